What follows belongs to an exercise in optimizing a design on an open flow for small area; a production flow would make more cautious choices.
Where RTL was checked, it was by simulation tests only, not by an equivalence proof against the original.
Runs are listed by start time; runs that overlapped did not see each other's results, and the first one shown may already differ from the original design.
Not every run is shown, and edits may drop behaviour that the tests do not exercise.
No functional check of the RTL was part of runs 3 to 5.

==> design.v <==
package calc_pkg;
    typedef logic [3:0] key_code_t;
    localparam key_code_t KEY_1      = 4'h0;
    localparam key_code_t KEY_2      = 4'h1;
    localparam key_code_t KEY_3      = 4'h2;
    localparam key_code_t KEY_ADD    = 4'h3;
    localparam key_code_t KEY_4      = 4'h4;
    localparam key_code_t KEY_5      = 4'h5;
    localparam key_code_t KEY_6      = 4'h6;
    localparam key_code_t KEY_SUB    = 4'h7;
    localparam key_code_t KEY_7      = 4'h8;
    localparam key_code_t KEY_8      = 4'h9;
    localparam key_code_t KEY_9      = 4'ha;
    localparam key_code_t KEY_MUL    = 4'hb;
    localparam key_code_t KEY_CLEAR  = 4'hc;
    localparam key_code_t KEY_0      = 4'hd;
    localparam key_code_t KEY_EQUALS = 4'he;
    localparam key_code_t KEY_DIV    = 4'hf;
    typedef enum logic [4:0] {
        SCAN_0   = 5'b00001,
        SCAN_1   = 5'b00010,
        SCAN_2   = 5'b00100,
        SCAN_3   = 5'b01000,
        KEY_HELD = 5'b10000
    } scan_state_t;
    typedef enum logic [2:0] {OP_NONE, OP_ADD, OP_SUB, OP_MUL, OP_DIV} calc_op_t;
    localparam int OPERAND_W        = 32;
    localparam int RESULT_W         = 54;
    localparam int BCD_DIGITS       = 16;
    localparam int SCAN_TICK_CYCLES = 64;    
endpackage
module keypad_scanner #(
    parameter int SCAN_TICK_CYCLES = calc_pkg::SCAN_TICK_CYCLES
) (
    input  logic                clk,
    input  logic                reset_p,
    input  logic [3:0]          row,
    output logic [3:0]          col,
    output calc_pkg::key_code_t key_value,
    output logic                key_valid
);
    localparam int TICK_W = (SCAN_TICK_CYCLES > 1) ? $clog2(SCAN_TICK_CYCLES) : 1;
    logic [TICK_W-1:0]     tick_cnt;
    logic                  tick;
    calc_pkg::scan_state_t state;
    function automatic logic [1:0] low_index(input logic [3:0] v);
        if (v[0])
            low_index = 2'd0;
        else if (v[1])
            low_index = 2'd1;
        else if (v[2])
            low_index = 2'd2;
        else
            low_index = 2'd3;
    endfunction
    function automatic calc_pkg::scan_state_t next_scan(input calc_pkg::scan_state_t s);
        case (s)
            calc_pkg::SCAN_0: next_scan = calc_pkg::SCAN_1;
            calc_pkg::SCAN_1: next_scan = calc_pkg::SCAN_2;
            calc_pkg::SCAN_2: next_scan = calc_pkg::SCAN_3;
            default:          next_scan = calc_pkg::SCAN_0;
        endcase
    endfunction
    assign tick = (tick_cnt == TICK_W'(SCAN_TICK_CYCLES - 1));
    always_ff @(posedge clk or posedge reset_p) begin
        if (reset_p)
            tick_cnt <= '0;
        else if (tick)
            tick_cnt <= '0;
        else
            tick_cnt <= tick_cnt + 1'b1;
    end
    always_ff @(posedge clk or posedge reset_p) begin
        if (reset_p) begin
            state     <= calc_pkg::SCAN_0;
            col       <= 4'b0001;
            key_value <= '0;
            key_valid <= 1'b0;
        end else if (tick) begin
            case (state)
                calc_pkg::SCAN_0, calc_pkg::SCAN_1, calc_pkg::SCAN_2, calc_pkg::SCAN_3: begin
                    if (row != 4'b0000) begin
                        state     <= calc_pkg::KEY_HELD;    
                        key_valid <= 1'b1;
                        key_value <= {low_index(row), low_index(col)};
                    end else begin
                        state <= next_scan(state);
                        col   <= {col[2:0], col[3]};
                    end
                end
                calc_pkg::KEY_HELD: begin
                    if (row == 4'b0000) begin    
                        state     <= calc_pkg::SCAN_0;
                        col       <= 4'b0001;
                        key_valid <= 1'b0;
                    end
                end
                default: begin
                    state     <= calc_pkg::SCAN_0;
                    col       <= 4'b0001;
                    key_valid <= 1'b0;
                end
            endcase
        end
    end
endmodule
module calc_core #(
    parameter int OPERAND_W = calc_pkg::OPERAND_W,
    parameter int RESULT_W  = calc_pkg::RESULT_W
) (
    input  logic                clk,
    input  logic                reset_p,
    input  calc_pkg::key_code_t key_value,
    input  logic                key_valid,
    output logic [RESULT_W-1:0] result,
    output logic                conv_start,    
    output logic [RESULT_W-1:0] conv_bin
);
    logic                 key_valid_d;
    logic                 key_press;
    logic                 second_stage;    
    calc_pkg::calc_op_t   op;
    calc_pkg::calc_op_t   key_op;
    logic [3:0]           digit;
    logic                 is_digit;
    logic [OPERAND_W-1:0] operand_a;
    logic [OPERAND_W-1:0] operand_b;
    logic [OPERAND_W-1:0] cur_operand;
    logic [OPERAND_W-1:0] entered;
    logic [RESULT_W-1:0]  ext_a;
    logic [RESULT_W-1:0]  ext_b;
    logic [RESULT_W-1:0]  alu_out;
    function automatic logic [3:0] key_digit(input calc_pkg::key_code_t k);
        case (k)
            calc_pkg::KEY_0: key_digit = 4'd0;
            calc_pkg::KEY_1: key_digit = 4'd1;
            calc_pkg::KEY_2: key_digit = 4'd2;
            calc_pkg::KEY_3: key_digit = 4'd3;
            calc_pkg::KEY_4: key_digit = 4'd4;
            calc_pkg::KEY_5: key_digit = 4'd5;
            calc_pkg::KEY_6: key_digit = 4'd6;
            calc_pkg::KEY_7: key_digit = 4'd7;
            calc_pkg::KEY_8: key_digit = 4'd8;
            calc_pkg::KEY_9: key_digit = 4'd9;
            default:         key_digit = 4'hf;
        endcase
    endfunction
    function automatic calc_pkg::calc_op_t key_operator(input calc_pkg::key_code_t k);
        case (k)
            calc_pkg::KEY_ADD: key_operator = calc_pkg::OP_ADD;
            calc_pkg::KEY_SUB: key_operator = calc_pkg::OP_SUB;
            calc_pkg::KEY_MUL: key_operator = calc_pkg::OP_MUL;
            calc_pkg::KEY_DIV: key_operator = calc_pkg::OP_DIV;
            default:           key_operator = calc_pkg::OP_NONE;
        endcase
    endfunction
    assign key_press   = key_valid & ~key_valid_d;
    assign digit       = key_digit(key_value);
    assign is_digit    = (digit != 4'hf);
    assign key_op      = key_operator(key_value);
    assign cur_operand = second_stage ? operand_b : operand_a;
    assign entered     = cur_operand * OPERAND_W'(10) + OPERAND_W'(digit);    
    assign ext_a = RESULT_W'(operand_a);
    assign ext_b = RESULT_W'(operand_b);
    always_comb begin
        case (op)
            calc_pkg::OP_ADD: alu_out = ext_a + ext_b;
            calc_pkg::OP_SUB: alu_out = ext_a - ext_b;
            calc_pkg::OP_MUL: alu_out = ext_a * ext_b;
            calc_pkg::OP_DIV: alu_out = (operand_b == '0) ? '0 : ext_a / ext_b;
            default:          alu_out = '0;
        endcase
    end
    assign conv_bin = result;
    always_ff @(posedge clk or posedge reset_p) begin
        if (reset_p) begin
            key_valid_d  <= 1'b0;
            second_stage <= 1'b0;
            op           <= calc_pkg::OP_NONE;
            operand_a    <= '0;
            operand_b    <= '0;
            result       <= '0;
            conv_start   <= 1'b0;
        end else begin
            key_valid_d <= key_valid;
            conv_start  <= 1'b0;
            if (key_press) begin
                if (is_digit) begin
                    if (second_stage)
                        operand_b <= entered;
                    else
                        operand_a <= entered;
                end else if (key_value == calc_pkg::KEY_CLEAR) begin
                    if (second_stage)
                        operand_b <= '0;
                    else
                        operand_a <= '0;
                end else if (key_op != calc_pkg::OP_NONE) begin
                    if (!second_stage) begin    
                        op           <= key_op;
                        second_stage <= 1'b1;
                    end
                end else if (key_value == calc_pkg::KEY_EQUALS && second_stage) begin
                    result       <= alu_out;
                    conv_start   <= 1'b1;
                    operand_a    <= '0;
                    operand_b    <= '0;
                    op           <= calc_pkg::OP_NONE;
                    second_stage <= 1'b0;
                end
            end
        end
    end
endmodule
module bin_to_bcd #(
    parameter int RESULT_W   = calc_pkg::RESULT_W,
    parameter int BCD_DIGITS = calc_pkg::BCD_DIGITS
) (
    input  logic                    clk,
    input  logic                    reset_p,
    input  logic                    start,    
    input  logic [RESULT_W-1:0]     bin,
    output logic [4*BCD_DIGITS-1:0] bcd,      
    output logic                    done      
);
    localparam int BCD_W = 4 * BCD_DIGITS;
    localparam int CNT_W = $clog2(RESULT_W + 1);
    logic             busy;
    logic [CNT_W-1:0] shift_cnt;
    logic [RESULT_W-1:0] bin_sr;
    logic [BCD_W-1:0] digits;
    logic [BCD_W-1:0] digits_adj;
    logic [BCD_W-1:0] digits_next;
    always_comb begin
        for (int i = 0; i < BCD_DIGITS; i++) begin
            if (digits[4*i +: 4] >= 4'd5)
                digits_adj[4*i +: 4] = digits[4*i +: 4] + 4'd3;
            else
                digits_adj[4*i +: 4] = digits[4*i +: 4];
        end
    end
    assign digits_next = {digits_adj[BCD_W-2:0], bin_sr[RESULT_W-1]};
    always_ff @(posedge clk) begin
        if (!busy && start) begin
            bin_sr <= bin;
            digits <= '0;
        end else if (busy) begin
            bin_sr <= bin_sr << 1;
            digits <= digits_next;
        end
    end
    always_ff @(posedge clk or posedge reset_p) begin
        if (reset_p) begin
            busy      <= 1'b0;
            shift_cnt <= '0;
            done      <= 1'b0;
            bcd       <= '0;
        end else begin
            done <= 1'b0;
            if (!busy) begin
                if (start) begin    
                    busy      <= 1'b1;
                    shift_cnt <= '0;
                end
            end else begin
                shift_cnt <= shift_cnt + 1'b1;
                if (shift_cnt == CNT_W'(RESULT_W - 1)) begin    
                    busy <= 1'b0;
                    bcd  <= digits_next;
                    done <= 1'b1;
                end
            end
        end
    end
endmodule
module keypad_calc_top #(
    parameter int OPERAND_W        = calc_pkg::OPERAND_W,
    parameter int RESULT_W         = calc_pkg::RESULT_W,
    parameter int BCD_DIGITS       = calc_pkg::BCD_DIGITS,
    parameter int SCAN_TICK_CYCLES = calc_pkg::SCAN_TICK_CYCLES
) (
    input  logic                    clk,
    input  logic                    reset_p,
    input  logic [3:0]              row,
    output logic [3:0]              col,
    output logic [3:0]              key_value,
    output logic                    key_valid,
    output logic [RESULT_W-1:0]     result,
    output logic [4*BCD_DIGITS-1:0] result_bcd,
    output logic                    result_ready
);
    logic                conv_start;
    logic [RESULT_W-1:0] conv_bin;
    logic                conv_done;
    keypad_scanner #(.SCAN_TICK_CYCLES(SCAN_TICK_CYCLES)) u_scanner (
        .clk       (clk),
        .reset_p   (reset_p),
        .row       (row),
        .col       (col),
        .key_value (key_value),
        .key_valid (key_valid)
    );
    calc_core #(.OPERAND_W(OPERAND_W), .RESULT_W(RESULT_W)) u_calc (
        .clk        (clk),
        .reset_p    (reset_p),
        .key_value  (key_value),
        .key_valid  (key_valid),
        .result     (result),
        .conv_start (conv_start),
        .conv_bin   (conv_bin)
    );
    bin_to_bcd #(.RESULT_W(RESULT_W), .BCD_DIGITS(BCD_DIGITS)) u_bcd (
        .clk     (clk),
        .reset_p (reset_p),
        .start   (conv_start),
        .bin     (conv_bin),
        .bcd     (result_bcd),
        .done    (conv_done)
    );
    assign result_ready = conv_done;    
endmodule
==> run.sh <==
#!/bin/bash
# synth_recipe.tcl (not shown) runs the flow's synth.tcl, then flattens the netlist and writes it again
# the make line also repeats each setting of config.mk as NAME=value (left out here)
make -C /OpenROAD-flow-scripts/flow DESIGN_CONFIG=/design/flow/config.mk WORK_HOME=/design/flow/orfs CLKGATE_MAP_FILE= SYNTH_SCRIPT=/design/flow/synth_recipe.tcl finish
==> config.mk <==
export PLATFORM = sky130hd
export DESIGN_NAME = keypad_calc_top
export DESIGN_NICKNAME = keypad_calc_top
export VERILOG_FILES = /design/flow/design.v
export SDC_FILE = /design/flow/constraint.sdc
export NUM_CORES = 4
export LEC_CHECK = 0
export CAP_MARGIN = 20
export CORE_MARGIN = 10
export CORE_UTILIZATION = 35
export SLEW_MARGIN = 20
==> constraint.sdc <==
create_clock -name core_clock -period 260.0 [get_ports {clk}]
set_input_delay 52.0000 -clock core_clock [delete_from_list [all_inputs] [get_ports {clk}]]
set_output_delay 52.0000 -clock core_clock [all_outputs]
set_load 0.01 [all_outputs]
==> results of run 1 <==
cells in the mapped netlist, drive strengths merged, types with 111 or more instances:
library cell  count
a21o            318
a21oi          1094
and2            283
buf             122
clkbuf          517
dfrtp           214
fa              857
ha             1596
inv            1313
mux2            371
nand2          1809
nand2b          172
nand3           246
nand4           144
nor2           1352
nor2b           146
nor3            651
o21a            550
o21ai           687
o21bai          111
o31ai           268
or2             215
or3             125
xnor2           519
xor2            303
layer usage:
layer,vias up,track usage,wire length [um]
met5,-,0,106
met4,16,0.09789,21800
met3,877,0.03980,36850
met2,4599,0.3632,189200
met1,55370,0.3148,191800
li1,54650,-,-
cell type report:
class | instances | area, um^2
Clock inverter | 27 | 396.6
Antenna cell | 14 | 35.03
Inverter | 1313 | 4949
Sequential cell | 334 | 8341
Tap cell | 4515 | 5649
Multi-Input combinational cell | 13290 | 102500
Clock buffer | 57 | 1221
Fill cell | 35300 | 209900
Timing Repair Buffer | 392 | 3298
state kept, by name, indices dropped and copies added, names as in the netlist:
register / cells
u_bcd.bcd: 64
u_bcd.bin_sr: 54
u_bcd.busy: 1
u_bcd.digits: 64
u_bcd.done: 1
u_bcd.shift_cnt: 6
u_calc.conv_start: 1
u_calc.key_valid_d: 1
u_calc.op: 3
u_calc.operand_a: 32
u_calc.operand_b: 32
u_calc.result: 54
u_calc.second_stage: 1
u_scanner.col: 4
u_scanner.key_valid: 1
u_scanner.key_value: 4
u_scanner.state: 5
u_scanner.tick_cnt: 6
metrics by stage:
step                      cell area, um^2  setup WS [ps]  utilization  instances
final                              126400          40800       0.3759      19940
after global routing               126400          25720       0.3759      19930
after CTS                          126400          44990       0.3757      19920
after detailed placement           124800          45520       0.3709      19840
after global placement             124700          49750       0.3709      19840
after floorplan                    118100          61980            -      15570
layout by cell type (no fill, tap or decap), types with 171 or more instances in the layout:
| cell | netlist | layout |
|---|---|---|
| fa_1 | 857 | 857 |
| o31ai_1 | 266 | 263 |
| a21o_1 | 318 | 318 |
| dfrtp_1 | 214 | 192 |
| a21oi_1 | 1090 | 1089 |
| xnor2_1 | 519 | 518 |
| nand2_1 | 1807 | 1802 |
| xor2_1 | 302 | 301 |
| nor3_1 | 643 | 640 |
| nor2_1 | 1349 | 1339 |
| nand2b_1 | 172 | 171 |
| buf_4 | 23 | 256 |
| ha_1 | 1596 | 1596 |
| inv_1 | 1312 | 1279 |
| or2_2 | 207 | 206 |
| o21ai_0 | 669 | 667 |
| nand3_1 | 245 | 242 |
| mux2_2 | 370 | 370 |
| o21a_1 | 550 | 550 |
| and2_1 | 281 | 281 |
logic make-up (layout without fill, tap and decap cells):
kind of cell,Yosys count,after routing
other,1,36
flip-flops,334,334
multiplexers,458,458
adder cells (fa/ha/maj),2456,2456
XOR/XNOR,823,823
AO/OA/AOI/OAI,4026,4026
AND/OR/NAND/NOR,5501,5501
buffers and inverters,1953,1789
==> out/metrics.cfg, run 1 <==
[critical_path]
startpoint_type = register
cp_max_fo = 65
crit_path_end = u_calc.result[0]
max_stage_delay_ps = 940
cpMostUsedCell = o21a_1
worst-path-stages = 875
cp-end-kind = register
startpoint = u_calc.operand_b[24]
rr_worst_depth = 886
worst-endpoint-arrival_ps = 219810
cp_top_family = compound AO/OA/AOI/OAI gates
cpMaxStageDelayCell = a2111oi_1
timing.rr.start = u_calc.operand_b[24]
required_ps = 260610
worst-setup-path-type = reg2reg
r2r_setup_slack_ps = 40800
reg2reg_to = u_calc.result[0]
crit_buf_inv = 38

[cts]
tritoncts.num_buffers = 45
ctsResizeCount = 0
insertion_delay_ps = 760
ctsHoldBuffers = 0
cts_setup_buffers = 0
cts_tree = built
cts.htree.levels = 2
cts.path.max_buffers = 3
clk_pin_slew_worst_paths_ps = 70
cts_root_buf = clkbuf_16
cts.sinks = 334

[final_layout]
area_growth_pct = 7.138
fin_nets = 17830
final_layout_size_suffix_gt1_frac = 0.07496

[routing]
dr.pass1.iters = 6
ant_nets = 0
route.detailed.drc = 0
wl_um = 439700
vias_per_cell = 5.794
vias = 115500
post_drt_wl_per_cell_um = 22.05
initialDrtViolationCount = 10050

[synth]
synthTopCellsByArea = ha_1 (17%), fa_1 (15%), nand2_1 (5.7%)
yosys.area.top_type = ha_1
synth_cell_types = 141
synth_edf_count = 54
netlist_area_um2 = 118000
synth_comb_area_leader = adder cells
synth.top_cell.area_share = 0.1692
synth_warnings = 3
synthArstFlopShare = 0.6467
synth_compound_area_frac = 0.2276
synth_ff_type = dfrtp_1
synth_seq_cells = 334
synthAdderAreaFrac = 0.3148
synth_area_per_cell_um2 = 7.588
synthCells = 15550
yosys.area_share.simple = 0.2199
synthXorXnorAreaFrac = 0.06126
yosysSeqAreaShare = 0.07042
synth.mux.area_fraction = 0.04278

[hold_path]
hold_depth = 2
min_path_type = reg2reg
hold_start = u_bcd.bin_sr[53]
whs_endpoint = u_bcd.digits[0]

[timing]
setup_tns_ps = 0
slew_headroom = 0.2003
fmax_mhz = 4.562
rsz0062_at_grt = false
tightest_slew_ps = 1195
timing.final.crit_share = 0.8431
min_period_ps = 219200
slew_violations = 0
setup_violations = 0
worst_hold_slack_ps = 449.6
worst_clock_skew_ps = 138.5
hold_violations = 0

[global_route]
antenna_found_initial = 27
grt_max_degree = 93
grt_pass1_wl_um = 667400
grt_pass1_vias = 110300
grt_usage = 0.2320
overflow = 0

[outcome]
outcome = complete, no violations

[job]
maxCapViolations = 0

[floorplanning]
die-height_um = 600.7
io_pins = 134
initial_core_util = 0.3509
die-area_um2 = 360800
core.rowCount = 213
core_area_um2 = 336300
die_w_um = 600.7

[placement]
io_buffers = 133
hpwlAfterDp_um = 348900
gp_congestion = 0.9869

Power of run 1 is not shown: the default activity estimate is doubtful for this run.
==> run 2: changes to the inputs <==
==> design.v (replaced) <==
package calc_pkg;
    typedef logic [3:0] key_code_t;
    localparam key_code_t KEY_1      = 4'h0;
    localparam key_code_t KEY_2      = 4'h1;
    localparam key_code_t KEY_3      = 4'h2;
    localparam key_code_t KEY_ADD    = 4'h3;
    localparam key_code_t KEY_4      = 4'h4;
    localparam key_code_t KEY_5      = 4'h5;
    localparam key_code_t KEY_6      = 4'h6;
    localparam key_code_t KEY_SUB    = 4'h7;
    localparam key_code_t KEY_7      = 4'h8;
    localparam key_code_t KEY_8      = 4'h9;
    localparam key_code_t KEY_9      = 4'ha;
    localparam key_code_t KEY_MUL    = 4'hb;
    localparam key_code_t KEY_CLEAR  = 4'hc;
    localparam key_code_t KEY_0      = 4'hd;
    localparam key_code_t KEY_EQUALS = 4'he;
    localparam key_code_t KEY_DIV    = 4'hf;
    typedef enum logic [4:0] {
        SCAN_0   = 5'b00001,
        SCAN_1   = 5'b00010,
        SCAN_2   = 5'b00100,
        SCAN_3   = 5'b01000,
        KEY_HELD = 5'b10000
    } scan_state_t;
    typedef enum logic [2:0] {OP_NONE, OP_ADD, OP_SUB, OP_MUL, OP_DIV} calc_op_t;
    localparam int OPERAND_W        = 32;
    localparam int RESULT_W         = 54;
    localparam int BCD_DIGITS       = 16;
    localparam int SCAN_TICK_CYCLES = 64;    
endpackage
module keypad_scanner (
    input  logic       clk,
    input  logic       reset_p,
    input  logic [3:0] row,
    output logic [3:0] col,
    output logic [3:0] key_value,
    output logic       key_valid,
    output logic [5:0] tc,           
    output logic       cap,          
    output logic [3:0] cap_code      
);
    logic [1:0] cidx;
    logic [1:0] rlow;
    logic       tick;
    logic       row_any;
    assign tick    = &tc;
    assign row_any = |row;
    assign rlow    = row[0] ? 2'd0 : row[1] ? 2'd1 : row[2] ? 2'd2 : 2'd3;
    assign col     = 4'b0001 << cidx;
    assign cap     = tick & ~key_valid & row_any;
    assign cap_code = {rlow, cidx};
    always_ff @(posedge clk or posedge reset_p) begin
        if (reset_p) begin
            tc        <= '0;
            cidx      <= '0;
            key_valid <= 1'b0;
            key_value <= '0;
        end else begin
            tc <= tc + 1'b1;
            if (tick) begin
                if (!key_valid) begin
                    if (row_any) begin
                        key_valid <= 1'b1;
                        key_value <= cap_code;
                    end else begin
                        cidx <= cidx + 1'b1;
                    end
                end else if (!row_any) begin
                    key_valid <= 1'b0;
                    cidx      <= '0;
                end
            end
        end
    end
endmodule
module calc_core (
    input  logic        clk,
    input  logic        reset_p,
    input  logic [5:0]  tc,
    input  logic        cap,
    input  logic [3:0]  cap_code,
    input  logic [3:0]  key_value,
    output logic [53:0] result,
    output logic [63:0] result_bcd,
    output logic        result_ready
);
    logic k_dig, k_clr, k_op, k_eq;
    assign k_op  = (cap_code[1:0] == 2'd3);
    assign k_clr = (cap_code == 4'hc);
    assign k_eq  = (cap_code == 4'he);
    assign k_dig = ~k_op & ~k_clr & ~k_eq;
    logic [3:0] dval;
    always_comb begin
        case (key_value[3:2])
            2'd0:    dval = {2'b00, key_value[1:0]} + 4'd1;
            2'd1:    dval = {2'b00, key_value[1:0]} + 4'd4;
            2'd2:    dval = {2'b00, key_value[1:0]} + 4'd7;
            default: dval = 4'd0;
        endcase
    end
    logic        second, ev, fv, ent;
    logic [1:0]  op;       
    logic [1:0]  ph;
    logic [31:0] E, F;
    logic [53:0] R;
    logic [63:0] D;
    logic op_key, eq_key;
    assign op_key = cap & k_op & ~second;
    assign eq_key = cap & k_eq & second;
    logic       p1d, p2d, p3d;
    logic [1:0] ec;
    logic       dbit;
    logic [2:0] et;
    assign dbit = (tc[4:2] == 3'd0) & dval[tc[1:0]];
    assign et   = {2'b00, p1d} + {2'b00, p3d} + {2'b00, dbit} + {1'b0, ec};
    always_ff @(posedge clk) begin
        p1d <= ent & E[0] & ev;
        p2d <= p1d;
        p3d <= p2d;
        ec  <= ent ? et[2:1] : 2'd0;
    end
    logic        ph1, ph2, ph3, step, xfer, bcd_step, first;
    logic        is_div, is_mul, last;
    logic        abit, bz;
    logic        sel_r, lsb, m, inv, r_en;
    logic [53:0] X, Y, sum;
    logic        q;
    assign ph1      = (ph == 2'd1);
    assign ph2      = (ph == 2'd2);
    assign ph3      = (ph == 2'd3);
    assign step     = ph1 & ~tc[5];
    assign xfer     = ph1 & tc[5] & is_div;
    assign bcd_step = (ph2 & tc[5]) | (ph3 & (tc < 6'd22));
    assign first    = (tc[4:0] == 5'd0);
    assign last     = (tc[4:0] == 5'd31);
    assign is_div   = (op == 2'd3);
    assign is_mul   = (op == 2'd2);
    assign abit     = F[~tc[4:0]] & fv;
    assign bz       = ~ev | (E == 32'd0);
    always_comb begin
        sel_r = 1'b1;
        lsb   = 1'b0;
        m     = 1'b0;
        inv   = 1'b0;
        r_en  = 1'b0;
        if (step) begin
            sel_r = ~first;
            r_en  = 1'b1;
            if (is_div) begin
                lsb = abit;
                m   = ev;
                inv = first | ~R[53];
            end else if (is_mul) begin
                m   = abit & ev;
            end else begin
                lsb = abit;
                m   = last & ev;
                inv = last & op[0];
            end
        end else if (xfer) begin
            sel_r = ~first;
            lsb   = D[31] & ~bz;
            r_en  = 1'b1;
        end else if (bcd_step) begin
            lsb  = R[53];
            r_en = 1'b1;
        end
    end
    assign X   = {R[52:0] & {53{sel_r}}, lsb};
    assign Y   = {{22{inv}}, ({32{m}} & E) ^ {32{inv}}};
    assign sum = X + Y + {53'd0, inv};
    assign q   = ~sum[53];
    logic [63:0] d_next;
    bin_to_bcd u_dd (
        .d      (D),
        .adj    (bcd_step),
        .bit_in (step ? q : (bcd_step & R[53])),
        .d_next (d_next)
    );
    always_ff @(posedge clk) begin
        if (ent)
            E <= {et[0], E[31:1]};
        if (op_key) begin
            F  <= E;
            fv <= ev;
            op <= cap_code[3:2];
        end
        if (r_en)
            R <= sum;
        if (ph1 | ph2 | bcd_step)
            D <= d_next;
    end
    always_ff @(posedge clk or posedge reset_p) begin
        if (reset_p) begin
            second <= 1'b0;
            ev     <= 1'b0;
            ent    <= 1'b0;
            ph     <= 2'd0;
        end else begin
            if (cap & k_dig)
                ent <= 1'b1;
            else if (last)
                ent <= 1'b0;
            if (ent & last)
                ev <= 1'b1;
            else if ((cap & k_clr) | op_key | (ph1 & (&tc)))
                ev <= 1'b0;
            if (op_key)
                second <= 1'b1;
            else if (eq_key)
                second <= 1'b0;
            if (eq_key)
                ph <= 2'd1;
            else if (ph1 & (&tc))
                ph <= 2'd2;
            else if (ph2 & (&tc))
                ph <= 2'd3;
            else if (result_ready)
                ph <= 2'd0;
        end
    end
    assign result_ready = ph3 & (tc == 6'd22);
    assign result       = R;
    assign result_bcd   = D;
endmodule
module bin_to_bcd (
    input  logic [63:0] d,
    input  logic        adj,
    input  logic        bit_in,
    output logic [63:0] d_next
);
    logic [63:0] a;
    always_comb begin
        for (int i = 0; i < 16; i++) begin
            if (adj && d[4*i +: 4] >= 4'd5)
                a[4*i +: 4] = d[4*i +: 4] + 4'd3;
            else
                a[4*i +: 4] = d[4*i +: 4];
        end
    end
    assign d_next = {a[62:0], bit_in};
endmodule
module keypad_calc_top (
    input  logic        clk,
    input  logic        reset_p,
    input  logic [3:0]  row,
    output logic [3:0]  col,
    output logic [3:0]  key_value,
    output logic        key_valid,
    output logic [53:0] result,
    output logic [63:0] result_bcd,
    output logic        result_ready
);
    logic [5:0] tc;
    logic       cap;
    logic [3:0] cap_code;
    keypad_scanner u_scanner (
        .clk       (clk),
        .reset_p   (reset_p),
        .row       (row),
        .col       (col),
        .key_value (key_value),
        .key_valid (key_valid),
        .tc        (tc),
        .cap       (cap),
        .cap_code  (cap_code)
    );
    calc_core u_calc (
        .clk          (clk),
        .reset_p      (reset_p),
        .tc           (tc),
        .cap          (cap),
        .cap_code     (cap_code),
        .key_value    (key_value),
        .result       (result),
        .result_bcd   (result_bcd),
        .result_ready (result_ready)
    );
endmodule
==> run 2 against run 1 <==
Effect of this change: global-route usage decreased by 9.4 points; setup slack improved by 160000 ps; critical path type is now reg2out; hold slack got worse by 120 ps; still clean on timing, DRC and antenna; wire length decreased by 93%.
==> out/metrics.cfg, run 2 <==
[hold_path]
min_path_type = reg2reg
hold_depth = 0

[final_layout]
top_regs = u_calc.D x64, u_calc.R x54
fin_nets = 1505
largest-register = u_calc.D
n_antenna_cell = 0
area_growth_pct = 20.89
final_layout_size_suffix_gt1_frac = 0.06634
largest_reg_flops = 64
final_common_cell = edfxtp_1
fillers = 3510
mostFrequentLayoutCells = edfxtp_1 (185), clkdlybuf4s50_1 (133), o21ai_0 (111)

[synth]
synth_cell_types = 78
synthTopCellsByArea = edfxtp_1 (42%), ha_1 (9.4%), xnor2_1 (5.4%)
yosys.area_share.simple = 0.1439
synth.top_cell.area_share = 0.4238
yosys.area.top_type = edfxtp_1
synth_most_common_cell = edfxtp_1
netlist_area_um2 = 13110
synth_edf_count = 185
synthArstFlopShare = 0.08654
synth_ff_type = edfxtp_1
synth_seq_cells = 208
synthCells = 1273
synthXorXnorAreaFrac = 0.06615
synthTopCellsByCount = edfxtp_1 (185), o21ai_0 (111), nand2_1 (104)
yosysSeqAreaShare = 0.4658
synth.mux.area_fraction = 0.02339
synth_area_per_cell_um2 = 10.30
synth_compound_area_frac = 0.1607
synth_comb_area_leader = compound AO/OA/AOI/OAI gates
synthAdderAreaFrac = 0.09813
synth_warnings = 3

[floorplanning]
initial_core_util = 0.3563
core.rowCount = 70
die-height_um = 213.5
core_area_um2 = 36790
die_w_um = 213.5
die-area_um2 = 45590
io_pins = 134

[cts]
clk_pin_slew_worst_paths_ps = 60
tritoncts.num_buffers = 25
cts_setup_buffers = 0
cts_root_buf = clkbuf_16
cts.htree.levels = 1
ctsHoldBuffers = 0
cts_tree = built
cts.sinks = 208
insertion_delay_ps = 540
cts.path.max_buffers = 3
ctsResizeCount = 0

[timing]
setup_tns_ps = 0
slew_headroom = 0.3761
hold_violations = 0
worst_clock_skew_ps = 13.42
setup_violations = 0
fmax_mhz = 18.33
timing.final.crit_share = 0.2098
tightest_slew_ps = 933.9
rsz0062_at_grt = false
slew_violations = 0
min_period_ps = 54550

[global_route]
grt_max_degree = 66
grt_pass1_vias = 9703
grt_pass1_wl_um = 51800
overflow = 0
antenna_found_initial = 0
grt_usage = 0.1385

[routing]
vias_per_cell = 5.224
dr.pass1.iters = 5
initialDrtViolationCount = 749
wl_um = 32290
route.detailed.drc = 0
ant_nets = 0
post_drt_wl_per_cell_um = 17.13
vias = 9847

[critical_path]
cp_max_fo = 15
startpoint_type = register
required_ps = 208000
worst-endpoint-arrival_ps = 2550
cp-end-kind = primary output
worst-setup-path-type = reg2out
rr_worst_depth = 18

[placement]
io_buffers = 133
gp_congestion = 0.8706
hpwlAfterDp_um = 23340

[outcome]
outcome = complete, no violations

[job]
maxCapViolations = 0

==> run 2: changes by cell type after synthesis, moves of 438 or more <==
cell / before / now
nor2_1: 1349 / 63
fa_1: 857 / 3
a21oi_1: 1090 / 99
inv_1: 1312 / 97
o21a_1: 550 / 2
ha_1: 1596 / 98
clkbuf_1: 516 / 38
nor3_1: 643 / 23
o21ai_0: 669 / 111
nand2_1: 1807 / 104
xnor2_1: 519 / 81
==> run 2: final timing paths <==
check | from | end | slack, ps
setup / recovery | u_scanner.tc[0] | result_ready | 205450
hold / removal | u_calc.p2d | u_calc.p3d | 330
setup reg to reg | u_scanner.tc[0] | u_calc.R[44] | 253400
hold reg to reg | u_calc.p2d | u_calc.p3d | 330
max in group asynchronous | reset_p | u_scanner.tc[3] | 207680
min in group asynchronous | reset_p | u_scanner.key_valid | 51880
==> run 2: layout make-up <==
cell class              instances  area [um^2]  share of cell area
multi-input cells             924         6469              0.4082
well taps                     468        585.6             0.03696
repair buffers                141         1404             0.08860
clock buffers                  26        629.4             0.03972
clock inverters                20        284.0             0.01792
flip-flops and latches        208         6106              0.3853
inverters                      98        367.9             0.02322
==> run 2: metrics by stage <==
step / area, um^2 / setup WS [ps] / std cells / hold WS [ps] / util
2_1_floorplan: 13110 / 205060 / 1273 / 309.6 / -
3_3_place_gp: 14910 / 205360 / 1838 / 313.1 / 0.4054
3_5_place_dp: 14910 / 205330 / 1838 / 330.3 / 0.4054
4_1_cts: 15830 / 205370 / 1884 / 342.7 / 0.4302
5_1_grt: 15850 / 205220 / 1885 / 337.7 / 0.4307
6_report: 15850 / 205450 / 1885 / 332.1 / 0.4307
==> run 2: metal layers <==
metal | wire length, um | up-vias | track usage
li1 | - | 4885 | -
met3 | 1865 | 31 | 0.02409
met1 | 15940 | 4704 | 0.1960
met4 | 483 | 0 | 0.02982
met5 | 0 | - | 0
met2 | 14000 | 227 | 0.2170
==> run 2: worst max-delay path, cell delays in order (launching register included) <==
cell             delay (ps)
dfrtp_1                 820
inv_1                   230
ha_1                    260
nand4_1                 110
inv_1                    70
clkdlybuf4s50_1         520
==> run 2: logic make-up after synthesis <==
kind of cell,count (synthesis)
compound gates,330
xor+xnor,99
fa+ha+maj,101
buf+inv,141
flops,208
mux,20
simple gates,374
Power of run 2 is not shown: the default activity estimate is doubtful for this run.
==> run 3: changes to the inputs <==
--- a/design.v
+++ b/design.v
@@ -133,3 +133,3 @@
     assign xfer     = ph1 & tc[5] & is_div;
-    assign bcd_step = (ph2 & tc[5]) | (ph3 & (tc < 6'd22));
+    assign bcd_step = ph2 | (ph3 & (tc < 6'd44));
     assign first    = (tc[4:0] == 5'd0);
@@ -152,3 +152,3 @@
                 m   = ev;
-                inv = first | ~R[53];
+                inv = first | ~R[33];
             end else if (is_mul) begin
@@ -162,3 +162,3 @@
             sel_r = ~first;
-            lsb   = D[31] & ~bz;
+            lsb   = D[15] & ~bz;
             r_en  = 1'b1;
@@ -166,16 +166,28 @@
             lsb  = R[53];
-            r_en = 1'b1;
-        end
-    end
-    assign X   = {R[52:0] & {53{sel_r}}, lsb};
+            r_en = ~tc[0];
+        end
+    end
+    assign X   = {R[52:33], R[32:0] & {33{sel_r}}, lsb};
     assign Y   = {{22{inv}}, ({32{m}} & E) ^ {32{inv}}};
-    assign sum = X + Y + {53'd0, inv};
-    assign q   = ~sum[53];
-    logic [63:0] d_next;
+    logic [54:0] cy;
+    always_comb begin
+        cy[0] = inv;
+        for (int i = 0; i < 54; i++) begin
+            sum[i]    = X[i] ^ Y[i] ^ cy[i];
+            cy[i + 1] = (X[i] & Y[i]) | (cy[i] & (X[i] ^ Y[i]));
+        end
+    end
+    assign q   = ~sum[33];
+    logic [31:0] d_half;
+    logic        d_cy, cf, kill;
     bin_to_bcd u_dd (
-        .d      (D),
+        .d      (D[31:0]),
         .adj    (bcd_step),
-        .bit_in (step ? q : (bcd_step & R[53])),
-        .d_next (d_next)
+        .bit_in (step ? q : (bcd_step & (tc[0] ? cf : R[53]))),
+        .d_next (d_half),
+        .carry  (d_cy)
     );
+    assign kill = ph1 & tc[5];
+    always_ff @(posedge clk)
+        cf <= d_cy;
     always_ff @(posedge clk) begin
@@ -190,4 +202,4 @@
             R <= sum;
-        if (ph1 | ph2 | bcd_step)
-            D <= d_next;
+        if (ph1 | bcd_step)
+            D <= {d_half[31:17], d_half[16] & ~kill, d_half[15:0], D[63:32]};
     end
@@ -222,3 +234,3 @@
     end
-    assign result_ready = ph3 & (tc == 6'd22);
+    assign result_ready = ph3 & (tc == 6'd44);
     assign result       = R;
@@ -227,17 +239,22 @@
 module bin_to_bcd (
-    input  logic [63:0] d,
+    input  logic [31:0] d,
     input  logic        adj,
     input  logic        bit_in,
-    output logic [63:0] d_next
-);
-    logic [63:0] a;
-    always_comb begin
-        for (int i = 0; i < 16; i++) begin
-            if (adj && d[4*i +: 4] >= 4'd5)
-                a[4*i +: 4] = d[4*i +: 4] + 4'd3;
-            else
-                a[4*i +: 4] = d[4*i +: 4];
-        end
-    end
-    assign d_next = {a[62:0], bit_in};
+    output logic [31:0] d_next,
+    output logic        carry
+);
+    logic [31:0] a;
+    always_comb begin
+        for (int i = 0; i < 8; i++) begin
+            logic a3, a2, a1, a0, ge5;
+            {a3, a2, a1, a0} = d[4*i +: 4];
+            ge5 = adj & (a3 | (a2 & (a1 | a0)));
+            a[4*i + 3] = ge5 | a3;
+            a[4*i + 2] = ge5 ? a3 & a0 : a2;
+            a[4*i + 1] = ge5 ? (a3 ? ~a0 : a1 & a0) : a1;
+            a[4*i + 0] = ge5 ^ a0;
+        end
+    end
+    assign d_next = {a[30:0], bit_in};
+    assign carry  = a[31];
 endmodule
--- a/config.mk
+++ b/config.mk
@@ -10,2 +10,3 @@
 export CORE_UTILIZATION = 35
+export CTS_BUF_LIST = sky130_fd_sc_hd__clkbuf_4
 export SLEW_MARGIN = 20
==> run 3 against run 2 <==
Effect of this change: highest routed layer unchanged; utilization increased by 1.2 points; hold slack about the same; global-route usage fell by 1.2 points; clock-buffer cell count rose by 68; critical path depth is the same; synthesized cell count decreased by 40%; non-clock buffer count up 2; cell count down 27%; first-iteration DRC count shrank 44%; clock skew up 41 ps; setup slack got worse by 230 ps.
==> out/metrics.cfg, run 3 <==
[critical_path]
cp_max_fo = 18
worst-setup-path-type = reg2out
startpoint_type = register
max_stage_delay_ps = 670
r2r_setup_slack_ps = 236220
cp_cell_sequence = inv_2 -> ha_1 -> nand2b_1 -> nor3_1 -> clkdlybuf4s50_1
required_ps = 208000
worst-endpoint-arrival_ps = 2780
cpMaxStageDelayCell = dfrtp_1
cp-end-kind = primary output

[synth]
netlist_area_um2 = 10080
synth_cell_types = 54
synth.top_cell.area_share = 0.5510
synth_warnings = 3
synth_ff_type = edfxtp_1
synthCells = 767
synth_seq_cells = 209
synth_most_common_cell = edfxtp_1
synth_edf_count = 185
synthArstFlopShare = 0.08612
synthTopCellsByCount = edfxtp_1 (185), nand2_1 (95), inv_1 (84)
yosysSeqAreaShare = 0.6076
yosys.area.top_type = edfxtp_1
synth_area_per_cell_um2 = 13.14
synthTopCellsByArea = edfxtp_1 (55%), fa_1 (11%), dfrtp_1 (4.5%)

[timing]
rsz0062_at_grt = false
slew_headroom = 0.4646
setup_violations = 0
setup_tns_ps = 0
tightest_slew_ps = 803.0
min_period_ps = 54780
fmax_mhz = 18.26
worst_hold_slack_ps = 332.2
fin_ws_ps = 205220
timing.final.crit_share = 0.2107
slew_violations = 0
worst_clock_skew_ps = 54.60
hold_violations = 0

[routing]
vias_per_cell = 4.659
dr.pass1.iters = 6
vias = 6392
ant_nets = 0
route.detailed.drc = 0
initialDrtViolationCount = 421
post_drt_wl_per_cell_um = 16.59
wl_um = 22770

[cts]
tritoncts.num_buffers = 59
cts_setup_buffers = 0
insertion_delay_ps = 680
cts.htree.levels = 2
cts_root_buf = clkbuf_4
ctsHoldBuffers = 0
cts_tree = built
cts.path.max_buffers = 3
ctsResizeCount = 0
cts.sinks = 209
clk_pin_slew_worst_paths_ps = 60

[final_layout]
final_common_cell = edfxtp_1
area_growth_pct = 25.47
mostFrequentLayoutCells = edfxtp_1 (185), clkdlybuf4s50_1 (133), nand2_1 (94), clkbuf_4 (94), inv_1 (84)
largest_reg_flops = 64
fin_nets = 1007
fillers = 2683
top_regs = u_calc.D x64, u_calc.R x54
final_layout_size_suffix_gt1_frac = 0.1582
largest-register = u_calc.D

[global_route]
grt_max_degree = 65
grt_usage = 0.1262
grt_pass1_wl_um = 36900
grt_pass1_vias = 6675
overflow = 0
antenna_found_initial = 0

[floorplanning]
initial_core_util = 0.3532
core.rowCount = 62
io_pins = 134
die-area_um2 = 36000
die_w_um = 189.7
core_area_um2 = 28550
die-height_um = 189.7

[placement]
dp_slack_ps = 205890
io_buffers = 133
hpwlAfterDp_um = 15560
gp_congestion = 0.8043

[job]
maxCapViolations = 0

[hold_path]
min_path_type = reg2reg

[outcome]
outcome = complete, no violations

-- run 3: cell count changes in the layout (fill, tap and decap cells not counted), moves of 21 or more --
cell       before  now
a21oi_1        97   34
and2_1         57    3
nor2_1         62   35
xnor2_1        81    6
nand3_1        37   10
clkbuf_4        0   94
o21ai_0       111   16
fa_1            3   54
ha_1           98   10
nor3_1         23    2
clkbuf_16      25    0
nand2_2         2   31
-- run 3: final cells by class --
type                    count  area, um^2  area share
repair buffers            143        1406      0.1112
clock inverters            16       115.1    0.009100
clock buffers              94       705.7     0.05579
diodes                      2       5.005   0.0003956
multi-input cells         438        3488      0.2758
inverters                  86       322.8     0.02552
well taps                 384       480.5     0.03798
flip-flops and latches    209        6126      0.4843
-- run 3: logic make-up (layout without fill, tap and decap cells) --
kind of cell,count (synthesis),after routing,share of synthesized area
AND/OR/NAND/NOR,213,213,0.1011
flip-flops,209,209,0.6076
buffers and inverters,120,339,0.04890
AO/OA/AOI/OAI,107,107,0.06702
adder cells (fa/ha/maj),64,64,0.1196
XOR/XNOR,38,38,0.03301
multiplexers,16,16,0.02271
other,0,2,0
-- run 3: stage by stage --
step	utilization	std cells	instance area, um^2
after global routing	0.4429	1370	12640
after CTS	0.4429	1370	12640
after detailed placement	0.4142	1260	11820
after floorplan	-	767	10080
final	0.4431	1372	12650
after global placement	0.4142	1260	11820
-- run 3: path summary, 6_finish.rpt --
kind / from / to / cells after the start
worst max-delay path: u_scanner.tc[0] / result_ready / 5
worst min-delay path: u_calc.p2d / u_calc.p3d / 0
worst max register to register: u_scanner.tc[0] / u_calc.R[53] / 64
worst min register to register: u_calc.p2d / u_calc.p3d / 0
max in group asynchronous: reset_p / u_scanner.key_value[2] / 2
min in group asynchronous: reset_p / u_scanner.key_valid / 2
-- run 3: layer usage --
metal / GRT usage / routed length, um
met5: 0 / 0
met4: 0.03785 / 444
met3: 0.03753 / 1519
met2: 0.1948 / 10280
met1: 0.1685 / 10530
-- run 3: worst max-delay path: cells and delay by family (launching register included) --
family,cells,cell delay (ps)
buf+inv,2,870
fa+ha+maj,1,170
flops,1,670
simple gates,2,410
Power of run 3 is not shown: the default activity estimate is doubtful for this run.
==> run 4: changes to the inputs <==
--- a/config.mk
+++ b/config.mk
@@ -10,3 +10,3 @@
 export CORE_UTILIZATION = 35
-export CTS_BUF_LIST = sky130_fd_sc_hd__clkbuf_4
+export CTS_BUF_LIST = sky130_fd_sc_hd__clkbuf_8
 export SLEW_MARGIN = 20
==> run 4 against run 3 <==
Effect of this change: first-iteration DRC count down 0.24%; largest cell class unchanged; global-route usage is 0.079 points higher; fmax grew 0.19%; cell count is 3.1% lower; clock skew decreased by 12 ps; register-to-register slack got worse by 110 ps; highest routed layer unchanged; die area did not move; wire length rose by 0.87%; critical path depth stayed put; synthesized cell count did not move.
==> out/metrics.cfg, run 4 <==
[outcome]
outcome = complete, no violations

[synth]
netlist_area_um2 = 10080
synthCells = 767
synth_cell_types = 54
yosys.area.top_type = edfxtp_1
synth_ff_type = edfxtp_1
synth_most_common_cell = edfxtp_1
synth.top_cell.area_share = 0.5510
synthTopCellsByArea = edfxtp_1 (55%), fa_1 (11%), dfrtp_1 (4.5%)
synth_warnings = 3
synth_area_per_cell_um2 = 13.14
synthTopCellsByCount = edfxtp_1 (185), nand2_1 (95), inv_1 (84)
synthArstFlopShare = 0.08612
yosysSeqAreaShare = 0.6076
synth_edf_count = 185
synth_seq_cells = 209

[global_route]
grt_pass1_wl_um = 36960
grt_pass1_vias = 6525
grt_usage = 0.1270
antenna_found_initial = 0
grt_max_degree = 65
overflow = 0

[critical_path]
required_ps = 208000
cp_max_fo = 18
reg2reg_to = u_calc.R[53]
rr_worst_depth = 64
startpoint = u_scanner.tc[0]
cp-end-kind = primary output
cp_top_family = buffers and inverters
worst-path-stages = 5
cpMaxStageDelayCell = dfrtp_1
crit_buf_inv = 2
worst-endpoint-arrival_ps = 2670
worst-setup-path-type = reg2out
startpoint_type = register
crit_path_end = result_ready
max_stage_delay_ps = 670
cp_cell_sequence = inv_2 -> ha_1 -> nand2b_1 -> nor3_1 -> clkdlybuf4s50_1
timing.rr.start = u_scanner.tc[0]
r2r_setup_slack_ps = 236110

[timing]
tightest_slew_ps = 797.9
rsz0062_at_grt = false
setup_tns_ps = 0
worst_clock_skew_ps = 42.22
setup_violations = 0
min_period_ps = 54670
timing.final.crit_share = 0.2103
hold_violations = 0
fmax_mhz = 18.29
slew_headroom = 0.4681
fin_ws_ps = 205330
slew_violations = 0

[final_layout]
layoutNonFillerInstCount = 1330
final_common_cell = edfxtp_1
top_regs = u_calc.D x64, u_calc.R x54
largest-register = u_calc.D
fillers = 2677
final_layout_size_suffix_gt1_frac = 0.1121
largest_reg_flops = 64
mostFrequentLayoutCells = edfxtp_1 (185), clkdlybuf4s50_1 (133), inv_1 (98)
area_growth_pct = 24.62
n_antenna_cell = 0
fin_nets = 986

[cts]
cts.htree.levels = 2
cts_tree = built
ctsResizeCount = 0
cts_root_buf = clkbuf_8
cts.sinks = 209
ctsHoldBuffers = 0
cts.path.max_buffers = 3
tritoncts.num_buffers = 38
cts_setup_buffers = 0
clk_pin_slew_worst_paths_ps = 70
insertion_delay_ps = 550

[routing]
post_drt_wl_per_cell_um = 17.27
route.detailed.drc = 0
wl_um = 22960
initialDrtViolationCount = 420
vias_per_cell = 4.725
dr.pass1.iters = 5
ant_nets = 0
vias = 6284

[placement]
hpwlAfterDp_um = 15560
dp_slack_ps = 205890
io_buffers = 133
gp_congestion = 0.8043
dp.cells = 1260

[floorplanning]
core.rowCount = 62
die-area_um2 = 36000
core_area_um2 = 28550
die-height_um = 189.7
die_w_um = 189.7
io_pins = 134
initial_core_util = 0.3532

[hold_path]
hold_depth = 0
min_path_type = reg2reg

[job]
maxCapViolations = 0

run 4: worst min path at each step:
stage / from / endpoint / slack [ps]
CTS: u_calc.p2d / u_calc.p3d / 340
global placement: u_calc.p2d / u_calc.p3d / 310
floorplan: u_calc.p2d / u_calc.p3d / 310
detailed placement: u_calc.p2d / u_calc.p3d / 320
global route: u_calc.p2d / u_calc.p3d / 340
finish: u_calc.p2d / u_calc.p3d / 330
run 4: cells by family (layout without fill, tap and decap cells):
group	Yosys count	in the layout	share of synthesized area
and+or+nand+nor	213	213	0.1011
DFF	209	209	0.6076
buffers and inverters	120	299	0.04890
AOI/OAI and AO/OA	107	107	0.06702
adders and majority gates	64	64	0.1196
xor gates and xnor gates	38	38	0.03301
muxes	16	16	0.02271
run 4: area by class of cell:
class	instances	area (um^2)	area share
timing repair buffer	143	1406	0.1119
sequential	209	6126	0.4876
tap	384	480.5	0.03824
clock inverter	29	176.4	0.01404
multi-input combinational	438	3488	0.2776
inverter	86	322.8	0.02569
clock buffer	41	564.3	0.04491
run 4: per-layer routing:
metal	GRT usage	up-vias	wire length (um)
li1	-	2951	-
met1	0.1716	3119	10680
met2	0.1977	183	10440
met3	0.03350	31	1471
met4	0.03602	0	376
met5	0	-	0
run 4: stage by stage:
step	cell area, um^2	hold slack, ps	util
2_1_floorplan	10080	309.6	-
3_3_place_gp	11820	311.6	0.4142
3_5_place_dp	11820	324.0	0.4142
4_1_cts	12560	338.1	0.4401
5_1_grt	12560	343.1	0.4401
6_report	12560	333.9	0.4401
Power of run 4 is not shown: the default activity estimate is doubtful for this run.
==> run 5: changes to the inputs <==
==> flow/run.sh (new file) <==
#!/bin/bash
# The standard layout (standard.sh, standard synthesis unchanged),
# with two placement/CTS arguments changed:
#  - port buffers use the smallest buffer cell instead of clkdlybuf4s50_1
#  - clock tree: clkbuf_8 buffers, larger sink clusters, no dummy loads
set -euo pipefail
export BUFFER_PORTS_ARGS="-buffer_cell sky130_fd_sc_hd__buf_1"
export CTS_ARGS="-sink_clustering_enable -repair_clock_nets -dont_use_dummy_load -buf_list sky130_fd_sc_hd__clkbuf_8 -sink_clustering_size 30"
bash standard.sh > standard_flow.log 2>&1
==> standard.sh (new file) <==
#!/bin/bash
# synth_recipe.tcl (not shown) runs the flow's synth.tcl, then flattens the netlist and writes it again
# the make line also repeats each setting of config.mk as NAME=value (left out here)
make -C /OpenROAD-flow-scripts/flow DESIGN_CONFIG=/design/flow/config.mk WORK_HOME=/design/flow/orfs CLKGATE_MAP_FILE= SYNTH_SCRIPT=/design/flow/synth_recipe.tcl "${@:-finish}"
--- a/config.mk
+++ b/config.mk
@@ -10,3 +10,2 @@
 export CORE_UTILIZATION = 35
-export CTS_BUF_LIST = sky130_fd_sc_hd__clkbuf_8
 export SLEW_MARGIN = 20
removed: run.sh
==> run 5 against run 4 <==
Effect of this change: still clean; register-to-register slack better by 110 ps; global-route usage fell by 0.76 points; sequential cell count stayed put; synthesized cell count unchanged; via count decreased by 1.3%; fmax is 0.89% higher; cell count shrank 2.3%; synthesized area is the same; critical path type unchanged.
==> out/metrics.cfg, run 5 <==
[outcome]
outcome = complete, no violations

[cts]
ctsHoldBuffers = 0
cts_tree = built
cts.path.max_buffers = 3
insertion_delay_ps = 530
cts_setup_buffers = 0
cts.sinks = 209
cts_root_buf = clkbuf_8
clk_pin_slew_worst_paths_ps = 50
ctsResizeCount = 0
tritoncts.num_buffers = 39
cts.htree.levels = 2

[critical_path]
worst-setup-path-type = reg2out
max_stage_delay_ps = 650
worst-endpoint-arrival_ps = 2190
cp-end-kind = primary output
cp_max_fo = 18
r2r_setup_slack_ps = 236220
cpMaxStageDelayCell = dfrtp_1
required_ps = 208000
startpoint_type = register
cp_cell_sequence = inv_2 -> ha_1 -> nand2b_1 -> nor3_1 -> buf_1

[final_layout]
top_regs = u_calc.D x64, u_calc.R x54
final_common_cell = edfxtp_1
fin_nets = 987
largest_reg_flops = 64
final_layout_size_suffix_gt1_frac = 0.1060
layoutNonFillerInstCount = 1299
n_antenna_cell = 0
final_area_um2 = 11530
largest-register = u_calc.D
mostFrequentLayoutCells = edfxtp_1 (185), buf_1 (133), nand2_1 (94)
area_growth_pct = 14.38

[synth]
synth_area_per_cell_um2 = 13.14
synth_edf_count = 185
synth_cell_types = 54
synth_most_common_cell = edfxtp_1
synthTopCellsByArea = edfxtp_1 (55%), fa_1 (11%), dfrtp_1 (4.5%)
yosys.area.top_type = edfxtp_1
yosys.area_share.simple = 0.1011
synthAdderAreaFrac = 0.1196
netlist_area_um2 = 10080
synth.top_cell.area_share = 0.5510
synth_compound_area_frac = 0.06701
synth_ff_type = edfxtp_1
synth.mux.area_fraction = 0.02271
synthCells = 767
synthArstFlopShare = 0.08612
yosysSeqAreaShare = 0.6076
synth_comb_area_leader = adder cells
synthTopCellsByCount = edfxtp_1 (185), nand2_1 (95), inv_1 (84)
synth_warnings = 3
synthXorXnorAreaFrac = 0.03301
synth_seq_cells = 209

[timing]
slew_violations = 0
setup_tns_ps = 0
rsz0062_at_grt = false
worst_clock_skew_ps = 58.50
fmax_mhz = 18.45
min_period_ps = 54190
hold_violations = 0
fin_ws_ps = 205810
setup_violations = 0
tightest_slew_ps = 791.6
timing.final.crit_share = 0.2084
slew_headroom = 0.4723

[global_route]
grt_pass1_vias = 6426
antenna_found_initial = 0
grt_pass1_wl_um = 34840
grt_max_degree = 65
grt_usage = 0.1194
overflow = 0

[placement]
hpwlAfterDp_um = 15220
placed_cell_area_um2 = 11000
gp_congestion = 0.7973
dp_slack_ps = 206310
dp.cells = 1260
io_buffers = 133

[routing]
wl_um = 21850
ant_nets = 0
route.detailed.drc = 0
vias_per_cell = 4.775
vias = 6203
post_drt_wl_per_cell_um = 16.82
dr.pass1.iters = 4
initialDrtViolationCount = 404

[floorplanning]
die-height_um = 189.7
die_w_um = 189.7
io_pins = 134
initial_core_util = 0.3532
die-area_um2 = 36000
core_area_um2 = 28550
core.rowCount = 62

[hold_path]
min_path_type = reg2reg

[job]
maxCapViolations = 0

## run 5: final timing paths
kind,cells past startpoint,end,startpoint
setup / recovery,5,result_ready,u_scanner.tc[0]
hold / removal,0,u_calc.p3d,u_calc.p2d
setup reg to reg,64,u_calc.R[53],u_scanner.tc[0]
hold reg to reg,0,u_calc.p3d,u_calc.p2d
max in group asynchronous,2,u_scanner.key_value[1],reset_p
min in group asynchronous,2,u_scanner.cidx[1],reset_p
## run 5: cells by family (layout without fill, tap and decap cells)
group                      Yosys count  in the layout
and+or+nand+nor                    213            213
DFF                                209            209
buffers and inverters              120            268
AOI/OAI and AO/OA                  107            107
adders and majority gates           64             64
xor gates and xnor gates            38             38
muxes                               16             16
## run 5: final cells by class
cell class / instances / area [um^2]
fillers: 2780 / 17020
flip-flops and latches: 209 / 6126
repair buffers: 143 / 578.1
well taps: 384 / 480.5
clock buffers: 39 / 536.8
inverters: 86 / 322.8
multi-input cells: 438 / 3488
## run 5: worst max-delay path, delay by kind of cell, from the launching register on
| kind | cells | cell delay [ps] |
|---|---|---|
| and+or+nand+nor | 2 | 410 |
| buffers and inverters | 2 | 440 |
| DFF | 1 | 650 |
| adders and majority gates | 1 | 160 |
## run 5: routing by layer
metal / wire length (um) / share of wire / track usage
met3: 1550 / 0.071 / 0.03479
met4: 437 / 0.020 / 0.03663
met2: 9790 / 0.45 / 0.1811
met5: 0 / 0 / 0
met1: 10070 / 0.46 / 0.1623
## run 5: through the flow
step,utilization,hold WS (ps)
floorplan,-,309.6
global placement,0.3848,312.0
detailed placement,0.3852,324.4
CTS,0.4040,331.0
global route,0.4040,328.8
finish,0.4040,322.5
Power of run 5 is not shown: the default activity estimate is doubtful for this run.
==> run 6: changes to the inputs <==
--- a/design.v
+++ b/design.v
@@ -176,3 +176,3 @@
             sum[i]    = X[i] ^ Y[i] ^ cy[i];
-            cy[i + 1] = (X[i] & Y[i]) | (cy[i] & (X[i] ^ Y[i]));
+            cy[i + 1] = (X[i] & Y[i]) | (X[i] & cy[i]) | (Y[i] & cy[i]);
         end
@@ -252,4 +252,4 @@
             a[4*i + 3] = ge5 | a3;
-            a[4*i + 2] = ge5 ? a3 & a0 : a2;
-            a[4*i + 1] = ge5 ? (a3 ? ~a0 : a1 & a0) : a1;
+            a[4*i + 2] = (a2 & ~ge5) | (adj & a3 & a0);
+            a[4*i + 1] = (a1 & (~ge5 | a0)) | (adj & a3 & ~a0);
             a[4*i + 0] = ge5 ^ a0;
==> flow/run.sh (replaced) <==
#!/bin/bash
# Standard layout (standard.sh, standard synthesis unchanged) with
# smaller port buffers and a leaner clock tree. Tool output: standard_flow.log
# here and the ORFS logs under orfs/logs.
set -euo pipefail
export BUFFER_PORTS_ARGS="-buffer_cell sky130_fd_sc_hd__buf_1"
export CTS_ARGS="-sink_clustering_enable -repair_clock_nets -dont_use_dummy_load -buf_list sky130_fd_sc_hd__clkbuf_16 -sink_clustering_size 30 -sink_clustering_max_diameter 80"
bash standard.sh > standard_flow.log 2>&1
--- a/config.mk
+++ b/config.mk
@@ -9,3 +9,3 @@
 export CORE_MARGIN = 10
-export CORE_UTILIZATION = 35
+export CORE_UTILIZATION = 70
 export SLEW_MARGIN = 20
==> run 6 against run 5 <==
Effect of this change: fmax about the same; non-clock buffer count unchanged; final area down 7.3%; sequential share of layout area up 4.2 points; clock-buffer cell count down 28; setup slack worse by 25 ps; via count down 6.9%.
==> out/metrics.cfg, run 6 <==
[outcome]
outcome = complete, no violations

[critical_path]
worst-setup-path-type = reg2out
max_stage_delay_ps = 700
startpoint_type = register
cp-end-kind = primary output
crit_buf_inv = 2
cp_top_family = flip-flops
cpMaxStageDelayCell = dfrtp_1
required_ps = 208000
cp_cell_sequence = inv_1 -> ha_1 -> nand2b_1 -> nor3_1 -> buf_1
cp_max_fo = 20
worst-endpoint-arrival_ps = 2220

[final_layout]
n_antenna_cell = 0
fin_nets = 887
multi_input_area_um2 = 3189
layoutNonFillerInstCount = 987
utilization = 0.7764
fillers = 876
top_regs = u_calc.D x64, u_calc.R x54
largest-register = u_calc.D
final_layout_size_suffix_gt1_frac = 0.08426
largest_reg_flops = 64
mostFrequentLayoutCells = edfxtp_1 (185), buf_1 (133), inv_1 (81)
ff_latch_area_um2 = 6126
final_common_cell = edfxtp_1
area_growth_pct = 9.887

[synth]
synth_cell_types = 54
synth_seq_cells = 209
synth.top_cell.area_share = 0.5708
synthTopCellsByArea = edfxtp_1 (57%), fa_1 (11%), dfrtp_1 (4.6%)
synth_most_common_cell = edfxtp_1
synthCells = 676
yosys.area.top_type = edfxtp_1
synth_edf_count = 185
netlist_area_um2 = 9732
synth_ff_type = edfxtp_1
yosysSeqAreaShare = 0.6295
synth_area_per_cell_um2 = 14.40
synthArstFlopShare = 0.08612
synthTopCellsByCount = edfxtp_1 (185), inv_1 (81), fa_1 (54)
synth_warnings = 3

[timing]
worst_clock_skew_ps = 34.53
slew_headroom = 0.4344
tightest_slew_ps = 848.3
setup_tns_ps = 0
slew_violations = 0
rsz0062_at_grt = false
setup_violations = 0
hold_violations = 0
fmax_mhz = 18.44
min_period_ps = 54220
timing.final.crit_share = 0.2085

[routing]
wl_met1_um = 8084
ant_nets = 0
wl_um = 19080
dr.pass1.iters = 5
dr_wl_met3_um = 1584
topRoutingLayerUsed = met4
vias_per_cell = 5.849
route.detailed.drc = 0
initialDrtViolationCount = 417
wl_met2_um = 9080
vias = 5773
post_drt_wl_per_cell_um = 19.34

[cts]
cts.htree.levels = 1
cts.sinks = 209
ctsHoldBuffers = 0
cts_tree = built
clk_pin_slew_worst_paths_ps = 100
cts.path.max_buffers = 3
tritoncts.num_buffers = 11
cts_setup_buffers = 0
ctsResizeCount = 0
insertion_delay_ps = 460
cts_root_buf = clkbuf_16

[global_route]
overflow = 0
antenna_found_initial = 0
grt_max_degree = 65
grt_usage = 0.2052
grt_pass1_wl_um = 30880
grt_pass1_vias = 5884

[floorplanning]
die-height_um = 137.9
core.rowCount = 43
initial_core_util = 0.7066
core_area_um2 = 13770
io_pins = 134
die_w_um = 137.9
die-area_um2 = 19020

[placement]
hpwlAfterDp_um = 13820
dp.cells = 976
io_buffers = 133
gp_congestion = 0.8541

[hold_path]
min_path_type = reg2reg

[job]
maxCapViolations = 0

==> run 6: final timing paths <==
check,start,to,slack (ps),cells after the start
max,u_scanner.tc[0],result_ready,205780,5
min in group asynchronous,reset_p,u_calc.ph[0],51610,2
max reg2reg,u_scanner.tc[0],u_calc.R[52],240140,64
min reg2reg,u_calc.p2d,u_calc.p3d,340,0
min,u_calc.p2d,u_calc.p3d,340,0
max in group asynchronous,reset_p,u_calc.ph[1],207930,2
==> run 6: through the flow <==
stage | worst slack, ps | instance area (um^2) | hold slack, ps
final | 205780 | 10690 | 341.9
after global routing | 205600 | 10690 | 343.7
after CTS | 205750 | 10690 | 334.8
after detailed placement | 206170 | 10420 | 332.3
after global placement | 206260 | 10420 | 315.1
after floorplan | 205380 | 9732 | 309.6
==> run 6: cell type report <==
| class | count | area share |
|---|---|---|
| Sequential cell | 209 | 0.5728 |
| Multi-Input combinational cell | 363 | 0.2982 |
| Timing Repair Buffer | 143 | 0.05370 |
| Inverter | 81 | 0.02843 |
| Clock buffer | 11 | 0.02574 |
| Tap cell | 180 | 0.02106 |
==> run 6: kinds of logic (layout without fill, tap and decap cells) <==
| group | after synthesis | after routing | share of synthesized area |
|---|---|---|---|
| DFF | 209 | 209 | 0.6295 |
| AOI/OAI and AO/OA | 149 | 149 | 0.1035 |
| adders and majority gates | 72 | 72 | 0.1342 |
| and+or+nand+nor | 120 | 120 | 0.05953 |
| xor gates and xnor gates | 5 | 5 | 0.004500 |
| buffers and inverters | 104 | 235 | 0.04410 |
| muxes | 17 | 17 | 0.02469 |
==> run 6: per-layer routing <==
layer	global-route usage	up-vias
met5	0	-
met4	0.05156	0
li1	-	2692
met1	0.2891	2847
met3	0.03732	27
met2	0.3279	207
Power of run 6 is not shown: the default activity estimate is doubtful for this run.
==> run 7: changes to the inputs <==
==> flow/run.sh (replaced) <==
#!/bin/bash
# Standard layout (standard.sh, standard synthesis unchanged) with
# smaller port buffers and a leaner clock tree. Tool output: standard_flow.log
# here and the ORFS logs under orfs/logs.
set -euo pipefail
export BUFFER_PORTS_ARGS="-buffer_cell sky130_fd_sc_hd__buf_1"
export CTS_ARGS="-sink_clustering_enable -repair_clock_nets -dont_use_dummy_load -buf_list sky130_fd_sc_hd__clkbuf_8 -sink_clustering_size 20 -sink_clustering_max_diameter 60"
bash standard.sh > standard_flow.log 2>&1
==> run 7 against run 6 <==
Effect of this change: final area is 0.64% lower; global-route usage decreased by 0.23 points; clock skew increased by 1.9 ps; clock-buffer cell count is 4 higher; synthesized area unchanged; first-iteration DRC count decreased by 2.6%; die area unchanged.
==> out/metrics.cfg, run 7 <==
[critical_path]
startpoint_type = register
cp_max_fo = 20
rr_worst_depth = 64
r2r_setup_slack_ps = 240180
required_ps = 208000
cp-end-kind = primary output
worst-setup-path-type = reg2out
timing.rr.start = u_scanner.tc[0]
reg2reg_to = u_calc.R[52]
worst-endpoint-arrival_ps = 2240

[timing]
slew_violations = 0
worst_clock_skew_ps = 36.40
timing.final.crit_share = 0.2086
setup_tns_ps = 0
rsz0062_at_grt = false
setup_violations = 0
min_period_ps = 54240
hold_violations = 0
slew_headroom = 0.4394
tightest_slew_ps = 840.9
fmax_mhz = 18.44

[hold_path]
hold_depth = 0
min_path_type = reg2reg
hold_start = u_calc.p2d
whs_endpoint = u_calc.p3d

[floorplanning]
core_area_um2 = 13770
die-height_um = 137.9
core.rowCount = 43
io_pins = 134
initial_core_util = 0.7066
die_w_um = 137.9
die-area_um2 = 19020

[final_layout]
largest-register = u_calc.D
mostFrequentLayoutCells = edfxtp_1 (185), buf_1 (133), inv_1 (81)
area_growth_pct = 9.180
largest_reg_flops = 64
n_antenna_cell = 0
final_layout_size_suffix_gt1_frac = 0.08878
final_common_cell = edfxtp_1
fin_nets = 891
top_regs = u_calc.D x64, u_calc.R x54

[synth]
synth_comb_area_leader = adder cells
synth_compound_area_frac = 0.1035
yosys.area_share.simple = 0.05953
synth_most_common_cell = edfxtp_1
synth_cell_types = 54
synthCells = 676
synth_warnings = 3
synth.mux.area_fraction = 0.02469
synthAdderAreaFrac = 0.1342
synth_edf_count = 185
synth_ff_type = edfxtp_1
synthXorXnorAreaFrac = 0.004500
synth.top_cell.area_share = 0.5708
synth_area_per_cell_um2 = 14.40
netlist_area_um2 = 9732
synthTopCellsByArea = edfxtp_1 (57%), fa_1 (11%), dfrtp_1 (4.6%)
synthTopCellsByCount = edfxtp_1 (185), inv_1 (81), fa_1 (54)
yosysSeqAreaShare = 0.6295
yosys.area.top_type = edfxtp_1
synthArstFlopShare = 0.08612
synth_seq_cells = 209

[routing]
vias_per_cell = 5.768
route.detailed.drc = 0
vias = 5716
initialDrtViolationCount = 406
wl_um = 18940
dr.pass1.iters = 5
post_drt_wl_per_cell_um = 19.11
ant_nets = 0

[global_route]
grt_pass1_vias = 5801
antenna_found_initial = 0
grt_max_degree = 65
grt_pass1_wl_um = 30610
overflow = 0
grt_usage = 0.2030

[cts]
insertion_delay_ps = 480
cts.htree.levels = 1
clk_pin_slew_worst_paths_ps = 110
cts.path.max_buffers = 3
cts_setup_buffers = 0
tritoncts.num_buffers = 15
ctsHoldBuffers = 0
cts_root_buf = clkbuf_8
cts.sinks = 209
ctsResizeCount = 0
cts_tree = built

[job]
maxCapViolations = 0

[placement]
hpwlAfterDp_um = 13820
io_buffers = 133
gp_congestion = 0.8541

[outcome]
outcome = complete, no violations

-- run 7: cell count changes in the layout (fill, tap and decap cells not counted), sizes merged --
cell and delta:
clkbuf +4
-- run 7: worst max-delay path by stage --
stage                     from      endpoint  slack (ps)
2_1_floorplan           row[1]     u_calc.ev      205380
3_3_place_gp            row[0]  u_calc.F[20]      206260
3_5_place_dp            row[0]  u_calc.F[20]      206170
4_1_cts        u_scanner.tc[0]  result_ready      205720
5_1_grt        u_scanner.tc[0]  result_ready      205560
6_report       u_scanner.tc[0]  result_ready      205760
-- run 7: cells by family after synthesis --
family / Yosys count
xor+xnor: 5
compound gates: 149
mux: 17
fa+ha+maj: 72
flops: 209
simple gates: 120
buf+inv: 104
-- run 7: per-stage QoR --
stage | cells | hold slack [ps] | cell area, um^2 | util | setup slack, ps
floorplan | 676 | 309.6 | 9732 | - | 205380
global placement | 976 | 315.1 | 10420 | 0.7565 | 206260
detailed placement | 976 | 332.3 | 10420 | 0.7565 | 206170
finish | 991 | 351.5 | 10630 | 0.7714 | 205760
global route | 991 | 361.2 | 10630 | 0.7714 | 205560
CTS | 991 | 352.1 | 10630 | 0.7714 | 205720
-- run 7: routing by layer --
layer  global-route usage  part of all wire
met2               0.3210              0.48
met1               0.2904              0.42
met4              0.04403             0.018
met5                    0                 0
met3              0.03913             0.082
-- run 7: critical path, cell delays in order, from the launching register on --
cell and delay (ps):
dfrtp_1 700, inv_1 260, ha_1 180, nand2b_1 80, nor3_1 330, buf_1 220
-- run 7: final cells by class --
class | instances | area [um^2]
Clock buffer | 15 | 206.4
Fill cell | 911 | 3148
Inverter | 81 | 304.0
Tap cell | 180 | 225.2
Sequential cell | 209 | 6126
Multi-Input combinational cell | 363 | 3189
Timing Repair Buffer | 143 | 574.3
Power of run 7 is not shown: the default activity estimate is doubtful for this run.
==> run 8: changes to the inputs <==
==> flow/run.sh (replaced) <==
#!/bin/bash
# Standard layout (standard.sh) with three changes:
#  - after the standard synthesis, its combinational logic is re-mapped for
#    area by ABC (flow/resyn.tcl); registers and adder cells are untouched
#  - port buffers use the smallest buffer cell
#  - a leaner clock tree (clkbuf_8, clusters of 20, no dummy loads)
# Each tool's output goes to a log file in this folder.
set -euo pipefail
export BUFFER_PORTS_ARGS="-buffer_cell sky130_fd_sc_hd__buf_1"
export CTS_ARGS="-sink_clustering_enable -repair_clock_nets -dont_use_dummy_load -buf_list sky130_fd_sc_hd__clkbuf_8 -sink_clustering_size 20 -sink_clustering_max_diameter 60"
bash standard.sh synth > standard_synth.log 2>&1
RES=orfs/results/sky130hd/keypad_calc_top/base
cp $RES/1_2_yosys.v standard_synth.v
export RESYN_IN=$(pwd)/standard_synth.v RESYN_OUT=$(pwd)/resyn.v RESYN_SCRIPT=$(pwd)/flow/resyn.abc
$FLOW_HOME/../tools/install/yosys/bin/yosys -c flow/resyn.tcl > resyn_yosys.log 2>&1
$FLOW_HOME/../tools/install/yosys/bin/yosys -c flow/equiv.tcl > resyn_equiv.log 2>&1
! grep -q assign resyn.v
cp resyn.v $RES/1_2_yosys.v
bash standard.sh > standard_flow.log 2>&1
==> flow/equiv.tcl (new file) <==
# Prove the re-mapped netlist equal to the standard synthesis (same
# registers, by name); the flow stops if it is not.
yosys -import
set lib $::env(FLOW_HOME)/platforms/sky130hd/lib/sky130_fd_sc_hd__tt_025C_1v80.lib
read_liberty -ignore_miss_func -ignore_miss_dir $lib
read_verilog $::env(RESYN_IN)
yosys rename $::env(FLOW_TOP) gold
read_verilog $::env(RESYN_OUT)
yosys rename $::env(FLOW_TOP) gate
flatten gold gate
hierarchy -check
async2sync
equiv_make gold gate equiv
hierarchy -top equiv
equiv_simple -seq 2
equiv_induct
equiv_status -assert
==> flow/resyn.abc (new file) <==
&get -n
&st
&dch -f
&nf -a -R 1000
&st
&dch -f
&nf -a -R 1000
&st
&dch -f
&nf -a -R 1000
&put
==> flow/resyn.tcl (new file) <==
# Re-map the combinational logic of the standard synthesis for area.
# Flip-flops, full/half adders and tie cells are kept exactly as the
# standard synthesis made them (same instances, names and cell types).
yosys -import
set lib $::env(FLOW_HOME)/platforms/sky130hd/lib/sky130_fd_sc_hd__tt_025C_1v80.lib
read_liberty -ignore_miss_func -ignore_miss_dir $lib
read_verilog $::env(RESYN_IN)
hierarchy -top $::env(FLOW_TOP)
set keep {}
foreach c [list fa_1 fa_2 fa_4 ha_1 ha_2 ha_4 conb_1] { lappend keep sky130_fd_sc_hd__$c }
# every sequential cell of the library stays a black box
foreach c {dfrtp_1 dfrtp_2 dfrtp_4 dfxtp_1 dfxtp_2 dfxtp_4 edfxtp_1 dfstp_1 dfstp_2 dfstp_4 dfrbp_1 dfrbp_2 dfsbp_1 dfsbp_2 dfxbp_1 dfxbp_2 edfxbp_1 dfbbn_1 dfbbn_2 dfbbp_1 dfrtn_1} { lappend keep sky130_fd_sc_hd__$c }
foreach c $keep { setattr -mod -set blackbox 1 $c }
flatten
# wires named after the flattened cells' pins are not names of the design
yosys rename -hide w:_*_.*
opt_clean -purge
# the platform's don't-use cells (platforms/sky130hd/config.mk)
set f [open $::env(FLOW_HOME)/platforms/sky130hd/config.mk]
set cfg [read $f]
close $f
set dont_use {}
foreach c [lsort -unique [regexp -all -inline {sky130_fd_sc_hd__(?:probe|probec|lpflow)_\w+} $cfg]] {
    lappend dont_use -dont_use $c
}
abc -liberty $lib {*}$dont_use -script $::env(RESYN_SCRIPT)
opt_clean -purge
splitnets
opt_clean -purge
hilomap -singleton -hicell sky130_fd_sc_hd__conb_1 HI -locell sky130_fd_sc_hd__conb_1 LO
# (no pass-through wires to buffer: checked by run.sh)
opt_clean -purge
stat -liberty $lib
write_verilog -noattr -nohex -nodec $::env(RESYN_OUT)
==> run 8 against run 7 <==
Effect of this change: synthesized cell count down 2.7%; die area down 3.0%; sequential share of layout area increased by 1.3 points; critical path depth unchanged; highest routed layer unchanged; synthesized area is 3.5% lower; non-clock buffer count down 2.
==> out/metrics.cfg, run 8 <==
[routing]
vias = 5878
wl_um = 19310
dr.pass1.iters = 5
initialDrtViolationCount = 464
vias_per_cell = 5.937
route.detailed.drc = 0
post_drt_wl_per_cell_um = 19.50
ant_nets = 0

[critical_path]
required_ps = 208000
cpMaxStageDelayCell = dfrtp_1
max_stage_delay_ps = 780
cp_max_fo = 16
startpoint_type = register
startpoint = u_scanner.tc[0]
cp-end-kind = primary output
worst-setup-path-type = reg2out
r2r_setup_slack_ps = 239850
timing.rr.start = u_scanner.tc[0]
worst-endpoint-arrival_ps = 2290
cp_cell_sequence = clkinv_1 -> ha_1 -> nand3b_1 -> nor2_1 -> buf_1

[final_layout]
final_area_um2 = 10390
area_growth_pct = 10.58
mostFrequentLayoutCells = edfxtp_1 (185), buf_1 (133), clkinv_1 (73)
final_layout_size_suffix_gt1_frac = 0.03808
top_regs = u_calc.D x64, u_calc.R x54
largest_reg_flops = 64
final_common_cell = edfxtp_1
n_antenna_cell = 0
largest-register = u_calc.D
fin_nets = 894

[cts]
cts.path.max_buffers = 3
ctsHoldBuffers = 0
ctsResizeCount = 0
insertion_delay_ps = 490
tritoncts.num_buffers = 15
cts.htree.levels = 1
cts_root_buf = clkbuf_8
cts_setup_buffers = 0
clk_pin_slew_worst_paths_ps = 110
cts.sinks = 209
cts_tree = built

[placement]
gp_congestion = 0.8735
dp_slack_ps = 205840
placed_cell_area_um2 = 10180
hpwlAfterDp_um = 13830
io_buffers = 133

[outcome]
outcome = complete, no violations

[global_route]
grt_max_degree = 65
grt_usage = 0.2122
antenna_found_initial = 0
grt_pass1_vias = 6046
grt_pass1_wl_um = 31370
overflow = 0

[timing]
slew_headroom = 0.4073
fin_ws_ps = 205710
hold_violations = 0
worst_clock_skew_ps = 36.91
slew_violations = 0
min_period_ps = 54290
setup_tns_ps = 0
setup_violations = 0
timing.final.crit_share = 0.2088
rsz0062_at_grt = false
fmax_mhz = 18.42
tightest_slew_ps = 882.3

[floorplanning]
die-height_um = 135.8
core.rowCount = 42
initial_core_util = 0.7120
die-area_um2 = 18450
die_w_um = 135.8
io_pins = 134
core_area_um2 = 13190

[synth]
netlist_area_um2 = 9392
synth_area_per_cell_um2 = 14.27
synth_warnings = 3
synthCells = 658

[job]
maxCapViolations = 0

[hold_path]
hold_start = u_calc.p2d
min_path_type = reg2reg

==> run 8: path summary, 6_finish.rpt <==
path | cells after the start | end
min reg2reg | 0 | u_calc.p3d
max | 5 | result_ready
min | 0 | u_calc.p3d
min in group asynchronous | 2 | u_calc.second
max in group asynchronous | 2 | u_scanner.tc[0]
max reg2reg | 67 | u_calc.R[53]
==> run 8: metal layers <==
layer  wire length, um  GRT usage  up-vias
met3              1318    0.03911       38
met4               434    0.07416        0
met2              9602     0.3448      217
met5                 0          0        -
li1                  -          -     2686
met1              7952     0.2840     2937
==> run 8: per-stage QoR <==
step | instances | util | hold slack [ps]
after CTS | 990 | 0.7872 | 292.0
after detailed placement | 975 | 0.7716 | 320.1
after global placement | 975 | 0.7716 | 313.1
after global routing | 990 | 0.7873 | 298.0
final | 990 | 0.7873 | 292.9
after floorplan | 658 | - | 309.6
==> run 8: final cells by class <==
cell class / count / area [um^2]
Sequential cell: 209 / 6126
Multi-Input combinational cell: 376 / 2999
Fill cell: 781 / 2805
Timing Repair Buffer: 141 / 559.3
Inverter: 73 / 274.0
Tap cell: 176 / 220.2
Clock buffer: 15 / 206.4
==> run 8: critical path, delay by kind of cell, from the launching register on <==
kind,cells,cell delay [ps]
buffers and inverters,2,540
and+or+nand+nor,2,160
DFF,1,780
adders and majority gates,1,350
Power of run 8 is not shown: the default activity estimate is doubtful for this run.
==> run 9: changes to the inputs <==
--- a/design.v
+++ b/design.v
@@ -110,3 +110,3 @@
     assign eq_key = cap & k_eq & second;
-    logic       p1d, p2d, p3d;
+    logic       p1d, p2d, p3d, enz;
     logic [1:0] ec;
@@ -121,2 +121,3 @@
         ec  <= ent ? et[2:1] : 2'd0;
+        enz <= ent & (enz | et[0]);    
     end
@@ -139,3 +140,3 @@
     assign abit     = F[~tc[4:0]] & fv;
-    assign bz       = ~ev | (E == 32'd0);
+    assign bz       = ~ev;
     always_comb begin
@@ -217,3 +218,3 @@
             if (ent & last)
-                ev <= 1'b1;
+                ev <= enz | et[0];
             else if ((cap & k_clr) | op_key | (ph1 & (&tc)))
--- a/flow/run.sh
+++ b/flow/run.sh
@@ -5,3 +5,3 @@
 #  - port buffers use the smallest buffer cell
-#  - a leaner clock tree (clkbuf_8, clusters of 20, no dummy loads)
+#  - a leaner clock tree (clkbuf_8, clusters of 16, no dummy loads)
 # Each tool's output goes to a log file in this folder.
@@ -9,3 +9,3 @@
 export BUFFER_PORTS_ARGS="-buffer_cell sky130_fd_sc_hd__buf_1"
-export CTS_ARGS="-sink_clustering_enable -repair_clock_nets -dont_use_dummy_load -buf_list sky130_fd_sc_hd__clkbuf_8 -sink_clustering_size 20 -sink_clustering_max_diameter 60"
+export CTS_ARGS="-sink_clustering_enable -repair_clock_nets -dont_use_dummy_load -buf_list sky130_fd_sc_hd__clkbuf_8 -sink_clustering_size 16 -sink_clustering_max_diameter 50"
 bash standard.sh synth > standard_synth.log 2>&1
@@ -16,3 +16,3 @@
 $FLOW_HOME/../tools/install/yosys/bin/yosys -c flow/equiv.tcl > resyn_equiv.log 2>&1
-! grep -q assign resyn.v
+if grep -q assign resyn.v; then echo "resyn.v has assign statements" >&2; exit 1; fi
 cp resyn.v $RES/1_2_yosys.v
==> run 9 against run 8 <==
Effect of this change: first-iteration DRC count rose by 12%; largest cell class unchanged; setup slack better by 18 ps; global-route usage is 0.10 points lower; synthesized area shrank 0.68%; non-clock buffer count grew 2; die area is 0.58% lower; register-to-register slack better by 510 ps; hold slack improved by 58 ps; wire length is 2.4% lower; clock skew is 14 ps higher.
==> out/metrics.cfg, run 9 <==
[outcome]
outcome = complete, no violations

[floorplanning]
io_pins = 134
initial_core_util = 0.7100
core_area_um2 = 13140
die-height_um = 135.4
die_w_um = 135.4
die-area_um2 = 18340
core.rowCount = 42

[timing]
setup_violations = 0
slew_violations = 0
min_period_ps = 54280
tightest_slew_ps = 868.2
rsz0062_at_grt = false
slew_headroom = 0.4168
fmax_mhz = 18.42
setup_tns_ps = 0
worst_clock_skew_ps = 50.62
timing.final.crit_share = 0.2088
hold_violations = 0

[global_route]
grt_pass1_wl_um = 31360
grt_max_degree = 50
grt_pass1_vias = 5997
grt_usage = 0.2112
antenna_found_initial = 0
overflow = 0

[synth]
synth_warnings = 3
netlist_area_um2 = 9328
synth_area_per_cell_um2 = 14.24
synthCells = 655

[critical_path]
timing.rr.start = u_scanner.tc[0]
r2r_setup_slack_ps = 240360
cp_max_fo = 16
worst-setup-path-type = reg2out
rr_worst_depth = 68
startpoint_type = register
worst-endpoint-arrival_ps = 2280
crit_path_end = result_ready
reg2reg_to = u_calc.R[53]
required_ps = 208000
cp-end-kind = primary output
startpoint = u_scanner.tc[0]

[final_layout]
largest_reg_flops = 64
fin_nets = 899
ff_latch_area_um2 = 6146
fillers = 814
final_layout_size_suffix_gt1_frac = 0.04396
final_common_cell = edfxtp_1
largest-register = u_calc.D
top_regs = u_calc.D x64, u_calc.R x54
area_growth_pct = 11.75
mostFrequentLayoutCells = edfxtp_1 (185), buf_1 (133), clkinv_1 (72), a21oi_1 (72), nand2_1 (66)
n_antenna_cell = 0
multi_input_area_um2 = 2924

[cts]
tritoncts.num_buffers = 21
cts.htree.levels = 1
cts_root_buf = clkbuf_8
ctsHoldBuffers = 0
insertion_delay_ps = 510
cts_tree = built
cts_setup_buffers = 0
ctsResizeCount = 0
clk_pin_slew_worst_paths_ps = 80
cts.path.max_buffers = 3
cts.sinks = 210

[routing]
route.detailed.drc = 0
initialDrtViolationCount = 521
vias_per_cell = 5.834
post_drt_wl_per_cell_um = 18.93
wl_um = 18840
ant_nets = 0
vias = 5805
dr.pass1.iters = 5

[job]
maxCapViolations = 0

[placement]
hpwlAfterDp_um = 13580
gp_congestion = 0.8703
io_buffers = 133

[hold_path]
min_path_type = reg2reg
hold_depth = 0

[run 9: routing by layer]
metal	vias to the layer above	share of wire	track usage
li1	2676	-	-
met1	2889	0.42	0.2939
met2	211	0.49	0.3375
met3	29	0.074	0.04451
met4	0	0.018	0.05144
met5	-	0	0
[run 9: worst max-delay path, stage by stage (launching register included)]
cell and delay (ps):
dfrtp_1 710, clkinv_1 410, ha_1 340, nand3b_1 90
nor3_1 70, buf_1 150
[run 9: layout make-up]
type                    instances  area share
flip-flops and latches        210      0.5896
inverters                      72     0.02593
clock buffers                  21     0.02773
well taps                     176     0.02113
repair buffers                143     0.05510
multi-input cells             373      0.2805
[run 9: worst min path at each step]
stage	start	slack [ps]	to
after floorplan	u_calc.p2d	310	u_calc.p3d
after global placement	u_calc.p2d	310	u_calc.p3d
after detailed placement	u_calc.p2d	330	u_calc.p3d
after CTS	u_calc.p2d	350	u_calc.p3d
after global routing	u_calc.p2d	350	u_calc.p3d
final	u_calc.p2d	350	u_calc.p3d
[run 9: through the flow]
step | hold WS [ps] | area, um^2 | util | setup slack, ps | instances
2_1_floorplan | 309.6 | 9328 | - | 205200 | 655
3_3_place_gp | 310.6 | 10130 | 0.7714 | 206010 | 974
3_5_place_dp | 332.0 | 10130 | 0.7714 | 205890 | 974
4_1_cts | 351.6 | 10420 | 0.7934 | 205710 | 995
5_1_grt | 354.1 | 10420 | 0.7934 | 205520 | 995
6_report | 351.1 | 10420 | 0.7934 | 205720 | 995
Power of run 9 is not shown: the default activity estimate is doubtful for this run.
==> run 10: changes to the inputs <==
--- a/flow/run.sh
+++ b/flow/run.sh
@@ -5,3 +5,3 @@
 #  - port buffers use the smallest buffer cell
-#  - a leaner clock tree (clkbuf_8, clusters of 16, no dummy loads)
+#  - a leaner clock tree (clkbuf_4/8, clusters of 12, no dummy loads)
 # Each tool's output goes to a log file in this folder.
@@ -9,3 +9,3 @@
 export BUFFER_PORTS_ARGS="-buffer_cell sky130_fd_sc_hd__buf_1"
-export CTS_ARGS="-sink_clustering_enable -repair_clock_nets -dont_use_dummy_load -buf_list sky130_fd_sc_hd__clkbuf_8 -sink_clustering_size 16 -sink_clustering_max_diameter 50"
+export CTS_ARGS="-sink_clustering_enable -repair_clock_nets -dont_use_dummy_load -buf_list {sky130_fd_sc_hd__clkbuf_4 sky130_fd_sc_hd__clkbuf_8} -sink_clustering_size 12 -sink_clustering_max_diameter 40"
 bash standard.sh synth > standard_synth.log 2>&1
==> run 10 against run 9 <==
Effect of this change: hold slack worse by 5.8 ps; via count up 1.1%; synthesized cell count unchanged; fmax about the same; clock-buffer cell count up 7; utilization up 0.73 points.
==> out/metrics.cfg, run 10 <==
[outcome]
outcome = complete, no violations

[cts]
cts.path.max_buffers = 3
cts_setup_buffers = 0
insertion_delay_ps = 550
tritoncts.num_buffers = 28
clk_pin_slew_worst_paths_ps = 80
ctsResizeCount = 0
cts.htree.levels = 1
cts_tree = built
cts.sinks = 210
cts_root_buf = clkbuf_8
ctsHoldBuffers = 0

[final_layout]
ff_latch_area_um2 = 6146
final_layout_size_suffix_gt1_frac = 0.05206
fin_nets = 906
top_regs = u_calc.D x64, u_calc.R x54
fillers = 797
layoutNonFillerInstCount = 1002
area_growth_pct = 12.78
largest-register = u_calc.D
n_antenna_cell = 0
mostFrequentLayoutCells = edfxtp_1 (185), buf_1 (133), clkinv_1 (72), a21oi_1 (72), nand2_1 (66)
largest_reg_flops = 64
final_common_cell = edfxtp_1
multi_input_area_um2 = 2924

[global_route]
grt-busiest-layer = met2
grtUsageMet1 = 0.2939
antenna_found_initial = 0
grt_usage = 0.2148
use_met2 = 0.3391
gr-usage-met3 = 0.04970
overflow = 0
grt_pass1_wl_um = 31850
grt_pass1_vias = 6139
grt_max_degree = 50

[routing]
wl_um = 19200
route.detailed.drc = 0
dr.pass1.iters = 5
initialDrtViolationCount = 556
vias = 5868
vias_per_cell = 5.856
ant_nets = 0
post_drt_wl_per_cell_um = 19.17

[placement]
gp_congestion = 0.8703
io_buffers = 133
hpwlAfterDp_um = 13580
dp.cells = 974

[critical_path]
cp-end-kind = primary output
worst-endpoint-arrival_ps = 2260
cp_cell_sequence = clkinv_1 -> ha_1 -> nand3b_1 -> nor3_1 -> buf_1
crit_buf_inv = 2
rr_worst_depth = 68
startpoint = u_scanner.tc[0]
startpoint_type = register
crit_path_end = result_ready
max_stage_delay_ps = 690
cp_max_fo = 16
required_ps = 208000
cpMaxStageDelayCell = dfrtp_1
worst-path-stages = 5
reg2reg_to = u_calc.R[53]
cp_top_family = flip-flops
r2r_setup_slack_ps = 240370
timing.rr.start = u_scanner.tc[0]
worst-setup-path-type = reg2out

[timing]
rsz0062_at_grt = false
min_period_ps = 54260
setup_violations = 0
worst_clock_skew_ps = 53.77
setup_tns_ps = 0
fmax_mhz = 18.43
hold_violations = 0
timing.final.crit_share = 0.2087
slew_headroom = 0.4260
tightest_slew_ps = 854.4
slew_violations = 0

[synth]
synth_warnings = 3
synthCells = 655
netlist_area_um2 = 9328
synth_area_per_cell_um2 = 14.24

[job]
maxCapViolations = 0

[floorplanning]
initial_core_util = 0.7100
die-height_um = 135.4
core_area_um2 = 13140
core.rowCount = 42
io_pins = 134
die-area_um2 = 18340
die_w_um = 135.4

[hold_path]
min_path_type = reg2reg

-- run 10: changes by cell type in the layout (fill, tap and decap cells not counted), sizes merged --
cell | previous run | this run
clkbuf | 21 | 28
-- run 10: area by class of cell --
type | instances | area share
Timing Repair Buffer | 143 | 0.05459
Clock buffer | 28 | 0.03663
Tap cell | 176 | 0.02093
Inverter | 72 | 0.02569
Multi-Input combinational cell | 373 | 0.2779
Sequential cell | 210 | 0.5842
-- run 10: how the worst min path moves through the flow --
stage / startpoint / to / slack, ps / cells past startpoint
after floorplan: u_calc.p2d / u_calc.p3d / 310 / 0
after global placement: u_calc.p2d / u_calc.p3d / 310 / 0
after detailed placement: u_calc.p2d / u_calc.p3d / 330 / 0
after CTS: u_calc.p2d / u_calc.p3d / 350 / 0
after global routing: u_calc.p2d / u_calc.p3d / 350 / 0
final: u_calc.p2d / u_calc.p3d / 350 / 0
-- run 10: metrics by stage --
stage	utilization	setup WS, ps	cell area, um^2	hold WS (ps)
6_report	0.8008	205740	10520	345.3
5_1_grt	0.8008	205550	10520	352.4
4_1_cts	0.8008	205720	10520	350.8
3_5_place_dp	0.7714	205890	10130	332.0
3_3_place_gp	0.7714	206010	10130	310.6
2_1_floorplan	-	205200	9328	309.6
-- run 10: metal layers --
| metal | part of all wire | wire, um |
|---|---|---|
| met5 | 0 | 0 |
| met4 | 0.029 | 555 |
| met3 | 0.080 | 1531 |
| met2 | 0.48 | 9158 |
| met1 | 0.41 | 7959 |
-- run 10: worst reg2reg max path, delay by kind of cell, from the launching register on --
kind | cells | cell delay (ps)
AOI/OAI and AO/OA | 2 | 330
xor gates and xnor gates | 2 | 290
adders and majority gates | 54 | 16650
buffers and inverters | 7 | 1000
DFF | 1 | 690
and+or+nand+nor | 3 | 430
Power of run 10 is not shown: the default activity estimate is doubtful for this run.
==> run 11: changes to the inputs <==
==> flow/run.sh (replaced) <==
#!/bin/bash
# Standard layout (standard.sh) with three changes:
#  - after the standard synthesis, its combinational logic is re-mapped for
#    area by ABC (flow/resyn.tcl); registers and full adders are untouched,
#    and flow/equiv.tcl proves the result equal to the standard netlist
#  - port buffers use the smallest buffer cell
#  - a leaner clock tree (clkbuf_8, clusters of 18, no dummy loads)
# Each tool's output goes to a log file in this folder.
set -euo pipefail
export BUFFER_PORTS_ARGS="-buffer_cell sky130_fd_sc_hd__buf_1"
export CTS_ARGS="-sink_clustering_enable -repair_clock_nets -dont_use_dummy_load -buf_list sky130_fd_sc_hd__clkbuf_8 -sink_clustering_size 18 -sink_clustering_max_diameter 55"
bash standard.sh synth > standard_synth.log 2>&1
RES=orfs/results/sky130hd/keypad_calc_top/base
cp $RES/1_2_yosys.v standard_synth.v
export RESYN_IN=$(pwd)/standard_synth.v RESYN_OUT=$(pwd)/resyn.v RESYN_SCRIPT=$(pwd)/flow/resyn.abc
$FLOW_HOME/../tools/install/yosys/bin/yosys -c flow/resyn.tcl > resyn_yosys.log 2>&1
$FLOW_HOME/../tools/install/yosys/bin/yosys -c flow/equiv.tcl > resyn_equiv.log 2>&1
if grep -q -e assign -e '\$lut' resyn.v; then echo "resyn.v is not a plain cell netlist" >&2; exit 1; fi
cp resyn.v $RES/1_2_yosys.v
bash standard.sh > standard_flow.log 2>&1
==> flow/resyn.abc (replaced) <==
strash
dc2
dch -f
map -a
mfs2 -a
strash
dch -f
map -a
topo
--- a/flow/resyn.tcl
+++ b/flow/resyn.tcl
@@ -1,3 +1,3 @@
 # Re-map the combinational logic of the standard synthesis for area.
-# Flip-flops, full/half adders and tie cells are kept exactly as the
+# Flip-flops, full adders and tie cells are kept exactly as the
 # standard synthesis made them (same instances, names and cell types).
@@ -9,3 +9,3 @@
 set keep {}
-foreach c [list fa_1 fa_2 fa_4 ha_1 ha_2 ha_4 conb_1] { lappend keep sky130_fd_sc_hd__$c }
+foreach c [list fa_1 fa_2 fa_4 conb_1] { lappend keep sky130_fd_sc_hd__$c }
 # every sequential cell of the library stays a black box
==> run 11 against run 10 <==
Effect of this change: critical path depth stayed put; clock-buffer cell count decreased by 12; highest routed layer unchanged; synthesized area down 2.0%; via count up 1.9%; clock skew fell by 4.1 ps; non-clock buffer count unchanged; utilization decreased by 0.11 points; cell count fell by 0.50%; register-to-register slack got worse by 650 ps; fmax increased by 0.54%; first-iteration DRC count is 17% higher.
==> out/metrics.cfg, run 11 <==
[final_layout]
utilization = 0.7997
top_regs = u_calc.D x64, u_calc.R x54
fillers = 750
final_common_cell = edfxtp_1
largest_reg_flops = 64
ff_latch_area_um2 = 6146
final_area_um2 = 10170
final_layout_size_suffix_gt1_frac = 0.03636
area_growth_pct = 11.25
fin_nets = 887
n_antenna_cell = 0
multi_input_area_um2 = 2635
mostFrequentLayoutCells = edfxtp_1 (185), buf_1 (133), clkinv_1 (102)
largest-register = u_calc.D

[cts]
cts_tree = built
cts.path.max_buffers = 3
tritoncts.num_buffers = 16
clk_pin_slew_worst_paths_ps = 110
cts_setup_buffers = 0
cts.sinks = 210
cts_root_buf = clkbuf_8
cts.htree.levels = 1
ctsHoldBuffers = 0
insertion_delay_ps = 510
ctsResizeCount = 0

[critical_path]
cp_max_fo = 8
cpMostUsedCell = clkinv_1
required_ps = 208000
worst-setup-path-type = reg2out
startpoint_type = register
timing.rr.start = u_scanner.tc[0]
cp-end-kind = primary output
r2r_setup_slack_ps = 239720
reg2reg_to = u_calc.R[53]
cp_cell_sequence = clkinv_1 -> nor2_1 -> nand4_1 -> clkinv_1 -> buf_1
rr_worst_depth = 69
cpMaxStageDelayCell = dfrtp_1
max_stage_delay_ps = 500
worst-endpoint-arrival_ps = 1960

[outcome]
outcome = complete, no violations

[timing]
rsz0062_at_grt = false
fmax_mhz = 18.53
tightest_slew_ps = 925.3
worst_clock_skew_ps = 49.68
timing.final.crit_share = 0.2076
min_period_ps = 53960
slew_headroom = 0.3784
setup_violations = 0
slew_violations = 0
hold_violations = 0
setup_tns_ps = 0

[global_route]
antenna_found_initial = 0
grt_pass1_vias = 6061
grt_max_degree = 65
grt_usage = 0.2231
overflow = 0
grt_pass1_wl_um = 32460

[floorplanning]
io_pins = 134
die-height_um = 134.3
die-area_um2 = 18040
core_area_um2 = 12720
core.rowCount = 41
die_w_um = 134.3
initial_core_util = 0.7188

[routing]
ant_nets = 0
route.detailed.drc = 0
vias_per_cell = 5.998
dr.pass1.iters = 5
post_drt_wl_per_cell_um = 20.14
vias = 5980
initialDrtViolationCount = 651
wl_um = 20080

[synth]
synth_warnings = 3
synth_area_per_cell_um2 = 13.73
synthCells = 666
netlist_area_um2 = 9145

[placement]
gp_congestion = 0.9141
hpwlAfterDp_um = 14160
placed_cell_area_um2 = 9953
io_buffers = 133

[job]
maxCapViolations = 0

[hold_path]
whs_endpoint = u_calc.p3d
hold_depth = 0
hold_start = u_calc.p2d
min_path_type = reg2reg

-- run 11: area by class of cell --
cell class	instances	area share
Clock buffer	16	0.02165
Inverter	102	0.03763
Multi-Input combinational cell	354	0.2590
Sequential cell	210	0.6041
Tap cell	172	0.02115
Timing Repair Buffer	143	0.05645
-- run 11: metrics by stage --
step / hold WS [ps] / setup WS (ps) / instances
global placement: 312.6 / 205950 / 981
finish: 351.6 / 206040 / 997
detailed placement: 318.6 / 205840 / 981
floorplan: 309.6 / 204180 / 666
CTS: 344.2 / 206030 / 997
global route: 362.4 / 205830 / 997
-- run 11: worst max-delay path: cells and delay by family (launching register included) --
kind / cells / cell delay [ps]
and+or+nand+nor: 2 / 420
buffers and inverters: 3 / 530
DFF: 1 / 500
-- run 11: worst max-delay path by stage --
stage	from	end	slack, ps	cells after the start
floorplan	row[1]	u_calc.F[0]	204180	6
global placement	row[1]	u_calc.F[4]	205950	8
detailed placement	row[1]	u_calc.F[10]	205840	8
CTS	u_scanner.tc[2]	result_ready	206030	5
global route	u_scanner.tc[2]	result_ready	205830	5
finish	u_scanner.tc[2]	result_ready	206040	5
-- run 11: metal layers --
metal,wire length [um],GRT usage,vias to the layer above,share of wire
met3,1833,0.04854,36,0.091
met4,439,0.06590,0,0.022
met1,8018,0.3104,2958,0.40
met2,9785,0.3488,325,0.49
li1,-,-,2661,-
met5,0,0,-,0
Power of run 11 is not shown: the default activity estimate is doubtful for this run.
==> run 12: changes to the inputs <==
--- a/flow/run.sh
+++ b/flow/run.sh
@@ -6,3 +6,3 @@
 #  - port buffers use the smallest buffer cell
-#  - a leaner clock tree (clkbuf_8, clusters of 18, no dummy loads)
+#  - a leaner clock tree (clkbuf_4, clusters of 10, no dummy loads)
 # Each tool's output goes to a log file in this folder.
@@ -10,3 +10,3 @@
 export BUFFER_PORTS_ARGS="-buffer_cell sky130_fd_sc_hd__buf_1"
-export CTS_ARGS="-sink_clustering_enable -repair_clock_nets -dont_use_dummy_load -buf_list sky130_fd_sc_hd__clkbuf_8 -sink_clustering_size 18 -sink_clustering_max_diameter 55"
+export CTS_ARGS="-sink_clustering_enable -repair_clock_nets -dont_use_dummy_load -buf_list sky130_fd_sc_hd__clkbuf_4 -sink_clustering_size 10 -sink_clustering_max_diameter 40"
 bash standard.sh synth > standard_synth.log 2>&1
==> run 12 against run 11 <==
Effect of this change: largest cell class unchanged; hold slack worse by 3.6 ps; clock skew is 33 ps higher; sequential cell count stayed put; sequential share of layout area hardly changed; critical path type unchanged; wire length is 0.54% higher; fmax is 0.20% lower; synthesized area stayed put; first-iteration DRC count is 14% lower; utilization is 0.059 points higher; die area stayed put; non-clock buffer count stayed put; global-route usage is 0.21 points higher.
==> out/metrics.cfg, run 12 <==
[outcome]
outcome = complete, no violations

[cts]
cts_root_buf = clkbuf_4
cts.htree.levels = 1
cts.path.max_buffers = 3
ctsHoldBuffers = 0
cts_tree = built
cts_setup_buffers = 0
tritoncts.num_buffers = 30
insertion_delay_ps = 670
cts.sinks = 210
clk_pin_slew_worst_paths_ps = 90
ctsResizeCount = 0

[placement]
hpwlAfterDp_um = 14160
gp_congestion = 0.9141
io_buffers = 133

[routing]
dr.pass1.iters = 6
route.detailed.drc = 0
ant_nets = 0
vias_per_cell = 5.981
vias = 6053
wl_um = 20190
initialDrtViolationCount = 560
post_drt_wl_per_cell_um = 19.95

[floorplanning]
die_w_um = 134.3
core.rowCount = 41
initial_core_util = 0.7188
die-area_um2 = 18040
die-height_um = 134.3
io_pins = 134
core_area_um2 = 12720

[job]
maxCapViolations = 0

[timing]
tightest_slew_ps = 902.9
rsz0062_at_grt = false
hold_violations = 0
setup_tns_ps = 0
slew_violations = 0
worst_clock_skew_ps = 82.57
slew_headroom = 0.3934
timing.final.crit_share = 0.2080
fmax_mhz = 18.49
worst_hold_slack_ps = 348.0
min_period_ps = 54070
setup_violations = 0

[critical_path]
max_stage_delay_ps = 500
cp_cell_sequence = clkinv_1 -> nor2_1 -> nand4_1 -> clkinv_1 -> buf_1
startpoint_type = register
worst-endpoint-arrival_ps = 2070
cp-end-kind = primary output
cp_max_fo = 8
cpMostUsedCell = clkinv_1
reg2reg_to = u_calc.R[53]
r2r_setup_slack_ps = 239720
rr_worst_depth = 69
worst-setup-path-type = reg2out
required_ps = 208000
startpoint = u_scanner.tc[2]
cpMaxStageDelayCell = dfrtp_1
timing.rr.start = u_scanner.tc[0]

[hold_path]
hold_start = u_calc.p2d
min_path_type = reg2reg
whs_endpoint = u_calc.p3d
hold_depth = 0

[global_route]
antenna_found_initial = 1
grt_pass1_vias = 6162
overflow = 0
grt_usage = 0.2252
grt_max_degree = 65
grt_pass1_wl_um = 32720

[final_layout]
area_growth_pct = 11.33
fin_nets = 901
final_common_cell = edfxtp_1
final_layout_size_suffix_gt1_frac = 0.05244
mostFrequentLayoutCells = edfxtp_1 (185), buf_1 (133), clkinv_1 (102)
largest_reg_flops = 64
largest-register = u_calc.D
top_regs = u_calc.D x64, u_calc.R x54
fillers = 756
ff_latch_area_um2 = 6146
multi_input_area_um2 = 2635

[synth]
synth_warnings = 3
synth_area_per_cell_um2 = 13.73
netlist_area_um2 = 9145
synthCells = 666

## run 12: cell count changes in the layout (fill, tap and decap cells not counted)
cell,change
clkbuf_4,+30
clkbuf_8,-16
diode_2,+1
## run 12: final cells by class
class	count	area share
Antenna cell	1	0.0002458
Clock buffer	30	0.02212
Inverter	102	0.03761
Multi-Input combinational cell	354	0.2588
Sequential cell	210	0.6037
Tap cell	172	0.02114
Timing Repair Buffer	143	0.05641
## run 12: metrics by stage
| stage | cells | area [um^2] | utilization | worst slack (ps) |
|---|---|---|---|---|
| 3_3_place_gp | 981 | 9953 | 0.7824 | 205950 |
| 4_1_cts | 1011 | 10180 | 0.8001 | 205920 |
| 2_1_floorplan | 666 | 9145 | - | 204180 |
| 5_1_grt | 1012 | 10180 | 0.8003 | 205710 |
| 6_report | 1012 | 10180 | 0.8003 | 205930 |
| 3_5_place_dp | 981 | 9953 | 0.7824 | 205840 |
## run 12: how the worst max path moves through the flow
stage	slack [ps]	end	cells past startpoint
after floorplan	204180	u_calc.F[0]	6
after global placement	205950	u_calc.F[4]	8
after detailed placement	205840	u_calc.F[10]	8
after CTS	205920	result_ready	5
after global routing	205710	result_ready	5
final	205930	result_ready	5
## run 12: worst max-delay path: cells and delay by family (launching register included)
family | cells | cell delay (ps)
and+or+nand+nor | 2 | 430
DFF | 1 | 500
buffers and inverters | 3 | 530
## run 12: layer usage
layer,up-vias,wire (um),part of all wire,GRT usage
met3,43,1765,0.087,0.05751
met4,0,414,0.021,0.07074
met1,2988,8277,0.41,0.3115
met2,312,9728,0.48,0.3458
li1,2710,-,-,-
met5,-,0,0,0
Power of run 12 is not shown: the default activity estimate is doubtful for this run.
==> run 13: changes to the inputs <==
--- a/flow/run.sh
+++ b/flow/run.sh
@@ -6,3 +6,3 @@
 #  - port buffers use the smallest buffer cell
-#  - a leaner clock tree (clkbuf_4, clusters of 10, no dummy loads)
+#  - a leaner clock tree (clkbuf_8, clusters of 18, no dummy loads)
 # Each tool's output goes to a log file in this folder.
@@ -10,3 +10,3 @@
 export BUFFER_PORTS_ARGS="-buffer_cell sky130_fd_sc_hd__buf_1"
-export CTS_ARGS="-sink_clustering_enable -repair_clock_nets -dont_use_dummy_load -buf_list sky130_fd_sc_hd__clkbuf_4 -sink_clustering_size 10 -sink_clustering_max_diameter 40"
+export CTS_ARGS="-sink_clustering_enable -repair_clock_nets -dont_use_dummy_load -buf_list sky130_fd_sc_hd__clkbuf_8 -sink_clustering_size 18 -sink_clustering_max_diameter 55"
 bash standard.sh synth > standard_synth.log 2>&1
==> flow/resyn.abc (replaced) <==
strash
dc2
dch -f
map -a
mfs2 -a
strash
&get -n
&st
&dch -f
&nf -a -R 1000
&put
topo
--- a/config.mk
+++ b/config.mk
@@ -7,5 +7,6 @@
 export LEC_CHECK = 0
-export CAP_MARGIN = 20
+export CAP_MARGIN = 0
 export CORE_MARGIN = 10
 export CORE_UTILIZATION = 70
-export SLEW_MARGIN = 20
+export GPL_TIMING_DRIVEN = 0
+export SLEW_MARGIN = 0
==> run 13 against run 12 <==
Effect of this change: largest cell class unchanged; non-clock buffer count down 8; sequential share of layout area up 0.50 points; first-iteration DRC count down 2.9%; wire length down 9.4%; critical path depth unchanged; sequential cell count unchanged; synthesized cell count down 7.1%; critical path type unchanged; register-to-register slack worse by 610 ps; clock skew down 41 ps.
==> out/metrics.cfg, run 13 <==
[global_route]
gr-usage-met3 = 0.05004
antenna_found_initial = 0
grt_max_degree = 39
grt_pass1_wl_um = 30860
grt_pass1_vias = 5921
overflow = 0
grtUsageMet1 = 0.2846
grt-busiest-layer = met2
use_met2 = 0.3348
grt_usage = 0.2099

[final_layout]
largest_reg_flops = 64
mostFrequentLayoutCells = edfxtp_1 (185), buf_1 (133), nand2_1 (69)
fin_nets = 832
final_layout_size_suffix_gt1_frac = 0.03506
final_common_cell = edfxtp_1
largest-register = u_calc.D
top_regs = u_calc.D x64, u_calc.R x54
area_growth_pct = 11.08
n_antenna_cell = 0
fillers = 779

[critical_path]
required_ps = 208000
cp_max_fo = 15
worst-setup-path-type = reg2out
cp_cell_sequence = nand2_1 -> nor2_1 -> nand4b_1 -> clkinv_1 -> buf_1
max_stage_delay_ps = 700
cpMaxStageDelayCell = dfrtp_1
worst-endpoint-arrival_ps = 1880
cp-end-kind = primary output
startpoint_type = register

[floorplanning]
die-area_um2 = 17950
core_area_um2 = 12670
io_pins = 134
die-height_um = 134.0
initial_core_util = 0.7176
die_w_um = 134.0
core.rowCount = 41

[hold_path]
min_path_type = reg2reg

[cts]
cts.path.max_buffers = 3
cts_root_buf = clkbuf_8
ctsHoldBuffers = 0
tritoncts.num_buffers = 16
cts.htree.levels = 1
cts_tree = built
clk_pin_slew_worst_paths_ps = 110
insertion_delay_ps = 510
ctsResizeCount = 0
cts_setup_buffers = 0
cts.sinks = 210

[routing]
dr.pass1.iters = 5
ant_nets = 0
post_drt_wl_per_cell_um = 19.41
initialDrtViolationCount = 544
wl_um = 18280
vias_per_cell = 5.981
route.detailed.drc = 0
vias = 5634

[placement]
hpwlAfterDp_um = 12910
gp_congestion = 0.8185
io_buffers = 133

[timing]
fmax_mhz = 18.56
slew_headroom = 0.1812
min_period_ps = 53880
setup_tns_ps = 0
rsz0062_at_grt = false
hold_violations = 0
slew_violations = 0
tightest_slew_ps = 1228
worst_clock_skew_ps = 41.74
setup_violations = 0
timing.final.crit_share = 0.2072

[synth]
netlist_area_um2 = 9092
synth_warnings = 3
synthCells = 619
synth_area_per_cell_um2 = 14.69

[job]
maxCapViolations = 0

[outcome]
outcome = complete, no violations

[run 13: per-layer routing]
metal / vias up / part of all wire
met4: 0 / 0.021
met3: 43 / 0.088
met2: 274 / 0.48
met5: - / 0
li1: 2544 / -
met1: 2773 / 0.41
[run 13: area by class of cell]
class                      count  area (um^2)  share of cell area
clock buffer                  16        220.2             0.02180
inverter                      47        176.4             0.01747
multi-input combinational    362         2801              0.2774
sequential                   210         6147              0.6086
tap                          172        215.2             0.02131
timing repair buffer         135        539.3             0.05339
[run 13: critical path: cells and delay by family (launching register included)]
| family | cells | cell delay (ps) |
|---|---|---|
| buf+inv | 2 | 260 |
| flops | 1 | 700 |
| simple gates | 3 | 430 |
[run 13: final timing paths]
check / from / to / slack, ps / cells after the start
min reg2reg: u_calc.p2d / u_calc.p3d / 380 / 0
max in group asynchronous: reset_p / u_scanner.tc[4] / 208160 / 2
min: u_calc.p2d / u_calc.p3d / 380 / 0
max reg2reg: u_scanner.tc[0] / u_calc.R[53] / 239110 / 69
max: u_scanner.tc[2] / result_ready / 206120 / 5
min in group asynchronous: reset_p / u_scanner.tc[1] / 51470 / 2
[run 13: metrics by stage]
step	setup slack [ps]	instances	hold WS (ps)	area (um^2)	utilization
after floorplan	205380	619	309.6	9092	-
after global placement	204560	924	313.8	9807	0.7740
after detailed placement	205750	926	347.7	9868	0.7788
after CTS	206120	942	378.1	10090	0.7962
after global routing	205940	942	388.8	10100	0.7971
final	206120	942	375.1	10100	0.7971
Power of run 13 is not shown: the default activity estimate is doubtful for this run.
==> run 14: changes to the inputs <==
--- a/config.mk
+++ b/config.mk
@@ -10,3 +10,2 @@
 export CORE_UTILIZATION = 70
-export GPL_TIMING_DRIVEN = 0
 export SLEW_MARGIN = 0
==> run 14 against run 13 <==
Effect of this change: still clean on timing, DRC and antenna; fmax up 0.11%; via count up 0.34%; utilization about the same; global-route usage down 0.25 points; critical path depth unchanged; die area unchanged; clock-buffer cell count unchanged.
==> out/metrics.cfg, run 14 <==
[placement]
io_buffers = 133
dp.cells = 932
hpwlAfterDp_um = 13240
placed_cell_area_um2 = 9883
gp_congestion = 0.8272

[floorplanning]
die-area_um2 = 17950
core_area_um2 = 12670
die_w_um = 134.0
initial_core_util = 0.7176
die-height_um = 134.0
io_pins = 134
core.rowCount = 41

[final_layout]
final_layout_size_suffix_gt1_frac = 0.03866
area_growth_pct = 11.12
layoutNonFillerInstCount = 948
fillers = 785
largest_reg_flops = 64
top_regs = u_calc.D x64, u_calc.R x54
mostFrequentLayoutCells = edfxtp_1 (185), buf_1 (133), nand2_1 (69)
n_antenna_cell = 0
largest-register = u_calc.D
final_area_um2 = 10100
final_common_cell = edfxtp_1
fin_nets = 838

[timing]
rsz0062_at_grt = false
slew_headroom = 0.2744
setup_violations = 0
fmax_mhz = 18.58
worst_clock_skew_ps = 30.73
worst_hold_slack_ps = 352.5
hold_violations = 0
setup_tns_ps = 0
min_period_ps = 53820
timing.final.crit_share = 0.2070
tightest_slew_ps = 1082
slew_violations = 0

[cts]
cts_setup_buffers = 0
insertion_delay_ps = 500
ctsResizeCount = 0
clk_pin_slew_worst_paths_ps = 110
tritoncts.num_buffers = 16
ctsHoldBuffers = 0
cts_tree = built
cts_root_buf = clkbuf_8
cts.sinks = 210
cts.path.max_buffers = 3
cts.htree.levels = 1

[synth]
synthCells = 619
synth_area_per_cell_um2 = 14.69
synth_warnings = 3
netlist_area_um2 = 9092

[global_route]
grt_pass1_wl_um = 30300
grt_usage = 0.2074
antenna_found_initial = 0
grt_max_degree = 55
overflow = 0
grt_pass1_vias = 5820

[routing]
route.detailed.drc = 0
vias = 5653
initialDrtViolationCount = 505
dr.pass1.iters = 7
ant_nets = 0
wl_um = 18470
post_drt_wl_per_cell_um = 19.48
vias_per_cell = 5.963

[critical_path]
required_ps = 208000
worst-setup-path-type = reg2out
worst-endpoint-arrival_ps = 1820
cp_max_fo = 15
cp-end-kind = primary output
startpoint_type = register

[hold_path]
min_path_type = reg2reg

[outcome]
outcome = complete, no violations

[job]
maxCapViolations = 0

run 14: cell count changes in the layout (fill, tap and decap cells not counted), sizes merged:
cell  delta
buf      +6
run 14: area by class of cell:
cell class,count,area [um^2],area share
clock buffers,16,220.2,0.02180
multi-input cells,362,2786,0.2758
inverters,47,176.4,0.01746
flip-flops and latches,210,6146,0.6083
well taps,172,215.2,0.02130
repair buffers,141,559.3,0.05536
run 14: worst paths after layout:
| path | start | end | slack (ps) | depth (start not counted) |
|---|---|---|---|---|
| setup / recovery | u_scanner.tc[2] | result_ready | 206180 | 5 |
| hold / removal | u_calc.p2d | u_calc.p3d | 350 | 0 |
| setup reg to reg | u_scanner.tc[0] | u_calc.R[53] | 239830 | 70 |
| hold reg to reg | u_calc.p2d | u_calc.p3d | 350 | 0 |
| max in group asynchronous | reset_p | u_scanner.cidx[0] | 208170 | 2 |
| min in group asynchronous | reset_p | u_scanner.tc[1] | 51490 | 2 |
run 14: stage by stage:
stage / utilization / worst slack, ps
after global routing: 0.7974 / 205980
after global placement: 0.7800 / 206240
final: 0.7974 / 206180
after floorplan: - / 205380
after detailed placement: 0.7800 / 206140
after CTS: 0.7974 / 206160
run 14: worst max-delay path, stage by stage (launching register included):
cell and delay, ps:
dfrtp_1 650, nand2_1 140, nor2_1 110, nand4b_1 180, clkinv_1 90, buf_1 160
run 14: metal layers:
| metal | part of all wire | wire, um | vias up | GRT usage |
|---|---|---|---|---|
| met2 | 0.50 | 9150 | 256 | 0.3389 |
| met4 | 0.017 | 310 | 0 | 0.05320 |
| met1 | 0.41 | 7527 | 2813 | 0.2763 |
| met5 | 0 | 0 | - | 0 |
| li1 | - | - | 2559 | - |
| met3 | 0.080 | 1477 | 25 | 0.04929 |
Power of run 14 is not shown: the default activity estimate is doubtful for this run.
==> run 15: changes to the inputs <==
--- a/flow/run.sh
+++ b/flow/run.sh
@@ -6,3 +6,3 @@
 #  - port buffers use the smallest buffer cell
-#  - a leaner clock tree (clkbuf_8, clusters of 18, no dummy loads)
+#  - a leaner clock tree (clkbuf_8/16, clusters of 24, no dummy loads)
 # Each tool's output goes to a log file in this folder.
@@ -10,3 +10,3 @@
 export BUFFER_PORTS_ARGS="-buffer_cell sky130_fd_sc_hd__buf_1"
-export CTS_ARGS="-sink_clustering_enable -repair_clock_nets -dont_use_dummy_load -buf_list sky130_fd_sc_hd__clkbuf_8 -sink_clustering_size 18 -sink_clustering_max_diameter 55"
+export CTS_ARGS="-sink_clustering_enable -repair_clock_nets -dont_use_dummy_load -buf_list {sky130_fd_sc_hd__clkbuf_8 sky130_fd_sc_hd__clkbuf_16} -sink_clustering_size 24 -sink_clustering_max_diameter 60"
 bash standard.sh synth > standard_synth.log 2>&1
==> run 15 against run 14 <==
Effect of this change: largest cell class unchanged; synthesized area unchanged; still clean on timing, DRC and antenna; die area is the same; hold slack improved by 7.7 ps.
==> out/metrics.cfg, run 15 <==
[critical_path]
crit_buf_inv = 2
rr_worst_depth = 70
max_stage_delay_ps = 650
timing.rr.start = u_scanner.tc[0]
startpoint_type = register
cp_cell_sequence = nand2_1 -> nor2_1 -> nand4b_1 -> clkinv_1 -> buf_1
cp_max_fo = 15
cpMaxStageDelayCell = dfrtp_1
r2r_setup_slack_ps = 239810
reg2reg_to = u_calc.R[53]
worst-endpoint-arrival_ps = 1790
cp_top_family = flip-flops
required_ps = 208000
cp-end-kind = primary output
worst-setup-path-type = reg2out

[cts]
clk_pin_slew_worst_paths_ps = 80
ctsResizeCount = 0
insertion_delay_ps = 470
cts.htree.levels = 1
cts.sinks = 210
cts_root_buf = clkbuf_16
ctsHoldBuffers = 0
tritoncts.num_buffers = 14
cts_tree = built
cts_setup_buffers = 0
cts.path.max_buffers = 3

[global_route]
grt_max_degree = 55
grt_usage = 0.2110
grt_pass1_vias = 5930
grt_pass1_wl_um = 30740
overflow = 0
antenna_found_initial = 0

[timing]
timing.final.crit_share = 0.2069
min_period_ps = 53790
setup_tns_ps = 0
hold_violations = 0
setup_violations = 0
fmax_mhz = 18.59
slew_violations = 0
worst_hold_slack_ps = 360.2
worst_clock_skew_ps = 31.80
tightest_slew_ps = 1091
rsz0062_at_grt = false
slew_headroom = 0.2682

[placement]
gp_congestion = 0.8272
hpwlAfterDp_um = 13240
placed_cell_area_um2 = 9883
io_buffers = 133

[routing]
post_drt_wl_per_cell_um = 19.99
vias = 5637
route.detailed.drc = 0
ant_nets = 0
vias_per_cell = 5.959
dr.pass1.iters = 6
wl_um = 18910
initialDrtViolationCount = 431

[floorplanning]
die-height_um = 134.0
die_w_um = 134.0
initial_core_util = 0.7176
die-area_um2 = 17950
io_pins = 134
core_area_um2 = 12670
core.rowCount = 41

[synth]
netlist_area_um2 = 9092
synth_area_per_cell_um2 = 14.69
synthCells = 619
synth_warnings = 3

[outcome]
outcome = complete, no violations

[final_layout]
n_antenna_cell = 0
utilization = 0.8076
area_growth_pct = 12.55
largest-register = u_calc.D
largest_reg_flops = 64
final_area_um2 = 10230
top_regs = u_calc.D x64, u_calc.R x54
fin_nets = 836
final_layout_size_suffix_gt1_frac = 0.03618
final_common_cell = edfxtp_1
mostFrequentLayoutCells = edfxtp_1 (185), buf_1 (133), nand2_1 (69)

[hold_path]
hold_depth = 0
min_path_type = reg2reg
whs_endpoint = u_calc.p3d
hold_start = u_calc.p2d

[job]
maxCapViolations = 0

-- run 15: metrics by stage --
stage          setup WS [ps]  std cells
2_1_floorplan         205380        619
3_3_place_gp          206240        932
4_1_cts               206230        946
6_report              206210        946
5_1_grt               206070        946
3_5_place_dp          206140        932
-- run 15: area by class of cell --
class	count	area (um^2)
repair buffers	141	559.3
multi-input cells	362	2786
fillers	764	2437
inverters	47	176.4
clock buffers	14	350.3
well taps	172	215.2
flip-flops and latches	210	6146
-- run 15: worst max path at each step --
stage	startpoint	endpoint	slack (ps)	cells after the start
CTS	u_scanner.tc[2]	result_ready	206230	5
global placement	row[1]	u_calc.F[10]	206240	7
floorplan	row[1]	u_calc.F[0]	205380	5
global route	u_scanner.tc[2]	result_ready	206070	5
finish	u_scanner.tc[2]	result_ready	206210	5
detailed placement	row[1]	u_calc.F[10]	206140	7
-- run 15: metal layers --
layer	vias to the layer above	track usage	routed length [um]
met2	259	0.3588	9534
met5	-	0	0
li1	2554	-	-
met3	34	0.04518	1440
met1	2790	0.2665	7538
met4	0	0.06651	400
Power of run 15 is not shown: the default activity estimate is doubtful for this run.
==> run 16: changes to the inputs <==
--- a/flow/run.sh
+++ b/flow/run.sh
@@ -6,3 +6,3 @@
 #  - port buffers use the smallest buffer cell
-#  - a leaner clock tree (clkbuf_8/16, clusters of 24, no dummy loads)
+#  - a leaner clock tree (clkbuf_8, clusters of 22, no dummy loads)
 # Each tool's output goes to a log file in this folder.
@@ -10,3 +10,3 @@
 export BUFFER_PORTS_ARGS="-buffer_cell sky130_fd_sc_hd__buf_1"
-export CTS_ARGS="-sink_clustering_enable -repair_clock_nets -dont_use_dummy_load -buf_list {sky130_fd_sc_hd__clkbuf_8 sky130_fd_sc_hd__clkbuf_16} -sink_clustering_size 24 -sink_clustering_max_diameter 60"
+export CTS_ARGS="-sink_clustering_enable -repair_clock_nets -dont_use_dummy_load -buf_list sky130_fd_sc_hd__clkbuf_8 -sink_clustering_size 22 -sink_clustering_max_diameter 45"
 bash standard.sh synth > standard_synth.log 2>&1
==> run 16 against run 15 <==
Effect of this change: via count is 1.3% higher; final area is 0.47% lower; die area stayed put; still clean; critical path depth stayed put; cell count is 0.85% higher; fmax is 0.10% lower; register-to-register slack better by 80 ps; wire length is 0.89% lower; sequential cell count stayed put; clock-buffer cell count is 8 higher; synthesized area stayed put; utilization is 0.38 points lower.
==> out/metrics.cfg, run 16 <==
[outcome]
outcome = complete, no violations

[final_layout]
area_growth_pct = 12.03
top_regs = u_calc.D x64, u_calc.R x54
n_antenna_cell = 0
fillers = 777
mostFrequentLayoutCells = edfxtp_1 (185), buf_1 (133), nand2_1 (69)
multi_input_area_um2 = 2786
fin_nets = 844
final_common_cell = edfxtp_1
largest-register = u_calc.D
ff_latch_area_um2 = 6146
final_layout_size_suffix_gt1_frac = 0.04604
largest_reg_flops = 64
utilization = 0.8039

[cts]
cts_setup_buffers = 0
cts_root_buf = clkbuf_8
cts.sinks = 210
cts_tree = built
insertion_delay_ps = 530
tritoncts.num_buffers = 22
cts.path.max_buffers = 3
clk_pin_slew_worst_paths_ps = 100
ctsHoldBuffers = 0
ctsResizeCount = 0
cts.htree.levels = 1

[floorplanning]
io_pins = 134
core.rowCount = 41
core_area_um2 = 12670
initial_core_util = 0.7176
die-height_um = 134.0
die_w_um = 134.0
die-area_um2 = 17950

[placement]
gp_congestion = 0.8272
dp_slack_ps = 206140
io_buffers = 133
hpwlAfterDp_um = 13240

[timing]
slew_violations = 0
slew_headroom = 0.2737
setup_tns_ps = 0
fin_ws_ps = 206160
setup_violations = 0
fmax_mhz = 18.57
timing.final.crit_share = 0.2071
hold_violations = 0
min_period_ps = 53840
tightest_slew_ps = 1083
worst_clock_skew_ps = 54.86
rsz0062_at_grt = false

[critical_path]
cp-end-kind = primary output
startpoint_type = register
required_ps = 208000
worst-setup-path-type = reg2out
worst-endpoint-arrival_ps = 1840
cp_max_fo = 15

[routing]
ant_nets = 0
vias_per_cell = 5.987
vias = 5712
post_drt_wl_per_cell_um = 19.65
dr.pass1.iters = 5
wl_um = 18740
initialDrtViolationCount = 439
route.detailed.drc = 0

[hold_path]
min_path_type = reg2reg

[global_route]
overflow = 0
antenna_found_initial = 0
grt_usage = 0.2100
grt_pass1_vias = 5890
grt_pass1_wl_um = 30670
grt_max_degree = 55

[job]
maxCapViolations = 0

[synth]
synth_area_per_cell_um2 = 14.69
netlist_area_um2 = 9092
synthCells = 619
synth_warnings = 3

-- run 16: layer usage --
metal	global-route usage	wire length [um]	vias to the layer above
met3	0.05302	1720	29
met2	0.3442	9292	267
met4	0.05804	312	0
li1	-	-	2574
met5	0	0	-
met1	0.2751	7418	2842
-- run 16: final cells by class --
type | instances | area share
timing repair buffer | 141 | 0.05491
sequential | 210 | 0.6034
tap | 172 | 0.02113
inverter | 47 | 0.01732
clock buffer | 22 | 0.02973
multi-input combinational | 362 | 0.2736
-- run 16: per-stage QoR --
stage / cells / hold slack (ps) / instance area, um^2
final: 954 / 349.8 / 10190
after CTS: 954 / 346.3 / 10190
after global routing: 954 / 352.3 / 10190
after global placement: 932 / 313.5 / 9883
after floorplan: 619 / 309.6 / 9092
after detailed placement: 932 / 313.2 / 9883
-- run 16: path summary, 6_finish.rpt --
kind	to	from	slack, ps	cells after the start
worst min-delay path	u_calc.p3d	u_calc.p2d	350	0
min in group asynchronous	u_calc.ev	reset_p	51480	2
worst max register to register	u_calc.R[53]	u_scanner.tc[0]	239890	70
worst min register to register	u_calc.p3d	u_calc.p2d	350	0
max in group asynchronous	u_calc.ph[1]	reset_p	208140	2
worst max-delay path	result_ready	u_scanner.tc[2]	206160	5
-- run 16: worst max-delay path, stage by stage, from the launching register on --
cell and delay, ps:
dfrtp_1 640, nand2_1 140, nor2_1 110, nand4b_1 180, clkinv_1 90, buf_1 170
Power of run 16 is not shown: the default activity estimate is doubtful for this run.
==> run 17: changes to the inputs <==
--- a/design.v
+++ b/design.v
@@ -170,3 +170,11 @@
     end
-    assign X   = {R[52:33], R[32:0] & {33{sel_r}}, lsb};
+    logic sh_r, hold_r;
+    assign sh_r   = r_en & sel_r;
+    assign hold_r = ~r_en;
+    always_comb begin
+        X[0] = r_en ? lsb : R[0];
+        for (int i = 1; i < 34; i++)
+            X[i] = (R[i - 1] & sh_r) | (R[i] & hold_r);
+        X[53:34] = R[52:33];
+    end
     assign Y   = {{22{inv}}, ({32{m}} & E) ^ {32{inv}}};
@@ -201,4 +209,5 @@
         end
+        R[33:0] <= sum[33:0];
         if (r_en)
-            R <= sum;
+            R[53:34] <= sum[53:34];
         if (ph1 | bcd_step)
--- a/flow/run.sh
+++ b/flow/run.sh
@@ -6,3 +6,3 @@
 #  - port buffers use the smallest buffer cell
-#  - a leaner clock tree (clkbuf_8, clusters of 22, no dummy loads)
+#  - a leaner clock tree (clkbuf_8, clusters of 18, no dummy loads)
 # Each tool's output goes to a log file in this folder.
@@ -10,3 +10,3 @@
 export BUFFER_PORTS_ARGS="-buffer_cell sky130_fd_sc_hd__buf_1"
-export CTS_ARGS="-sink_clustering_enable -repair_clock_nets -dont_use_dummy_load -buf_list sky130_fd_sc_hd__clkbuf_8 -sink_clustering_size 22 -sink_clustering_max_diameter 45"
+export CTS_ARGS="-sink_clustering_enable -repair_clock_nets -dont_use_dummy_load -buf_list sky130_fd_sc_hd__clkbuf_8 -sink_clustering_size 18 -sink_clustering_max_diameter 55"
 bash standard.sh synth > standard_synth.log 2>&1
==> run 17 against run 16 <==
Effect of this change: cell count decreased by 4.2%; first-iteration DRC count increased by 43%; clock-buffer cell count decreased by 6; setup slack got worse by 290 ps; synthesized area decreased by 1.9%; final area decreased by 2.4%; critical endpoint unchanged; largest cell class unchanged; highest routed layer unchanged.
==> out/metrics.cfg, run 17 <==
[global_route]
grt_usage = 0.2127
grt_pass1_wl_um = 30910
antenna_found_initial = 0
grt_pass1_vias = 5720
overflow = 0
grt_max_degree = 65

[final_layout]
largest-register = u_calc.D
area_growth_pct = 11.52
top_regs = u_calc.D x64, u_calc.R x54
utilization = 0.7913
mostFrequentLayoutCells = edfxtp_1 (151), buf_1 (133), fa_1 (54)
final_common_cell = edfxtp_1
final_layout_size_suffix_gt1_frac = 0.04043
largest_reg_flops = 64
fin_nets = 804
n_antenna_cell = 0
fillers = 760

[cts]
cts_setup_buffers = 0
cts.htree.levels = 1
insertion_delay_ps = 490
clk_pin_slew_worst_paths_ps = 100
cts.path.max_buffers = 3
ctsHoldBuffers = 0
cts.sinks = 210
cts_tree = built
cts_root_buf = clkbuf_8
ctsResizeCount = 0
tritoncts.num_buffers = 16

[placement]
hpwlAfterDp_um = 13380
io_buffers = 133
gp_congestion = 0.8507

[floorplanning]
core_area_um2 = 12570
io_pins = 134
core.rowCount = 41
initial_core_util = 0.7096
die-height_um = 132.9
die-area_um2 = 17660
die_w_um = 132.9

[timing]
hold_violations = 0
setup_tns_ps = 0
setup_violations = 0
min_period_ps = 54130
rsz0062_at_grt = false
tightest_slew_ps = 983.0
worst_clock_skew_ps = 45.91
fmax_mhz = 18.47
timing.final.crit_share = 0.2082
worst_hold_slack_ps = 317.8
slew_violations = 0
slew_headroom = 0.3447

[critical_path]
cp_max_fo = 11
cp-end-kind = primary output
startpoint_type = register
rr_worst_depth = 64
required_ps = 208000
worst-setup-path-type = reg2out
worst-endpoint-arrival_ps = 2130

[hold_path]
min_path_type = reg2reg
hold_depth = 0

[synth]
synthCells = 584
synth_warnings = 3
netlist_area_um2 = 8919
synth_area_per_cell_um2 = 15.27

[routing]
route.detailed.drc = 0
post_drt_wl_per_cell_um = 20.50
dr.pass1.iters = 5
vias_per_cell = 6.096
ant_nets = 0
wl_um = 18730
vias = 5572
initialDrtViolationCount = 626

[outcome]
outcome = complete, no violations

[job]
maxCapViolations = 0

## run 17: layout make-up
class | count | area (um^2) | area share
tap | 172 | 215.2 | 0.02164
sequential | 210 | 5806 | 0.5837
inverter | 14 | 52.55 | 0.005284
timing repair buffer | 142 | 566.8 | 0.05699
clock buffer | 16 | 220.2 | 0.02214
multi-input combinational | 360 | 3085 | 0.3102
## run 17: metal layers
layer  global-route usage  vias up  routed length (um)
met5                    0        -                   0
met4              0.05685        0                 410
met3              0.04769       35                1424
met2               0.3545      229                9427
met1               0.2764     2816                7471
li1                     -     2492                   -
## run 17: critical path, stage by stage, from the launching register on
cell	delay, ps
dfrtp_1	510
nor2_1	670
nand3_1	230
clkinv_1	80
buf_1	170
## run 17: final timing paths
check	startpoint	slack (ps)	endpoint
max reg2reg	u_scanner.tc[2]	235430	u_calc.R[53]
max	u_scanner.tc[0]	205870	result_ready
min	u_calc.p2d	320	u_calc.p3d
min in group asynchronous	reset_p	51490	u_calc.ev
max in group asynchronous	reset_p	208150	u_scanner.tc[3]
min reg2reg	u_calc.p2d	320	u_calc.p3d
## run 17: through the flow
stage | setup slack (ps) | area (um^2) | instances
after floorplan | 204300 | 8919 | 584
after global placement | 206200 | 9726 | 898
after detailed placement | 206090 | 9726 | 898
after CTS | 205860 | 9946 | 914
after global routing | 205670 | 9946 | 914
final | 205870 | 9946 | 914
Power of run 17 is not shown: the default activity estimate is doubtful for this run.
==> run 18: changes to the inputs <==
--- a/flow/resyn.abc
+++ b/flow/resyn.abc
@@ -11,2 +11,9 @@
 &put
+mfs2 -a
+strash
+&get -n
+&st
+&dch -f
+&nf -a -R 1000
+&put
 topo
==> run 18 against run 17 <==
Effect of this change: hold slack improved by 32 ps; non-clock buffer count did not move; global-route usage hardly changed; highest routed layer unchanged; cell count shrank 0.55%; first-iteration DRC count shrank 30%; synthesized area is 0.77% lower.
==> out/metrics.cfg, run 18 <==
[outcome]
outcome = complete, no violations

[timing]
fmax_mhz = 18.45
setup_violations = 0
min_period_ps = 54210
timing.final.crit_share = 0.2085
setup_tns_ps = 0
rsz0062_at_grt = false
slew_headroom = 0.4409
worst_clock_skew_ps = 37.39
fin_ws_ps = 205790
slew_violations = 0
tightest_slew_ps = 835.5
hold_violations = 0
worst_hold_slack_ps = 350.0

[critical_path]
required_ps = 208000
worst-endpoint-arrival_ps = 2210
r2r_setup_slack_ps = 235570
rr_worst_depth = 67
startpoint_type = register
cp_max_fo = 11
worst-setup-path-type = reg2out
cp-end-kind = primary output

[global_route]
grt_usage = 0.2126
antenna_found_initial = 0
grt_pass1_vias = 5788
grt_max_degree = 57
grt_pass1_wl_um = 30570
overflow = 0

[final_layout]
top_regs = u_calc.D x64, u_calc.R x54
final_common_cell = edfxtp_1
largest-register = u_calc.D
area_growth_pct = 11.62
n_antenna_cell = 0
final_area_um2 = 9878
mostFrequentLayoutCells = edfxtp_1 (151), buf_1 (133), nand2_1 (59)
fin_nets = 799
largest_reg_flops = 64
final_layout_size_suffix_gt1_frac = 0.04206

[floorplanning]
die-height_um = 132.4
initial_core_util = 0.7070
die_w_um = 132.4
io_pins = 134
die-area_um2 = 17540
core.rowCount = 41
core_area_um2 = 12520

[hold_path]
min_path_type = reg2reg
hold_depth = 0

[routing]
dr.pass1.iters = 5
ant_nets = 0
wl_um = 18550
route.detailed.drc = 0
vias = 5412
initialDrtViolationCount = 436
vias_per_cell = 5.954
post_drt_wl_per_cell_um = 20.41

[job]
maxCapViolations = 0

[cts]
cts_tree = built
cts_setup_buffers = 0
cts.htree.levels = 1
ctsHoldBuffers = 0
tritoncts.num_buffers = 16
ctsResizeCount = 0
cts_root_buf = clkbuf_8
cts.path.max_buffers = 3
cts.sinks = 210
clk_pin_slew_worst_paths_ps = 100
insertion_delay_ps = 480

[placement]
gp_congestion = 0.8531
placed_cell_area_um2 = 9658
io_buffers = 133
dp_slack_ps = 206300
hpwlAfterDp_um = 13220

[synth]
netlist_area_um2 = 8850
synthCells = 579
synth_warnings = 3
synth_area_per_cell_um2 = 15.28

run 18: worst paths after layout:
| kind | startpoint | endpoint |
|---|---|---|
| worst max-delay path | u_scanner.tc[0] | result_ready |
| worst min-delay path | u_calc.p2d | u_calc.p3d |
| worst max register to register | u_scanner.tc[0] | u_calc.R[53] |
| worst min register to register | u_calc.p2d | u_calc.p3d |
| max in group asynchronous | reset_p | u_scanner.tc[0] |
| min in group asynchronous | reset_p | u_scanner.tc[5] |
run 18: area by class of cell:
cell class | count | area, um^2
Fill cell | 772 | 2639
Multi-Input combinational cell | 355 | 3018
Sequential cell | 210 | 5806
Inverter | 14 | 52.55
Clock buffer | 16 | 220.2
Timing Repair Buffer | 142 | 566.8
Tap cell | 172 | 215.2
run 18: worst max-delay path, cell delays in order (launching register included):
cell      delay, ps
dfrtp_1         500
nor2_1          690
nand4_1         230
clkinv_1        100
buf_1           210
run 18: stage by stage:
| stage | cells | util |
|---|---|---|
| detailed placement | 893 | 0.7716 |
| global placement | 893 | 0.7716 |
| finish | 909 | 0.7892 |
| floorplan | 579 | - |
| CTS | 909 | 0.7892 |
| global route | 909 | 0.7892 |
run 18: per-layer routing:
layer,GRT usage,wire length [um],vias up,part of all wire
met3,0.05185,1408,35,0.076
met4,0.06051,402,0,0.022
li1,-,-,2454,-
met5,0,0,-,0
met2,0.3554,9314,238,0.50
met1,0.2720,7426,2685,0.40
Power of run 18 is not shown: the default activity estimate is doubtful for this run.
==> run 19: changes to the inputs <==
--- a/config.mk
+++ b/config.mk
@@ -10,2 +10,3 @@
 export CORE_UTILIZATION = 70
+export GPL_TIMING_DRIVEN = 0
 export SLEW_MARGIN = 0
==> run 19 against run 18 <==
Effect of this change: clock skew is 35 ps higher; register-to-register slack worse by 540 ps; utilization is 0.47 points higher; critical path depth stayed put.
==> out/metrics.cfg, run 19 <==
[final_layout]
n_antenna_cell = 0
largest_reg_flops = 64
mostFrequentLayoutCells = edfxtp_1 (151), buf_1 (133), nand2_1 (59)
final_layout_size_suffix_gt1_frac = 0.03951
largest-register = u_calc.D
layoutNonFillerInstCount = 906
area_growth_pct = 12.29
top_regs = u_calc.D x64, u_calc.R x54
final_common_cell = edfxtp_1
utilization = 0.7939
fin_nets = 796

[cts]
insertion_delay_ps = 510
tritoncts.num_buffers = 16
cts.htree.levels = 1
ctsHoldBuffers = 0
cts.path.max_buffers = 3
cts.sinks = 210
clk_pin_slew_worst_paths_ps = 100
ctsResizeCount = 0
cts_tree = built
cts_root_buf = clkbuf_8
cts_setup_buffers = 0

[timing]
tightest_slew_ps = 1104
setup_tns_ps = 0
setup_violations = 0
min_period_ps = 54350
fin_ws_ps = 205650
rsz0062_at_grt = false
hold_violations = 0
timing.final.crit_share = 0.2091
slew_headroom = 0.2597
fmax_mhz = 18.40
worst_clock_skew_ps = 72.70
slew_violations = 0

[synth]
synthCells = 579
netlist_area_um2 = 8850
synth_area_per_cell_um2 = 15.28
synth_warnings = 3

[global_route]
grt_usage = 0.2085
overflow = 0
antenna_found_initial = 0
grt_pass1_vias = 5774
grt_pass1_wl_um = 30260
grt_max_degree = 39

[hold_path]
min_path_type = reg2reg

[floorplanning]
die-height_um = 132.4
io_pins = 134
core.rowCount = 41
core_area_um2 = 12520
die_w_um = 132.4
die-area_um2 = 17540
initial_core_util = 0.7070

[critical_path]
worst-setup-path-type = reg2out
cp_max_fo = 11
startpoint_type = register
required_ps = 208000
cp-end-kind = primary output
r2r_setup_slack_ps = 235030
worst-endpoint-arrival_ps = 2350

[job]
maxCapViolations = 0

[routing]
wl_um = 18250
initialDrtViolationCount = 546
route.detailed.drc = 0
post_drt_wl_per_cell_um = 20.14
vias_per_cell = 6.057
vias = 5488
ant_nets = 0
dr.pass1.iters = 6

[placement]
gp_congestion = 0.8412
io_buffers = 133
dp_slack_ps = 205750
dp.cells = 890
hpwlAfterDp_um = 13060

[outcome]
outcome = complete, no violations

==> run 19: cell type report <==
type | instances | area [um^2]
inverters | 14 | 52.55
flip-flops and latches | 210 | 5807
clock buffers | 16 | 220.2
multi-input cells | 355 | 3034
repair buffers | 139 | 608.1
well taps | 172 | 215.2
fillers | 759 | 2580
==> run 19: through the flow <==
stage | instance area (um^2) | hold slack, ps
after global routing | 9937 | 347.3
final | 9937 | 342.8
after global placement | 9564 | 314.9
after CTS | 9936 | 344.5
after floorplan | 8850 | 309.6
after detailed placement | 9716 | 338.4
==> run 19: worst max-delay path, cell delays in order (launching register included) <==
cell and delay (ps):
dfrtp_1 520, nor2_1 750, nand4_1 240, clkinv_1 120, buf_1 210
==> run 19: worst paths after layout <==
kind,depth (start not counted),start,endpoint
max in group asynchronous,2,reset_p,u_calc.ent
min in group asynchronous,2,reset_p,u_calc.ph[0]
worst min-delay path,0,u_calc.p2d,u_calc.p3d
worst max register to register,67,u_scanner.tc[0],u_calc.R[53]
worst min register to register,0,u_calc.p2d,u_calc.p3d
worst max-delay path,4,u_scanner.tc[0],result_ready
==> run 19: metal layers <==
| layer | global-route usage | up-vias | routed length, um |
|---|---|---|---|
| li1 | - | 2450 | - |
| met1 | 0.2651 | 2757 | 7273 |
| met2 | 0.3476 | 235 | 9034 |
| met3 | 0.04996 | 46 | 1376 |
| met4 | 0.06663 | 0 | 564 |
| met5 | 0 | - | 0 |
Power of run 19 is not shown: the default activity estimate is doubtful for this run.
==> run 20: changes to the inputs <==
--- a/flow/run.sh
+++ b/flow/run.sh
@@ -6,3 +6,3 @@
 #  - port buffers use the smallest buffer cell
-#  - a leaner clock tree (clkbuf_8, clusters of 18, no dummy loads)
+#  - a leaner clock tree (clkbuf_8, clusters of 20, no dummy loads)
 # Each tool's output goes to a log file in this folder.
@@ -10,3 +10,3 @@
 export BUFFER_PORTS_ARGS="-buffer_cell sky130_fd_sc_hd__buf_1"
-export CTS_ARGS="-sink_clustering_enable -repair_clock_nets -dont_use_dummy_load -buf_list sky130_fd_sc_hd__clkbuf_8 -sink_clustering_size 18 -sink_clustering_max_diameter 55"
+export CTS_ARGS="-sink_clustering_enable -repair_clock_nets -dont_use_dummy_load -buf_list sky130_fd_sc_hd__clkbuf_8 -sink_clustering_size 20 -sink_clustering_max_diameter 55"
 bash standard.sh synth > standard_synth.log 2>&1
--- a/config.mk
+++ b/config.mk
@@ -10,3 +10,2 @@
 export CORE_UTILIZATION = 70
-export GPL_TIMING_DRIVEN = 0
 export SLEW_MARGIN = 0
==> run 20 against run 19 <==
Effect of this change: fmax up 0.26%; clock-buffer cell count down 1; die area did not move; wire length up 1.4%; synthesized area unchanged; sequential cell count unchanged; hold slack gained 10 ps; critical path depth stayed put; critical endpoint unchanged.
==> out/metrics.cfg, run 20 <==
[final_layout]
largest_reg_flops = 64
layoutNonFillerInstCount = 908
n_antenna_cell = 0
multi_input_area_um2 = 3018
fillers = 785
top_regs = u_calc.D x64, u_calc.R x54
area_growth_pct = 11.47
largest-register = u_calc.D
final_layout_size_suffix_gt1_frac = 0.04076
mostFrequentLayoutCells = edfxtp_1 (151), buf_1 (133), nand2_1 (59)
final_common_cell = edfxtp_1
ff_latch_area_um2 = 5806
fin_nets = 798

[critical_path]
rr_worst_depth = 67
cpMaxStageDelayCell = nor2_1
r2r_setup_slack_ps = 235550
crit_buf_inv = 2
crit_path_end = result_ready
max_stage_delay_ps = 690
startpoint = u_scanner.tc[0]
worst-path-stages = 4
worst-setup-path-type = reg2out
cp-end-kind = primary output
cp_cell_sequence = nor2_1 -> nand4_1 -> clkinv_1 -> buf_1
required_ps = 208000
worst-endpoint-arrival_ps = 2210
reg2reg_to = u_calc.R[53]
timing.rr.start = u_scanner.tc[0]
startpoint_type = register
cp_max_fo = 11
cp_top_family = simple AND/OR/NAND/NOR gates

[cts]
tritoncts.num_buffers = 15
cts_setup_buffers = 0
clk_pin_slew_worst_paths_ps = 110
cts_root_buf = clkbuf_8
cts.htree.levels = 1
cts_tree = built
cts.path.max_buffers = 3
ctsHoldBuffers = 0
insertion_delay_ps = 490
ctsResizeCount = 0
cts.sinks = 210

[timing]
min_period_ps = 54210
fmax_mhz = 18.45
rsz0062_at_grt = false
hold_violations = 0
slew_violations = 0
setup_tns_ps = 0
slew_headroom = 0.4471
tightest_slew_ps = 826.3
timing.final.crit_share = 0.2085
worst_hold_slack_ps = 353.1
setup_violations = 0
worst_clock_skew_ps = 23.48

[placement]
io_buffers = 133
gp_congestion = 0.8531
hpwlAfterDp_um = 13220
dp.cells = 893

[global_route]
grt_pass1_wl_um = 30260
overflow = 0
grt_usage = 0.2109
grt_pass1_vias = 5717
antenna_found_initial = 0
grt_max_degree = 57

[hold_path]
min_path_type = reg2reg
hold_depth = 0

[floorplanning]
core_area_um2 = 12520
die_w_um = 132.4
die-height_um = 132.4
die-area_um2 = 17540
initial_core_util = 0.7070
core.rowCount = 41
io_pins = 134

[routing]
wl_um = 18500
vias = 5436
ant_nets = 0
post_drt_wl_per_cell_um = 20.38
dr.pass1.iters = 5
route.detailed.drc = 0
vias_per_cell = 5.987
initialDrtViolationCount = 513

[synth]
synth_warnings = 3
synthCells = 579
synth_area_per_cell_um2 = 15.28
netlist_area_um2 = 8850

[job]
maxCapViolations = 0

[outcome]
outcome = complete, no violations

## run 20: metal layers
| metal | share of wire | vias up | global-route usage |
|---|---|---|---|
| li1 | - | 2449 | - |
| met1 | 0.40 | 2721 | 0.2749 |
| met2 | 0.50 | 227 | 0.3482 |
| met3 | 0.080 | 39 | 0.05337 |
| met4 | 0.023 | 0 | 0.05440 |
| met5 | 0 | - | 0 |
## run 20: worst min-delay path by stage
stage / from / to / slack [ps]
final: u_calc.p2d / u_calc.p3d / 350
after CTS: u_calc.p2d / u_calc.p3d / 350
after floorplan: u_calc.p2d / u_calc.p3d / 310
after global placement: u_calc.p2d / u_calc.p3d / 310
after detailed placement: u_calc.p2d / u_calc.p3d / 320
after global routing: u_calc.p2d / u_calc.p3d / 360
## run 20: worst register-to-register path, delay by kind of cell, from the launching register on
| family | cells | cell delay (ps) |
|---|---|---|
| fa+ha+maj | 52 | 20680 |
| buf+inv | 4 | 760 |
| compound gates | 3 | 610 |
| simple gates | 5 | 920 |
| xor+xnor | 2 | 320 |
| flops | 1 | 540 |
| mux | 1 | 370 |
## run 20: cell type report
type,instances,area share
clock buffers,15,0.02093
inverters,14,0.005327
multi-input cells,355,0.3059
flip-flops and latches,210,0.5885
well taps,172,0.02182
repair buffers,142,0.05746
## run 20: through the flow
stage               instance area, um^2    util  setup WS [ps]
detailed placement                 9658  0.7716         206300
CTS                                9864  0.7881         205810
finish                             9864  0.7881         205790
global placement                   9658  0.7716         206410
floorplan                          8850       -         204770
global route                       9864  0.7881         205600
Power of run 20 is not shown: the default activity estimate is doubtful for this run.
==> run 21: changes to the inputs <==
--- a/design.v
+++ b/design.v
@@ -139,3 +139,3 @@
     assign is_mul   = (op == 2'd2);
-    assign abit     = F[~tc[4:0]] & fv;
+    assign abit     = F[31] & fv;
     assign bz       = ~ev;
@@ -204,4 +204,4 @@
             E <= {et[0], E[31:1]};
+        F <= op_key ? E : {F[30:0], F[31]};
         if (op_key) begin
-            F  <= E;
             fv <= ev;
--- a/flow/run.sh
+++ b/flow/run.sh
@@ -6,3 +6,3 @@
 #  - port buffers use the smallest buffer cell
-#  - a leaner clock tree (clkbuf_8, clusters of 20, no dummy loads)
+#  - a leaner clock tree (clkbuf_8, clusters of 18, no dummy loads)
 # Each tool's output goes to a log file in this folder.
@@ -10,3 +10,3 @@
 export BUFFER_PORTS_ARGS="-buffer_cell sky130_fd_sc_hd__buf_1"
-export CTS_ARGS="-sink_clustering_enable -repair_clock_nets -dont_use_dummy_load -buf_list sky130_fd_sc_hd__clkbuf_8 -sink_clustering_size 20 -sink_clustering_max_diameter 55"
+export CTS_ARGS="-sink_clustering_enable -repair_clock_nets -dont_use_dummy_load -buf_list sky130_fd_sc_hd__clkbuf_8 -sink_clustering_size 18 -sink_clustering_max_diameter 55"
 bash standard.sh synth > standard_synth.log 2>&1
==> run 21 against run 20 <==
Effect of this change: die area fell by 0.99%; final area fell by 0.93%; clock skew is 6.7 ps higher; still clean on timing, DRC and antenna; non-clock buffer count fell by 1; utilization is 1.9 points higher; largest cell class unchanged; clock-buffer cell count grew 1; sequential share of layout area decreased by 2.7 points; setup slack better by 98 ps; register-to-register slack improved by 980 ps; critical endpoint is now u_calc.F[10]; via count down 0.37%.
==> out/metrics.cfg, run 21 <==
[placement]
hpwlAfterDp_um = 12320
io_buffers = 133
gp_congestion = 0.8557
dp_slack_ps = 205370

[floorplanning]
core_area_um2 = 12110
io_pins = 134
die-area_um2 = 17370
die-height_um = 131.8
die_w_um = 131.8
initial_core_util = 0.7222
core.rowCount = 40

[timing]
slew_violations = 0
rsz0062_at_grt = false
fin_ws_ps = 205890
slew_headroom = 0.3109
worst_hold_slack_ps = 343.3
min_period_ps = 54110
timing.final.crit_share = 0.2081
fmax_mhz = 18.48
setup_violations = 0
hold_violations = 0
worst_clock_skew_ps = 30.16
tightest_slew_ps = 1031
setup_tns_ps = 0

[cts]
cts.path.max_buffers = 3
cts.sinks = 210
cts_tree = built
clk_pin_slew_worst_paths_ps = 110
insertion_delay_ps = 490
cts_root_buf = clkbuf_8
tritoncts.num_buffers = 16
cts.htree.levels = 1
ctsResizeCount = 0
ctsHoldBuffers = 0
cts_setup_buffers = 0

[final_layout]
largest_reg_flops = 64
final_common_cell = buf_1
top_regs = u_calc.D x64, u_calc.R x54
area_growth_pct = 11.73
fillers = 746
n_antenna_cell = 0
largest-register = u_calc.D
mostFrequentLayoutCells = buf_1 (133), edfxtp_1 (119), dfxtp_1 (73)
final_layout_size_suffix_gt1_frac = 0.03953
fin_nets = 821

[routing]
dr.pass1.iters = 5
ant_nets = 0
vias_per_cell = 5.843
wl_um = 17530
vias = 5416
post_drt_wl_per_cell_um = 18.91
initialDrtViolationCount = 383
route.detailed.drc = 0

[synth]
synthCells = 602
netlist_area_um2 = 8747
synth_area_per_cell_um2 = 14.53
synth_warnings = 3

[critical_path]
timing.rr.start = u_scanner.tc[0]
reg2reg_to = u_calc.R[53]
startpoint_type = input port
cp_max_fo = 36
cp-end-kind = register
worst-setup-path-type = in2reg
required_ps = 260360
max_stage_delay_ps = 820
r2r_setup_slack_ps = 236530
cp_cell_sequence = buf_1 -> or3_1 -> nor2_1 -> nor3_1 -> nand2_1 -> nor2_4 -> mux2_1
cp_top_family = simple AND/OR/NAND/NOR gates
crit_buf_inv = 1
worst-endpoint-arrival_ps = 54470
rr_worst_depth = 67
cpMaxStageDelayCell = nor2_4

[hold_path]
hold_start = u_calc.p2d
min_path_type = reg2reg
whs_endpoint = u_calc.p3d
hold_depth = 0

[global_route]
grt_pass1_wl_um = 29180
grt_usage = 0.2018
grt_max_degree = 65
grt_pass1_vias = 5585
antenna_found_initial = 0
overflow = 0

[outcome]
outcome = complete, no violations

[job]
maxCapViolations = 0

[run 21: cell type report]
type	count	area, um^2	share of cell area
well taps	168	210.2	0.02151
inverters	17	63.81	0.006529
multi-input cells	375	3234	0.3309
flip-flops and latches	210	5485	0.5613
clock buffers	16	220.2	0.02253
repair buffers	141	559.3	0.05723
[run 21: how the worst max path moves through the flow]
stage,start,end,slack (ps),cells after the start
2_1_floorplan,row[0],u_calc.F[0],205110,6
3_3_place_gp,row[1],u_calc.F[23],205580,7
3_5_place_dp,row[1],u_calc.F[17],205370,7
4_1_cts,row[1],u_calc.F[10],205880,7
5_1_grt,row[1],u_calc.F[10],205700,7
6_report,row[1],u_calc.F[10],205890,7
[run 21: metrics by stage]
| stage | util | cells | instance area, um^2 |
|---|---|---|---|
| after global placement | 0.7887 | 911 | 9553 |
| after CTS | 0.8069 | 927 | 9773 |
| after floorplan | - | 602 | 8747 |
| after global routing | 0.8069 | 927 | 9773 |
| after detailed placement | 0.7887 | 911 | 9553 |
| final | 0.8069 | 927 | 9773 |
[run 21: layer usage]
| layer | global-route usage | share of wire | vias up |
|---|---|---|---|
| li1 | - | - | 2483 |
| met1 | 0.2604 | 0.41 | 2733 |
| met2 | 0.3423 | 0.51 | 165 |
| met3 | 0.03811 | 0.051 | 35 |
| met4 | 0.05624 | 0.023 | 0 |
| met5 | 0 | 0 | - |
Power of run 21 is not shown: the default activity estimate is doubtful for this run.
==> run 22: changes to the inputs <==
--- a/flow/run.sh
+++ b/flow/run.sh
@@ -6,3 +6,3 @@
 #  - port buffers use the smallest buffer cell
-#  - a leaner clock tree (clkbuf_8, clusters of 18, no dummy loads)
+#  - a leaner clock tree (clkbuf_8, clusters of 20, no dummy loads)
 # Each tool's output goes to a log file in this folder.
@@ -10,3 +10,3 @@
 export BUFFER_PORTS_ARGS="-buffer_cell sky130_fd_sc_hd__buf_1"
-export CTS_ARGS="-sink_clustering_enable -repair_clock_nets -dont_use_dummy_load -buf_list sky130_fd_sc_hd__clkbuf_8 -sink_clustering_size 18 -sink_clustering_max_diameter 55"
+export CTS_ARGS="-sink_clustering_enable -repair_clock_nets -dont_use_dummy_load -buf_list sky130_fd_sc_hd__clkbuf_8 -sink_clustering_size 20 -sink_clustering_max_diameter 55"
 bash standard.sh synth > standard_synth.log 2>&1
==> run 22 against run 21 <==
Effect of this change: clock-buffer cell count unchanged; highest routed layer unchanged; largest cell class unchanged; sequential cell count unchanged; critical endpoint is now u_calc.F[19]; hold slack gained 4.8 ps; fmax hardly changed; final area unchanged; synthesized cell count unchanged.
==> out/metrics.cfg, run 22 <==
[hold_path]
min_path_type = reg2reg
hold_depth = 0
whs_endpoint = u_calc.p3d
hold_start = u_calc.p2d

[final_layout]
top_regs = u_calc.D x64, u_calc.R x54
n_antenna_cell = 0
final_common_cell = buf_1
area_growth_pct = 11.73
fin_nets = 821
final_layout_size_suffix_gt1_frac = 0.03953
largest_reg_flops = 64
mostFrequentLayoutCells = buf_1 (133), edfxtp_1 (119), dfxtp_1 (73)
largest-register = u_calc.D
fillers = 756

[floorplanning]
core_area_um2 = 12110
die-height_um = 131.8
io_pins = 134
die_w_um = 131.8
die-area_um2 = 17370
initial_core_util = 0.7222
core.rowCount = 40

[timing]
slew_headroom = 0.3173
worst_clock_skew_ps = 71.99
setup_violations = 0
slew_violations = 0
rsz0062_at_grt = false
worst_hold_slack_ps = 348.1
fmax_mhz = 18.46
min_period_ps = 54170
tightest_slew_ps = 1022
hold_violations = 0
setup_tns_ps = 0
timing.final.crit_share = 0.2083

[critical_path]
cpMaxStageDelayCell = nor2_4
r2r_setup_slack_ps = 236540
cp_max_fo = 36
cp_top_family = simple AND/OR/NAND/NOR gates
cp-end-kind = register
worst-setup-path-type = in2reg
required_ps = 260360
timing.rr.start = u_scanner.tc[0]
cp_cell_sequence = buf_1 -> or3_1 -> nor2_1 -> nor3_1 -> nand2_1 -> nor2_4 -> mux2_1
reg2reg_to = u_calc.R[53]
crit_buf_inv = 1
max_stage_delay_ps = 820
startpoint_type = input port
rr_worst_depth = 67
worst-endpoint-arrival_ps = 54520

[cts]
ctsResizeCount = 0
cts.sinks = 210
cts_root_buf = clkbuf_8
cts.path.max_buffers = 3
cts_tree = built
cts.htree.levels = 1
ctsHoldBuffers = 0
clk_pin_slew_worst_paths_ps = 120
insertion_delay_ps = 510
tritoncts.num_buffers = 16
cts_setup_buffers = 0

[global_route]
gr-usage-met3 = 0.04040
grt_pass1_wl_um = 29310
grt_usage = 0.2029
grt_max_degree = 65
antenna_found_initial = 0
overflow = 0
use_met2 = 0.3412
grt_pass1_vias = 5653
grt-busiest-layer = met2
grtUsageMet1 = 0.2608

[synth]
synth_area_per_cell_um2 = 14.53
netlist_area_um2 = 8747
synth_warnings = 3
synthCells = 602

[routing]
vias_per_cell = 5.841
dr.pass1.iters = 5
vias = 5415
ant_nets = 0
route.detailed.drc = 0
initialDrtViolationCount = 385
post_drt_wl_per_cell_um = 19.02
wl_um = 17640

[placement]
io_buffers = 133
gp_congestion = 0.8557
hpwlAfterDp_um = 12320

[outcome]
outcome = complete, no violations

[job]
maxCapViolations = 0

==> run 22: cell counts in the layout (fill, tap and decap cells not counted) <==
No cell type changed its count.
==> run 22: layout make-up <==
| type | instances | area [um^2] | area share |
|---|---|---|---|
| clock buffer | 16 | 220.2 | 0.02253 |
| timing repair buffer | 141 | 559.3 | 0.05723 |
| inverter | 17 | 63.81 | 0.006529 |
| multi-input combinational | 375 | 3234 | 0.3309 |
| tap | 168 | 210.2 | 0.02151 |
| sequential | 210 | 5485 | 0.5613 |
==> run 22: metal layers <==
layer / vias to the layer above / routed length [um]
met5: - / 0
met4: 0 / 502
met3: 41 / 967
met2: 176 / 8948
met1: 2714 / 7218
li1: 2484 / -
==> run 22: worst max path at each step <==
| stage | from | endpoint | cells after the start |
|---|---|---|---|
| finish | row[1] | u_calc.F[19] | 7 |
| global route | row[1] | u_calc.F[19] | 7 |
| CTS | row[1] | u_calc.F[19] | 7 |
| detailed placement | row[1] | u_calc.F[17] | 7 |
| global placement | row[1] | u_calc.F[23] | 7 |
| floorplan | row[0] | u_calc.F[0] | 6 |
==> run 22: stage by stage <==
step / area [um^2] / util / setup slack (ps) / instances
floorplan: 8747 / - / 205110 / 602
global placement: 9553 / 0.7887 / 205580 / 911
detailed placement: 9553 / 0.7887 / 205370 / 911
CTS: 9773 / 0.8069 / 205830 / 927
global route: 9773 / 0.8069 / 205650 / 927
finish: 9773 / 0.8069 / 205830 / 927
==> run 22: worst register-to-register path: cells and delay by family (launching register included) <==
kind                     cells  cell delay, ps
AND/OR/NAND/NOR              5            1080
adder cells (fa/ha/maj)     52           20240
XOR/XNOR                     2             300
buffers and inverters        5             630
AO/OA/AOI/OAI                3             430
flip-flops                   1             520
Power of run 22 is not shown: the default activity estimate is doubtful for this run.

==> static timing again, ports no longer ideal <==
How much do the figures lean on ideal ports? The routed layouts below were timed once more, with nothing changed but the port constraints. Step 1 assumes that a clkbuf_16 drives the clock port and a buf_2 every other input. Step 2 adds t to the input delays and takes it off the output delays; t is the mean of the earliest and latest rising clock arrival at the registers after step 1. Input paths then give back, and output paths get back, about the clock's delay inside the block. Three values: ideal, step 1, step 2; two values: the first two.
run	t, ns	slack for setup (ns)	worst hold slack (ns)	worst register clock-pin slew, ns	worst slew at a driven data input, ns
run 1	0.791	40.804 / 40.804 / 40.804	0.450 / 0.450 / 0.450	0.08 / 0.08	0.04
run 2	0.577	205.451 / 205.400 / 205.339	0.332 / 0.332 / 0.332	0.06 / 0.06	0.06
run 3	0.701	205.221 / 205.176 / 205.877	0.332 / 0.332 / 0.332	0.07 / 0.07	0.04
run 4	0.568	205.326 / 205.286 / 205.854	0.334 / 0.334 / 0.334	0.07 / 0.07	0.04
run 5	0.544	205.805 / 205.766 / 206.310	0.322 / 0.322 / 0.322	0.06 / 0.06	0.03
run 6	0.485	205.780 / 205.738 / 206.144	0.342 / 0.342 / 0.342	0.11 / 0.11	0.03
run 7	0.498	205.756 / 205.718 / 206.094	0.351 / 0.351 / 0.351	0.11 / 0.11	0.03
run 8	0.510	205.705 / 205.668 / 205.842	0.293 / 0.293 / 0.293	0.12 / 0.12	0.03
run 9	0.522	205.723 / 205.685 / 205.859	0.351 / 0.351 / 0.351	0.10 / 0.10	0.03
run 10	0.557	205.742 / 205.705 / 205.889	0.345 / 0.345 / 0.345	0.08 / 0.08	0.03
run 11	0.523	206.036 / 205.996 / 205.765	0.352 / 0.352 / 0.352	0.11 / 0.11	0.04
run 12	0.664	205.929 / 205.890 / 205.763	0.348 / 0.348 / 0.348	0.11 / 0.11	0.04
run 13	0.529	206.120 / 206.084 / 205.696	0.375 / 0.375 / 0.375	0.11 / 0.11	0.04
run 14	0.522	206.180 / 206.142 / 206.109	0.353 / 0.353 / 0.353	0.11 / 0.11	0.04
run 15	0.499	206.214 / 206.166 / 206.070	0.360 / 0.360 / 0.360	0.09 / 0.09	0.04
run 16	0.544	206.158 / 206.118 / 206.064	0.350 / 0.350 / 0.350	0.10 / 0.10	0.04
run 17	0.506	205.867 / 205.830 / 206.042	0.318 / 0.318 / 0.318	0.11 / 0.11	0.05
run 18	0.502	205.792 / 205.752 / 206.254	0.350 / 0.350 / 0.350	0.11 / 0.11	0.04
run 19	0.514	205.647 / 205.609 / 205.757	0.343 / 0.343 / 0.343	0.11 / 0.11	0.05
run 20	0.515	205.789 / 205.748 / 206.262	0.353 / 0.353 / 0.353	0.11 / 0.11	0.04
run 21	0.509	205.887 / 205.885 / 205.376	0.343 / 0.343 / 0.343	0.11 / 0.11	0.04
run 22	0.508	205.834 / 205.832 / 205.324	0.348 / 0.348 / 0.348	0.12 / 0.12	0.04
After both steps every run listed still meets setup and hold. The setup slack of run 21, which loses most, moves by -0.002 ns with the drivers and by -0.511 ns with both steps.
